This is an optimization exercise on Yosys and OpenROAD, whose aim is small area and few clock cycles, not a production implementation. RTL that was checked went through simulation tests only; none was proved equivalent to the original. Order is by start time. A run may have started before the one above it ended, and the first run may already hold edits. Some runs may be left out. An edit can pass the tests and still lose a function that they never use. Function not checked in runs 1, 8 to 15 and 21: the RTL went through the layout flow alone. No activity file was given, so power comes from the tool's default toggle rates.

<file path="flow/config.mk">
export PLATFORM = sky130hd
export DESIGN_NAME = d_domain
export DESIGN_NICKNAME = d_domain
export VERILOG_FILES = /design/flow/design.v
export SDC_FILE = /design/flow/constraint.sdc
export NUM_CORES = 4
export LEC_CHECK = 0
export CAP_MARGIN = 20
export CORE_MARGIN = 2
export CORE_UTILIZATION = 40
export SLEW_MARGIN = 20
</file>
<file path="flow/constraint.sdc">
create_clock -name core_clock -period 5.0 [get_ports {ui_clk}]
set_input_delay 1.0000 -clock core_clock [delete_from_list [all_inputs] [get_ports {ui_clk}]]
set_output_delay 1.0000 -clock core_clock [all_outputs]
set_load 0.01 [all_outputs]
</file>
<file path="flow/design.v">
`timescale 1ns/1ps
`default_nettype none
package dd_pkg;
    localparam int OPCODE_W  = 15;
    localparam int PAYLOAD_W = 17;
    localparam logic [OPCODE_W-1:0] OP_CONFIG     = 15'd1;
    localparam logic [OPCODE_W-1:0] OP_TRAIN_DONE = 15'd2;
    localparam logic [OPCODE_W-1:0] OP_DRAM_READY = 15'd3;
    localparam logic [OPCODE_W-1:0] OP_WINDOW     = 15'd4;
    localparam logic [OPCODE_W-1:0] OP_WRITE_DONE = 15'd5;
    localparam logic [OPCODE_W-1:0] OP_PROGRESS   = 15'd6;
    localparam int CONFIG_WORDS  = 39;
    localparam int CONFIG_FIELDS = 9;
    localparam int CONFIG_CNT_W  = $clog2(CONFIG_WORDS + 1);
    localparam int DRAM_DATA_W   = 256;
    localparam int APP_ADDR_W    = 29;
    localparam int APP_MASK_W    = DRAM_DATA_W / 8;
    localparam int WIN_ADDR_W    = 32;
    localparam int ADDR_STEP     = 8;
    localparam int PROGRESS_STEP = 10000;
    localparam int PROG_CNT_W    = $clog2(PROGRESS_STEP + 1);
    localparam logic [2:0] APP_CMD_WRITE = 3'b000;
    typedef struct packed {
        logic [PAYLOAD_W-1:0] payload;
        logic [OPCODE_W-1:0]  opcode;
    } cmd_word_t;
    typedef logic [DRAM_DATA_W-1:0] dram_word_t;
    typedef struct packed {
        logic                  en;
        logic [2:0]            cmd;
        logic [APP_ADDR_W-1:0] addr;
        logic                  wdf_wren;
        dram_word_t            wdf_data;
        logic                  wdf_end;
        logic [APP_MASK_W-1:0] wdf_mask;
    } app_write_t;
    typedef struct packed {
        logic [1:0]  asic_mode;
        logic [15:0] training_epochs;
        logic [15:0] inference_epochs;
        logic [1:0]  dataset;
        logic [15:0] timesteps;
        logic [15:0] input_size;
        logic        long_streaming;
        logic        binary_classifier;
        logic        loser_encourage;
    } asic_config_t;
endpackage
`default_nettype wire
`timescale 1ns/1ps
`default_nettype none
module stream_slice #(
    parameter int W = 32
) (
    input  logic     ui_clk,
    input  logic     rst,
    input  logic     in_valid,
    output logic     in_ready,
    input  logic [W-1:0] in_data,
    output logic     out_valid,
    input  logic     out_ready,
    output logic [W-1:0] out_data
);
    logic     skid_valid;
    logic [W-1:0] skid_data;
    always_ff @(posedge ui_clk) begin
        if (rst) begin
            out_valid  <= 1'b0;
            skid_valid <= 1'b0;
            in_ready   <= 1'b0;
        end else if (out_ready || !out_valid) begin
            if (skid_valid) begin
                out_valid  <= 1'b1;
                out_data   <= skid_data;
                skid_valid <= 1'b0;
            end else begin
                out_valid <= in_valid && in_ready;
                out_data  <= in_data;
            end
            in_ready <= 1'b1;
        end else if (in_valid && in_ready) begin
            skid_valid <= 1'b1;
            skid_data  <= in_data;
            in_ready   <= 1'b0;
        end else begin
            in_ready <= !skid_valid;
        end
    end
endmodule
`default_nettype wire
`timescale 1ns/1ps
`default_nettype none
module cmd_decoder (
    input  logic                 p2d_valid,
    output logic                 p2d_ready,
    input  dd_pkg::cmd_word_t            p2d_cmd,
    output logic                 cfg_valid,
    input  logic                 cfg_ready,
    output logic                 win_valid,
    output logic [dd_pkg::PAYLOAD_W-1:0] win_payload
);
    logic is_cfg;
    logic is_win;
    always_comb begin
        is_cfg = (p2d_cmd.opcode == dd_pkg::OP_CONFIG);
        is_win = (p2d_cmd.opcode == dd_pkg::OP_WINDOW);
    end
    always_comb begin
        cfg_valid   = p2d_valid && is_cfg;
        win_valid   = p2d_valid && is_win;
        win_payload = p2d_cmd.payload;
    end
    always_comb begin
        if (is_cfg) begin
            p2d_ready = cfg_ready;
        end else begin
            p2d_ready = 1'b1;
        end
    end
endmodule
`default_nettype wire
`timescale 1ns/1ps
`default_nettype none
module config_capture (
    input  logic         ui_clk,
    input  logic         rst,
    input  logic         cfg_valid,
    output logic         cfg_ready,
    input  dd_pkg::cmd_word_t    cfg_cmd,
    output logic         d2a_valid,
    input  logic         d2a_ready,
    output dd_pkg::cmd_word_t    d2a_cmd,
    input  logic         a2d_valid,
    output logic         a2d_ready,
    input  dd_pkg::cmd_word_t    a2d_cmd,
    output logic         done_valid,
    input  logic         done_ready,
    output dd_pkg::cmd_word_t    done_cmd,
    output dd_pkg::asic_config_t asic_config
);
    localparam int CNT_W = dd_pkg::CONFIG_CNT_W;
    logic [CNT_W-1:0] cfg_count;
    logic                    cfg_fire;
    logic                    seq_full;
    logic                    is_done;
    stream_slice #(
        .W (dd_pkg::OPCODE_W + dd_pkg::PAYLOAD_W)
    ) u_d2a_slice (
        .ui_clk    (ui_clk),
        .rst       (rst),
        .in_valid  (cfg_valid),
        .in_ready  (cfg_ready),
        .in_data   (cfg_cmd),
        .out_valid (d2a_valid),
        .out_ready (d2a_ready),
        .out_data  (d2a_cmd)
    );
    always_comb begin
        cfg_fire = cfg_valid && cfg_ready;
        seq_full = (cfg_count == CNT_W'(dd_pkg::CONFIG_WORDS));
        is_done  = (a2d_cmd.opcode == dd_pkg::OP_TRAIN_DONE);
    end
    always_comb begin
        done_valid = a2d_valid && is_done && seq_full;
        done_cmd   = a2d_cmd;
        a2d_ready  = is_done ? (seq_full && done_ready) : 1'b1;
    end
    always_ff @(posedge ui_clk) begin
        if (rst) begin
            cfg_count   <= '0;
            asic_config <= '0;
        end else begin
            if (done_valid && done_ready) begin
                cfg_count <= '0;
            end else if (cfg_fire && !seq_full) begin
                cfg_count <= cfg_count + 1'b1;
            end
            if (cfg_fire && cfg_count < CNT_W'(dd_pkg::CONFIG_FIELDS)) begin
                case (cfg_count)
                    0: asic_config.asic_mode         <= cfg_cmd.payload[1:0];
                    1: asic_config.training_epochs   <= cfg_cmd.payload[15:0];
                    2: asic_config.inference_epochs  <= cfg_cmd.payload[15:0];
                    3: asic_config.dataset           <= cfg_cmd.payload[1:0];
                    4: asic_config.timesteps         <= cfg_cmd.payload[15:0];
                    5: asic_config.input_size        <= cfg_cmd.payload[15:0];
                    6: asic_config.long_streaming    <= cfg_cmd.payload[0];
                    7: asic_config.binary_classifier <= cfg_cmd.payload[0];
                    default: asic_config.loser_encourage <= cfg_cmd.payload[0];
                endcase
            end
        end
    end
endmodule
`default_nettype wire
`timescale 1ns/1ps
`default_nettype none
module dram_writer (
    input  logic                 ui_clk,
    input  logic                 rst,
    input  logic                 win_valid,
    input  logic [dd_pkg::PAYLOAD_W-1:0] win_payload,
    input  logic                 data_valid,
    output logic                 data_ready,
    input  dd_pkg::dram_word_t           data,
    input  logic                 app_rdy,
    input  logic                 app_wdf_rdy,
    output dd_pkg::app_write_t           app_req,
    output logic                 event_valid,
    input  logic                 event_ready,
    output dd_pkg::cmd_word_t            event_cmd
);
    localparam int AW = dd_pkg::WIN_ADDR_W;
    localparam int PW = dd_pkg::PROG_CNT_W;
    logic                  sl_valid;
    logic                  sl_ready;
    dd_pkg::dram_word_t            sl_data;
    logic                  wr_fire;
    logic [dd_pkg::WIN_ADDR_W-1:0] base_addr;
    logic [dd_pkg::WIN_ADDR_W-1:0] last_addr;
    logic [1:0]            win_idx;
    logic [dd_pkg::WIN_ADDR_W-1:0] write_count;
    logic [dd_pkg::WIN_ADDR_W-1:0] next_count;
    logic [dd_pkg::APP_ADDR_W-1:0] wr_addr;
    logic [dd_pkg::PROG_CNT_W-1:0] prog_acc;
    logic [dd_pkg::PROG_CNT_W-1:0] prog_next;
    logic                  prog_hit;
    logic                  last_hit;
    stream_slice #(
        .W (dd_pkg::DRAM_DATA_W)
    ) u_data_slice (
        .ui_clk    (ui_clk),
        .rst       (rst),
        .in_valid  (data_valid),
        .in_ready  (data_ready),
        .in_data   (data),
        .out_valid (sl_valid),
        .out_ready (sl_ready),
        .out_data  (sl_data)
    );
    always_comb begin
        sl_ready   = app_rdy && app_wdf_rdy && !event_valid;
        wr_fire    = sl_valid && sl_ready;
        wr_addr    = base_addr[dd_pkg::APP_ADDR_W-1:0] + write_count[dd_pkg::APP_ADDR_W-1:0];
        next_count = write_count + AW'(dd_pkg::ADDR_STEP);
        last_hit   = (last_addr == AW'(wr_addr));
        prog_next  = prog_acc + PW'(dd_pkg::ADDR_STEP);
        prog_hit   = (prog_next == PW'(dd_pkg::PROGRESS_STEP));
    end
    always_ff @(posedge ui_clk) begin
        if (rst) begin
            base_addr   <= '0;
            last_addr   <= '0;
            win_idx     <= '0;
            write_count <= '0;
            prog_acc    <= '0;
            event_valid <= 1'b0;
            app_req     <= '0;
        end else begin
            app_req <= '0;
            if (win_valid) begin
                case (win_idx)
                    2'd0: base_addr[15:0]  <= win_payload[15:0];
                    2'd1: base_addr[31:16] <= win_payload[15:0];
                    2'd2: last_addr[15:0]  <= win_payload[15:0];
                    default: last_addr[31:16] <= win_payload[15:0];
                endcase
                win_idx     <= win_idx + 1'b1;
                write_count <= '0;
                prog_acc    <= '0;
            end else if (wr_fire) begin
                write_count <= next_count;
                prog_acc    <= prog_hit ? '0 : prog_next;
            end
            if (wr_fire) begin
                app_req.en       <= 1'b1;
                app_req.cmd      <= dd_pkg::APP_CMD_WRITE;
                app_req.addr     <= wr_addr;
                app_req.wdf_wren <= 1'b1;
                app_req.wdf_data <= sl_data;
                app_req.wdf_end  <= 1'b1;
                app_req.wdf_mask <= '0;
            end
            if (wr_fire && last_hit) begin
                event_valid       <= 1'b1;
                event_cmd.opcode  <= dd_pkg::OP_WRITE_DONE;
                event_cmd.payload <= '0;
            end else if (wr_fire && prog_hit) begin
                event_valid       <= 1'b1;
                event_cmd.opcode  <= dd_pkg::OP_PROGRESS;
                event_cmd.payload <= next_count[dd_pkg::PAYLOAD_W-1:0];
            end else if (event_ready) begin
                event_valid <= 1'b0;
            end
        end
    end
endmodule
`default_nettype wire
`timescale 1ns/1ps
`default_nettype none
module status_arbiter (
    input  logic      ui_clk,
    input  logic      rst,
    input  logic      calib_done,
    input  logic      done_valid,
    output logic      done_ready,
    input  dd_pkg::cmd_word_t done_cmd,
    input  logic      event_valid,
    output logic      event_ready,
    input  dd_pkg::cmd_word_t event_cmd,
    output logic      d2p_valid,
    input  logic      d2p_ready,
    output dd_pkg::cmd_word_t d2p_cmd
);
    logic ready_sent;
    logic ready_due;
    logic load;
    always_comb begin
        ready_due = calib_done && !ready_sent;
        load      = !d2p_valid || d2p_ready;
    end
    always_comb begin
        done_ready  = load && !ready_due;
        event_ready = load && !ready_due && !done_valid;
    end
    always_ff @(posedge ui_clk) begin
        if (rst) begin
            ready_sent <= 1'b0;
            d2p_valid  <= 1'b0;
        end else if (load) begin
            if (ready_due) begin
                d2p_valid       <= 1'b1;
                d2p_cmd.opcode  <= dd_pkg::OP_DRAM_READY;
                d2p_cmd.payload <= '0;
                ready_sent      <= 1'b1;
            end else if (done_valid) begin
                d2p_valid <= 1'b1;
                d2p_cmd   <= done_cmd;
            end else if (event_valid) begin
                d2p_valid <= 1'b1;
                d2p_cmd   <= event_cmd;
            end else begin
                d2p_valid <= 1'b0;
            end
        end
    end
endmodule
`default_nettype wire
`timescale 1ns/1ps
`default_nettype none
module d_domain_top (
    input  logic         ui_clk,
    input  logic         rst,
    input  logic         p2d_cmd_valid,
    output logic         p2d_cmd_ready,
    input  dd_pkg::cmd_word_t    p2d_cmd,
    input  logic         p2d_data_valid,
    output logic         p2d_data_ready,
    input  dd_pkg::dram_word_t   p2d_data,
    input  logic         a2d_cmd_valid,
    output logic         a2d_cmd_ready,
    input  dd_pkg::cmd_word_t    a2d_cmd,
    input  logic         calib_done,
    input  logic         app_rdy,
    input  logic         app_wdf_rdy,
    output logic         d2p_cmd_valid,
    input  logic         d2p_cmd_ready,
    output dd_pkg::cmd_word_t    d2p_cmd,
    output logic         d2a_cmd_valid,
    input  logic         d2a_cmd_ready,
    output dd_pkg::cmd_word_t    d2a_cmd,
    output dd_pkg::app_write_t   app_req,
    output dd_pkg::asic_config_t asic_config
);
    logic                 cfg_valid;
    logic                 cfg_ready;
    logic                 win_valid;
    logic [dd_pkg::PAYLOAD_W-1:0] win_payload;
    logic                 done_valid;
    logic                 done_ready;
    dd_pkg::cmd_word_t            done_cmd;
    logic                 event_valid;
    logic                 event_ready;
    dd_pkg::cmd_word_t            event_cmd;
    cmd_decoder u_cmd_decoder (
        .p2d_valid   (p2d_cmd_valid),
        .p2d_ready   (p2d_cmd_ready),
        .p2d_cmd     (p2d_cmd),
        .cfg_valid   (cfg_valid),
        .cfg_ready   (cfg_ready),
        .win_valid   (win_valid),
        .win_payload (win_payload)
    );
    config_capture u_config_capture (
        .ui_clk      (ui_clk),
        .rst         (rst),
        .cfg_valid   (cfg_valid),
        .cfg_ready   (cfg_ready),
        .cfg_cmd     (p2d_cmd),
        .d2a_valid   (d2a_cmd_valid),
        .d2a_ready   (d2a_cmd_ready),
        .d2a_cmd     (d2a_cmd),
        .a2d_valid   (a2d_cmd_valid),
        .a2d_ready   (a2d_cmd_ready),
        .a2d_cmd     (a2d_cmd),
        .done_valid  (done_valid),
        .done_ready  (done_ready),
        .done_cmd    (done_cmd),
        .asic_config (asic_config)
    );
    dram_writer u_dram_writer (
        .ui_clk      (ui_clk),
        .rst         (rst),
        .win_valid   (win_valid),
        .win_payload (win_payload),
        .data_valid  (p2d_data_valid),
        .data_ready  (p2d_data_ready),
        .data        (p2d_data),
        .app_rdy     (app_rdy),
        .app_wdf_rdy (app_wdf_rdy),
        .app_req     (app_req),
        .event_valid (event_valid),
        .event_ready (event_ready),
        .event_cmd   (event_cmd)
    );
    status_arbiter u_status_arbiter (
        .ui_clk      (ui_clk),
        .rst         (rst),
        .calib_done  (calib_done),
        .done_valid  (done_valid),
        .done_ready  (done_ready),
        .done_cmd    (done_cmd),
        .event_valid (event_valid),
        .event_ready (event_ready),
        .event_cmd   (event_cmd),
        .d2p_valid   (d2p_cmd_valid),
        .d2p_ready   (d2p_cmd_ready),
        .d2p_cmd     (d2p_cmd)
    );
endmodule
`default_nettype wire
`timescale 1ns/1ps
`default_nettype none
module d_domain (
    input  logic         ui_clk,
    input  logic         rst,
    input  logic         p2d_cmd_valid,
    output logic         p2d_cmd_ready,
    input  logic [31:0]  p2d_cmd,
    input  logic         p2d_data_valid,
    output logic         p2d_data_ready,
    input  logic [255:0] p2d_data,
    input  logic         a2d_cmd_valid,
    output logic         a2d_cmd_ready,
    input  logic [31:0]  a2d_cmd,
    input  logic         calib_done,
    input  logic         app_rdy,
    input  logic         app_wdf_rdy,
    output logic         d2p_cmd_valid,
    input  logic         d2p_cmd_ready,
    output logic [31:0]  d2p_cmd,
    output logic         d2a_cmd_valid,
    input  logic         d2a_cmd_ready,
    output logic [31:0]  d2a_cmd,
    output logic         app_en,
    output logic [2:0]   app_cmd,
    output logic [28:0]  app_addr,
    output logic         app_wdf_wren,
    output logic [255:0] app_wdf_data,
    output logic         app_wdf_end,
    output logic [31:0]  app_wdf_mask,
    output logic [1:0]   cfg_asic_mode,
    output logic [15:0]  cfg_training_epochs,
    output logic [15:0]  cfg_inference_epochs,
    output logic [1:0]   cfg_dataset,
    output logic [15:0]  cfg_timesteps,
    output logic [15:0]  cfg_input_size,
    output logic         cfg_long_streaming,
    output logic         cfg_binary_classifier,
    output logic         cfg_loser_encourage
);
    dd_pkg::app_write_t   app_req;
    dd_pkg::asic_config_t asic_config;
    d_domain_top u_top (
        .ui_clk         (ui_clk),
        .rst            (rst),
        .p2d_cmd_valid  (p2d_cmd_valid),
        .p2d_cmd_ready  (p2d_cmd_ready),
        .p2d_cmd        (p2d_cmd),
        .p2d_data_valid (p2d_data_valid),
        .p2d_data_ready (p2d_data_ready),
        .p2d_data       (p2d_data),
        .a2d_cmd_valid  (a2d_cmd_valid),
        .a2d_cmd_ready  (a2d_cmd_ready),
        .a2d_cmd        (a2d_cmd),
        .calib_done     (calib_done),
        .app_rdy        (app_rdy),
        .app_wdf_rdy    (app_wdf_rdy),
        .d2p_cmd_valid  (d2p_cmd_valid),
        .d2p_cmd_ready  (d2p_cmd_ready),
        .d2p_cmd        (d2p_cmd),
        .d2a_cmd_valid  (d2a_cmd_valid),
        .d2a_cmd_ready  (d2a_cmd_ready),
        .d2a_cmd        (d2a_cmd),
        .app_req        (app_req),
        .asic_config    (asic_config)
    );
    always_comb begin
        app_en                = app_req.en;
        app_cmd               = app_req.cmd;
        app_addr              = app_req.addr;
        app_wdf_wren          = app_req.wdf_wren;
        app_wdf_data          = app_req.wdf_data;
        app_wdf_end           = app_req.wdf_end;
        app_wdf_mask          = app_req.wdf_mask;
        cfg_asic_mode         = asic_config.asic_mode;
        cfg_training_epochs   = asic_config.training_epochs;
        cfg_inference_epochs  = asic_config.inference_epochs;
        cfg_dataset           = asic_config.dataset;
        cfg_timesteps         = asic_config.timesteps;
        cfg_input_size        = asic_config.input_size;
        cfg_long_streaming    = asic_config.long_streaming;
        cfg_binary_classifier = asic_config.binary_classifier;
        cfg_loser_encourage   = asic_config.loser_encourage;
    end
endmodule
`default_nettype wire
</file>
<file path="flow/run.sh">
#!/bin/bash
# synth_recipe.tcl (not shown) runs the flow's synth.tcl, then flattens the netlist and writes it again
# the make line also repeats each setting of config.mk as NAME=value (left out here)
make -C /OpenROAD-flow-scripts/flow DESIGN_CONFIG=/design/flow/config.mk WORK_HOME=/design/flow/orfs CLKGATE_MAP_FILE= SYNTH_SCRIPT=/design/flow/synth_recipe.tcl finish
</file>
==> results_dict.tcl, run 1 <==
set metrics [dict create \
    status "finished clean" \
    cts_tree "built" \
    cpPeakStageDelay_ns 0.47 \
    core-area_um2 100000 \
    cts.sinks 1096 \
    post-cts-setup-buffers 0 \
    top_register "u_top.u_dram_writer.app_req" \
    crit_chain "ha_1 > inv_1 > fa_1 > nor2b_1 > o21ai_0 > a21boi_0 > nand2b_1 > xor3_1 > a2111oi_0 > nand4_1 > o41ai_2 > buf_4" \
    clk_pin_slew_ns 0.06 \
    clk_path_buf_depth 3 \
    rows 116 \
    viasPerCell 4.92 \
    dp_hpwl_um 79100 \
    period_needed_ns 4.12 \
    die_h_um 322 \
    vias 25000 \
    post-route-drc-count 0 \
    largestRegisters "u_top.u_dram_writer.app_req: 286 flops, u_top.u_dram_writer.u_data_slice.out_data: 256 flops, u_top.u_dram_writer.u_data_slice.skid_data: 256 flops" \
    drive_gt1_share_pct 14.2 \
    gr-total-overflow 0 \
    cpMaxStageDelayCell "a21boi_0" \
    antenna_found_initial 30 \
    power_mw 19.2 \
    ys_seq_elements 1096 \
    async_reset_ff_share_pct 0 \
    slew_viol_final 0 \
    finalSetupViolCount 0 \
    grt_max_degree 140 \
    pwr_density_cell_nw_per_um2 361 \
    r2r_setup_slack_ns 0.88 \
    clk_latency_ns 0.72 \
    finalHoldViolCount 0 \
    netlist-cell-type-count 82 \
    syn2layout_area_growth_pct 31.7 \
    switching_power_mw 4.07 \
    ys_top_cells_by_area "edfxtp_1 46%, dfxtp_1 23%, mux2_2 8.0%" \
    dp_cells 4867 \
    numCtsBuffers 115 \
    internal_power_mw 15.2 \
    synthCells 2923 \
    period_share_pct 82.5 \
    leakagePower_nw 18.8 \
    grt_pass1_wl_um 163000 \
    sw_frac_of_total_pct 21.2 \
    slew_headroom_pct 31.9 \
    ant_nets 0 \
    hold_class "flip-flop to flip-flop" \
    drt_iter0_drc 1532 \
    pwr-share-seq_pct 51.1 \
    rsz0062_at_grt "no" \
    crit_buf_inv 2 \
    synth_area_per_cell_um2 13.8 \
    cp_top_family "compound AO/OA/AOI/OAI gates" \
    grt_pass1_vias 24900 \
    cp_max_fo 16 \
    critPathLaunchType "flip-flop" \
    ys_seq_area_share_pct 69.7 \
    gp_congestion 0.872 \
    fin_worst_skew_ns 0.0419 \
    yosysTopAreaCell "edfxtp_1" \
    portBuffers 757 \
    htree_levels 3 \
    drv_cap 0 \
    ys_warn_count 7 \
    boundaryPins 793 \
    synth_top_area_share_pct 46.3 \
    pwr-share-comb_pct 4.3 \
    fin_nets 4053 \
    peakVddDrop_mv 0.295 \
    routedWlPerCell_um 22.1 \
    routed_wl_um 113000 \
    synth_area_um2 40500 \
    arrival_ns 4.50 \
    crit_required_ns 5.38 \
    post_cts_resized 0 \
    first_pass_iters 5 \
    grt_usage_pct 21.2 \
    max_freq_mhz 242 \
    root_buffer "clkbuf_16" \
    crit_type "flip-flop to flip-flop" \
    synth-edff-count 624 \
    die_w_um 322 \
    initial_utilization_pct 40.4 \
    die-area_um2 104000 \
    cts_hold_buf 0 \
    worstSetupEndpointType "flip-flop" \
    ys.flop_type "edfxtp_1" \
    final_cells 5096 \
    worst_pin_slew_ns 1.01 \
    largest_register_ffs 286 \
    p_clk_share_pct 44.6 \
]
placed cells by master (no fill, tap or decap), types with 48 or more instances in the layout:
master and count:
clkdlybuf4s50_1 756, edfxtp_1 624, dfxtp_1 471, mux2_2 289, and2_1 273, nand2_1 222
a21oi_1 155, nor2_1 145, clkbuf_16 120, nand3_1 82, mux2i_1 52, xnor2_1 48
power groups by stage:
stage / sequential [mW] / combinational (mW) / clock [mW]
after CTS: 9.82 / 0.844 / 8.80
after floorplan: 10.1 / 0.302 / 0
after detailed placement: 10.0 / 0.840 / 0
after global placement: 10.0 / 0.830 / 0
after global routing: 9.83 / 0.896 / 9.14
final: 9.82 / 0.831 / 8.58
path summary, 6_finish.rpt:
| check | cells after the start | from | to |
|---|---|---|---|
| max | 12 | u_top.u_dram_writer.write_count[3]$_SDFFE_PP0P_ | u_top.u_dram_writer.event_cmd[22]$_SDFFCE_PP0P_ |
| max reg2reg | 12 | u_top.u_dram_writer.write_count[3]$_SDFFE_PP0P_ | u_top.u_dram_writer.event_cmd[22]$_SDFFCE_PP0P_ |
| min reg2reg | 1 | u_top.u_dram_writer.u_data_slice.out_data[39]$_DFFE_PP_ | u_top.u_dram_writer.app_req[72]$_SDFF_PP0_ |
| min | 1 | u_top.u_dram_writer.u_data_slice.out_data[39]$_DFFE_PP_ | u_top.u_dram_writer.app_req[72]$_SDFF_PP0_ |
metrics by stage:
step	TNS [ns]	cell area (µm²)	hold slack, ns	setup slack, ns	utilization, %
2_1_floorplan	-681.92	40700	0.420	-2.66	-
3_3_place_gp	0	49400	0.422	0.558	49.3
5_1_grt	0	53300	0.437	0.582	53.2
6_report	0	53300	0.422	0.875	53.2
4_1_cts	0	53300	0.427	0.913	53.2
3_5_place_dp	0	49400	0.424	0.528	49.3
routing by layer:
layer / part of all wire (%) / wire [µm] / global-route usage (%)
met1: 39 / 44200 / 24.5
met5: 0.21 / 238 / 0
met4: 2.9 / 3230 / 6.72
met2: 48 / 54400 / 35.6
met3: 9.6 / 10800 / 8.99
cell families after synthesis:
logic type	share of synthesized area [%]
other cells	0.00927
flops	69.7
buf+inv	2.51
xor+xnor	2.19
fa+ha+maj	1.16
simple gates	11.3
mux	9.33
compound gates	3.86
cells in the mapped netlist, drive strengths merged, types with 7 or more instances:
master / number
nand2b: 7
a21o: 11
and4: 10
mux2i: 52
o21ai: 29
and2: 274
buf: 66
edfxtp: 624
ha: 36
xnor2: 48
o21a: 9
xor2: 40
and3: 14
nor2: 145
nor3: 28
clkbuf: 128
a21oi: 156
nand3: 84
or3: 11
dfxtp: 472
nor4: 15
nand2: 223
nor2b: 13
or4: 7
nand4: 19
mux2: 289
a31oi: 10
inv: 22
area by class of cell:
| class | count | area [µm²] |
|---|---|---|
| multi-input cells | 1657 | 11500 |
| clock inverters | 57 | 531 |
| repair buffers | 794 | 8020 |
| well taps | 1298 | 1620 |
| diodes | 10 | 25.0 |
| clock buffers | 162 | 3330 |
| fillers | 8415 | 46800 |
| flip-flops and latches | 1096 | 28200 |
| inverters | 22 | 87.6 |
==> run 2, diff against run 1 <==
==> flow/design.v (replaced) <==
`timescale 1ns/1ps
`timescale 1ns/1ps
`timescale 1ns/1ps
`timescale 1ns/1ps
`timescale 1ns/1ps
`timescale 1ns/1ps
`timescale 1ns/1ps
`timescale 1ns/1ps
`default_nettype none
module d_domain (
    input  logic         ui_clk,
    input  logic         rst,
    input  logic         p2d_cmd_valid,
    output logic         p2d_cmd_ready,
    input  logic [31:0]  p2d_cmd,
    input  logic         p2d_data_valid,
    output logic         p2d_data_ready,
    input  logic [255:0] p2d_data,
    input  logic         a2d_cmd_valid,
    output logic         a2d_cmd_ready,
    input  logic [31:0]  a2d_cmd,
    input  logic         calib_done,
    input  logic         app_rdy,
    input  logic         app_wdf_rdy,
    output logic         d2p_cmd_valid,
    input  logic         d2p_cmd_ready,
    output logic [31:0]  d2p_cmd,
    output logic         d2a_cmd_valid,
    input  logic         d2a_cmd_ready,
    output logic [31:0]  d2a_cmd,
    output logic         app_en,
    output logic [2:0]   app_cmd,
    output logic [28:0]  app_addr,
    output logic         app_wdf_wren,
    output logic [255:0] app_wdf_data,
    output logic         app_wdf_end,
    output logic [31:0]  app_wdf_mask,
    output logic [1:0]   cfg_asic_mode,
    output logic [15:0]  cfg_training_epochs,
    output logic [15:0]  cfg_inference_epochs,
    output logic [1:0]   cfg_dataset,
    output logic [15:0]  cfg_timesteps,
    output logic [15:0]  cfg_input_size,
    output logic         cfg_long_streaming,
    output logic         cfg_binary_classifier,
    output logic         cfg_loser_encourage
);
    logic [16:0] p2d_pay;
    logic        is_cfg, is_win, is_td;
    always_comb begin
        p2d_pay = p2d_cmd[31:15];
        is_cfg  = (p2d_cmd[14:0] == 15'd1);
        is_win  = (p2d_cmd[14:0] == 15'd4);
        is_td   = (a2d_cmd[14:0] == 15'd2);
    end
    logic        d2a_v;
    logic [16:0] d2a_pay;
    logic [5:0]  cfg_cnt;
    logic        seq_full;
    logic        cfg_ready;
    logic        cfg_fire;
    logic        td_fire;
    always_comb begin
        seq_full  = (cfg_cnt == 6'd39);
        cfg_ready = !d2a_v || d2a_cmd_ready;
        cfg_fire  = p2d_cmd_valid && is_cfg && cfg_ready;
    end
    always_ff @(posedge ui_clk) begin
        if (rst) begin
            d2a_v <= 1'b0;
        end else if (cfg_ready) begin
            d2a_v <= cfg_fire;
        end
        if (cfg_ready) begin
            d2a_pay <= p2d_pay;
        end
    end
    always_comb begin
        d2a_cmd_valid = d2a_v;
        d2a_cmd       = {d2a_pay, 15'd1};
    end
    logic [15:0] cfg_d;
    logic [8:0]  cfg_ld;
    always_comb begin
        cfg_d = p2d_pay[15:0] & {16{!rst}};
        for (int i = 0; i < 9; i++) begin
            cfg_ld[i] = rst || (cfg_fire && cfg_cnt == 6'(i));
        end
    end
    always_ff @(posedge ui_clk) begin
        if (rst) begin
            cfg_cnt <= '0;
        end else if (td_fire) begin
            cfg_cnt <= '0;
        end else if (cfg_fire && !seq_full) begin
            cfg_cnt <= cfg_cnt + 1'b1;
        end
        if (cfg_ld[0]) cfg_asic_mode         <= cfg_d[1:0];
        if (cfg_ld[1]) cfg_training_epochs   <= cfg_d;
        if (cfg_ld[2]) cfg_inference_epochs  <= cfg_d;
        if (cfg_ld[3]) cfg_dataset           <= cfg_d[1:0];
        if (cfg_ld[4]) cfg_timesteps         <= cfg_d;
        if (cfg_ld[5]) cfg_input_size        <= cfg_d;
        if (cfg_ld[6]) cfg_long_streaming    <= cfg_d[0];
        if (cfg_ld[7]) cfg_binary_classifier <= cfg_d[0];
        if (cfg_ld[8]) cfg_loser_encourage   <= cfg_d[0];
    end
    logic [28:0]  base;        
    logic [28:0]  last;        
    logic         last_ok;     
    logic [1:0]   win_idx;
    logic [28:3]  wa;          
    logic [10:0]  pmod;        
    logic [12:0]  pacc;        
    logic         wen;
    logic [255:0] wdata;
    logic [28:0]  addr;
    logic         done_hit;
    logic         prog_hit;
    logic         hit;
    logic         pend_v;      
    logic         pend_done;   
    logic         blk;
    logic         win_fire;
    logic         wr_fire;
    always_comb begin
        addr     = {wa, base[2:0]};
        done_hit = wen && last_ok && (addr == last);
        prog_hit = wen && (pmod == 11'd1249);
        hit      = done_hit || prog_hit;
        blk      = pend_v || hit;
        win_fire = p2d_cmd_valid && is_win && !blk;
        p2d_data_ready = app_rdy && app_wdf_rdy && !blk;
        wr_fire  = p2d_data_valid && p2d_data_ready && !rst;
    end
    always_comb begin
        if (is_cfg) begin
            p2d_cmd_ready = cfg_ready;
        end else if (is_win) begin
            p2d_cmd_ready = !blk;
        end else begin
            p2d_cmd_ready = 1'b1;
        end
    end
    always_ff @(posedge ui_clk) begin
        wen   <= wr_fire;
        wdata <= wr_fire ? p2d_data : '0;
    end
    always_ff @(posedge ui_clk) begin
        if (rst) begin
            base    <= '0;
            last    <= '0;
            last_ok <= 1'b1;
            win_idx <= '0;
            wa      <= '0;
            pmod    <= '0;
            pacc    <= '0;
        end else if (win_fire) begin
            case (win_idx)
                2'd0: begin
                    base[15:0] <= p2d_pay[15:0];
                    wa         <= {base[28:16], p2d_pay[15:3]};
                end
                2'd1: begin
                    base[28:16] <= p2d_pay[12:0];
                    wa          <= {p2d_pay[12:0], base[15:3]};
                end
                2'd2: begin
                    last[15:0] <= p2d_pay[15:0];
                    wa         <= base[28:3];
                end
                default: begin
                    last[28:16] <= p2d_pay[12:0];
                    last_ok     <= (p2d_pay[15:13] == 3'd0);
                    wa          <= base[28:3];
                end
            endcase
            win_idx <= win_idx + 1'b1;
            pmod    <= '0;
            pacc    <= '0;
        end else if (wen) begin
            wa <= wa + 1'b1;
            if (pmod == 11'd1249) begin
                pmod <= '0;
                pacc <= pacc + 13'd625;
            end else begin
                pmod <= pmod + 1'b1;
            end
        end
    end
    always_comb begin
        app_en       = wen;
        app_cmd      = 3'b000;
        app_addr     = wen ? addr : '0;
        app_wdf_wren = wen;
        app_wdf_data = wdata;
        app_wdf_end  = wen;
        app_wdf_mask = '0;
    end
    logic        d2p_v;
    logic [2:0]  d2p_op;
    logic [16:0] d2p_pay;
    logic        rdy_sent;
    logic        rdy_due;
    logic        load;
    logic        ev_take;
    always_comb begin
        load    = !d2p_v || d2p_cmd_ready;
        rdy_due = calib_done && !rdy_sent;
        ev_take = load && !rdy_due && pend_v;
        td_fire = a2d_cmd_valid && is_td && seq_full && load && !rdy_due && !pend_v;
        a2d_cmd_ready = is_td ? (seq_full && load && !rdy_due && !pend_v) : 1'b1;
    end
    always_ff @(posedge ui_clk) begin
        if (rst) begin
            pend_v <= 1'b0;
        end else if (hit) begin
            pend_v <= 1'b1;
        end else if (ev_take) begin
            pend_v <= 1'b0;
        end
        if (hit) begin
            pend_done <= done_hit;
        end
    end
    always_ff @(posedge ui_clk) begin
        if (rst) begin
            d2p_v    <= 1'b0;
            rdy_sent <= 1'b0;
        end else if (load) begin
            if (rdy_due) begin
                d2p_v    <= 1'b1;
                d2p_op   <= 3'd3;
                d2p_pay  <= '0;
                rdy_sent <= 1'b1;
            end else if (pend_v) begin
                d2p_v   <= 1'b1;
                d2p_op  <= pend_done ? 3'd5 : 3'd6;
                d2p_pay <= pend_done ? 17'd0 : {pacc, 4'd0};
            end else if (td_fire) begin
                d2p_v   <= 1'b1;
                d2p_op  <= 3'd2;
                d2p_pay <= a2d_cmd[31:15];
            end else begin
                d2p_v <= 1'b0;
            end
        end
    end
    always_comb begin
        d2p_cmd_valid = d2p_v;
        d2p_cmd       = {d2p_pay, 12'd0, d2p_op};
    end
endmodule
`default_nettype wire
==> results_dict.tcl, run 2 <==
set metrics [dict create \
    synth_area_per_cell_um2 11.7 \
    async_reset_ff_share_pct 0 \
    yosysTopAreaCell "dfxtp_1" \
    rows 76 \
    first-error "[ERROR PPL-0024] Number of IO pins (793) exceeds maximum number of available positions (760). Increase the die perimeter from 847.40um to 1078.48um." \
    synth-edff-count 109 \
    synthTopCellsByCount "378 x dfxtp_1, 289 x and2_1, 109 x edfxtp_1" \
    stop_stage "3_2_place_iop" \
    ys_warn_count 1 \
    netlist-cell-type-count 50 \
    die_w_um 212 \
    synth_top_area_share_pct 43.8 \
    ys_seq_elements 487 \
    initial_utilization_pct 40.3 \
    synthCells 1480 \
    ys_seq_area_share_pct 62.7 \
    ys_top_cells_by_area "dfxtp_1 44%, edfxtp_1 19%, and2_1 10%" \
    synth_area_um2 17300 \
    ys.flop_type "dfxtp_1" \
    synth_most_common_cell "dfxtp_1" \
    die_h_um 212 \
    status "stopped before the end" \
]
==> run 2: changes by cell type after synthesis, moves of 74 or more <==
cell	change
edfxtp_1	-515
mux2_2	-289
nand2_1	-191
a21oi_1	-146
dfxtp_1	-94
nand2b_1	+74
==> run 2: cell families after synthesis <==
kind of cell             Yosys count  synth area share [%]
AND/OR/NAND/NOR                  578                  19.4
flip-flops                       487                  62.7
buffers and inverters            167                  5.31
AO/OA/AOI/OAI                     94                  4.11
XOR/XNOR                          80                  4.05
multiplexers                      60                  3.48
adder cells (fa/ha/maj)           12                 0.869
other                              2                0.0435
Testbench counts for the RTL of run 2, summed over its fixed seeds: cycles 27,101.
==> run 3, diff against run 2 <==
==> flow/flow/run.sh (new file) <==
#!/bin/bash
# Standard ORFS layout, with the port buffers made from the smallest buffer
# cell instead of the one buffer_ports picks by default.
set -euo pipefail
bash standard.sh \
  BUFFER_PORTS_ARGS="-buffer_cell sky130_fd_sc_hd__buf_1" \
  finish > make_finish.log 2>&1
==> flow/standard.sh (new file) <==
#!/bin/bash
# synth_recipe.tcl (not shown) runs the flow's synth.tcl, then flattens the netlist and writes it again
# the make line also repeats each setting of config.mk as NAME=value (left out here)
make -C /OpenROAD-flow-scripts/flow DESIGN_CONFIG=/design/flow/config.mk WORK_HOME=/design/flow/orfs CLKGATE_MAP_FILE= SYNTH_SCRIPT=/design/flow/synth_recipe.tcl "${@:-finish}"
--- a/flow/config.mk
+++ b/flow/config.mk
@@ -6,6 +6,6 @@
 export NUM_CORES = 4
 export LEC_CHECK = 0
 export CAP_MARGIN = 20
-export CORE_MARGIN = 2
-export CORE_UTILIZATION = 40
+export CORE_AREA = 10 10 310 310
+export DIE_AREA = 0 0 320 320
 export SLEW_MARGIN = 20
removed: flow/run.sh
==> results_dict.tcl, run 3 <==
set metrics [dict create \
    period_share_pct 85.1 \
    layout_common_cells "729 x buf_1, 377 x dfxtp_1, 289 x and2_1" \
    clk_latency_ns 0.66 \
    p_clk_share_pct 49.8 \
    max_freq_mhz 235 \
    synthSimpleGateAreaFrac_pct 19.4 \
    cts_tree "built" \
    post-cts-setup-buffers 0 \
    synth_comb_area_leader "simple AND/OR/NAND/NOR gates" \
    clk_path_buf_depth 3 \
    finalHoldViolCount 0 \
    synth_compound_gate_area_share_pct 4.11 \
    critPathLaunchType "flip-flop" \
    ys.flop_type "dfxtp_1" \
    ys_top_cells_by_area "dfxtp_1 44%, edfxtp_1 19%, and2_1 10%" \
    boundaryPins 793 \
    cp_top_family "simple AND/OR/NAND/NOR gates" \
    synth_area_per_cell_um2 11.7 \
    holdWs_ns 0.474 \
    period_needed_ns 4.25 \
    ant_nets 0 \
    fin_nets 2543 \
    drive_gt1_share_pct 5.51 \
    grt_usage_pct 15.1 \
    synth_xor_area_share_pct 4.05 \
    layout_commonest_cell "buf_1" \
    hold_class "flip-flop to flip-flop" \
    die_w_um 320 \
    die-area_um2 102000 \
    crit_type "flip-flop to output pin" \
    antenna_found_initial 49 \
    multi_input_area_um2 5770 \
    status "finished clean" \
    post-route-drc-count 0 \
    rsz0062_at_grt "no" \
    die_h_um 320 \
    worstSetupEndpointType "output pin" \
    leakagePower_nw 8.94 \
    fillers 9592 \
    gr-total-overflow 0 \
    internal_power_mw 7.00 \
    crit_chain "xor2_1 > nor4_1 > nand4_1 > nor2_1 > o311ai_0 > a21o_1 > buf_1" \
    vias 13300 \
    rows 109 \
    drv_cap 0 \
    initial_utilization_pct 19.5 \
    largestRegisters "wdata: 256 flops, base: 29 flops, last: 29 flops" \
    clk_pin_slew_ns 0.07 \
    drt_iter0_drc 772 \
    seq_area_um2 10800 \
    routedWlPerCell_um 23.7 \
    pwr-share-seq_pct 45.5 \
    ys_seq_elements 487 \
    crit_buf_inv 1 \
    fin_worst_skew_ns 0.0378 \
    synth.area.mux_share_pct 3.48 \
    synth-edff-count 109 \
    netlist-cell-type-count 50 \
    synth_top_area_share_pct 43.8 \
    routed_wl_um 81000 \
    portBuffers 730 \
    grt_max_degree 154 \
    ys_seq_area_share_pct 62.7 \
    worst_pin_slew_ns 1.00 \
    sw_frac_of_total_pct 23.5 \
    finalSetupViolCount 0 \
    synthTopCellsByCount "378 x dfxtp_1, 289 x and2_1, 109 x edfxtp_1" \
    synthAdderAreaFrac_pct 0.869 \
    yosysTopAreaCell "dfxtp_1" \
    tns_ns 0 \
    synth_most_common_cell "dfxtp_1" \
    synthCells 1480 \
    slew_headroom_pct 32.5 \
    slew_viol_final 0 \
    core-area_um2 88800 \
    largest_register_ffs 256 \
    switching_power_mw 2.15 \
    numCtsBuffers 57 \
    viasPerCell 3.88 \
    gp_congestion 0.849 \
    synth_area_um2 17300 \
    cts.sinks 487 \
    utilization_pct 26.0 \
    cp_max_fo 7 \
    top_register "wdata" \
    first_pass_iters 5 \
    syn2layout_area_growth_pct 33.7 \
    ys_warn_count 1 \
    pwr-share-comb_pct 4.7 \
    grt_pass1_vias 13900 \
    dp_hpwl_um 65600 \
    cts_hold_buf 0 \
    crit_required_ns 4.00 \
    root_buffer "clkbuf_16" \
    async_reset_ff_share_pct 0 \
    htree_levels 2 \
    cpPeakStageDelay_ns 0.67 \
    peakVddDrop_mv 0.261 \
    cpMaxStageDelayCell "nor2_1" \
    post_cts_resized 0 \
    arrival_ns 3.25 \
    pwr_density_cell_nw_per_um2 396 \
    grt_pass1_wl_um 111000 \
]
==> run 3: cell counts after synthesis <==
Identical to the previous run, type by type.
==> run 3: worst min-delay path, delay by kind of cell (launching register included) <==
kind	cells	cell delay (ns)
DFF	1	0.31
muxes	1	0.06
and+or+nand+nor	1	0.06
==> run 3: kinds of logic (layout without fill, tap and decap cells) <==
kind of cell | after synthesis | after routing
and+or+nand+nor | 578 | 578
DFF | 487 | 487
buffers and inverters | 167 | 877
AOI/OAI and AO/OA | 94 | 94
xor gates and xnor gates | 80 | 80
muxes | 60 | 60
adders and majority gates | 12 | 12
other | 2 | 69
==> run 3: per-stage QoR <==
| step | total power, mW | instances | area [µm²] | worst slack [ns] |
|---|---|---|---|---|
| 2_1_floorplan | 4.46 | 1540 | 17500 | 1.47 |
| 3_3_place_gp | 4.68 | 3307 | 21000 | 1.16 |
| 3_5_place_dp | 4.68 | 3307 | 21000 | 1.16 |
| 4_1_cts | 9.29 | 3415 | 23100 | 0.646 |
| 5_1_grt | 9.50 | 3418 | 23100 | 0.563 |
| 6_report | 9.15 | 3422 | 23100 | 0.747 |
==> run 3: area by class of cell <==
cell class	count	share of cell area, %
clock buffer	70	6.83
timing repair buffer	741	12.3
tap	1165	6.31
inverter	28	0.455
clock inverter	38	2.13
multi-input combinational	886	25.0
sequential	487	46.9
antenna	7	0.0758
==> run 3: worst paths after layout <==
| path | from | end | slack, ns | cells past startpoint |
|---|---|---|---|---|
| min reg2reg | base[8]$_SDFFE_PP0P_ | base[8]$_SDFFE_PP0P_ | 0.47 | 2 |
| max reg2reg | wa[7]$_SDFFE_PP0P_ | wdata[143]$_SDFF_PN0_ | 1.84 | 7 |
| min | base[8]$_SDFFE_PP0P_ | base[8]$_SDFFE_PP0P_ | 0.47 | 2 |
| max | wa[7]$_SDFFE_PP0P_ | p2d_cmd_ready | 0.75 | 7 |
==> run 3: power by group through the flow <==
| stage | clock network, mW | logic [mW] | registers (mW) |
|---|---|---|---|
| 2_1_floorplan | 0 | 0.169 | 4.29 |
| 6_report | 4.56 | 0.431 | 4.16 |
| 3_5_place_dp | 0 | 0.434 | 4.25 |
| 5_1_grt | 4.85 | 0.476 | 4.17 |
| 3_3_place_gp | 0 | 0.436 | 4.25 |
| 4_1_cts | 4.69 | 0.438 | 4.16 |
==> run 3: routing by layer <==
layer  track usage (%)  part of all wire [%]  vias up
met3              6.08                   9.4      158
met2              27.7                    52      569
met1              15.7                    36     6297
li1                  -                     -     6236
met5                 0                 0.070        -
met4              3.99                   2.4        8
==> run 4, diff against run 3 <==
==> flow/run.sh (new file) <==
#!/bin/bash
# synth_recipe.tcl (not shown) runs the flow's synth.tcl, then flattens the netlist and writes it again
# the make line also repeats each setting of config.mk as NAME=value (left out here)
make -C /OpenROAD-flow-scripts/flow DESIGN_CONFIG=/design/flow/config.mk WORK_HOME=/design/flow/orfs CLKGATE_MAP_FILE= SYNTH_SCRIPT=/design/flow/synth_recipe.tcl finish
removed: flow/flow/run.sh
removed: flow/standard.sh
==> results_dict.tcl, run 4 <==
set metrics [dict create \
    placed_area_um2 25600 \
    rows 109 \
    fin_nets 2552 \
    grt_usage_pct 15.5 \
    grt_pass1_wl_um 113000 \
    clk_latency_ns 0.65 \
    ant_nets 0 \
    cts.sinks 487 \
    ys_warn_count 1 \
    slew_viol_final 0 \
    pwr_density_cell_nw_per_um2 343 \
    antenna_found_initial 56 \
    max_freq_mhz 236 \
    grt_max_degree 162 \
    min_from "rdy_sent$_SDFFE_PP0P_" \
    portBuffers 730 \
    crit_required_ns 4.00 \
    finalHoldViolCount 0 \
    numCtsBuffers 58 \
    design_area_um2 27800 \
    largest_register_ffs 256 \
    status "finished clean" \
    cp-startpoint "wen$_DFF_P_" \
    critPathLaunchType "flip-flop" \
    syn2layout_area_growth_pct 61.0 \
    slew_headroom_pct 35.1 \
    ys_seq_area_share_pct 62.7 \
    tns_ns 0 \
    setup_slack_ns 0.757 \
    synth_top_area_share_pct 43.8 \
    gp_congestion 0.854 \
    grt_pass1_vias 13800 \
    cts_tree "built" \
    synth_area_um2 17300 \
    drv_cap 0 \
    yosysTopAreaCell "dfxtp_1" \
    routedWlPerCell_um 24.3 \
    crit_type "flip-flop to output pin" \
    post_cts_resized 0 \
    drive_gt1_share_pct 5.97 \
    root_buffer "clkbuf_16" \
    arrival_ns 3.24 \
    htree_levels 2 \
    worst_pin_slew_ns 0.959 \
    synthTopCellsByCount "378 x dfxtp_1, 289 x and2_1, 109 x edfxtp_1" \
    initial_utilization_pct 19.5 \
    drt_iter0_drc 756 \
    layout_commonest_cell "clkdlybuf4s50_1" \
    boundaryPins 793 \
    cts_hold_buf 0 \
    rsz0062_at_grt "no" \
    gr-total-overflow 0 \
    period_needed_ns 4.24 \
    synthCells 1480 \
    first_pass_iters 5 \
    pre_cts_ws_ns 1.17 \
    synth_most_common_cell "dfxtp_1" \
    ys_seq_elements 487 \
    fin_worst_skew_ns 0.0580 \
    finalSetupViolCount 0 \
    synth-edff-count 109 \
    ys_top_cells_by_area "dfxtp_1 44%, edfxtp_1 19%, and2_1 10%" \
    die_h_um 320 \
    worstSetupEndpointType "output pin" \
    netlist-cell-type-count 50 \
    leakagePower_nw 10.9 \
    die_w_um 320 \
    top_register "wdata" \
    async_reset_ff_share_pct 0 \
    cp_max_fo 12 \
    clk_pin_slew_ns 0.06 \
    clk_path_buf_depth 3 \
    hold_class "flip-flop to flip-flop" \
    viasPerCell 3.87 \
    period_share_pct 84.9 \
    die-area_um2 102000 \
    post-route-drc-count 0 \
    core-area_um2 88800 \
    peakVddDrop_mv 0.266 \
    dp_hpwl_um 67000 \
    vias 13300 \
    layout_common_cells "729 x clkdlybuf4s50_1, 377 x dfxtp_1, 289 x and2_1" \
    routed_wl_um 83200 \
    ys.flop_type "dfxtp_1" \
    synth_area_per_cell_um2 11.7 \
    post-cts-setup-buffers 0 \
    largestRegisters "wdata: 256 flops, base: 29 flops, last: 29 flops" \
    r2r_start "wen$_DFF_P_" \
]
==> run 4: cell counts after synthesis <==
Identical to the previous run, type by type.
==> run 4: layout make-up <==
class                           count  area (µm²)
Inverter                           28         105
Fill cell                        9026       61000
Sequential cell                   487       10800
Clock buffer                       77        1680
Antenna cell                        5        12.5
Clock inverter                     33         464
Tap cell                         1165        1460
Timing Repair Buffer              749        7480
Multi-Input combinational cell    886        5770
==> run 4: power breakdown <==
part           switching [mW]  internal (mW)  total (mW)  leakage [nW]
Clock                    1.83           2.85        4.68          1.04
Sequential             0.0331           4.13        4.16          4.11
Combinational           0.283          0.430       0.714          5.71
==> run 4: critical path, cell delays in order, from the launching register on <==
cell,delay (ns)
dfxtp_2,0.65
clkinv_1,0.48
nor4_1,0.57
buf_4,0.23
or2_2,0.12
nor2_1,0.04
clkdlybuf4s50_1,0.51
==> run 4: path summary, 6_finish.rpt <==
path,slack [ns],end,cells after the start
max,0.76,p2d_data_ready,6
min,0.47,rdy_sent$_SDFFE_PP0P_,2
max reg2reg,1.93,wdata[100]$_SDFF_PN0_,7
min reg2reg,0.47,rdy_sent$_SDFFE_PP0P_,2
==> run 4: cell families (layout without fill, tap and decap cells) <==
| group | after synthesis | after routing | synth area share (%) |
|---|---|---|---|
| muxes | 60 | 60 | 3.48 |
| adders and majority gates | 12 | 12 | 0.869 |
| AOI/OAI and AO/OA | 94 | 94 | 4.11 |
| xor gates and xnor gates | 80 | 80 | 4.05 |
| other | 2 | 67 | 0.0435 |
| and+or+nand+nor | 578 | 578 | 19.4 |
| DFF | 487 | 487 | 62.7 |
| buffers and inverters | 167 | 887 | 5.31 |
==> run 4: per-layer routing <==
layer,vias up,share of wire (%),GRT usage (%)
li1,6254,-,-
met1,6279,34,15.4
met5,-,0.048,0
met2,563,52,28.5
met3,177,12,8.06
met4,6,2.5,3.45
==> run 4: through the flow <==
step	cells	power (mW)	util (%)	hold slack [ns]
floorplan	1540	4.46	-	0.428
global route	3426	9.90	31.3	0.489
global placement	3314	4.97	28.9	0.441
CTS	3424	9.71	31.3	0.472
finish	3430	9.55	31.3	0.474
detailed placement	3314	4.96	28.9	0.457
==> run 5, diff against run 4 <==
==> flow/flow/run.sh (new file) <==
#!/bin/bash
# Standard ORFS layout with two changes:
#  - port buffers use the smallest buffer cell (buf_1) instead of the default pick;
#  - the clock tree uses clkbuf_8 with larger sink clusters and no dummy loads.
set -euo pipefail
bash standard.sh \
  BUFFER_PORTS_ARGS="-buffer_cell sky130_fd_sc_hd__buf_1" \
  CTS_ARGS="-sink_clustering_enable -repair_clock_nets -dont_use_dummy_load -buf_list sky130_fd_sc_hd__clkbuf_8 -sink_clustering_size 12 -sink_clustering_max_diameter 100" \
  finish > make_finish.log 2>&1
==> flow/standard.sh (new file) <==
#!/bin/bash
# synth_recipe.tcl (not shown) runs the flow's synth.tcl, then flattens the netlist and writes it again
# the make line also repeats each setting of config.mk as NAME=value (left out here)
make -C /OpenROAD-flow-scripts/flow DESIGN_CONFIG=/design/flow/config.mk WORK_HOME=/design/flow/orfs CLKGATE_MAP_FILE= SYNTH_SCRIPT=/design/flow/synth_recipe.tcl "${@:-finish}"
removed: flow/run.sh
==> results_dict.tcl, run 5 <==
set metrics [dict create \
    routedWlPerCell_um 24.0 \
    ant_nets 0 \
    routed_wl_um 80700 \
    ys_warn_count 1 \
    drv_cap 0 \
    syn2layout_area_growth_pct 25.8 \
    grt_pass1_wl_um 110000 \
    crit_required_ns 4.00 \
    gp_congestion 0.849 \
    die_h_um 320 \
    critPathLaunchType "flip-flop" \
    finalHoldViolCount 0 \
    cts_tree "built" \
    grt_max_degree 154 \
    hold_class "flip-flop to flip-flop" \
    period_share_pct 85.3 \
    r2r_setup_slack_ns 1.89 \
    core-area_um2 88800 \
    clk_pin_slew_ns 0.09 \
    top_layer_used "met5" \
    ys_top_cells_by_area "dfxtp_1 44%, edfxtp_1 19%, and2_1 10%" \
    first_pass_iters 7 \
    pre_cts_ws_ns 1.16 \
    layout_commonest_cell "buf_1" \
    fin_nets 2536 \
    top_register "wdata" \
    rsz0062_at_grt "no" \
    netlist-cell-type-count 50 \
    synthTopCellsByCount "378 x dfxtp_1, 289 x and2_1, 109 x edfxtp_1" \
    cp_max_fo 7 \
    worst_pin_slew_ns 1.01 \
    synthCells 1480 \
    post-cts-setup-buffers 0 \
    largest_register_ffs 256 \
    post-route-drc-count 0 \
    initial_utilization_pct 19.5 \
    post_cts_resized 0 \
    synth_area_um2 17300 \
    ys_seq_elements 487 \
    setup_slack_ns 0.737 \
    crit_path_end "p2d_cmd_ready" \
    synth_area_per_cell_um2 11.7 \
    drt_iter0_drc 790 \
    drive_gt1_share_pct 3.42 \
    leakagePower_nw 8.29 \
    vias 13100 \
    pwr_density_cell_nw_per_um2 316 \
    synth_most_common_cell "dfxtp_1" \
    cts.sinks 487 \
    viasPerCell 3.89 \
    fin_worst_skew_ns 0.0823 \
    boundaryPins 793 \
    gr-total-overflow 0 \
    async_reset_ff_share_pct 0 \
    grt_usage_pct 15.0 \
    peakVddDrop_mv 0.226 \
    layout_common_cells "729 x buf_1, 377 x dfxtp_1, 289 x and2_1" \
    arrival_ns 3.26 \
    root_buffer "clkbuf_8" \
    die_w_um 320 \
    slew_headroom_pct 32.4 \
    numCtsBuffers 50 \
    max_freq_mhz 235 \
    route.met3.wl_um 7240 \
    yosysTopAreaCell "dfxtp_1" \
    largestRegisters "wdata: 256 flops, base: 29 flops, last: 29 flops" \
    slew_viol_final 0 \
    r2r_start "wa[7]$_SDFFE_PP0P_" \
    htree_levels 2 \
    period_needed_ns 4.26 \
    ys_seq_area_share_pct 62.7 \
    clk_path_buf_depth 3 \
    cp-startpoint "wa[7]$_SDFFE_PP0P_" \
    grt_pass1_vias 13700 \
    status "finished clean" \
    crit_type "flip-flop to output pin" \
    synth-edff-count 109 \
    clk_latency_ns 0.69 \
    tns_ns 0 \
    dp_hpwl_um 65600 \
    portBuffers 730 \
    r2r_end "wdata[143]$_SDFF_PN0_" \
    ys.flop_type "dfxtp_1" \
    cts_hold_buf 0 \
    worstSetupEndpointType "output pin" \
    die-area_um2 102000 \
    r2r_cells 7 \
    m1WireLength_um 29500 \
    wl_met2_um 41800 \
    synth_top_area_share_pct 43.8 \
    finalSetupViolCount 0 \
    rows 109 \
    antenna_found_initial 49 \
]
run 5: cell types whose count changed in the layout (fill, tap and decap cells not counted), moves of 5 or more:
cell / delta
clkinv_2: -8
bufinv_16: -9
clkbuf_16: -59
clkinvlp_4: -5
diode_2: +5
buf_4: -6
clkbuf_8: +36
clkdlybuf4s50_1: -729
buf_1: +729
run 5: power breakdown:
group	switching (mW)	internal, mW	leakage (nW)
clock network	1.39	0.886	0.360
registers	0.0356	4.12	4.11
logic	0.282	0.147	3.81
total	1.71	5.15	8.29
run 5: worst min-delay path by stage:
stage / cells after the start / endpoint / startpoint
detailed placement: 2 / base[8]$_SDFFE_PP0P_ / base[8]$_SDFFE_PP0P_
CTS: 2 / wdata[14]$_SDFF_PN0_ / p2d_data[14]
global placement: 2 / rdy_sent$_SDFFE_PP0P_ / rdy_sent$_SDFFE_PP0P_
global route: 2 / wdata[254]$_SDFF_PN0_ / p2d_data[254]
finish: 2 / base[24]$_SDFFE_PP0P_ / base[24]$_SDFFE_PP0P_
floorplan: 2 / rdy_sent$_SDFFE_PP0P_ / rdy_sent$_SDFFE_PP0P_
run 5: logic make-up after synthesis:
kind of cell / Yosys count / synth area share (%)
other: 2 / 0.0435
AO/OA/AOI/OAI: 94 / 4.11
XOR/XNOR: 80 / 4.05
adder cells (fa/ha/maj): 12 / 0.869
multiplexers: 60 / 3.48
AND/OR/NAND/NOR: 578 / 19.4
buffers and inverters: 167 / 5.31
flip-flops: 487 / 62.7
run 5: routing by layer:
layer / GRT usage (%) / vias up
met5: 0 / -
met4: 4.34 / 6
met3: 5.82 / 158
met2: 27.4 / 540
met1: 15.8 / 6234
li1: - / 6156
run 5: layout make-up:
| type | instances | area (µm²) |
|---|---|---|
| clock buffers | 50 | 688 |
| multi-input cells | 886 | 5770 |
| diodes | 10 | 25.0 |
| repair buffers | 741 | 2850 |
| fillers | 9697 | 67000 |
| well taps | 1165 | 1460 |
| inverters | 28 | 105 |
| flip-flops and latches | 487 | 10800 |
run 5: stage by stage:
stage / cell area [µm²] / hold slack, ns / power (mW) / utilization [%] / instances
3_5_place_dp: 21000 / 0.467 / 4.68 / 23.7 / 3307
4_1_cts: 21700 / 0.414 / 7.00 / 24.5 / 3357
2_1_floorplan: 17500 / 0.428 / 4.46 / - / 1540
5_1_grt: 21700 / 0.448 / 7.18 / 24.5 / 3362
6_report: 21700 / 0.474 / 6.86 / 24.5 / 3367
3_3_place_gp: 21000 / 0.440 / 4.68 / 23.7 / 3307
run 5: critical path: stages, from the launching register on:
cell	delay, ns
dfxtp_1	0.39
xor2_1	0.19
nor4_1	0.49
nand4_1	0.29
nor2_1	0.67
o311ai_0	0.23
a21o_1	0.22
buf_1	0.13
==> run 6, diff against run 5 <==
--- a/flow/design.v
+++ b/flow/design.v
@@ -198,7 +198,7 @@
         app_wdf_mask = '0;
     end
     logic        d2p_v;
-    logic [2:0]  d2p_op;
+    logic [1:0]  d2p_op;
     logic [16:0] d2p_pay;
     logic        rdy_sent;
     logic        rdy_due;
@@ -230,16 +230,16 @@
         end else if (load) begin
             if (rdy_due) begin
                 d2p_v    <= 1'b1;
-                d2p_op   <= 3'd3;
+                d2p_op   <= 2'd1;
                 d2p_pay  <= '0;
                 rdy_sent <= 1'b1;
             end else if (pend_v) begin
                 d2p_v   <= 1'b1;
-                d2p_op  <= pend_done ? 3'd5 : 3'd6;
+                d2p_op  <= pend_done ? 2'd2 : 2'd3;
                 d2p_pay <= pend_done ? 17'd0 : {pacc, 4'd0};
             end else if (td_fire) begin
                 d2p_v   <= 1'b1;
-                d2p_op  <= 3'd2;
+                d2p_op  <= 2'd0;
                 d2p_pay <= a2d_cmd[31:15];
             end else begin
                 d2p_v <= 1'b0;
@@ -248,7 +248,7 @@
     end
     always_comb begin
         d2p_cmd_valid = d2p_v;
-        d2p_cmd       = {d2p_pay, 12'd0, d2p_op};
+        d2p_cmd       = {d2p_pay, 12'd0, d2p_op[1], !(d2p_op == 2'd2), ^d2p_op};
     end
 endmodule
 `default_nettype wire
==> flow/flow/run.sh (replaced) <==
#!/bin/bash
# Standard ORFS layout with these changes:
#  - port buffers use the smallest buffer cell (buf_1) instead of the default pick;
#  - the clock tree uses clkbuf_8 with larger sink clusters and no dummy loads;
#  - constant outputs keep the synthesized tie cells (no tie-per-pin repair).
set -euo pipefail
bash standard.sh \
  BUFFER_PORTS_ARGS="-buffer_cell sky130_fd_sc_hd__buf_1" \
  CTS_ARGS="-sink_clustering_enable -repair_clock_nets -dont_use_dummy_load -buf_list sky130_fd_sc_hd__clkbuf_8 -sink_clustering_size 12 -sink_clustering_max_diameter 100" \
  SKIP_REPAIR_TIE_FANOUT=1 \
  finish > make_finish.log 2>&1
==> results_dict.tcl, run 6 <==
set metrics [dict create \
    status "finished clean" \
    pwr-share-comb_pct 6.6 \
    holdWs_ns 0.490 \
    synth-edff-count 108 \
    synth_top_area_share_pct 43.5 \
    crit_type "flip-flop to output pin" \
    worst_pin_slew_ns 1.08 \
    fin_nets 2474 \
    netlist-cell-type-count 56 \
    htree_levels 2 \
    ys_seq_area_share_pct 62.2 \
    clk_path_buf_depth 3 \
    core-area_um2 88800 \
    routedWlPerCell_um 24.2 \
    setup_slack_ns 0.699 \
    cpPeakStageDelay_ns 0.58 \
    ys_warn_count 1 \
    peakVddDrop_mv 0.236 \
    post-route-drc-count 0 \
    max_freq_mhz 233 \
    post_cts_resized 0 \
    ys.flop_type "dfxtp_1" \
    ys_top_cells_by_area "dfxtp_1 44%, edfxtp_1 19%, and2_1 10%" \
    placed_area_um2 20700 \
    portBuffers 730 \
    pre_cts_ws_ns 1.33 \
    critPathLaunchType "flip-flop" \
    dp_hpwl_um 65100 \
    grt_max_degree 145 \
    yosysTopAreaCell "dfxtp_1" \
    tns_ns 0 \
    clk_pin_slew_ns 0.10 \
    synthCells 1478 \
    vias 13400 \
    pwr-share-seq_pct 60.8 \
    largestRegisters "wdata: 256 flops, base: 29 flops, last: 29 flops" \
    syn2layout_area_growth_pct 23.2 \
    cp_max_fo 7 \
    p_clk_share_pct 32.6 \
    boundaryPins 793 \
    die_w_um 320 \
    fin_worst_skew_ns 0.0995 \
    slew_headroom_pct 28.1 \
    antenna_found_initial 23 \
    async_reset_ff_share_pct 0 \
    design_area_um2 21400 \
    first_pass_iters 5 \
    rsz0062_at_grt "no" \
    synth_area_per_cell_um2 11.8 \
    die-area_um2 102000 \
    pwr_density_cell_nw_per_um2 319 \
    slew_viol_final 0 \
    period_needed_ns 4.30 \
    worstSetupEndpointType "output pin" \
    cts_hold_buf 0 \
    switching_power_mw 1.71 \
    sw_frac_of_total_pct 25.1 \
    cts_tree "built" \
    clk_latency_ns 0.69 \
    grt_pass1_wl_um 108000 \
    ys_seq_elements 486 \
    finalHoldViolCount 0 \
    synthTopCellsByCount "378 x dfxtp_1, 290 x and2_1, 108 x edfxtp_1" \
    gp_congestion 0.877 \
    routed_wl_um 80000 \
    root_buffer "clkbuf_8" \
    synth_most_common_cell "dfxtp_1" \
    drt_iter0_drc 908 \
    layout_common_cells "729 x buf_1, 377 x dfxtp_1, 290 x and2_1" \
    die_h_um 320 \
    largest_register_ffs 256 \
    top_register "wdata" \
    internal_power_mw 5.11 \
    cpMaxStageDelayCell "nor4_1" \
    grt_usage_pct 14.8 \
    synth_area_um2 17400 \
    post-cts-setup-buffers 0 \
    gr-total-overflow 0 \
    hold_class "input pin to flip-flop" \
    drive_gt1_share_pct 3.99 \
    leakagePower_nw 7.62 \
    initial_utilization_pct 19.6 \
    viasPerCell 4.07 \
    finalSetupViolCount 0 \
    arrival_ns 3.30 \
    cts.sinks 486 \
    rows 109 \
    crit_chain "xor2_1 > nor4_1 > nand4_2 > o21ai_4 > o21ai_0 > a2111o_1 > buf_1" \
    numCtsBuffers 48 \
    grt_pass1_vias 13500 \
    crit_required_ns 4.00 \
    ant_nets 0 \
    drv_cap 0 \
    period_share_pct 86.0 \
    layout_commonest_cell "buf_1" \
]
## run 6: stage by stage
stage | cells | total power, mW | utilization (%)
after floorplan | 1478 | 4.46 | -
after global placement | 3246 | 4.70 | 23.3
after detailed placement | 3246 | 4.70 | 23.3
after CTS | 3294 | 6.94 | 24.1
after global routing | 3299 | 7.11 | 24.1
final | 3302 | 6.82 | 24.1
## run 6: cell families after synthesis
kind of cell	after synthesis	synth area share [%]
xor gates and xnor gates	73	3.68
DFF	486	62.2
and+or+nand+nor	565	19.9
AOI/OAI and AO/OA	164	6.61
buffers and inverters	173	6.51
adders and majority gates	13	0.936
muxes	2	0.115
other	2	0.0432
## run 6: worst max-delay path, delay by kind of cell (launching register included)
kind                   cells  cell delay [ns]
AND/OR/NAND/NOR            2             0.99
AO/OA/AOI/OAI              3             0.94
flip-flops                 1             0.39
XOR/XNOR                   1             0.18
buffers and inverters      1             0.14
## run 6: path summary, 6_finish.rpt
path | startpoint | end | slack (ns) | depth (start not counted)
worst max-delay path | wa[19]$_SDFFE_PP0P_ | p2d_cmd_ready | 0.70 | 7
worst min-delay path | p2d_data[93] | wdata[93]$_SDFF_PN0_ | 0.49 | 2
worst max register to register | wa[19]$_SDFFE_PP0P_ | pmod[2]$_SDFFE_PP0P_ | 1.63 | 7
worst min register to register | rdy_sent$_SDFFE_PP0P_ | rdy_sent$_SDFFE_PP0P_ | 0.49 | 2
## run 6: final cells by class
class,count,area [µm²]
clock buffer,48,661
sequential,486,10800
inverter,31,116
multi-input combinational,819,5480
tap,1165,1460
timing repair buffer,745,2870
antenna,8,20.0
fill,9740,67400
## run 6: power by group through the flow
| stage | registers [mW] | clock network, mW | logic (mW) |
|---|---|---|---|
| global route | 4.16 | 2.45 | 0.495 |
| finish | 4.15 | 2.22 | 0.451 |
| global placement | 4.24 | 0 | 0.459 |
| detailed placement | 4.24 | 0 | 0.458 |
| CTS | 4.15 | 2.33 | 0.460 |
| floorplan | 4.28 | 0 | 0.179 |
## run 6: per-layer routing
metal / vias to the layer above / global-route usage [%] / share of wire (%) / wire (µm)
li1: 6220 / - / - / -
met1: 6440 / 15.8 / 37 / 29600
met2: 670 / 26.6 / 51 / 40600
met3: 116 / 5.23 / 8.9 / 7160
met4: 0 / 5.04 / 3.3 / 2620
met5: - / 0 / 0 / 0
Testbench counts for the RTL of run 6, summed over its fixed seeds: cycles 27,101.
==> run 7, diff against run 6 <==
==> flow/design.v (replaced) <==
`timescale 1ns/1ps
`timescale 1ns/1ps
`default_nettype none
module wdata_reg (
    input  logic         ui_clk,
    input  logic         fire,
    input  logic [255:0] din,
    output logic         wen,
    output logic [255:0] wdata
);
    always_ff @(posedge ui_clk) begin
        wen   <= fire;
        wdata <= fire ? din : '0;
    end
endmodule
`default_nettype wire
`timescale 1ns/1ps
`default_nettype none
module cmd_decoder (
    input  logic [14:0] p2d_op,
    input  logic [14:0] a2d_op,
    input  logic        cfg_ready,
    input  logic        blk,
    output logic        is_cfg,
    output logic        is_win,
    output logic        is_td,
    output logic        p2d_ready
);
    always_comb begin
        is_cfg = (p2d_op == 15'd1);
        is_win = (p2d_op == 15'd4);
        is_td  = (a2d_op == 15'd2);
        if (is_cfg) begin
            p2d_ready = cfg_ready;
        end else if (is_win) begin
            p2d_ready = !blk;
        end else begin
            p2d_ready = 1'b1;
        end
    end
endmodule
`default_nettype wire
`timescale 1ns/1ps
`default_nettype none
module config_capture (
    input  logic        ui_clk,
    input  logic        rst,
    input  logic        p2d_valid,
    input  logic        is_cfg,
    input  logic [16:0] p2d_pay,
    input  logic        d2a_ready,
    input  logic        td_fire,
    output logic        cfg_ready,
    output logic        d2a_v,
    output logic [16:0] d2a_pay,
    output logic        seq_full,
    output logic [1:0]  cfg_asic_mode,
    output logic [15:0] cfg_training_epochs,
    output logic [15:0] cfg_inference_epochs,
    output logic [1:0]  cfg_dataset,
    output logic [15:0] cfg_timesteps,
    output logic [15:0] cfg_input_size,
    output logic        cfg_long_streaming,
    output logic        cfg_binary_classifier,
    output logic        cfg_loser_encourage
);
    logic [5:0]  cfg_cnt;
    logic        cfg_fire;
    logic [15:0] cfg_d;
    logic [8:0]  cfg_ld;
    always_comb begin
        seq_full  = (cfg_cnt == 6'd39);
        cfg_ready = !d2a_v || d2a_ready;
        cfg_fire  = p2d_valid && is_cfg && cfg_ready;
        cfg_d = p2d_pay[15:0] & {16{!rst}};
        for (int i = 0; i < 9; i++) begin
            cfg_ld[i] = rst || (cfg_fire && cfg_cnt == 6'(i));
        end
    end
    always_ff @(posedge ui_clk) begin
        if (rst) begin
            d2a_v <= 1'b0;
        end else if (cfg_ready) begin
            d2a_v <= cfg_fire;
        end
        if (cfg_ready) begin
            d2a_pay <= p2d_pay;
        end
    end
    always_ff @(posedge ui_clk) begin
        if (rst) begin
            cfg_cnt <= '0;
        end else if (td_fire) begin
            cfg_cnt <= '0;
        end else if (cfg_fire && !seq_full) begin
            cfg_cnt <= cfg_cnt + 1'b1;
        end
        if (cfg_ld[0]) cfg_asic_mode         <= cfg_d[1:0];
        if (cfg_ld[1]) cfg_training_epochs   <= cfg_d;
        if (cfg_ld[2]) cfg_inference_epochs  <= cfg_d;
        if (cfg_ld[3]) cfg_dataset           <= cfg_d[1:0];
        if (cfg_ld[4]) cfg_timesteps         <= cfg_d;
        if (cfg_ld[5]) cfg_input_size        <= cfg_d;
        if (cfg_ld[6]) cfg_long_streaming    <= cfg_d[0];
        if (cfg_ld[7]) cfg_binary_classifier <= cfg_d[0];
        if (cfg_ld[8]) cfg_loser_encourage   <= cfg_d[0];
    end
endmodule
`default_nettype wire
`timescale 1ns/1ps
`default_nettype none
module dram_writer (
    input  logic        ui_clk,
    input  logic        rst,
    input  logic        win_fire,
    input  logic [15:0] win_pay,
    input  logic        wen,
    output logic [28:0] app_addr,
    output logic        done_hit,
    output logic        prog_hit,
    output logic [12:0] pacc
);
    logic [28:0] base;        
    logic [28:0] last;        
    logic        last_ok;     
    logic [1:0]  win_idx;
    logic        fresh;       
    logic [28:3] wa;          
    logic [10:0] pmod;        
    logic [28:3] cur;         
    logic [10:0] pcur;        
    logic        pwrap;
    logic [28:0] addr;
    always_comb begin
        cur      = fresh ? base[28:3] : wa;
        pcur     = fresh ? 11'd0 : pmod;
        pwrap    = (pcur == 11'd1249);
        addr     = {cur, base[2:0]};
        done_hit = wen && last_ok && (addr == last);
        prog_hit = wen && pwrap;
        app_addr = wen ? addr : '0;
    end
    always_ff @(posedge ui_clk) begin
        if (rst) begin
            base    <= '0;
            last    <= '0;
            last_ok <= 1'b1;
            win_idx <= '0;
        end else if (win_fire) begin
            case (win_idx)
                2'd0: base[15:0]  <= win_pay;
                2'd1: base[28:16] <= win_pay[12:0];
                2'd2: last[15:0]  <= win_pay;
                default: begin
                    last[28:16] <= win_pay[12:0];
                    last_ok     <= (win_pay[15:13] == 3'd0);
                end
            endcase
            win_idx <= win_idx + 1'b1;
        end
    end
    always_ff @(posedge ui_clk) begin
        if (rst || win_fire) begin
            fresh <= 1'b1;
        end else if (wen) begin
            fresh <= 1'b0;
        end
        wa <= cur + 26'(wen);
        if (wen) begin
            pmod <= pwrap ? 11'd0 : pcur + 1'b1;
        end
        if (rst || win_fire) begin
            pacc <= '0;
        end else if (prog_hit) begin
            pacc <= pacc + 13'd625;
        end
    end
endmodule
`default_nettype wire
`timescale 1ns/1ps
`default_nettype none
module status_arbiter (
    input  logic        ui_clk,
    input  logic        rst,
    input  logic        calib_done,
    input  logic        done_hit,
    input  logic        prog_hit,
    input  logic [12:0] pacc,
    input  logic        a2d_valid,
    input  logic        is_td,
    input  logic [16:0] a2d_pay,
    input  logic        seq_full,
    input  logic        d2p_ready,
    output logic        a2d_ready,
    output logic        td_fire,
    output logic        blk,
    output logic        d2p_v,
    output logic [31:0] d2p_cmd
);
    logic        hit;
    logic        pend_v;      
    logic        pend_done;   
    logic [1:0]  d2p_op;      
    logic [16:0] d2p_pay;
    logic        rdy_sent;
    logic        rdy_due;
    logic        load;
    logic        ev_take;
    logic        done_now;    
    always_comb begin
        hit     = done_hit || prog_hit;
        blk     = pend_v || hit;
        load    = !d2p_v || d2p_ready;
        rdy_due = calib_done && !rdy_sent;
        ev_take  = load && !rdy_due && pend_v;
        done_now = load && !rdy_due && done_hit;
        td_fire  = a2d_valid && is_td && seq_full && load && !rdy_due && !pend_v && !done_hit;
        a2d_ready = is_td ? (seq_full && load && !rdy_due && !pend_v && !done_hit) : 1'b1;
    end
    always_ff @(posedge ui_clk) begin
        if (rst) begin
            pend_v <= 1'b0;
        end else if (hit && !done_now) begin
            pend_v <= 1'b1;
        end else if (ev_take) begin
            pend_v <= 1'b0;
        end
        if (hit) begin
            pend_done <= done_hit;
        end
    end
    always_ff @(posedge ui_clk) begin
        if (rst) begin
            d2p_v    <= 1'b0;
            rdy_sent <= 1'b0;
        end else if (load) begin
            if (rdy_due) begin
                d2p_v    <= 1'b1;
                d2p_op   <= 2'd1;
                d2p_pay  <= '0;
                rdy_sent <= 1'b1;
            end else if (pend_v || done_hit) begin
                d2p_v   <= 1'b1;
                d2p_op  <= (done_hit || pend_done) ? 2'd2 : 2'd3;
                d2p_pay <= (done_hit || pend_done) ? 17'd0 : {pacc, 4'd0};
            end else if (td_fire) begin
                d2p_v   <= 1'b1;
                d2p_op  <= 2'd0;
                d2p_pay <= a2d_pay;
            end else begin
                d2p_v <= 1'b0;
            end
        end
    end
    assign d2p_cmd = {d2p_pay, 12'd0, d2p_op[1], !(d2p_op == 2'd2), ^d2p_op};
endmodule
`default_nettype wire
`timescale 1ns/1ps
`timescale 1ns/1ps
`default_nettype none
module d_domain (
    input  logic         ui_clk,
    input  logic         rst,
    input  logic         p2d_cmd_valid,
    output logic         p2d_cmd_ready,
    input  logic [31:0]  p2d_cmd,
    input  logic         p2d_data_valid,
    output logic         p2d_data_ready,
    input  logic [255:0] p2d_data,
    input  logic         a2d_cmd_valid,
    output logic         a2d_cmd_ready,
    input  logic [31:0]  a2d_cmd,
    input  logic         calib_done,
    input  logic         app_rdy,
    input  logic         app_wdf_rdy,
    output logic         d2p_cmd_valid,
    input  logic         d2p_cmd_ready,
    output logic [31:0]  d2p_cmd,
    output logic         d2a_cmd_valid,
    input  logic         d2a_cmd_ready,
    output logic [31:0]  d2a_cmd,
    output logic         app_en,
    output logic [2:0]   app_cmd,
    output logic [28:0]  app_addr,
    output logic         app_wdf_wren,
    output logic [255:0] app_wdf_data,
    output logic         app_wdf_end,
    output logic [31:0]  app_wdf_mask,
    output logic [1:0]   cfg_asic_mode,
    output logic [15:0]  cfg_training_epochs,
    output logic [15:0]  cfg_inference_epochs,
    output logic [1:0]   cfg_dataset,
    output logic [15:0]  cfg_timesteps,
    output logic [15:0]  cfg_input_size,
    output logic         cfg_long_streaming,
    output logic         cfg_binary_classifier,
    output logic         cfg_loser_encourage
);
    logic        is_cfg, is_win, is_td;
    logic        cfg_ready;
    logic        seq_full;
    logic        td_fire;
    logic        blk;
    logic        win_fire;
    logic        wr_fire;
    logic        wen;
    logic        done_hit;
    logic        prog_hit;
    logic [12:0] pacc;
    logic        d2a_v;
    logic [16:0] d2a_pay;
    cmd_decoder u_dec (
        .p2d_op    (p2d_cmd[14:0]),
        .a2d_op    (a2d_cmd[14:0]),
        .cfg_ready (cfg_ready),
        .blk       (blk),
        .is_cfg    (is_cfg),
        .is_win    (is_win),
        .is_td     (is_td),
        .p2d_ready (p2d_cmd_ready)
    );
    config_capture u_cfg (
        .ui_clk                (ui_clk),
        .rst                   (rst),
        .p2d_valid             (p2d_cmd_valid),
        .is_cfg                (is_cfg),
        .p2d_pay               (p2d_cmd[31:15]),
        .d2a_ready             (d2a_cmd_ready),
        .td_fire               (td_fire),
        .cfg_ready             (cfg_ready),
        .d2a_v                 (d2a_v),
        .d2a_pay               (d2a_pay),
        .seq_full              (seq_full),
        .cfg_asic_mode         (cfg_asic_mode),
        .cfg_training_epochs   (cfg_training_epochs),
        .cfg_inference_epochs  (cfg_inference_epochs),
        .cfg_dataset           (cfg_dataset),
        .cfg_timesteps         (cfg_timesteps),
        .cfg_input_size        (cfg_input_size),
        .cfg_long_streaming    (cfg_long_streaming),
        .cfg_binary_classifier (cfg_binary_classifier),
        .cfg_loser_encourage   (cfg_loser_encourage)
    );
    always_comb begin
        d2a_cmd_valid  = d2a_v;
        d2a_cmd        = {d2a_pay, 15'd1};
        win_fire       = p2d_cmd_valid && is_win && !blk;
        p2d_data_ready = app_rdy && app_wdf_rdy && !blk;
        wr_fire        = p2d_data_valid && p2d_data_ready && !rst;
    end
    wdata_reg u_wdata (
        .ui_clk (ui_clk),
        .fire   (wr_fire),
        .din    (p2d_data),
        .wen    (wen),
        .wdata  (app_wdf_data)
    );
    dram_writer u_writer (
        .ui_clk   (ui_clk),
        .rst      (rst),
        .win_fire (win_fire),
        .win_pay  (p2d_cmd[30:15]),
        .wen      (wen),
        .app_addr (app_addr),
        .done_hit (done_hit),
        .prog_hit (prog_hit),
        .pacc     (pacc)
    );
    always_comb begin
        app_en       = wen;
        app_cmd      = 3'b000;
        app_wdf_wren = wen;
        app_wdf_end  = wen;
        app_wdf_mask = '0;
    end
    status_arbiter u_status (
        .ui_clk     (ui_clk),
        .rst        (rst),
        .calib_done (calib_done),
        .done_hit   (done_hit),
        .prog_hit   (prog_hit),
        .pacc       (pacc),
        .a2d_valid  (a2d_cmd_valid),
        .is_td      (is_td),
        .a2d_pay    (a2d_cmd[31:15]),
        .seq_full   (seq_full),
        .d2p_ready  (d2p_cmd_ready),
        .a2d_ready  (a2d_cmd_ready),
        .td_fire    (td_fire),
        .blk        (blk),
        .d2p_v      (d2p_cmd_valid),
        .d2p_cmd    (d2p_cmd)
    );
endmodule
`default_nettype wire
==> flow/flow/run.sh (replaced) <==
#!/bin/bash
# Standard ORFS layout (standard.sh) with these changes:
#  - synthesis is the standard flow's own script, except that abc maps with the
#    area-oriented script flow/abc_area.script instead of ORFS's speed script
#    (registers are mapped before abc, so they are the standard ones);
#  - port buffers use the smallest buffer cell (buf_1);
#  - the clock tree uses clkbuf_8 with larger sink clusters and no dummy loads;
#  - constant outputs keep the synthesized tie cells (no tie-per-pin repair).
# Each ORFS step writes its full log under orfs/logs/; make's output goes to
# make_finish.log.
set -euo pipefail
HERE=$(pwd)
{
  echo "proc abc {args} {"
  echo "  set i [lsearch -exact \$args -script]"
  echo "  if {\$i >= 0} { lset args [expr {\$i + 1}] $HERE/flow/abc_area.script }"
  echo "  puts \"abc with script $HERE/flow/abc_area.script\""
  echo "  yosys abc {*}\$args"
  echo "}"
  cat synth_recipe.tcl
} > flow_synth.tcl
bash standard.sh \
  SYNTH_SCRIPT="$HERE/flow_synth.tcl" \
  BUFFER_PORTS_ARGS="-buffer_cell sky130_fd_sc_hd__buf_1" \
  CTS_ARGS="-sink_clustering_enable -repair_clock_nets -dont_use_dummy_load -buf_list sky130_fd_sc_hd__clkbuf_8 -sink_clustering_size 12 -sink_clustering_max_diameter 100" \
  SKIP_REPAIR_TIE_FANOUT=1 \
  finish > make_finish.log 2>&1
==> flow/flow/abc_area.script (new file) <==
strash
dc2
balance
rewrite -z
refactor -z
rewrite -z
dch -f
amap
topo
==> results_dict.tcl, run 7 <==
set metrics [dict create \
    status "finished clean" \
    r2r_start "u_writer.fresh$_SDFFE_PP1P_" \
    p_clk_share_pct 31.7 \
    peakVddDrop_mv 0.193 \
    pwr_density_cell_nw_per_um2 325 \
    slew_headroom_pct 38.1 \
    viasPerCell 4.01 \
    pwr-share-comb_pct 7.4 \
    drive_gt1_share_pct 5.19 \
    first_pass_iters 5 \
    fin_worst_skew_ns 0.102 \
    holdPathStages 2 \
    routedWlPerCell_um 22.7 \
    cts_hold_buf 0 \
    critPathLaunchType "flip-flop" \
    finalSetupViolCount 0 \
    ys_top_cells_by_area "dfxtp_1 45%, edfxtp_1 22%, nor2b_1 11%" \
    ys_warn_count 6 \
    hold_class "flip-flop to flip-flop" \
    ys.flop_type "dfxtp_1" \
    slew_viol_final 0 \
    design_area_um2 21100 \
    cpPeakStageDelay_ns 0.46 \
    layout_common_cells "728 x buf_1, 367 x dfxtp_1, 281 x nor2b_1" \
    drv_cap 0 \
    gp_congestion 0.914 \
    die-area_um2 102000 \
    worstSetupEndpointType "output pin" \
    crit_chain "buf_6 > o22ai_4 > clkinv_2 > a221o_1 > or4_1 > or4_4 > nor4_4 > buf_4 > nor2_1 > nand2_1 > inv_2 > nor2_1 > o22ai_1 > clkbuf_2" \
    utilization_pct 23.8 \
    cts.sinks 487 \
    clk_latency_ns 0.67 \
    vias 13400 \
    holdWs_ns 0.461 \
    root_buffer "clkbuf_8" \
    period_needed_ns 4.78 \
    post-route-drc-count 0 \
    numCtsBuffers 47 \
    internal_power_mw 5.15 \
    sw_frac_of_total_pct 24.8 \
    rows 109 \
    arrival_ns 3.78 \
    synthCells 1410 \
    grt_usage_pct 14.0 \
    finalHoldViolCount 0 \
    crit_top_cell "nor2_1" \
    boundaryPins 793 \
    synthTopCellsByCount "368 x dfxtp_1, 281 x nor2b_1, 164 x nor2_1" \
    r2r_setup_slack_ns 0.67 \
    gr-total-overflow 0 \
    fin_nets 2503 \
    clk_pin_slew_ns 0.09 \
    largest_register_ffs 256 \
    clk_path_buf_depth 3 \
    portBuffers 730 \
    rsz0062_at_grt "no" \
    ant_nets 0 \
    tns_ns 0 \
    synth_top_area_share_pct 45.3 \
    ys_seq_elements 487 \
    synth_area_per_cell_um2 11.5 \
    pwr-share-seq_pct 61.0 \
    cp-startpoint "u_writer.fresh$_SDFFE_PP1P_" \
    async_reset_ff_share_pct 0 \
    layout_commonest_cell "buf_1" \
    dp_hpwl_um 62000 \
    leakagePower_nw 6.93 \
    cts_tree "built" \
    drt_iter0_drc 893 \
    grt_max_degree 80 \
    core-area_um2 88800 \
    initial_utilization_pct 18.3 \
    cp_max_fo 14 \
    r2r_cells 25 \
    antenna_found_initial 46 \
    synth-edff-count 119 \
    die_h_um 320 \
    synth_most_common_cell "dfxtp_1" \
    crit_type "flip-flop to output pin" \
    crit_required_ns 4.00 \
    synth_area_um2 16200 \
    placed_area_um2 20300 \
    die_w_um 320 \
    period_share_pct 95.6 \
    yosysTopAreaCell "dfxtp_1" \
    grt_pass1_vias 13700 \
    worst_pin_slew_ns 0.929 \
    routed_wl_um 75700 \
    max_freq_mhz 209 \
    syn2layout_area_growth_pct 29.9 \
    grt_pass1_wl_um 104000 \
    switching_power_mw 1.70 \
    ys_seq_area_share_pct 67.3 \
    min_from "u_writer.last[1]$_SDFFE_PP0P_" \
    cpMaxStageDelayCell "or4_1" \
    htree_levels 2 \
    netlist-cell-type-count 38 \
]
## run 7: cell count changes in the layout (fill, tap and decap cells not counted), moves of 18 or more
cell and delta:
nor2b_1 +277, and2_1 -290, a22oi_1 +61, o22ai_1 +24, nand2b_1 -23, inv_1 -31
nand2_1 +18, o21ai_0 -31, clkinv_1 +66, a221oi_1 -25, xor2_1 -58, nand3b_1 -62
nor2_1 +120
## run 7: critical path: cells and delay by family (launching register included)
kind / cells / cell delay (ns)
DFF: 1 / 0.40
and+or+nand+nor: 6 / 1.33
buffers and inverters: 5 / 0.69
AOI/OAI and AO/OA: 3 / 0.67
## run 7: layer usage
layer | share of wire [%] | wire, µm | global-route usage (%) | vias up
met5 | 0.044 | 33 | 0 | -
met4 | 2.3 | 1760 | 2.63 | 6
met3 | 15 | 11000 | 8.22 | 148
met2 | 48 | 36500 | 24.6 | 723
met1 | 35 | 26400 | 14.4 | 6256
li1 | - | - | - | 6218
## run 7: final cells by class
| cell class | count | area (µm²) |
|---|---|---|
| Clock buffer | 47 | 647 |
| Sequential cell | 487 | 10900 |
| Antenna cell | 8 | 20.0 |
| Timing Repair Buffer | 764 | 3050 |
| Inverter | 72 | 285 |
| Timing Repair inverter | 1 | 8.76 |
| Fill cell | 9716 | 67700 |
| Multi-Input combinational cell | 786 | 4690 |
| Tap cell | 1165 | 1460 |
## run 7: kinds of logic after synthesis
group,count (synthesis),share of synthesized area [%]
compound gates,206,8.60
xor+xnor,1,0.0539
flops,487,67.3
simple gates,563,18.2
buf+inv,137,4.67
fa+ha+maj,14,1.08
other cells,2,0.0462
## run 7: final timing paths
check / to
max: p2d_cmd_ready
min: u_writer.last[1]$_SDFFE_PP0P_
min reg2reg: u_writer.last[1]$_SDFFE_PP0P_
max reg2reg: u_writer.wa[27]$_DFF_P_
## run 7: repair_timing
action | CTS | global route
setup buffers | 4 | 0
cloned | 0 | 1
gates resized for setup | 10 | 13
endpoints found under the setup margin | 3 | 3
## run 7: per-stage QoR
step                      worst slack (ns)  total power [mW]  instances
after floorplan                      0.125              4.51       1410
after global placement               0.379              4.77       3270
after detailed placement             0.381              4.77       3270
after CTS                           0.0174              6.97       3321
after global routing                0.0371              7.15       3323
final                                0.218              6.85       3330
## run 7: power groups by stage
stage	logic [mW]	clock network [mW]	registers, mW
2_1_floorplan	0.192	0	4.32
3_3_place_gp	0.500	0	4.27
3_5_place_dp	0.500	0	4.27
4_1_cts	0.508	2.29	4.18
5_1_grt	0.552	2.41	4.19
6_report	0.503	2.17	4.18
Testbench counts for the RTL of run 7, summed over its fixed seeds: cycles 27,041.
==> run 8, diff against run 7 <==
--- a/flow/design.v
+++ b/flow/design.v
@@ -118,7 +118,7 @@
     output logic [28:0] app_addr,
     output logic        done_hit,
     output logic        prog_hit,
-    output logic [12:0] pacc
+    output logic [13:0] pcnt         
 );
     logic [28:0] base;        
     logic [28:0] last;        
@@ -126,7 +126,8 @@
     logic [1:0]  win_idx;
     logic        fresh;       
     logic [28:3] wa;          
-    logic [10:0] pmod;        
+    localparam logic [10:0] PCNT_1249 = 11'd68;
+    logic [10:0] pmod;
     logic [28:3] cur;         
     logic [10:0] pcur;        
     logic        pwrap;
@@ -134,11 +135,12 @@
     always_comb begin
         cur      = fresh ? base[28:3] : wa;
         pcur     = fresh ? 11'd0 : pmod;
-        pwrap    = (pcur == 11'd1249);
+        pwrap    = (pcur == PCNT_1249);
         addr     = {cur, base[2:0]};
         done_hit = wen && last_ok && (addr == last);
         prog_hit = wen && pwrap;
         app_addr = wen ? addr : '0;
+        pcnt     = wa[16:3] - base[16:3];
     end
     always_ff @(posedge ui_clk) begin
         if (rst) begin
@@ -167,12 +169,7 @@
         end
         wa <= cur + 26'(wen);
         if (wen) begin
-            pmod <= pwrap ? 11'd0 : pcur + 1'b1;
-        end
-        if (rst || win_fire) begin
-            pacc <= '0;
-        end else if (prog_hit) begin
-            pacc <= pacc + 13'd625;
+            pmod <= pwrap ? 11'd0 : {pcur[9:0], !(pcur[10] ^ pcur[8])};
         end
     end
 endmodule
@@ -185,7 +182,7 @@
     input  logic        calib_done,
     input  logic        done_hit,
     input  logic        prog_hit,
-    input  logic [12:0] pacc,
+    input  logic [13:0] pcnt,
     input  logic        a2d_valid,
     input  logic        is_td,
     input  logic [16:0] a2d_pay,
@@ -242,7 +239,7 @@
             end else if (pend_v || done_hit) begin
                 d2p_v   <= 1'b1;
                 d2p_op  <= (done_hit || pend_done) ? 2'd2 : 2'd3;
-                d2p_pay <= (done_hit || pend_done) ? 17'd0 : {pacc, 4'd0};
+                d2p_pay <= (done_hit || pend_done) ? 17'd0 : {pcnt, 3'd0};
             end else if (td_fire) begin
                 d2p_v   <= 1'b1;
                 d2p_op  <= 2'd0;
@@ -306,7 +303,7 @@
     logic        wen;
     logic        done_hit;
     logic        prog_hit;
-    logic [12:0] pacc;
+    logic [13:0] pcnt;
     logic        d2a_v;
     logic [16:0] d2a_pay;
     cmd_decoder u_dec (
@@ -364,7 +361,7 @@
         .app_addr (app_addr),
         .done_hit (done_hit),
         .prog_hit (prog_hit),
-        .pacc     (pacc)
+        .pcnt     (pcnt)
     );
     always_comb begin
         app_en       = wen;
@@ -379,7 +376,7 @@
         .calib_done (calib_done),
         .done_hit   (done_hit),
         .prog_hit   (prog_hit),
-        .pacc       (pacc),
+        .pcnt       (pcnt),
         .a2d_valid  (a2d_cmd_valid),
         .is_td      (is_td),
         .a2d_pay    (a2d_cmd[31:15]),
--- a/flow/flow/run.sh
+++ b/flow/flow/run.sh
@@ -4,7 +4,7 @@
 #    area-oriented script flow/abc_area.script instead of ORFS's speed script
 #    (registers are mapped before abc, so they are the standard ones);
 #  - port buffers use the smallest buffer cell (buf_1);
-#  - the clock tree uses clkbuf_8 with larger sink clusters and no dummy loads;
+#  - the clock tree uses clkbuf_4 with small sink clusters and no dummy loads;
 #  - constant outputs keep the synthesized tie cells (no tie-per-pin repair).
 # Each ORFS step writes its full log under orfs/logs/; make's output goes to
 # make_finish.log.
@@ -22,6 +22,6 @@
 bash standard.sh \
   SYNTH_SCRIPT="$HERE/flow_synth.tcl" \
   BUFFER_PORTS_ARGS="-buffer_cell sky130_fd_sc_hd__buf_1" \
-  CTS_ARGS="-sink_clustering_enable -repair_clock_nets -dont_use_dummy_load -buf_list sky130_fd_sc_hd__clkbuf_8 -sink_clustering_size 12 -sink_clustering_max_diameter 100" \
+  CTS_ARGS="-sink_clustering_enable -repair_clock_nets -dont_use_dummy_load -buf_list sky130_fd_sc_hd__clkbuf_4 -sink_clustering_size 8 -sink_clustering_max_diameter 60" \
   SKIP_REPAIR_TIE_FANOUT=1 \
   finish > make_finish.log 2>&1
==> results_dict.tcl, run 8 <==
set metrics [dict create \
    worstSetupEndpointType "output pin" \
    synth_area_per_cell_um2 11.5 \
    clk_path_buf_depth 3 \
    r2r_cells 29 \
    initial_utilization_pct 18.1 \
    die-area_um2 102000 \
    root_buffer "clkbuf_4" \
    cts_tree "built" \
    synthTopCellsByCount "355 x dfxtp_1, 281 x nor2b_1, 164 x nor2_1" \
    leakagePower_nw 7.09 \
    final_cells 3366 \
    crit_buf_inv 4 \
    pwr-share-seq_pct 60.8 \
    portBuffers 730 \
    core-area_um2 88800 \
    crit_required_ns 4.00 \
    cp.depth 11 \
    peakVddDrop_mv 0.196 \
    drive_gt1_share_pct 7.21 \
    fin_worst_skew_ns 0.154 \
    period_share_pct 95.6 \
    cp_top_family "compound AO/OA/AOI/OAI gates" \
    slew_viol_final 0 \
    gr-total-overflow 0 \
    ys_seq_elements 474 \
    grt_pass1_vias 14000 \
    largest_register_ffs 256 \
    clk_latency_ns 0.86 \
    grt_pass1_wl_um 110000 \
    crit_chain "clkinv_2 > buf_4 > o22ai_1 > o221ai_1 > a2111o_1 > nor4_4 > buf_4 > nand2b_1 > nor2_2 > and3_1 > buf_1" \
    numCtsBuffers 78 \
    cp_max_fo 19 \
    routed_wl_um 81700 \
    slew_headroom_pct 39.8 \
    switching_power_mw 1.75 \
    ys.flop_type "dfxtp_1" \
    first_pass_iters 7 \
    synthCells 1394 \
    vias 13500 \
    synth_most_common_cell "dfxtp_1" \
    post-route-drc-count 0 \
    design_area_um2 21000 \
    syn2layout_area_growth_pct 30.8 \
    period_needed_ns 4.78 \
    layout_common_cells "722 x buf_1, 354 x dfxtp_1, 281 x nor2b_1" \
    worst_pin_slew_ns 0.903 \
    arrival_ns 3.78 \
    power_mw 6.70 \
    die_h_um 320 \
    cpMaxStageDelayCell "o22ai_1" \
    cts.sinks 474 \
    internal_power_mw 4.95 \
    ys_seq_area_share_pct 66.5 \
    setup_slack_ns 0.220 \
    layout_commonest_cell "buf_1" \
    rows 109 \
    hold_class "input pin to flip-flop" \
    fin_nets 2549 \
    htree_levels 3 \
    synth_area_um2 16100 \
    grt_max_degree 79 \
    holdPathStages 2 \
    yosysTopAreaCell "dfxtp_1" \
    pwr_density_cell_nw_per_um2 319 \
    tns_ns 0 \
    finalSetupViolCount 0 \
    ys_top_cells_by_area "dfxtp_1 44%, edfxtp_1 22%, nor2b_1 11%" \
    rsz0062_at_grt "no" \
    ant_nets 0 \
    die_w_um 320 \
    boundaryPins 793 \
    p_clk_share_pct 30.5 \
    drt_iter0_drc 922 \
    sw_frac_of_total_pct 26.1 \
    drv_cap 0 \
    routedWlPerCell_um 24.3 \
    cpPeakStageDelay_ns 0.55 \
    finalHoldViolCount 0 \
    placed_area_um2 20300 \
    pre_cts_ws_ns 0.459 \
    max_freq_mhz 209 \
    synth-edff-count 119 \
    ys_warn_count 6 \
    crit_type "flip-flop to output pin" \
    async_reset_ff_share_pct 0 \
    fillers 9818 \
    gp_congestion 0.894 \
    viasPerCell 4.01 \
    dp_cells 3278 \
    grt_usage_pct 15.3 \
    crit_top_cell "buf_4" \
    status "finished clean" \
    netlist-cell-type-count 47 \
    pwr-share-comb_pct 8.6 \
    clk_pin_slew_ns 0.09 \
    critPathLaunchType "flip-flop" \
    antenna_found_initial 32 \
    dp_hpwl_um 67600 \
    synth_top_area_share_pct 44.3 \
    cts_hold_buf 0 \
]
## run 8: timing repair
action / 4_1_cts / 5_1_grt
gates resized for setup: 7 / 7
pin swaps: 1 / 0
endpoints found under the setup margin: 3 / 3
setup buffers: 0 / 1
## run 8: layout make-up
cell class | instances | area [µm²] | share of cell area, %
diodes | 9 | 22.5 | 0.107
multi-input cells | 769 | 4660 | 22.2
inverters | 86 | 324 | 1.54
well taps | 1165 | 1460 | 6.94
repair buffers | 785 | 3270 | 15.6
flip-flops and latches | 474 | 10700 | 50.9
clock buffers | 78 | 586 | 2.79
## run 8: per-stage QoR
step	hold WS (ns)	util, %
after CTS	0.174	23.6
after floorplan	0.427	-
final	0.333	23.7
after global routing	0.230	23.6
after global placement	0.456	22.9
after detailed placement	0.460	22.9
## run 8: kinds of logic (layout without fill, tap and decap cells)
group / count (synthesis) / after routing / share of synthesized area, %
simple gates: 540 / 540 / 17.7
flops: 474 / 474 / 66.5
compound gates: 201 / 201 / 8.69
buf+inv: 151 / 949 / 5.05
fa+ha+maj: 25 / 25 / 1.99
other cells: 2 / 11 / 0.0468
xor+xnor: 1 / 1 / 0.0545
## run 8: power by group through the flow
stage | combinational (mW) | sequential [mW] | clock, mW
4_1_cts | 0.589 | 4.08 | 2.17
6_report | 0.579 | 4.08 | 2.05
2_1_floorplan | 0.227 | 4.21 | 0
3_3_place_gp | 0.584 | 4.16 | 0
3_5_place_dp | 0.582 | 4.16 | 0
5_1_grt | 0.630 | 4.09 | 2.30
## run 8: path summary, 6_finish.rpt
check	from	to	slack (ns)
worst min-delay path	p2d_data[249]	u_wdata.wdata[249]$_SDFF_PN0_	0.33
worst min register to register	u_writer.base[11]$_SDFFE_PP0P_	u_writer.base[11]$_SDFFE_PP0P_	0.48
worst max register to register	u_writer.fresh$_SDFFE_PP1P_	u_writer.wa[27]$_DFF_P_	0.76
worst max-delay path	u_writer.fresh$_SDFFE_PP1P_	p2d_data_ready	0.22
## run 8: worst reg2reg max path: cells and delay by family, from the launching register on
family	cells	cell delay (ns)
adders and majority gates	2	0.38
AOI/OAI and AO/OA	2	0.26
buffers and inverters	4	0.50
DFF	1	0.41
and+or+nand+nor	21	2.55
## run 8: routing by layer
| metal | wire length (µm) | vias to the layer above | track usage, % |
|---|---|---|---|
| met5 | 48 | - | 0 |
| met4 | 1850 | 8 | 3.88 |
| met3 | 11100 | 151 | 8.20 |
| met2 | 39700 | 775 | 26.6 |
| met1 | 29000 | 6353 | 15.9 |
| li1 | - | 6224 | - |
==> run 9, diff against run 8 <==
--- a/flow/config.mk
+++ b/flow/config.mk
@@ -8,4 +8,5 @@
 export CAP_MARGIN = 20
 export CORE_AREA = 10 10 310 310
 export DIE_AREA = 0 0 320 320
+export PLACE_DENSITY = 0.35
 export SLEW_MARGIN = 20
==> results_dict.tcl, run 9 <==
set metrics [dict create \
    status "finished clean" \
    first_pass_iters 5 \
    rsz0062_at_grt "no" \
    post-route-drc-count 0 \
    rows 109 \
    drive_gt1_share_pct 5.85 \
    netlist-cell-type-count 47 \
    internal_power_mw 4.94 \
    viasPerCell 3.93 \
    cts_tree "built" \
    route.met3.wl_um 7770 \
    yosysTopAreaCell "dfxtp_1" \
    boundaryPins 793 \
    tns_ns 0 \
    die_w_um 320 \
    synth_area_um2 16100 \
    critPathLaunchType "flip-flop" \
    synth_area_per_cell_um2 11.5 \
    drt_iter0_drc 601 \
    m1WireLength_um 26500 \
    grt_pass1_vias 14100 \
    routedWlPerCell_um 22.0 \
    grt_pass1_wl_um 102000 \
    ys_top_cells_by_area "dfxtp_1 44%, edfxtp_1 22%, nor2b_1 11%" \
    largest_register_ffs 256 \
    cts.sinks 474 \
    slew_headroom_pct 36.3 \
    hold_class "input pin to flip-flop" \
    fin_nets 2529 \
    core-area_um2 88800 \
    max_freq_mhz 210 \
    ys_seq_elements 474 \
    portBuffers 730 \
    wl_met2_um 37800 \
    fillers 9865 \
    synthCells 1394 \
    pwr-share-comb_pct 8.0 \
    synth_most_common_cell "dfxtp_1" \
    cts_hold_buf 0 \
    pwr_density_cell_nw_per_um2 321 \
    syn2layout_area_growth_pct 29.3 \
    ys_warn_count 6 \
    gr-total-overflow 0 \
    root_buffer "clkbuf_4" \
    dp_hpwl_um 60100 \
    slew_viol_final 0 \
    leakagePower_nw 6.94 \
    top_layer_used "met5" \
    layout_commonest_cell "buf_1" \
    cp_max_fo 34 \
    clk_path_buf_depth 3 \
    clk_latency_ns 0.88 \
    finalSetupViolCount 0 \
    numCtsBuffers 77 \
    vias 13100 \
    crit_type "flip-flop to output pin" \
    sw_frac_of_total_pct 25.9 \
    crit_required_ns 4.00 \
    antenna_found_initial 20 \
    ys.flop_type "dfxtp_1" \
    arrival_ns 3.76 \
    pwr-share-seq_pct 61.2 \
    finalHoldViolCount 0 \
    fin_worst_skew_ns 0.101 \
    layout_common_cells "728 x buf_1, 354 x dfxtp_1, 281 x nor2b_1" \
    die_h_um 320 \
    ys_seq_area_share_pct 66.5 \
    clk_pin_slew_ns 0.09 \
    async_reset_ff_share_pct 0 \
    routed_wl_um 73600 \
    ant_nets 0 \
    p_clk_share_pct 30.8 \
    period_share_pct 95.3 \
    utilization_pct 23.4 \
    peakVddDrop_mv 0.169 \
    die-area_um2 102000 \
    initial_utilization_pct 18.1 \
    gp_congestion 0.831 \
    grt_usage_pct 13.8 \
    worstSetupEndpointType "output pin" \
    drv_cap 0 \
    switching_power_mw 1.72 \
    grt_max_degree 99 \
    synthTopCellsByCount "355 x dfxtp_1, 281 x nor2b_1, 164 x nor2_1" \
    period_needed_ns 4.76 \
    worst_pin_slew_ns 0.955 \
    synth_top_area_share_pct 44.3 \
    htree_levels 3 \
    synth-edff-count 119 \
]
-- run 9: final timing paths --
path                                       start  slack [ns]                        endpoint  cells past startpoint
hold reg to reg   u_writer.base[13]$_SDFFE_PP0P_        0.48  u_writer.base[13]$_SDFFE_PP0P_                      2
setup / recovery     u_writer.fresh$_SDFFE_PP1P_        0.24                  p2d_data_ready                     13
setup reg to reg     u_writer.fresh$_SDFFE_PP1P_        0.59         u_writer.wa[27]$_DFF_P_                     28
hold / removal                     p2d_data[119]        0.31   u_wdata.wdata[119]$_SDFF_PN0_                      2
-- run 9: kinds of logic (layout without fill, tap and decap cells) --
logic type / count (synthesis) / count (layout) / synth area share (%)
AND/OR/NAND/NOR: 540 / 540 / 17.7
flip-flops: 474 / 474 / 66.5
AO/OA/AOI/OAI: 201 / 201 / 8.69
buffers and inverters: 151 / 929 / 5.05
adder cells (fa/ha/maj): 25 / 25 / 1.99
other: 2 / 9 / 0.0468
XOR/XNOR: 1 / 1 / 0.0545
-- run 9: metal layers --
metal | vias to the layer above | global-route usage, %
met1 | 6207 | 13.8
li1 | 6210 | -
met5 | - | 0
met3 | 116 | 6.57
met4 | 2 | 3.70
met2 | 591 | 25.3
-- run 9: repair_timing --
action / CTS / global route
setup endpoints to repair: 3 / 4
pin swaps: 0 / 1
gates resized for setup: 12 / 3
setup buffers: 1 / 2
-- run 9: critical path, cell delays in order (launching register included) --
cell,delay [ns]
dfxtp_4,0.38
buf_12,0.18
o22ai_4,0.20
clkinv_2,0.12
a21oi_1,0.19
o221ai_1,0.16
a2111o_1,0.30
or3_1,0.33
nor4_2,0.24
buf_4,0.18
nand2b_1,0.15
nor2_2,0.10
and3_1,0.22
buf_2,0.16
-- run 9: layout make-up --
cell class | count | area (µm²) | share of cell area [%]
Tap cell | 1165 | 1460 | 7.02
Antenna cell | 7 | 17.5 | 0.0844
Sequential cell | 474 | 10700 | 51.5
Clock buffer | 77 | 578 | 2.78
Timing Repair Buffer | 766 | 3050 | 14.7
Inverter | 86 | 337 | 1.62
Multi-Input combinational cell | 769 | 4640 | 22.3
-- run 9: power groups by stage --
stage | clock network, mW | logic (mW) | registers, mW
2_1_floorplan | 0 | 0.227 | 4.21
3_3_place_gp | 0 | 0.541 | 4.17
3_5_place_dp | 0 | 0.539 | 4.17
4_1_cts | 2.21 | 0.544 | 4.08
5_1_grt | 2.35 | 0.593 | 4.09
6_report | 2.05 | 0.533 | 4.08
-- run 9: metrics by stage --
step                worst slack (ns)  cells  area, µm²  hold WS [ns]  power, mW
global route                  0.0124   3340      20800         0.220       7.03
floorplan                      0.128   1394      16100         0.427       4.44
finish                         0.236   3344      20800         0.313       6.66
detailed placement             0.428   3257      20100         0.465       4.70
CTS                          0.00367   3335      20700         0.127       6.84
global placement               0.440   3257      20100         0.462       4.71
==> run 10, diff against run 9 <==
--- a/flow/config.mk
+++ b/flow/config.mk
@@ -8,5 +8,5 @@
 export CAP_MARGIN = 20
 export CORE_AREA = 10 10 310 310
 export DIE_AREA = 0 0 320 320
-export PLACE_DENSITY = 0.35
+export PLACE_DENSITY = 0.8
 export SLEW_MARGIN = 20
==> results_dict.tcl, run 10 <==
set metrics [dict create \
    clk_pin_slew_ns 0.09 \
    r2r_setup_slack_ns 0.92 \
    die_h_um 320 \
    fin_nets 2555 \
    peakVddDrop_mv 0.190 \
    utilization_pct 23.7 \
    synth-edff-count 119 \
    crit_top_cell "buf_4" \
    root_buffer "clkbuf_4" \
    viasPerCell 4.07 \
    worstSetupEndpointType "output pin" \
    yosysTopAreaCell "dfxtp_1" \
    boundaryPins 793 \
    slew_viol_final 0 \
    htree_levels 3 \
    async_reset_ff_share_pct 0 \
    ys_top_cells_by_area "dfxtp_1 44%, edfxtp_1 22%, nor2b_1 11%" \
    fillers 9613 \
    cp_max_fo 15 \
    routed_wl_um 80800 \
    rows 109 \
    cp-startpoint "u_writer.fresh$_SDFFE_PP1P_" \
    ys_seq_area_share_pct 66.5 \
    dp_hpwl_um 67600 \
    met2_usage_pct 26.0 \
    cts_hold_buf 0 \
    first_pass_iters 5 \
    cpMaxStageDelayCell "dfxtp_4" \
    grt_pass1_wl_um 110000 \
    dp_cells 3285 \
    drt_iter0_drc 1238 \
    design_area_um2 21100 \
    r2r_end "u_writer.wa[27]$_DFF_P_" \
    period_share_pct 94.8 \
    finalSetupViolCount 0 \
    routedWlPerCell_um 23.9 \
    initial_utilization_pct 18.1 \
    power_mw 6.64 \
    fin_worst_skew_ns 0.107 \
    gr-total-overflow 0 \
    holdWs_ns 0.324 \
    critPathLaunchType "flip-flop" \
    r2r_cells 29 \
    grt_pass1_vias 14100 \
    die-area_um2 102000 \
    pre_cts_ws_ns 0.642 \
    drive_gt1_share_pct 7.32 \
    antenna_found_initial 65 \
    synthCells 1394 \
    synth_area_per_cell_um2 11.5 \
    leakagePower_nw 7.11 \
    layout_commonest_cell "buf_1" \
    crit_type "flip-flop to output pin" \
    core-area_um2 88800 \
    gp_congestion 0.960 \
    ys_seq_elements 474 \
    crit_required_ns 4.00 \
    met1_usage_pct 15.4 \
    pwr_density_cell_nw_per_um2 315 \
    crit_path_end "p2d_cmd_ready" \
    worst_pin_slew_ns 0.941 \
    grt_max_degree 79 \
    synthTopCellsByCount "355 x dfxtp_1, 281 x nor2b_1, 164 x nor2_1" \
    grt_use_met3_pct 8.03 \
    numCtsBuffers 73 \
    ant_nets 0 \
    arrival_ns 3.74 \
    hold_class "input pin to flip-flop" \
    setup_slack_ns 0.258 \
    slew_headroom_pct 37.2 \
    max_freq_mhz 211 \
    synth_top_area_share_pct 44.3 \
    post-route-drc-count 0 \
    crit_chain "buf_4 > buf_6 > o22ai_4 > clkinv_2 > a21oi_2 > o221ai_1 > a2111o_1 > or3_4 > nor4_4 > buf_4 > nand2b_4 > nor2_2 > nor2_1 > o21ai_0 > buf_2" \
    synth_area_um2 16100 \
    placed_area_um2 20400 \
    drv_cap 0 \
    cpPeakStageDelay_ns 0.37 \
    largest_register_ffs 256 \
    synth_most_common_cell "dfxtp_1" \
    ys_warn_count 6 \
    netlist-cell-type-count 47 \
    tns_ns 0 \
    layout_common_cells "723 x buf_1, 354 x dfxtp_1, 281 x nor2b_1" \
    finalHoldViolCount 0 \
    die_w_um 320 \
    vias 13700 \
    ys.flop_type "dfxtp_1" \
    cts_tree "built" \
    portBuffers 730 \
    clk_latency_ns 0.87 \
    grt_busiest_layer "met2" \
    syn2layout_area_growth_pct 31.2 \
    clk_path_buf_depth 3 \
    r2r_start "u_writer.fresh$_SDFFE_PP1P_" \
    period_needed_ns 4.74 \
    final_cells 3375 \
    cts.sinks 474 \
    grt_usage_pct 15.1 \
    status "finished clean" \
]
[run 10: cell counts after synthesis]
No cell type changed its count.
[run 10: cell type report]
cell class	count	area, µm²	area share [%]
diodes	12	30.0	0.143
repair buffers	796	3360	16.0
flip-flops and latches	474	10700	50.7
inverters	86	327	1.55
multi-input cells	769	4660	22.1
clock buffers	73	548	2.60
well taps	1165	1460	6.92
[run 10: kinds of logic after synthesis]
group,Yosys count,synth area share (%)
buffers and inverters,151,5.05
xor gates and xnor gates,1,0.0545
DFF,474,66.5
and+or+nand+nor,540,17.7
other,2,0.0468
AOI/OAI and AO/OA,201,8.69
adders and majority gates,25,1.99
[run 10: critical path: cells and delay by family (launching register included)]
family                 cells  cell delay (ns)
buffers and inverters      5             0.78
AO/OA/AOI/OAI              5             0.85
flip-flops                 1             0.37
AND/OR/NAND/NOR            5             0.87
[run 10: layer usage]
metal  share of wire, %  vias to the layer above
met5              0.031                        -
met4                4.5                        4
met3                 13                      237
met2                 48                      905
met1                 35                     6324
li1                   -                     6258
[run 10: where the power goes]
group	switching [mW]	internal [mW]	leakage [nW]	total (mW)
clock	1.31	0.669	0.336	1.98
sequential	0.0368	4.04	4.02	4.07
combinational	0.374	0.209	2.75	0.583
total	1.73	4.92	7.11	6.64
[run 10: timing repair]
action / in CTS / in global routing
endpoints found under the setup margin: 3 / 3
pin swaps: 1 / 2
resized for setup: 12 / 7
setup buffers: 4 / 1
[run 10: worst min-delay path by stage]
stage                                    from                              to  cells past startpoint
3_5_place_dp   u_writer.base[13]$_SDFFE_PP0P_  u_writer.base[13]$_SDFFE_PP0P_                      2
5_1_grt                         p2d_data[232]   u_wdata.wdata[232]$_SDFF_PN0_                      2
6_report                         p2d_data[49]    u_wdata.wdata[49]$_SDFF_PN0_                      2
2_1_floorplan   u_writer.last_ok$_SDFFE_PP1P_   u_writer.last_ok$_SDFFE_PP1P_                      2
4_1_cts                          p2d_data[11]    u_wdata.wdata[11]$_SDFF_PN0_                      2
3_3_place_gp   u_writer.base[13]$_SDFFE_PP0P_  u_writer.base[13]$_SDFFE_PP0P_                      2
==> run 11, diff against run 10 <==
--- a/flow/config.mk
+++ b/flow/config.mk
@@ -8,5 +8,5 @@
 export CAP_MARGIN = 20
 export CORE_AREA = 10 10 310 310
 export DIE_AREA = 0 0 320 320
-export PLACE_DENSITY = 0.8
+export PLACE_DENSITY = 0.2
 export SLEW_MARGIN = 20
==> results_dict.tcl, run 11 <==
set metrics [dict create \
    layout_common_cells "728 x buf_1, 354 x dfxtp_1, 281 x nor2b_1" \
    initial_utilization_pct 18.1 \
    ant_nets 0 \
    pwr-share-seq_pct 60.0 \
    gr-total-overflow 0 \
    ys_seq_area_share_pct 66.5 \
    cts.sinks 474 \
    rsz0062_at_grt "yes" \
    grt_pass1_vias 13700 \
    top_layer_used "met5" \
    layout_commonest_cell "buf_1" \
    slew_viol_final 0 \
    clk_pin_slew_ns 0.10 \
    leakagePower_nw 7.05 \
    synth-edff-count 119 \
    core-area_um2 88800 \
    drv_cap 0 \
    finalHoldViolCount 0 \
    ys_warn_count 6 \
    numCtsBuffers 76 \
    pwr_density_cell_nw_per_um2 323 \
    drt_iter0_drc 525 \
    grt_usage_pct 16.2 \
    cts_tree "built" \
    design_area_um2 21000 \
    synthCells 1394 \
    cpPeakStageDelay_ns 0.39 \
    largest_register_ffs 256 \
    pwr-share-comb_pct 8.4 \
    ys_seq_elements 474 \
    synth_area_um2 16100 \
    seq_area_um2 10700 \
    status "finished clean" \
    viasPerCell 3.87 \
    utilization_pct 23.7 \
    peakVddDrop_mv 0.139 \
    fin_worst_skew_ns 0.103 \
    multi_input_area_um2 4700 \
    synth_most_common_cell "dfxtp_1" \
    routed_wl_um 86200 \
    yosysTopAreaCell "dfxtp_1" \
    crit_type "flip-flop to output pin" \
    p_clk_share_pct 31.6 \
    cpMaxStageDelayCell "dfxtp_4" \
    ys.flop_type "dfxtp_1" \
    crit_required_ns 4.00 \
    rows 109 \
    die_w_um 320 \
    drive_gt1_share_pct 7.21 \
    worst_pin_slew_ns 0.919 \
    arrival_ns 3.76 \
    synth_area_per_cell_um2 11.5 \
    crit_chain "inv_8 > buf_12 > o22ai_1 > buf_4 > nand2_1 > o21ai_0 > a2111o_1 > or3_1 > nor4_4 > buf_6 > nand2b_4 > nor2_4 > nor2_1 > o21ai_2 > clkbuf_2" \
    htree_levels 3 \
    setup_slack_ns 0.245 \
    max_freq_mhz 210 \
    netlist-cell-type-count 47 \
    boundaryPins 793 \
    gp_congestion 0.788 \
    hold_class "input pin to flip-flop" \
    slew_headroom_pct 38.2 \
    synth_top_area_share_pct 44.3 \
    ys_top_cells_by_area "dfxtp_1 44%, edfxtp_1 22%, nor2b_1 11%" \
    root_buffer "clkbuf_4" \
    internal_power_mw 4.94 \
    placed_area_um2 20200 \
    cp_max_fo 14 \
    fillers 9865 \
    period_share_pct 95.1 \
    pre_cts_ws_ns 0.298 \
    power_mw 6.79 \
    finalSetupViolCount 0 \
    async_reset_ff_share_pct 0 \
    antenna_found_initial 24 \
    sw_frac_of_total_pct 27.3 \
    m1WireLength_um 31900 \
    fin_nets 2549 \
    period_needed_ns 4.76 \
    cts_hold_buf 0 \
    worstSetupEndpointType "output pin" \
    synthTopCellsByCount "355 x dfxtp_1, 281 x nor2b_1, 164 x nor2_1" \
    syn2layout_area_growth_pct 30.8 \
    clk_path_buf_depth 3 \
    die_h_um 320 \
    wl_met2_um 44600 \
    first_pass_iters 5 \
    post-route-drc-count 0 \
    routedWlPerCell_um 25.6 \
    clk_latency_ns 0.87 \
    portBuffers 730 \
    vias 13000 \
    die-area_um2 102000 \
    grt_max_degree 64 \
    route.met3.wl_um 8110 \
    critPathLaunchType "flip-flop" \
    dp_hpwl_um 70500 \
    grt_pass1_wl_um 116000 \
    holdWs_ns 0.305 \
    switching_power_mw 1.85 \
]
## run 11: cell counts after synthesis
Identical to the previous run, type by type.
## run 11: per-layer routing
| metal | up-vias | track usage (%) |
|---|---|---|
| met1 | 6123 | 16.9 |
| li1 | 6239 | - |
| met4 | 28 | 3.57 |
| met2 | 507 | 29.7 |
| met3 | 121 | 7.10 |
| met5 | - | 0 |
## run 11: critical path: cells and delay by family (launching register included)
family,cells,cell delay [ns]
AO/OA/AOI/OAI,4,0.71
flip-flops,1,0.39
buffers and inverters,5,0.72
AND/OR/NAND/NOR,6,1.13
## run 11: worst paths after layout
path / startpoint / endpoint / slack, ns / cells after the start
hold / removal: p2d_data[106] / u_wdata.wdata[106]$_SDFF_PN0_ / 0.31 / 2
hold reg to reg: u_writer.base[11]$_SDFFE_PP0P_ / u_writer.base[11]$_SDFFE_PP0P_ / 0.47 / 2
setup / recovery: u_writer.fresh$_SDFFE_PP1P_ / p2d_cmd_ready / 0.24 / 15
setup reg to reg: u_writer.fresh$_SDFFE_PP1P_ / u_writer.wa[28]$_DFF_P_ / 0.69 / 27
## run 11: timing repair
item / 4_1_cts / 5_1_grt
gates resized for setup: 14 / 13
pin swaps: 1 / 3
endpoints found under the setup margin: 3 / 4
setup buffers: 0 / 6
## run 11: logic make-up after synthesis
kind of cell | after synthesis | synth area share [%]
and+or+nand+nor | 540 | 17.7
AOI/OAI and AO/OA | 201 | 8.69
adders and majority gates | 25 | 1.99
buffers and inverters | 151 | 5.05
xor gates and xnor gates | 1 | 0.0545
other | 2 | 0.0468
DFF | 474 | 66.5
## run 11: metrics by stage
stage	std cells	TNS, ns
after global routing	3359	-0.0167
after global placement	3275	0
final	3363	0
after CTS	3351	-0.00813
after detailed placement	3275	0
after floorplan	1394	0
## run 11: power groups by stage
stage                     registers (mW)  logic [mW]  clock network [mW]
after floorplan                     4.21       0.227                   0
after global placement              4.17       0.593                   0
after detailed placement            4.16       0.585                   0
after CTS                           4.08       0.592                2.35
after global routing                4.09       0.633                2.47
final                               4.07       0.570                2.15
## run 11: area by class of cell
type | instances | share of cell area (%)
Sequential cell | 474 | 50.9
Antenna cell | 6 | 0.0715
Clock buffer | 76 | 2.72
Timing Repair Buffer | 787 | 15.4
Multi-Input combinational cell | 769 | 22.4
Inverter | 86 | 1.58
Tap cell | 1165 | 6.94
==> run 12, diff against run 11 <==
--- a/flow/config.mk
+++ b/flow/config.mk
@@ -8,5 +8,5 @@
 export CAP_MARGIN = 20
 export CORE_AREA = 10 10 310 310
 export DIE_AREA = 0 0 320 320
-export PLACE_DENSITY = 0.2
+export PLACE_DENSITY = 0.27
 export SLEW_MARGIN = 20
==> results_dict.tcl, run 12 <==
set metrics [dict create \
    cts_tree "built" \
    finalSetupViolCount 0 \
    rows 109 \
    r2r_cells 29 \
    numCtsBuffers 77 \
    largest_register_ffs 256 \
    cts.sinks 474 \
    layout_commonest_cell "buf_1" \
    drt_iter0_drc 518 \
    viasPerCell 3.85 \
    cp_max_fo 34 \
    slew_viol_final 0 \
    ys_seq_elements 474 \
    gr-total-overflow 0 \
    status "finished clean" \
    peakVddDrop_mv 0.167 \
    die-area_um2 102000 \
    fillers 9816 \
    fin_nets 2526 \
    first_pass_iters 4 \
    root_buffer "clkbuf_4" \
    synthCells 1394 \
    min_from "p2d_cmd[31]" \
    yosysTopAreaCell "dfxtp_1" \
    routedWlPerCell_um 24.0 \
    period_needed_ns 4.72 \
    vias 12900 \
    netlist-cell-type-count 47 \
    async_reset_ff_share_pct 0 \
    htree_levels 3 \
    die_w_um 320 \
    setup_slack_ns 0.281 \
    boundaryPins 793 \
    critPathLaunchType "flip-flop" \
    r2r_start "u_writer.fresh$_SDFFE_PP1P_" \
    leakagePower_nw 6.95 \
    grt_max_degree 114 \
    dp_hpwl_um 64600 \
    final_cells 3343 \
    grt_pass1_vias 13600 \
    layout_common_cells "728 x buf_1, 354 x dfxtp_1, 281 x nor2b_1" \
    period_share_pct 94.4 \
    ys_seq_area_share_pct 66.5 \
    design_area_um2 20800 \
    worstSetupEndpointType "output pin" \
    post-route-drc-count 0 \
    pwr_density_cell_nw_per_um2 324 \
    crit_required_ns 4.00 \
    synth_area_um2 16100 \
    r2r_setup_slack_ns 0.48 \
    ys_warn_count 6 \
    synth-edff-count 119 \
    pre_cts_ws_ns 0.167 \
    ys_top_cells_by_area "dfxtp_1 44%, edfxtp_1 22%, nor2b_1 11%" \
    clk_latency_ns 0.81 \
    fin_worst_skew_ns 0.103 \
    crit_type "flip-flop to output pin" \
    clk_path_buf_depth 3 \
    antenna_found_initial 24 \
    ys.flop_type "dfxtp_1" \
    dp_cells 3255 \
    portBuffers 730 \
    clk_pin_slew_ns 0.10 \
    syn2layout_area_growth_pct 29.7 \
    drv_cap 0 \
    crit_path_end "p2d_cmd_ready" \
    cp-startpoint "u_writer.fresh$_SDFFE_PP1P_" \
    synth_most_common_cell "dfxtp_1" \
    max_freq_mhz 212 \
    synth_top_area_share_pct 44.3 \
    grt_usage_pct 15.1 \
    routed_wl_um 80400 \
    arrival_ns 3.72 \
    ant_nets 0 \
    placed_area_um2 20100 \
    worst_pin_slew_ns 0.929 \
    synthTopCellsByCount "355 x dfxtp_1, 281 x nor2b_1, 164 x nor2_1" \
    drive_gt1_share_pct 6.09 \
    synth_area_per_cell_um2 11.5 \
    cts_hold_buf 0 \
    grt_pass1_wl_um 110000 \
    r2r_end "u_writer.wa[27]$_DFF_P_" \
    die_h_um 320 \
    hold_class "input pin to flip-flop" \
    gp_congestion 0.788 \
    slew_headroom_pct 38.0 \
    finalHoldViolCount 0 \
    initial_utilization_pct 18.1 \
    core-area_um2 88800 \
]
run 12: cell counts after synthesis:
Identical to the previous run, type by type.
run 12: worst min-delay path by stage:
stage          slack, ns                              to  cells past startpoint
4_1_cts             0.17     u_cfg.d2a_pay[16]$_DFFE_PP_                      1
6_report            0.31     u_cfg.d2a_pay[16]$_DFFE_PP_                      1
3_3_place_gp        0.47  u_writer.base[13]$_SDFFE_PP0P_                      2
3_5_place_dp        0.46  u_writer.base[13]$_SDFFE_PP0P_                      2
2_1_floorplan       0.43   u_writer.last_ok$_SDFFE_PP1P_                      2
5_1_grt             0.21     u_cfg.d2a_pay[16]$_DFFE_PP_                      1
run 12: through the flow:
step | hold slack [ns] | utilization (%) | power (mW) | TNS, ns
6_report | 0.315 | 23.5 | 6.74 | 0
5_1_grt | 0.205 | 23.4 | 7.11 | -0.00165
4_1_cts | 0.169 | 23.4 | 6.93 | 0
3_5_place_dp | 0.464 | 22.6 | 4.72 | 0
3_3_place_gp | 0.470 | 22.6 | 4.73 | 0
2_1_floorplan | 0.427 | - | 4.44 | 0
run 12: cell families after synthesis:
kind of cell | share of synthesized area, %
and+or+nand+nor | 17.7
DFF | 66.5
AOI/OAI and AO/OA | 8.69
buffers and inverters | 5.05
adders and majority gates | 1.99
other | 0.0468
xor gates and xnor gates | 0.0545
run 12: critical path, stage by stage, from the launching register on:
cell and delay, ns:
dfxtp_4 0.39, buf_12 0.19, o22ai_1 0.17, buf_4 0.17
nor2_1 0.05, a21oi_1 0.13, o221ai_1 0.13, a2111o_1 0.29
or3_1 0.36, nor4_4 0.22, buf_6 0.18, nand2b_1 0.13
nor2_1 0.09, nor2_1 0.12, o21ai_0 0.09, buf_1 0.18
run 12: layout make-up:
| class | instances | area [µm²] | share of cell area, % |
|---|---|---|---|
| flip-flops and latches | 474 | 10700 | 51.3 |
| multi-input cells | 769 | 4690 | 22.5 |
| repair buffers | 763 | 3060 | 14.7 |
| well taps | 1165 | 1460 | 7.00 |
| clock buffers | 77 | 578 | 2.78 |
| inverters | 86 | 337 | 1.62 |
| diodes | 9 | 22.5 | 0.108 |
run 12: layer usage:
layer	track usage [%]	vias up	wire (µm)
met1	15.8	6019	30200
li1	-	6190	-
met5	0	-	85
met2	27.1	523	40400
met3	7.45	125	8460
met4	3.10	12	1310
run 12: power breakdown:
part | switching, mW | total [mW] | internal (mW)
clock | 1.41 | 2.11 | 0.705
combinational | 0.353 | 0.551 | 0.197
sequential | 0.0345 | 4.07 | 4.04
total | 1.80 | 6.74 | 4.94
run 12: what timing repair did:
| action | in CTS | in global routing |
|---|---|---|
| endpoints found under the setup margin | 3 | 5 |
| setup buffers | 0 | 2 |
| endpoints found under the hold margin | 0 | 0 |
| pin swaps | 1 | 0 |
| gates cloned | 0 | 0 |
| gates resized for setup | 13 | 10 |
==> run 13, diff against run 12 <==
--- a/flow/design.v
+++ b/flow/design.v
@@ -64,17 +64,19 @@
     output logic        cfg_binary_classifier,
     output logic        cfg_loser_encourage
 );
+    localparam logic [53:0] CNT_STATES = {6'd59, 6'd61, 6'd62, 6'd31, 6'd15, 6'd7, 6'd3, 6'd1, 6'd0};
+    localparam logic [5:0] CNT_FULL = 6'd45;
     logic [5:0]  cfg_cnt;
     logic        cfg_fire;
     logic [15:0] cfg_d;
     logic [8:0]  cfg_ld;
     always_comb begin
-        seq_full  = (cfg_cnt == 6'd39);
+        seq_full  = (cfg_cnt == CNT_FULL);
         cfg_ready = !d2a_v || d2a_ready;
         cfg_fire  = p2d_valid && is_cfg && cfg_ready;
         cfg_d = p2d_pay[15:0] & {16{!rst}};
         for (int i = 0; i < 9; i++) begin
-            cfg_ld[i] = rst || (cfg_fire && cfg_cnt == 6'(i));
+            cfg_ld[i] = rst || (cfg_fire && cfg_cnt == CNT_STATES[6*i +: 6]);
         end
     end
     always_ff @(posedge ui_clk) begin
@@ -93,7 +95,7 @@
         end else if (td_fire) begin
             cfg_cnt <= '0;
         end else if (cfg_fire && !seq_full) begin
-            cfg_cnt <= cfg_cnt + 1'b1;
+            cfg_cnt <= {cfg_cnt[4:0], !(cfg_cnt[5] ^ cfg_cnt[4])};
         end
         if (cfg_ld[0]) cfg_asic_mode         <= cfg_d[1:0];
         if (cfg_ld[1]) cfg_training_epochs   <= cfg_d;
@@ -142,22 +144,21 @@
         app_addr = wen ? addr : '0;
         pcnt     = wa[16:3] - base[16:3];
     end
+    logic [15:0] win_d;
+    always_comb begin
+        win_d = win_pay & {16{!rst}};
+    end
     always_ff @(posedge ui_clk) begin
+        if (rst || (win_fire && win_idx == 2'd0)) base[15:0]  <= win_d;
+        if (rst || (win_fire && win_idx == 2'd1)) base[28:16] <= win_d[12:0];
+        if (rst || (win_fire && win_idx == 2'd2)) last[15:0]  <= win_d;
+        if (rst || (win_fire && win_idx == 2'd3)) begin
+            last[28:16] <= win_d[12:0];
+            last_ok     <= (win_d[15:13] == 3'd0);
+        end
         if (rst) begin
-            base    <= '0;
-            last    <= '0;
-            last_ok <= 1'b1;
             win_idx <= '0;
         end else if (win_fire) begin
-            case (win_idx)
-                2'd0: base[15:0]  <= win_pay;
-                2'd1: base[28:16] <= win_pay[12:0];
-                2'd2: last[15:0]  <= win_pay;
-                default: begin
-                    last[28:16] <= win_pay[12:0];
-                    last_ok     <= (win_pay[15:13] == 3'd0);
-                end
-            endcase
             win_idx <= win_idx + 1'b1;
         end
     end
--- a/flow/config.mk
+++ b/flow/config.mk
@@ -8,5 +8,5 @@
 export CAP_MARGIN = 20
 export CORE_AREA = 10 10 310 310
 export DIE_AREA = 0 0 320 320
-export PLACE_DENSITY = 0.27
+export PLACE_DENSITY = 0.35
 export SLEW_MARGIN = 20
==> results_dict.tcl, run 13 <==
set metrics [dict create \
    synth_area_um2 16000 \
    async_reset_ff_share_pct 0 \
    rows 109 \
    largest_register_ffs 256 \
    finalSetupViolCount 0 \
    arrival_ns 3.85 \
    fin_worst_skew_ns 0.152 \
    power_mw 7.06 \
    synthAdderAreaFrac_pct 2.00 \
    grt_pass1_wl_um 111000 \
    dp_cells 3148 \
    layout_commonest_cell "buf_1" \
    clk_latency_ns 0.86 \
    worstSetupEndpointType "output pin" \
    pre_cts_ws_ns 0.0835 \
    portBuffers 730 \
    final_cells 3266 \
    holdWs_ns 0.329 \
    synthCells 1281 \
    r2r_setup_slack_ns 0.76 \
    r2r_cells 14 \
    root_buffer "clkbuf_4" \
    slew_viol_final 0 \
    peakVddDrop_mv 0.155 \
    ys_warn_count 6 \
    netlist-cell-type-count 42 \
    grt_max_degree 82 \
    cts_hold_buf 0 \
    drt_iter0_drc 679 \
    dp_hpwl_um 67000 \
    core-area_um2 88800 \
    synthSimpleGateAreaFrac_pct 16.4 \
    synth_compound_gate_area_share_pct 5.90 \
    setup_slack_ns 0.152 \
    boundaryPins 793 \
    holdPathStages 1 \
    vias 12600 \
    syn2layout_area_growth_pct 32.6 \
    htree_levels 3 \
    synth_comb_area_leader "simple AND/OR/NAND/NOR gates" \
    grt_usage_pct 15.6 \
    layout_common_cells "725 x buf_1, 295 x dfxtp_1, 279 x nor2b_1" \
    fillers 9793 \
    max_freq_mhz 206 \
    die-area_um2 102000 \
    crit_type "flip-flop to output pin" \
    worst_pin_slew_ns 1.07 \
    synth.area.mux_share_pct 0 \
    leakagePower_nw 7.17 \
    yosysTopAreaCell "dfxtp_1" \
    crit_required_ns 4.00 \
    die_h_um 320 \
    drv_cap 0 \
    synth_xor_area_share_pct 0 \
    ys_seq_elements 474 \
    drive_gt1_share_pct 8.90 \
    top_layer_used "met4" \
    m1WireLength_um 29200 \
    cp_max_fo 12 \
    routed_wl_um 82600 \
    synth_most_common_cell "dfxtp_1" \
    grt_pass1_vias 13700 \
    synth-edff-count 178 \
    synth_area_per_cell_um2 12.5 \
    gr-total-overflow 0 \
    ant_nets 0 \
    cts.sinks 474 \
    antenna_found_initial 46 \
    cts_tree "built" \
    slew_headroom_pct 28.6 \
    finalHoldViolCount 0 \
    synthTopCellsByCount "296 x dfxtp_1, 279 x nor2b_1, 178 x edfxtp_1" \
    routedWlPerCell_um 25.3 \
    clk_pin_slew_ns 0.09 \
    critPathLaunchType "flip-flop" \
    initial_utilization_pct 18.0 \
    ys_seq_area_share_pct 70.4 \
    die_w_um 320 \
    status "finished clean" \
    period_share_pct 97.0 \
    first_pass_iters 5 \
    wl_met2_um 40200 \
    period_needed_ns 4.85 \
    post-route-drc-count 0 \
    gp_congestion 0.843 \
    fin_nets 2446 \
    ys_top_cells_by_area "dfxtp_1 37%, edfxtp_1 33%, nor2b_1 11%" \
    pwr_density_cell_nw_per_um2 333 \
    hold_class "input pin to flip-flop" \
    ys.flop_type "dfxtp_1" \
    rsz0062_at_grt "yes" \
    numCtsBuffers 78 \
    clk_path_buf_depth 3 \
    viasPerCell 3.86 \
    synth_top_area_share_pct 37.0 \
    route.met3.wl_um 10900 \
]
## run 13: changes by cell type after synthesis, sizes merged, moves of 7 or more
| cell | before | now |
|---|---|---|
| dfxtp | 355 | 296 |
| edfxtp | 119 | 178 |
| nor2 | 164 | 107 |
| a22oi | 58 | 2 |
| a22o | 8 | 0 |
| nand3 | 12 | 5 |
| o21ai | 24 | 17 |
## run 13: per-layer routing
metal / global-route usage (%) / vias up
met5: 0 / -
met4: 5.08 / 0
met3: 8.85 / 143
met2: 26.6 / 592
met1: 15.9 / 6008
li1: - / 5855
## run 13: critical path, stage by stage (launching register included)
cell and delay, ns:
dfxtp_4 0.41, clkinv_8 0.13, buf_4 0.20, o22ai_2 0.16
o22ai_1 0.10, a221o_1 0.27, or4_1 0.39, or4_4 0.44
nor4_4 0.23, buf_4 0.18, nand2b_4 0.13, nor2_4 0.06
and3_4 0.19, clkbuf_2 0.13
## run 13: final timing paths
| check | from | to |
|---|---|---|
| hold / removal | p2d_cmd[15] | u_cfg.d2a_pay[0]$_DFFE_PP_ |
| setup reg to reg | u_writer.fresh$_SDFFE_PP1P_ | u_status.d2p_pay[10]$_SDFFCE_PP0P_ |
| setup / recovery | u_writer.fresh$_SDFFE_PP1P_ | p2d_data_ready |
| hold reg to reg | u_status.rdy_sent$_SDFFE_PP0P_ | u_status.rdy_sent$_SDFFE_PP0P_ |
## run 13: through the flow
| step | TNS (ns) | utilization [%] | instance area (µm²) |
|---|---|---|---|
| floorplan | 0 | - | 16000 |
| global placement | 0 | 22.7 | 20100 |
| detailed placement | 0 | 22.7 | 20100 |
| CTS | -0.606 | 23.8 | 21100 |
| global route | -0.235 | 23.9 | 21200 |
| finish | 0 | 23.9 | 21200 |
## run 13: logic make-up (layout without fill, tap and decap cells)
kind of cell | Yosys count | after routing
buffers and inverters | 157 | 965
flip-flops | 474 | 474
AO/OA/AOI/OAI | 140 | 140
other | 2 | 14
AND/OR/NAND/NOR | 483 | 483
adder cells (fa/ha/maj) | 25 | 25
## run 13: final cells by class
class | count | area (µm²) | share of cell area (%)
multi-input combinational | 650 | 4150 | 19.6
sequential | 474 | 11300 | 53.1
clock buffer | 78 | 586 | 2.76
antenna | 12 | 30.0 | 0.142
inverter | 92 | 360 | 1.70
tap | 1165 | 1460 | 6.87
timing repair buffer | 794 | 3350 | 15.8
timing repair inverter | 1 | 8.76 | 0.0413
## run 13: timing repair
action                                  in CTS  in global routing
endpoints found under the setup margin       6                  4
setup buffers                               25                  3
endpoints found under the hold margin        0                  0
pin swaps                                    3                  3
resized for setup                           34                 19
gates cloned                                 2                  0
## run 13: report_power, final
part,switching (mW),internal [mW],total [mW]
clock,1.37,0.712,2.08
combinational,0.457,0.277,0.734
sequential,0.0760,4.17,4.25
total,1.90,5.16,7.06
==> run 14, diff against run 13 <==
--- a/flow/config.mk
+++ b/flow/config.mk
@@ -8,5 +8,5 @@
 export CAP_MARGIN = 20
 export CORE_AREA = 10 10 310 310
 export DIE_AREA = 0 0 320 320
-export PLACE_DENSITY = 0.35
+export PLACE_DENSITY = 0.45
 export SLEW_MARGIN = 20
==> results_dict.tcl, run 14 <==
set metrics [dict create \
    status "finished clean" \
    critPathLaunchType "flip-flop" \
    cp_max_fo 5 \
    ant_nets 0 \
    r2r_setup_slack_ns 0.77 \
    power_mw 7.06 \
    rsz0062_at_grt "yes" \
    portBuffers 730 \
    routed_wl_um 85400 \
    pwr_density_cell_nw_per_um2 329 \
    ys_top_cells_by_area "dfxtp_1 37%, edfxtp_1 33%, nor2b_1 11%" \
    drt_iter0_drc 646 \
    cts.sinks 474 \
    synth_top_area_share_pct 37.0 \
    worstSetupEndpointType "output pin" \
    ys.flop_type "dfxtp_1" \
    hold_class "input pin to flip-flop" \
    peakVddDrop_mv 0.165 \
    slew_viol_final 0 \
    crit_type "flip-flop to output pin" \
    fin_worst_skew_ns 0.115 \
    syn2layout_area_growth_pct 34.0 \
    synth_area_um2 16000 \
    routedWlPerCell_um 26.1 \
    cpPeakStageDelay_ns 0.46 \
    crit_required_ns 4.00 \
    vias 12600 \
    synth_most_common_cell "dfxtp_1" \
    ys_seq_area_share_pct 70.4 \
    synthTopCellsByCount "296 x dfxtp_1, 279 x nor2b_1, 178 x edfxtp_1" \
    grt_pass1_wl_um 113000 \
    arrival_ns 3.94 \
    min_from "p2d_data[190]" \
    pre_cts_ws_ns 0.104 \
    placed_area_um2 20200 \
    dp_hpwl_um 69600 \
    cts_tree "built" \
    synthCells 1281 \
    r2r_end "u_writer.wa[27]$_DFF_P_" \
    root_buffer "clkbuf_4" \
    finalSetupViolCount 0 \
    setup_slack_ns 0.0566 \
    leakagePower_nw 7.25 \
    gp_congestion 0.861 \
    crit_top_cell "buf_12" \
    die_h_um 320 \
    core-area_um2 88800 \
    numCtsBuffers 75 \
    grt_max_degree 62 \
    htree_levels 3 \
    drive_gt1_share_pct 9.32 \
    first_pass_iters 5 \
    grt_usage_pct 16.1 \
    r2r_start "u_writer.fresh$_SDFFE_PP1P_" \
    cts_hold_buf 0 \
    crit_chain "buf_12 > buf_12 > buf_12 > o22ai_4 > o22ai_2 > a221o_1 > or4_1 > or4_4 > nor4_4 > buf_4 > nand2b_4 > nor2_4 > and3_4 > buf_6" \
    ys_warn_count 6 \
    synth-edff-count 178 \
    clk_pin_slew_ns 0.11 \
    yosysTopAreaCell "dfxtp_1" \
    layout_common_cells "726 x buf_1, 295 x dfxtp_1, 278 x nor2b_1" \
    max_freq_mhz 202 \
    antenna_found_initial 56 \
    worst_pin_slew_ns 0.969 \
    period_needed_ns 4.94 \
    netlist-cell-type-count 42 \
    initial_utilization_pct 18.0 \
    design_area_um2 21500 \
    drv_cap 0 \
    fin_nets 2450 \
    crit_buf_inv 5 \
    grt_pass1_vias 13400 \
    boundaryPins 793 \
    holdPathStages 2 \
    post-route-drc-count 0 \
    ys_seq_elements 474 \
    tns_ns 0 \
    largest_register_ffs 256 \
    layout_commonest_cell "buf_1" \
    viasPerCell 3.83 \
    die-area_um2 102000 \
    period_share_pct 98.9 \
    async_reset_ff_share_pct 0 \
    r2r_cells 31 \
    finalHoldViolCount 0 \
    slew_headroom_pct 35.4 \
    clk_latency_ns 0.90 \
    die_w_um 320 \
    cpMaxStageDelayCell "or4_1" \
    min_to "u_wdata.wdata[190]$_SDFF_PN0_" \
    synth_area_per_cell_um2 12.5 \
    rows 109 \
    clk_path_buf_depth 3 \
    cp_top_family "simple AND/OR/NAND/NOR gates" \
    gr-total-overflow 0 \
]
## run 14: kinds of logic (layout without fill, tap and decap cells)
group	count (synthesis)	in the layout	synth area share [%]
flops	474	474	70.4
fa+ha+maj	25	25	2.00
other cells	2	18	0.0469
simple gates	483	483	16.4
compound gates	140	140	5.90
buf+inv	157	969	5.21
## run 14: worst max-delay path by stage
stage	start	to	slack, ns	depth (start not counted)
after global placement	u_writer.fresh$_SDFFE_PP1P_	p2d_data_ready	0.15	14
after detailed placement	u_writer.fresh$_SDFFE_PP1P_	p2d_data_ready	0.10	14
final	u_writer.fresh$_SDFFE_PP1P_	p2d_data_ready	0.06	14
after floorplan	u_writer.fresh$_SDFFE_PP1P_	u_wdata.wen$_DFF_P_	0.003	13
after global routing	u_writer.fresh$_SDFFE_PP1P_	p2d_cmd_ready	-0.25	15
after CTS	u_writer.fresh$_SDFFE_PP1P_	p2d_cmd_ready	-0.24	15
## run 14: layout make-up
type                            count  area (µm²)
Tap cell                         1165        1460
Timing Repair Buffer              801        3530
Antenna cell                       16        40.0
Inverter                           92         362
Fill cell                        9784       67300
Clock buffer                       75         563
Sequential cell                   474       11300
Timing Repair inverter              1        11.3
Multi-Input combinational cell    650        4220
## run 14: repair_timing
action | CTS | global route
resized for setup | 49 | 19
setup buffers | 28 | 7
setup endpoints to repair | 3 | 3
pin swaps | 17 | 15
cloned | 2 | 0
## run 14: report_power, final
part | internal [mW] | switching [mW]
registers | 4.17 | 0.0753
logic | 0.286 | 0.459
clock network | 0.686 | 1.38
total | 5.14 | 1.92
## run 14: layer usage
layer	global-route usage (%)	wire (µm)
met1	17.0	30400
met2	27.3	40800
met3	10.1	12600
met4	2.79	1500
met5	0	34
## run 14: worst reg2reg max path, delay by kind of cell (launching register included)
kind	cells	cell delay, ns
AND/OR/NAND/NOR	22	2.77
buffers and inverters	5	0.47
flip-flops	1	0.38
adder cells (fa/ha/maj)	2	0.38
AO/OA/AOI/OAI	2	0.20
## run 14: stage by stage
step	cells	util, %	hold WS, ns
CTS	3251	24.0	0.135
global placement	3146	22.7	0.500
global route	3264	24.1	0.133
detailed placement	3146	22.7	0.513
floorplan	1281	-	0.470
finish	3274	24.2	0.295
==> run 15, diff against run 14 <==
--- a/flow/design.v
+++ b/flow/design.v
@@ -144,21 +144,22 @@
         app_addr = wen ? addr : '0;
         pcnt     = wa[16:3] - base[16:3];
     end
-    logic [15:0] win_d;
-    always_comb begin
-        win_d = win_pay & {16{!rst}};
-    end
     always_ff @(posedge ui_clk) begin
-        if (rst || (win_fire && win_idx == 2'd0)) base[15:0]  <= win_d;
-        if (rst || (win_fire && win_idx == 2'd1)) base[28:16] <= win_d[12:0];
-        if (rst || (win_fire && win_idx == 2'd2)) last[15:0]  <= win_d;
-        if (rst || (win_fire && win_idx == 2'd3)) begin
-            last[28:16] <= win_d[12:0];
-            last_ok     <= (win_d[15:13] == 3'd0);
-        end
         if (rst) begin
+            base    <= '0;
+            last    <= '0;
+            last_ok <= 1'b1;
             win_idx <= '0;
         end else if (win_fire) begin
+            case (win_idx)
+                2'd0: base[15:0]  <= win_pay;
+                2'd1: base[28:16] <= win_pay[12:0];
+                2'd2: last[15:0]  <= win_pay;
+                default: begin
+                    last[28:16] <= win_pay[12:0];
+                    last_ok     <= (win_pay[15:13] == 3'd0);
+                end
+            endcase
             win_idx <= win_idx + 1'b1;
         end
     end
--- a/flow/config.mk
+++ b/flow/config.mk
@@ -8,5 +8,5 @@
 export CAP_MARGIN = 20
 export CORE_AREA = 10 10 310 310
 export DIE_AREA = 0 0 320 320
-export PLACE_DENSITY = 0.45
+export PLACE_DENSITY = 0.35
 export SLEW_MARGIN = 20
==> results_dict.tcl, run 15 <==
set metrics [dict create \
    status "finished clean" \
    fillers 9886 \
    internal_power_mw 4.93 \
    syn2layout_area_growth_pct 29.9 \
    final_cells 3352 \
    drive_gt1_share_pct 6.30 \
    die_h_um 320 \
    drv_cap 0 \
    portBuffers 730 \
    r2r_setup_slack_ns 0.49 \
    p_clk_share_pct 30.9 \
    numCtsBuffers 76 \
    finalHoldViolCount 0 \
    rsz0062_at_grt "yes" \
    ant_nets 0 \
    sw_frac_of_total_pct 26.2 \
    period_share_pct 93.3 \
    pwr-share-seq_pct 61.0 \
    finalSetupViolCount 0 \
    synthTopCellsByCount "355 x dfxtp_1, 278 x nor2b_1, 138 x nor2_1" \
    synthCells 1393 \
    slew_headroom_pct 47.2 \
    grt_usage_pct 14.4 \
    clk_latency_ns 0.87 \
    switching_power_mw 1.75 \
    gr-total-overflow 0 \
    pre_cts_ws_ns 0.147 \
    htree_levels 3 \
    critPathLaunchType "flip-flop" \
    max_freq_mhz 214 \
    async_reset_ff_share_pct 0 \
    grt_max_degree 132 \
    synth_most_common_cell "dfxtp_1" \
    cp_max_fo 14 \
    cts.sinks 474 \
    boundaryPins 793 \
    netlist-cell-type-count 46 \
    crit_type "flip-flop to output pin" \
    rows 109 \
    drt_iter0_drc 696 \
    die-area_um2 102000 \
    grt_pass1_wl_um 106000 \
    die_w_um 320 \
    worst_pin_slew_ns 0.793 \
    synth_area_per_cell_um2 11.5 \
    synth-edff-count 119 \
    dp_cells 3254 \
    clk_path_buf_depth 3 \
    cts_hold_buf 0 \
    synth_top_area_share_pct 44.3 \
    antenna_found_initial 39 \
    fin_nets 2531 \
    setup_slack_ns 0.334 \
    ys_seq_area_share_pct 66.6 \
    worstSetupEndpointType "output pin" \
    ys_top_cells_by_area "dfxtp_1 44%, edfxtp_1 22%, nor2b_1 11%" \
    layout_common_cells "728 x buf_1, 354 x dfxtp_1, 278 x nor2b_1" \
    hold_class "input pin to flip-flop" \
    peakVddDrop_mv 0.149 \
    pwr-share-comb_pct 8.1 \
    grt_pass1_vias 13800 \
    vias 13200 \
    pwr_density_cell_nw_per_um2 321 \
    first_pass_iters 5 \
    slew_viol_final 0 \
    ys.flop_type "dfxtp_1" \
    yosysTopAreaCell "dfxtp_1" \
    placed_area_um2 20100 \
    dp_hpwl_um 62200 \
    design_area_um2 20800 \
    ys_seq_elements 474 \
    crit_required_ns 4.00 \
    routed_wl_um 77000 \
    arrival_ns 3.67 \
    ys_warn_count 6 \
    synth_area_um2 16000 \
    post-route-drc-count 0 \
    initial_utilization_pct 18.1 \
    core-area_um2 88800 \
    leakagePower_nw 6.96 \
    fin_worst_skew_ns 0.0996 \
    root_buffer "clkbuf_4" \
    routedWlPerCell_um 23.0 \
    period_needed_ns 4.67 \
    layout_commonest_cell "buf_1" \
    power_mw 6.68 \
    gp_congestion 0.810 \
    cts_tree "built" \
    viasPerCell 3.93 \
    largest_register_ffs 256 \
    clk_pin_slew_ns 0.11 \
]
[run 15: cell types whose count changed in the layout (fill, tap and decap cells not counted), sizes merged, moves of 7 or more]
cell	delta
a21oi	+14
buf	-34
edfxtp	-59
dfxtp	+59
o21ai	+26
clkinv	+7
a22oi	+38
nor2	+31
[run 15: metrics by stage]
stage | TNS (ns) | hold WS (ns) | utilization (%)
floorplan | 0 | 0.427 | -
global placement | 0 | 0.454 | 22.6
detailed placement | 0 | 0.448 | 22.6
CTS | 0 | 0.152 | 23.3
global route | -0.0528 | 0.168 | 23.5
finish | 0 | 0.339 | 23.5
[run 15: worst max-delay path: stages, from the launching register on]
cell and delay [ns]:
dfxtp_4 0.42, buf_12 0.17, o22ai_4 0.17, buf_6 0.13, nor2_1 0.04, a21oi_1 0.11
o221ai_1 0.12, a2111o_1 0.32, nor3_2 0.11, nand4b_1 0.18, nor4_4 0.45, nand2b_4 0.22
nor2_2 0.05, nor2_1 0.09, o21ai_0 0.08, buf_1 0.14
[run 15: path summary, 6_finish.rpt]
path,startpoint,end,cells past startpoint
max,u_writer.fresh$_SDFFE_PP1P_,p2d_cmd_ready,15
min,p2d_data[238],u_wdata.wdata[238]$_SDFF_PN0_,2
max reg2reg,u_writer.fresh$_SDFFE_PP1P_,u_writer.wa[27]$_DFF_P_,28
min reg2reg,u_writer.last[0]$_SDFFE_PP0P_,u_writer.last[0]$_SDFFE_PP0P_,2
[run 15: logic make-up after synthesis]
kind of cell    synth area share [%]
fa+ha+maj                       2.00
flops                           66.6
other cells                   0.0468
simple gates                    16.8
buf+inv                         5.29
compound gates                  9.30
[run 15: per-layer routing]
metal / wire, µm / GRT usage [%] / vias to the layer above / part of all wire, %
li1: - / - / 6196 / -
met4: 2100 / 3.70 / 2 / 2.7
met1: 27900 / 14.6 / 6225 / 36
met2: 39000 / 26.0 / 580 / 51
met3: 8040 / 7.04 / 155 / 10
met5: 13 / 0 / - / 0.017
[run 15: what timing repair did]
item	CTS	global route
pin swaps	0	1
setup endpoints to repair	3	6
setup buffers	0	7
gates resized for setup	4	21
cloned	0	2
[run 15: power by group through the flow]
stage	logic (mW)	clock network [mW]	registers, mW
2_1_floorplan	0.228	0	4.21
3_3_place_gp	0.545	0	4.16
3_5_place_dp	0.544	0	4.16
4_1_cts	0.549	2.24	4.08
5_1_grt	0.601	2.38	4.09
6_report	0.540	2.07	4.08
[run 15: layout make-up]
type | count | area, µm² | share of cell area (%)
clock buffer | 76 | 571 | 2.74
timing repair inverter | 1 | 6.26 | 0.0300
multi-input combinational | 758 | 4630 | 22.2
timing repair buffer | 769 | 3090 | 14.8
antenna | 13 | 32.5 | 0.156
inverter | 96 | 368 | 1.76
tap | 1165 | 1460 | 6.99
sequential | 474 | 10700 | 51.2
==> run 16, diff against run 15 <==
--- a/flow/design.v
+++ b/flow/design.v
@@ -20,7 +20,7 @@
     input  logic [14:0] p2d_op,
     input  logic [14:0] a2d_op,
     input  logic        cfg_ready,
-    input  logic        blk,
+    input  logic        blk_win,
     output logic        is_cfg,
     output logic        is_win,
     output logic        is_td,
@@ -33,7 +33,7 @@
         if (is_cfg) begin
             p2d_ready = cfg_ready;
         end else if (is_win) begin
-            p2d_ready = !blk;
+            p2d_ready = !blk_win;
         end else begin
             p2d_ready = 1'b1;
         end
@@ -134,12 +134,15 @@
     logic [10:0] pcur;        
     logic        pwrap;
     logic [28:0] addr;
+    logic [28:3] nxt;         
+    logic        match;       
     always_comb begin
         cur      = fresh ? base[28:3] : wa;
         pcur     = fresh ? 11'd0 : pmod;
         pwrap    = (pcur == PCNT_1249);
         addr     = {cur, base[2:0]};
-        done_hit = wen && last_ok && (addr == last);
+        nxt      = cur + 26'(wen);
+        done_hit = wen && last_ok && match;
         prog_hit = wen && pwrap;
         app_addr = wen ? addr : '0;
         pcnt     = wa[16:3] - base[16:3];
@@ -169,7 +172,8 @@
         end else if (wen) begin
             fresh <= 1'b0;
         end
-        wa <= cur + 26'(wen);
+        wa    <= nxt;
+        match <= ({nxt, base[2:0]} == last);
         if (wen) begin
             pmod <= pwrap ? 11'd0 : {pcur[9:0], !(pcur[10] ^ pcur[8])};
         end
@@ -193,6 +197,7 @@
     output logic        a2d_ready,
     output logic        td_fire,
     output logic        blk,
+    output logic        blk_win,
     output logic        d2p_v,
     output logic [31:0] d2p_cmd
 );
@@ -209,6 +214,7 @@
     always_comb begin
         hit     = done_hit || prog_hit;
         blk     = pend_v || hit;
+        blk_win = pend_v || prog_hit;
         load    = !d2p_v || d2p_ready;
         rdy_due = calib_done && !rdy_sent;
         ev_take  = load && !rdy_due && pend_v;
@@ -300,6 +306,7 @@
     logic        seq_full;
     logic        td_fire;
     logic        blk;
+    logic        blk_win;
     logic        win_fire;
     logic        wr_fire;
     logic        wen;
@@ -312,7 +319,7 @@
         .p2d_op    (p2d_cmd[14:0]),
         .a2d_op    (a2d_cmd[14:0]),
         .cfg_ready (cfg_ready),
-        .blk       (blk),
+        .blk_win   (blk_win),
         .is_cfg    (is_cfg),
         .is_win    (is_win),
         .is_td     (is_td),
@@ -343,8 +350,8 @@
     always_comb begin
         d2a_cmd_valid  = d2a_v;
         d2a_cmd        = {d2a_pay, 15'd1};
-        win_fire       = p2d_cmd_valid && is_win && !blk;
-        p2d_data_ready = app_rdy && app_wdf_rdy && !blk;
+        win_fire       = p2d_cmd_valid && is_win && !blk_win;
+        p2d_data_ready = app_rdy && app_wdf_rdy && !blk && !(p2d_cmd_valid && is_win);
         wr_fire        = p2d_data_valid && p2d_data_ready && !rst;
     end
     wdata_reg u_wdata (
@@ -387,6 +394,7 @@
         .a2d_ready  (a2d_cmd_ready),
         .td_fire    (td_fire),
         .blk        (blk),
+        .blk_win    (blk_win),
         .d2p_v      (d2p_cmd_valid),
         .d2p_cmd    (d2p_cmd)
     );
==> results_dict.tcl, run 16 <==
set metrics [dict create \
    synthCells 1420 \
    routedWlPerCell_um 23.8 \
    cts.sinks 475 \
    syn2layout_area_growth_pct 28.7 \
    die_h_um 320 \
    hold_class "input pin to flip-flop" \
    synthTopCellsByCount "356 x dfxtp_1, 284 x nor2b_1, 167 x nor2_1" \
    finalHoldViolCount 0 \
    clk_pin_slew_ns 0.10 \
    post_cts_resized 0 \
    slew_headroom_pct 34.4 \
    grt_usage_pct 15.0 \
    critPathLaunchType "flip-flop" \
    grt_busiest_layer "met2" \
    period_needed_ns 4.56 \
    ant_nets 0 \
    routed_wl_um 79900 \
    die-area_um2 102000 \
    clk_latency_ns 0.89 \
    rows 109 \
    leakagePower_nw 6.89 \
    finalSetupViolCount 0 \
    grt_use_met3_pct 8.09 \
    worst_pin_slew_ns 0.984 \
    crit_type "flip-flop to flip-flop" \
    ys_seq_area_share_pct 66.3 \
    tns_ns 0 \
    slew_viol_final 0 \
    power_mw 6.74 \
    yosysTopAreaCell "dfxtp_1" \
    boundaryPins 793 \
    core-area_um2 88800 \
    grt_max_degree 72 \
    pwr_density_cell_nw_per_um2 324 \
    synth_area_um2 16100 \
    post-route-drc-count 0 \
    holdWs_ns 0.276 \
    max_freq_mhz 219 \
    cts_tree "built" \
    first_pass_iters 5 \
    die_w_um 320 \
    r2r_start "u_writer.fresh$_SDFFE_PP1P_" \
    grt_pass1_vias 14200 \
    fin_nets 2544 \
    gr-total-overflow 0 \
    cts_hold_buf 0 \
    cp_max_fo 5 \
    async_reset_ff_share_pct 0 \
    period_share_pct 91.2 \
    antenna_found_initial 43 \
    rsz0062_at_grt "no" \
    netlist-cell-type-count 38 \
    layout_common_cells "729 x buf_1, 355 x dfxtp_1, 284 x nor2b_1" \
    worstSetupEndpointType "flip-flop" \
    gp_congestion 0.857 \
    dp_hpwl_um 65200 \
    drt_iter0_drc 775 \
    largest_register_ffs 256 \
    grt_pass1_wl_um 109000 \
    clk_path_buf_depth 3 \
    min_from "p2d_cmd[31]" \
    vias 13300 \
    htree_levels 3 \
    drive_gt1_share_pct 5.53 \
    initial_utilization_pct 18.2 \
    ys_warn_count 6 \
    peakVddDrop_mv 0.156 \
    ys_top_cells_by_area "dfxtp_1 44%, edfxtp_1 22%, nor2b_1 11%" \
    status "finished clean" \
    ys.flop_type "dfxtp_1" \
    holdPathStages 1 \
    synth-edff-count 119 \
    met2_usage_pct 25.9 \
    cp-startpoint "u_writer.fresh$_SDFFE_PP1P_" \
    utilization_pct 23.4 \
    root_buffer "clkbuf_4" \
    layout_commonest_cell "buf_1" \
    synth_area_per_cell_um2 11.4 \
    arrival_ns 5.36 \
    crit_required_ns 5.81 \
    fin_worst_skew_ns 0.0691 \
    drv_cap 0 \
    met1_usage_pct 15.4 \
    pre_cts_ws_ns 0.360 \
    viasPerCell 3.95 \
    numCtsBuffers 77 \
    synth_most_common_cell "dfxtp_1" \
    r2r_cells 26 \
    synth_top_area_share_pct 44.2 \
    portBuffers 730 \
    post-cts-setup-buffers 0 \
    setup_slack_ns 0.442 \
    ys_seq_elements 475 \
]
## run 16: cells by family (layout without fill, tap and decap cells)
logic type      count (synthesis)  count (layout)  share of synthesized area, %
other cells                     2              12                        0.0465
compound gates                206             206                          8.38
flops                         475             475                          66.3
xor+xnor                        1               1                        0.0543
simple gates                  545             545                          17.8
buf+inv                       166             933                          5.37
fa+ha+maj                      25              25                          1.98
## run 16: through the flow
stage | instances | instance area [µm²]
floorplan | 1420 | 16200
global placement | 3275 | 20100
detailed placement | 3275 | 20100
CTS | 3352 | 20700
global route | 3359 | 20800
finish | 3362 | 20800
## run 16: power by group
| group | switching, mW | total [mW] | internal, mW |
|---|---|---|---|
| clock | 1.40 | 2.10 | 0.705 |
| sequential | 0.0383 | 4.09 | 4.05 |
| combinational | 0.356 | 0.552 | 0.196 |
## run 16: path summary, 6_finish.rpt
kind,slack [ns],endpoint
setup reg to reg,0.44,u_writer.match$_DFF_P_
hold / removal,0.28,u_cfg.d2a_pay[16]$_DFFE_PP_
hold reg to reg,0.49,u_writer.last[28]$_SDFFE_PP0P_
setup / recovery,0.44,u_writer.match$_DFF_P_
## run 16: layer usage
| layer | wire (µm) | vias up |
|---|---|---|
| li1 | - | 6254 |
| met4 | 2030 | 4 |
| met5 | 24 | - |
| met3 | 9800 | 162 |
| met1 | 28600 | 6207 |
| met2 | 39500 | 655 |
## run 16: area by class of cell
cell class | count | area (µm²)
diodes | 10 | 25.0
multi-input cells | 779 | 4670
inverters | 101 | 380
well taps | 1165 | 1460
fillers | 9913 | 68000
clock buffers | 77 | 578
repair buffers | 755 | 2970
flip-flops and latches | 475 | 10700
## run 16: critical path, stage by stage (launching register included)
cell	delay (ns)
dfxtp_2	0.37
clkinv_2	0.10
nor2_1	0.15
a21oi_2	0.05
ha_2	0.18
ha_1	0.30
nor2_1	0.10
a21oi_1	0.05
a2111oi_1	0.36
o21ai_1	0.13
a21oi_1	0.13
o2111ai_1	0.14
a2111oi_1	0.29
nor4b_2	0.30
o21ai_0	0.13
a21oi_1	0.12
o21ai_0	0.09
a2111oi_0	0.34
nor2b_1	0.18
nand2_1	0.06
a211o_1	0.24
nor2_1	0.10
nand2b_1	0.07
nor2_1	0.09
nand2_1	0.06
a211o_1	0.22
nor4_1	0.15
Testbench counts for the RTL of run 16, summed over its fixed seeds: cycles 27,041.
==> run 17, diff against run 16 <==
--- a/flow/config.mk
+++ b/flow/config.mk
@@ -6,7 +6,7 @@
 export NUM_CORES = 4
 export LEC_CHECK = 0
 export CAP_MARGIN = 20
-export CORE_AREA = 10 10 310 310
-export DIE_AREA = 0 0 320 320
+export CORE_AREA = 5 5 285 285
+export DIE_AREA = 0 0 290 290
 export PLACE_DENSITY = 0.35
 export SLEW_MARGIN = 20
==> results_dict.tcl, run 17 <==
set metrics [dict create \
    status "finished clean" \
    dp_cells 3157 \
    hold_class "input pin to flip-flop" \
    grt_pass1_wl_um 105000 \
    peakVddDrop_mv 0.162 \
    portBuffers 730 \
    max_freq_mhz 216 \
    worst_pin_slew_ns 1.00 \
    ant_nets 0 \
    cp_max_fo 4 \
    htree_levels 3 \
    synth_comb_area_leader "simple AND/OR/NAND/NOR gates" \
    synth_compound_gate_area_share_pct 8.38 \
    routed_wl_um 75400 \
    utilization_pct 26.8 \
    gp_congestion 0.855 \
    routedWlPerCell_um 23.2 \
    ys_warn_count 6 \
    synthSimpleGateAreaFrac_pct 17.8 \
    synthCells 1420 \
    period_share_pct 92.7 \
    pwr-share-comb_pct 8.3 \
    period_needed_ns 4.64 \
    slew_headroom_pct 32.7 \
    arrival_ns 5.31 \
    switching_power_mw 1.76 \
    cpPeakStageDelay_ns 0.37 \
    pwr-share-seq_pct 61.1 \
    drt_iter0_drc 595 \
    clk_latency_ns 0.81 \
    crit_top_cell "a21oi_1" \
    finalSetupViolCount 0 \
    post-route-drc-count 0 \
    netlist-cell-type-count 38 \
    cts_tree "built" \
    worstSetupEndpointType "flip-flop" \
    grt_max_degree 74 \
    crit_type "flip-flop to flip-flop" \
    synth-edff-count 119 \
    synthTopCellsByCount "356 x dfxtp_1, 284 x nor2b_1, 167 x nor2_1" \
    crit_required_ns 5.68 \
    synth_most_common_cell "dfxtp_1" \
    grt_pass1_vias 14000 \
    root_buffer "clkbuf_4" \
    rows 102 \
    first_pass_iters 6 \
    numCtsBuffers 73 \
    slew_viol_final 0 \
    drive_gt1_share_pct 6.57 \
    final_cells 3247 \
    synthAdderAreaFrac_pct 1.98 \
    pwr_density_cell_nw_per_um2 322 \
    grt_use_met3_pct 8.76 \
    die-area_um2 84100 \
    finalHoldViolCount 0 \
    layout_commonest_cell "buf_1" \
    ys.flop_type "dfxtp_1" \
    design_area_um2 20800 \
    clk_pin_slew_ns 0.09 \
    grt_busiest_layer "met2" \
    drv_cap 0 \
    critPathLaunchType "flip-flop" \
    yosysTopAreaCell "dfxtp_1" \
    synth_area_per_cell_um2 11.4 \
    core-area_um2 77600 \
    cts.sinks 475 \
    gr-total-overflow 0 \
    syn2layout_area_growth_pct 28.7 \
    placed_area_um2 20000 \
    async_reset_ff_share_pct 0 \
    synth_xor_area_share_pct 0.0543 \
    synth_top_area_share_pct 44.2 \
    cpMaxStageDelayCell "dfxtp_4" \
    vias 13300 \
    synth_area_um2 16100 \
    rsz0062_at_grt "yes" \
    ys_top_cells_by_area "dfxtp_1 44%, edfxtp_1 22%, nor2b_1 11%" \
    boundaryPins 793 \
    grt_usage_pct 17.1 \
    sw_frac_of_total_pct 26.3 \
    initial_utilization_pct 20.8 \
    power_mw 6.68 \
    p_clk_share_pct 30.5 \
    met2_usage_pct 28.4 \
    dp_hpwl_um 60000 \
    ys_seq_elements 475 \
    viasPerCell 4.09 \
    leakagePower_nw 6.91 \
    antenna_found_initial 50 \
    largest_register_ffs 256 \
    layout_common_cells "729 x buf_1, 355 x dfxtp_1, 283 x nor2b_1" \
    die_h_um 290 \
    clk_path_buf_depth 3 \
    die_w_um 290 \
    ys_seq_area_share_pct 66.3 \
    internal_power_mw 4.92 \
    synth.area.mux_share_pct 0 \
    met1_usage_pct 18.9 \
    fin_worst_skew_ns 0.0762 \
    cts_hold_buf 0 \
    fin_nets 2549 \
]
-- run 17: kinds of logic after synthesis --
logic type / Yosys count
adders and majority gates: 25
other: 2
AOI/OAI and AO/OA: 206
buffers and inverters: 166
and+or+nand+nor: 545
DFF: 475
xor gates and xnor gates: 1
-- run 17: final cells by class --
type / count / area, µm²
Clock buffer: 73 / 548
Timing Repair Buffer: 764 / 3020
Sequential cell: 475 / 10700
Tap cell: 1040 / 1300
Multi-Input combinational cell: 779 / 4770
Fill cell: 8531 / 56800
Inverter: 101 / 382
Antenna cell: 15 / 37.5
-- run 17: power groups by stage --
stage          logic, mW  registers (mW)  clock network, mW
4_1_cts            0.557            4.09               2.21
2_1_floorplan      0.234            4.22                  0
3_3_place_gp       0.558            4.18                  0
6_report           0.558            4.08               2.04
5_1_grt            0.616            4.10               2.34
3_5_place_dp       0.554            4.17                  0
-- run 17: repair_timing --
action / in CTS / in global routing
setup buffers: 0 / 2
gates resized for setup: 0 / 41
setup endpoints to repair: 0 / 1
-- run 17: metrics by stage --
stage | hold slack, ns | TNS, ns | worst slack [ns]
after floorplan | 0.419 | 0 | 0.334
after global placement | 0.479 | 0 | 0.186
after detailed placement | 0.492 | 0 | 0.257
after CTS | 0.200 | 0 | 0.209
after global routing | 0.239 | -0.0437 | -0.0437
final | 0.361 | 0 | 0.363
-- run 17: path summary, 6_finish.rpt --
kind,start,to,slack [ns],cells past startpoint
max,u_writer.fresh$_SDFFE_PP1P_,u_writer.match$_DFF_P_,0.36,27
min reg2reg,u_writer.last[28]$_SDFFE_PP0P_,u_writer.last[28]$_SDFFE_PP0P_,0.50,2
max reg2reg,u_writer.fresh$_SDFFE_PP1P_,u_writer.match$_DFF_P_,0.36,27
min,p2d_cmd[31],u_cfg.d2a_pay[16]$_DFFE_PP_,0.36,1
-- run 17: per-layer routing --
metal	vias to the layer above	wire, µm
met5	-	48
met3	159	8710
met4	8	2580
met1	6227	28400
met2	616	35600
li1	6270	-
-- run 17: critical path: cells and delay by family, from the launching register on --
| family | cells | cell delay, ns |
|---|---|---|
| AND/OR/NAND/NOR | 10 | 1.21 |
| adder cells (fa/ha/maj) | 2 | 0.43 |
| flip-flops | 1 | 0.37 |
| AO/OA/AOI/OAI | 13 | 2.33 |
| buffers and inverters | 2 | 0.20 |
==> run 18, diff against run 17 <==
--- a/flow/flow/run.sh
+++ b/flow/flow/run.sh
@@ -22,6 +22,6 @@
 bash standard.sh \
   SYNTH_SCRIPT="$HERE/flow_synth.tcl" \
   BUFFER_PORTS_ARGS="-buffer_cell sky130_fd_sc_hd__buf_1" \
-  CTS_ARGS="-sink_clustering_enable -repair_clock_nets -dont_use_dummy_load -buf_list sky130_fd_sc_hd__clkbuf_4 -sink_clustering_size 8 -sink_clustering_max_diameter 60" \
+  CTS_ARGS="-sink_clustering_enable -repair_clock_nets -dont_use_dummy_load -buf_list sky130_fd_sc_hd__clkbuf_4 -sink_clustering_size 9 -sink_clustering_max_diameter 60 -sink_clustering_buffer sky130_fd_sc_hd__clkbuf_4" \
   SKIP_REPAIR_TIE_FANOUT=1 \
   finish > make_finish.log 2>&1
--- a/flow/config.mk
+++ b/flow/config.mk
@@ -6,7 +6,7 @@
 export NUM_CORES = 4
 export LEC_CHECK = 0
 export CAP_MARGIN = 20
-export CORE_AREA = 5 5 285 285
-export DIE_AREA = 0 0 290 290
+export CORE_AREA = 10 10 310 310
+export DIE_AREA = 0 0 320 320
 export PLACE_DENSITY = 0.35
 export SLEW_MARGIN = 20
==> results_dict.tcl, run 18 <==
set metrics [dict create \
    status "finished clean" \
    largest_register_ffs 256 \
    pwr_density_cell_nw_per_um2 321 \
    clk_latency_ns 0.87 \
    period_needed_ns 4.59 \
    slew_headroom_pct 35.0 \
    grt_usage_pct 14.9 \
    crit_required_ns 5.78 \
    post-route-drc-count 0 \
    met2_usage_pct 25.7 \
    viasPerCell 3.95 \
    async_reset_ff_share_pct 0 \
    rows 109 \
    boundaryPins 793 \
    gp_congestion 0.857 \
    post-cts-setup-buffers 0 \
    cts.sinks 475 \
    setup_slack_ns 0.409 \
    yosysTopAreaCell "dfxtp_1" \
    ys.flop_type "dfxtp_1" \
    ys_seq_area_share_pct 66.3 \
    portBuffers 730 \
    fin_nets 2539 \
    utilization_pct 23.4 \
    cp_max_fo 5 \
    clk_pin_slew_ns 0.11 \
    dp_hpwl_um 65200 \
    die-area_um2 102000 \
    layout_common_cells "729 x buf_1, 355 x dfxtp_1, 284 x nor2b_1" \
    worst_pin_slew_ns 0.975 \
    synthTopCellsByCount "356 x dfxtp_1, 284 x nor2b_1, 167 x nor2_1" \
    slew_viol_final 0 \
    layout_commonest_cell "buf_1" \
    drive_gt1_share_pct 5.32 \
    netlist-cell-type-count 38 \
    r2r_setup_slack_ns 0.41 \
    ys_warn_count 6 \
    routed_wl_um 79700 \
    critPathLaunchType "flip-flop" \
    crit_type "flip-flop to flip-flop" \
    dp_cells 3275 \
    initial_utilization_pct 18.2 \
    drv_cap 0 \
    fin_worst_skew_ns 0.0728 \
    synth_area_per_cell_um2 11.4 \
    ant_nets 0 \
    synthCells 1420 \
    synth_most_common_cell "dfxtp_1" \
    gr-total-overflow 0 \
    die_h_um 320 \
    holdWs_ns 0.306 \
    finalHoldViolCount 0 \
    antenna_found_initial 44 \
    holdPathStages 2 \
    syn2layout_area_growth_pct 28.6 \
    hold_class "input pin to flip-flop" \
    routedWlPerCell_um 23.7 \
    rsz0062_at_grt "no" \
    cts_hold_buf 0 \
    clk_path_buf_depth 3 \
    drt_iter0_drc 755 \
    synth_area_um2 16100 \
    core-area_um2 88800 \
    peakVddDrop_mv 0.151 \
    arrival_ns 5.37 \
    grt_busiest_layer "met2" \
    grt_pass1_vias 14100 \
    synth_top_area_share_pct 44.2 \
    cts_tree "built" \
    finalSetupViolCount 0 \
    numCtsBuffers 72 \
    grt_max_degree 72 \
    ys_seq_elements 475 \
    tns_ns 0 \
    r2r_cells 26 \
    first_pass_iters 5 \
    htree_levels 3 \
    synth-edff-count 119 \
    grt_use_met3_pct 7.99 \
    max_freq_mhz 218 \
    root_buffer "clkbuf_4" \
    leakagePower_nw 6.86 \
    met1_usage_pct 15.4 \
    die_w_um 320 \
    final_cells 3360 \
    grt_pass1_wl_um 109000 \
    worstSetupEndpointType "flip-flop" \
    pre_cts_ws_ns 0.360 \
    period_share_pct 91.8 \
    vias 13300 \
    ys_top_cells_by_area "dfxtp_1 44%, edfxtp_1 22%, nor2b_1 11%" \
]
## run 18: cell count changes in the layout (fill, tap and decap cells not counted), sizes merged
cell,delta
clkbuf,-1
clkinv,+1
diode,-2
buf,-9
inv,-1
## run 18: power by group
group	internal, mW	switching [mW]	total, mW
clock network	0.660	1.36	2.02
logic	0.196	0.356	0.551
registers	4.05	0.0383	4.09
## run 18: final timing paths
path                                   from                             end
min                           p2d_data[150]   u_wdata.wdata[150]$_SDFF_PN0_
max reg2reg     u_writer.fresh$_SDFFE_PP1P_          u_writer.match$_DFF_P_
max             u_writer.fresh$_SDFFE_PP1P_          u_writer.match$_DFF_P_
min reg2reg  u_writer.last[28]$_SDFFE_PP0P_  u_writer.last[28]$_SDFFE_PP0P_
## run 18: area by class of cell
type / count / area, µm²
flip-flops and latches: 475 / 10700
diodes: 13 / 32.5
inverters: 101 / 380
clock buffers: 72 / 541
repair buffers: 755 / 2970
well taps: 1165 / 1460
fillers: 9891 / 68000
multi-input cells: 779 / 4670
## run 18: what timing repair did
item | in CTS | in global routing
gates resized for setup | 0 | 15
endpoints found under the setup margin | 0 | 1
endpoints found under the hold margin | 0 | 0
## run 18: critical path, stage by stage (launching register included)
cell,delay (ns)
dfxtp_2,0.37
clkinv_2,0.10
nor2_1,0.15
a21oi_2,0.05
ha_2,0.18
ha_1,0.30
nor2_1,0.09
a21oi_1,0.05
a2111oi_1,0.36
o21ai_1,0.13
a21oi_1,0.13
o2111ai_1,0.14
a2111oi_1,0.29
nor4b_2,0.30
o21ai_0,0.13
a21oi_1,0.12
o21ai_0,0.09
a2111oi_0,0.34
nor2b_1,0.18
nand2_1,0.06
a211o_1,0.24
nor2_1,0.10
nand2b_1,0.07
nor2_1,0.09
nand2_1,0.06
a211o_1,0.22
nor4_1,0.16
## run 18: logic make-up (layout without fill, tap and decap cells)
logic type               count (synthesis)  count (layout)  share of synthesized area, %
AO/OA/AOI/OAI                          206             206                          8.38
flip-flops                             475             475                          66.3
adder cells (fa/ha/maj)                 25              25                          1.98
XOR/XNOR                                 1               1                        0.0543
AND/OR/NAND/NOR                        545             545                          17.8
buffers and inverters                  166             928                          5.37
other                                    2              15                        0.0465
## run 18: stage by stage
stage	cell area, µm²	total power [mW]
2_1_floorplan	16200	4.46
3_3_place_gp	20100	4.74
3_5_place_dp	20100	4.74
4_1_cts	20700	6.83
6_report	20700	6.66
5_1_grt	20700	7.03
## run 18: per-layer routing
layer  wire [µm]  part of all wire, %
met5          24                0.030
met2       39400                   49
met3       10500                   13
met1       27800                   35
met4        1970                  2.5
==> run 19, diff against run 18 <==
--- a/flow/config.mk
+++ b/flow/config.mk
@@ -8,5 +8,6 @@
 export CAP_MARGIN = 20
 export CORE_AREA = 10 10 310 310
 export DIE_AREA = 0 0 320 320
+export GPL_TIMING_DRIVEN = 0
 export PLACE_DENSITY = 0.35
 export SLEW_MARGIN = 20
==> results_dict.tcl, run 19 <==
set metrics [dict create \
    peakVddDrop_mv 0.163 \
    cp_max_fo 11 \
    synth_most_common_cell "dfxtp_1" \
    slew_headroom_pct 35.8 \
    ys_seq_area_share_pct 66.3 \
    dp_cells 3326 \
    layout_commonest_cell "buf_1" \
    die-area_um2 102000 \
    finalHoldViolCount 0 \
    slew_viol_final 0 \
    fin_worst_skew_ns 0.112 \
    routedWlPerCell_um 23.7 \
    crit_buf_inv 4 \
    cts_tree "built" \
    layout_common_cells "729 x buf_1, 354 x dfxtp_1, 283 x nor2b_1" \
    finalSetupViolCount 0 \
    cts_hold_buf 0 \
    arrival_ns 5.29 \
    crit_required_ns 5.67 \
    synthTopCellsByCount "356 x dfxtp_1, 284 x nor2b_1, 167 x nor2_1" \
    cp_top_family "compound AO/OA/AOI/OAI gates" \
    ys.flop_type "dfxtp_1" \
    critPathLaunchType "flip-flop" \
    clk_pin_slew_ns 0.10 \
    syn2layout_area_growth_pct 32.4 \
    die_w_um 320 \
    cpPeakStageDelay_ns 0.42 \
    yosysTopAreaCell "dfxtp_1" \
    grt_usage_pct 15.1 \
    portBuffers 730 \
    root_buffer "clkbuf_4" \
    initial_utilization_pct 18.2 \
    ys_top_cells_by_area "dfxtp_1 44%, edfxtp_1 22%, nor2b_1 11%" \
    synth_top_area_share_pct 44.2 \
    first_pass_iters 5 \
    ant_nets 0 \
    synth_area_um2 16100 \
    cts.sinks 475 \
    rsz0062_at_grt "yes" \
    numCtsBuffers 71 \
    final_cells 3413 \
    synth_area_per_cell_um2 11.4 \
    largest_register_ffs 256 \
    grt_pass1_vias 14200 \
    grt_pass1_wl_um 111000 \
    period_needed_ns 4.62 \
    crit_chain "clkinv_8 > buf_4 > buf_4 > o22ai_1 > clkinv_1 > nand2_1 > o21ai_0 > a21oi_2 > o2111ai_2 > a2111oi_2 > nor4b_4 > o21ai_0 > a21oi_1 > o21ai_0 > a2111oi_2 > nor2b_2 > nand2_1 > a211o_1 > nor2_1 > nand2b_1 > nor2_1 > nand2_1 > a211o_1 > nor4_2" \
    status "finished clean" \
    clk_path_buf_depth 3 \
    antenna_found_initial 50 \
    synth-edff-count 119 \
    pwr_density_cell_nw_per_um2 314 \
    crit_type "flip-flop to flip-flop" \
    dp_hpwl_um 65400 \
    fin_nets 2596 \
    fillers 9808 \
    drive_gt1_share_pct 8.26 \
    worst_pin_slew_ns 0.958 \
    max_freq_mhz 217 \
    die_h_um 320 \
    htree_levels 3 \
    period_share_pct 92.4 \
    hold_class "input pin to flip-flop" \
    worstSetupEndpointType "flip-flop" \
    drt_iter0_drc 683 \
    cpMaxStageDelayCell "dfxtp_4" \
    grt_max_degree 62 \
    rows 109 \
    gp_congestion 0.831 \
    power_mw 6.70 \
    leakagePower_nw 7.25 \
    vias 13500 \
    netlist-cell-type-count 38 \
    drv_cap 0 \
    gr-total-overflow 0 \
    async_reset_ff_share_pct 0 \
    routed_wl_um 80700 \
    post-route-drc-count 0 \
    viasPerCell 3.95 \
    boundaryPins 793 \
    ys_seq_elements 475 \
    core-area_um2 88800 \
    synthCells 1420 \
    clk_latency_ns 0.83 \
    ys_warn_count 6 \
]
==> run 19: worst reg2reg max path: stages (launching register included) <==
cell and delay, ns:
dfxtp_4 0.42, clkinv_8 0.07, buf_4 0.14, buf_4 0.18, o22ai_1 0.38, clkinv_1 0.15, nand2_1 0.11, o21ai_0 0.20
a21oi_2 0.21, o2111ai_2 0.15, a2111oi_2 0.37, nor4b_4 0.26, o21ai_0 0.12, a21oi_1 0.13, o21ai_0 0.13, a2111oi_2 0.24
nor2b_2 0.19, nand2_1 0.06, a211o_1 0.26, nor2_1 0.11, nand2b_1 0.10, nor2_1 0.09, nand2_1 0.06, a211o_1 0.24
nor4_2 0.17
==> run 19: final cells by class <==
cell class / instances / area (µm²) / share of cell area (%)
Buffer: 65 / 488 / 2.28
Antenna cell: 9 / 22.5 / 0.105
Tap cell: 1165 / 1460 / 6.82
Multi-Input combinational cell: 779 / 4750 / 22.3
Sequential cell: 475 / 10700 / 50.1
Clock buffer: 71 / 533 / 2.50
Inverter: 101 / 392 / 1.83
Timing Repair Buffer: 747 / 3000 / 14.0
Timing Repair inverter: 1 / 8.76 / 0.0410
==> run 19: logic make-up after synthesis <==
| logic type | synth area share [%] |
|---|---|
| other | 0.0465 |
| flip-flops | 66.3 |
| buffers and inverters | 5.37 |
| AND/OR/NAND/NOR | 17.8 |
| XOR/XNOR | 0.0543 |
| adder cells (fa/ha/maj) | 1.98 |
| AO/OA/AOI/OAI | 8.38 |
==> run 19: per-layer routing <==
metal	global-route usage, %	share of wire [%]	up-vias
met5	0	0.033	-
met4	3.00	2.3	4
met3	7.31	11	160
met2	27.3	50	613
met1	15.7	36	6354
li1	-	-	6355
==> run 19: worst paths after layout <==
kind	startpoint	to	slack, ns	cells past startpoint
max	u_writer.fresh$_SDFFE_PP1P_	u_writer.match$_DFF_P_	0.38	24
min	p2d_data[56]	u_wdata.wdata[56]$_SDFF_PN0_	0.36	2
max reg2reg	u_writer.fresh$_SDFFE_PP1P_	u_writer.match$_DFF_P_	0.38	24
min reg2reg	u_writer.last[26]$_SDFFE_PP0P_	u_writer.last[26]$_SDFFE_PP0P_	0.48	2
==> run 19: metrics by stage <==
step	TNS [ns]	cell area, µm²	utilization [%]	hold slack (ns)	worst slack [ns]
floorplan	0	16200	-	0.419	0.334
global placement	-1291.89	20300	22.9	0.466	-4.33
detailed placement	-4.23	20600	23.2	0.464	-1.70
CTS	0	21300	24.0	0.194	0.00714
global route	-0.0843	21300	24.0	0.236	-0.0843
finish	0	21400	24.1	0.355	0.381
==> run 19: report_power, final <==
group,internal (mW),total (mW),switching (mW)
sequential,4.05,4.09,0.0383
clock,0.652,2.01,1.36
combinational,0.238,0.605,0.366
total,4.94,6.70,1.77
==> run 19: timing repair <==
action,4_1_cts,5_1_grt
pin swaps,1,4
gates resized for setup,18,15
setup buffers,6,0
cloned,1,0
setup endpoints to repair,20,1
==> run 20, diff against run 19 <==
--- a/flow/config.mk
+++ b/flow/config.mk
@@ -8,6 +8,6 @@
 export CAP_MARGIN = 20
 export CORE_AREA = 10 10 310 310
 export DIE_AREA = 0 0 320 320
-export GPL_TIMING_DRIVEN = 0
+export GPL_ROUTABILITY_DRIVEN = 0
 export PLACE_DENSITY = 0.35
 export SLEW_MARGIN = 20
==> results_dict.tcl, run 20 <==
set metrics [dict create \
    rsz0062_at_grt "no" \
    first_pass_iters 5 \
    vias 13300 \
    fin_nets 2539 \
    cts_tree "built" \
    leakagePower_nw 6.86 \
    cp_top_family "compound AO/OA/AOI/OAI gates" \
    die_w_um 320 \
    cts.sinks 475 \
    pwr_density_cell_nw_per_um2 321 \
    grt_pass1_wl_um 109000 \
    ys_seq_elements 475 \
    clk_pin_slew_ns 0.11 \
    post_cts_resized 0 \
    slew_viol_final 0 \
    grt_max_degree 72 \
    ys.flop_type "dfxtp_1" \
    yosysTopAreaCell "dfxtp_1" \
    setup_slack_ns 0.409 \
    viasPerCell 3.95 \
    hold_class "input pin to flip-flop" \
    routed_wl_um 79700 \
    tns_ns 0 \
    arrival_ns 5.37 \
    ant_nets 0 \
    die_h_um 320 \
    root_buffer "clkbuf_4" \
    netlist-cell-type-count 38 \
    synthSimpleGateAreaFrac_pct 17.8 \
    layout_commonest_cell "buf_1" \
    synthCells 1420 \
    rows 109 \
    numCtsBuffers 72 \
    power_mw 6.66 \
    dp_hpwl_um 65200 \
    holdWs_ns 0.306 \
    dp_cells 3275 \
    critPathLaunchType "flip-flop" \
    synth_top_area_share_pct 44.2 \
    fin_worst_skew_ns 0.0728 \
    synth_comb_area_leader "simple AND/OR/NAND/NOR gates" \
    worstSetupEndpointType "flip-flop" \
    synth-edff-count 119 \
    clk_latency_ns 0.87 \
    post-cts-setup-buffers 0 \
    htree_levels 3 \
    peakVddDrop_mv 0.151 \
    synth.area.mux_share_pct 0 \
    cts_hold_buf 0 \
    final_cells 3360 \
    ys_warn_count 6 \
    ys_top_cells_by_area "dfxtp_1 44%, edfxtp_1 22%, nor2b_1 11%" \
    synth_xor_area_share_pct 0.0543 \
    worst_pin_slew_ns 0.975 \
    routedWlPerCell_um 23.7 \
    crit_top_cell "nor2_1" \
    max_freq_mhz 218 \
    ys_seq_area_share_pct 66.3 \
    utilization_pct 23.4 \
    portBuffers 730 \
    crit_type "flip-flop to flip-flop" \
    gr-total-overflow 0 \
    synth_compound_gate_area_share_pct 8.38 \
    synth_area_per_cell_um2 11.4 \
    grt_usage_pct 14.9 \
    clk_path_buf_depth 3 \
    status "finished clean" \
    post-route-drc-count 0 \
    finalSetupViolCount 0 \
    drt_iter0_drc 755 \
    core-area_um2 88800 \
    die-area_um2 102000 \
    layout_common_cells "729 x buf_1, 355 x dfxtp_1, 284 x nor2b_1" \
    period_needed_ns 4.59 \
    drive_gt1_share_pct 5.32 \
    cpPeakStageDelay_ns 0.37 \
    cp_max_fo 5 \
    crit_required_ns 5.78 \
    synthAdderAreaFrac_pct 1.98 \
    largest_register_ffs 256 \
    boundaryPins 793 \
    slew_headroom_pct 35.0 \
    period_share_pct 91.8 \
    grt_pass1_vias 14100 \
    synth_most_common_cell "dfxtp_1" \
    async_reset_ff_share_pct 0 \
    syn2layout_area_growth_pct 28.6 \
    crit_buf_inv 1 \
    design_area_um2 20700 \
    pre_cts_ws_ns 0.360 \
    antenna_found_initial 44 \
    drv_cap 0 \
    finalHoldViolCount 0 \
    synth_area_um2 16100 \
    placed_area_um2 20100 \
    initial_utilization_pct 18.2 \
    synthTopCellsByCount "356 x dfxtp_1, 284 x nor2b_1, 167 x nor2_1" \
    cpMaxStageDelayCell "dfxtp_2" \
]
==> run 20: layout make-up <==
| type | count | area [µm²] |
|---|---|---|
| Inverter | 101 | 380 |
| Sequential cell | 475 | 10700 |
| Clock buffer | 72 | 541 |
| Fill cell | 9891 | 68000 |
| Multi-Input combinational cell | 779 | 4670 |
| Tap cell | 1165 | 1460 |
| Antenna cell | 13 | 32.5 |
| Timing Repair Buffer | 755 | 2970 |
==> run 20: metal layers <==
metal | share of wire [%] | GRT usage, % | vias up
met5 | 0.030 | 0 | -
met4 | 2.5 | 5.14 | 4
met3 | 13 | 7.99 | 152
met2 | 49 | 25.7 | 654
met1 | 35 | 15.4 | 6224
li1 | - | - | 6236
==> run 20: path summary, 6_finish.rpt <==
| path | to | cells past startpoint | start | slack (ns) |
|---|---|---|---|---|
| min reg2reg | u_writer.last[28]$_SDFFE_PP0P_ | 2 | u_writer.last[28]$_SDFFE_PP0P_ | 0.49 |
| min | u_wdata.wdata[150]$_SDFF_PN0_ | 2 | p2d_data[150] | 0.31 |
| max reg2reg | u_writer.match$_DFF_P_ | 26 | u_writer.fresh$_SDFFE_PP1P_ | 0.41 |
| max | u_writer.match$_DFF_P_ | 26 | u_writer.fresh$_SDFFE_PP1P_ | 0.41 |
==> run 20: worst reg2reg max path, stage by stage (launching register included) <==
cell and delay, ns:
dfxtp_2 0.37, clkinv_2 0.10, nor2_1 0.15, a21oi_2 0.05, ha_2 0.18, ha_1 0.30
nor2_1 0.09, a21oi_1 0.05, a2111oi_1 0.36, o21ai_1 0.13, a21oi_1 0.13, o2111ai_1 0.14
a2111oi_1 0.29, nor4b_2 0.30, o21ai_0 0.13, a21oi_1 0.12, o21ai_0 0.09, a2111oi_0 0.34
nor2b_1 0.18, nand2_1 0.06, a211o_1 0.24, nor2_1 0.10, nand2b_1 0.07, nor2_1 0.09
nand2_1 0.06, a211o_1 0.22, nor4_1 0.16
==> run 20: kinds of logic after synthesis <==
family,Yosys count
compound gates,206
xor+xnor,1
fa+ha+maj,25
buf+inv,166
flops,475
other cells,2
simple gates,545
==> run 20: power breakdown <==
| part | switching (mW) | leakage, nW | internal, mW | total, mW |
|---|---|---|---|---|
| clock network | 1.36 | 0.331 | 0.660 | 2.02 |
| logic | 0.356 | 2.50 | 0.196 | 0.551 |
| registers | 0.0383 | 4.03 | 4.05 | 4.09 |
==> run 21, diff against run 20 <==
--- a/flow/design.v
+++ b/flow/design.v
@@ -8,10 +8,12 @@
     output logic         wen,
     output logic [255:0] wdata
 );
+    logic [255:0] held;
     always_ff @(posedge ui_clk) begin
-        wen   <= fire;
-        wdata <= fire ? din : '0;
+        wen  <= fire;
+        held <= din;
     end
+    assign wdata = wen ? held : '0;
 endmodule
 `default_nettype wire
 `timescale 1ns/1ps
--- a/flow/config.mk
+++ b/flow/config.mk
@@ -8,6 +8,5 @@
 export CAP_MARGIN = 20
 export CORE_AREA = 10 10 310 310
 export DIE_AREA = 0 0 320 320
-export GPL_ROUTABILITY_DRIVEN = 0
 export PLACE_DENSITY = 0.35
 export SLEW_MARGIN = 20
==> results_dict.tcl, run 21 <==
set metrics [dict create \
    holdPathStages 1 \
    utilization_pct 23.4 \
    layout_common_cells "729 x buf_1, 355 x dfxtp_1, 286 x nor2b_1" \
    layout_commonest_cell "buf_1" \
    period_needed_ns 4.65 \
    die_h_um 320 \
    numCtsBuffers 70 \
    clk_path_buf_depth 3 \
    viasPerCell 3.89 \
    post-route-drc-count 0 \
    die-area_um2 102000 \
    cts.sinks 475 \
    top_register "u_wdata.held" \
    synthCells 1416 \
    netlist-cell-type-count 38 \
    dp_hpwl_um 57500 \
    vias 13100 \
    first_pass_iters 5 \
    ys_top_cells_by_area "dfxtp_1 44%, edfxtp_1 22%, nor2b_1 11%" \
    grt_max_degree 134 \
    power_mw 6.71 \
    critPathLaunchType "flip-flop" \
    synth-edff-count 119 \
    yosysTopAreaCell "dfxtp_1" \
    routed_wl_um 72200 \
    ys_seq_elements 475 \
    initial_utilization_pct 18.2 \
    drive_gt1_share_pct 6.30 \
    hold_class "input pin to flip-flop" \
    clk_pin_slew_ns 0.11 \
    placed_area_um2 20200 \
    leakagePower_nw 6.99 \
    routedWlPerCell_um 21.5 \
    finalSetupViolCount 0 \
    crit_type "flip-flop to flip-flop" \
    synth_area_per_cell_um2 11.4 \
    htree_levels 3 \
    finalHoldViolCount 0 \
    core-area_um2 88800 \
    grt_pass1_wl_um 101000 \
    pwr_density_cell_nw_per_um2 323 \
    drt_iter0_drc 576 \
    root_buffer "clkbuf_4" \
    cpPeakStageDelay_ns 0.39 \
    drv_cap 0 \
    rsz0062_at_grt "yes" \
    largestRegisters "u_wdata.held: 256 flops, u_writer.base: 29 flops, u_writer.last: 29 flops" \
    grt_pass1_vias 14000 \
    cts_tree "built" \
    gp_congestion 0.788 \
    clk_latency_ns 0.84 \
    peakVddDrop_mv 0.161 \
    holdWs_ns 0.223 \
    crit_required_ns 5.70 \
    syn2layout_area_growth_pct 29.0 \
    antenna_found_initial 22 \
    grt_usage_pct 13.5 \
    async_reset_ff_share_pct 0 \
    fin_worst_skew_ns 0.0620 \
    synth_most_common_cell "dfxtp_1" \
    r2r_setup_slack_ns 0.35 \
    cpMaxStageDelayCell "dfxtp_4" \
    synth_area_um2 16100 \
    worst_pin_slew_ns 0.908 \
    synth_top_area_share_pct 44.2 \
    slew_viol_final 0 \
    largest_register_ffs 256 \
    ys_warn_count 6 \
    ys_seq_area_share_pct 66.3 \
    gr-total-overflow 0 \
    ant_nets 0 \
    crit_top_cell "nor2_1" \
    design_area_um2 20800 \
    die_w_um 320 \
    max_freq_mhz 215 \
    boundaryPins 793 \
    period_share_pct 93.1 \
    worstSetupEndpointType "flip-flop" \
    portBuffers 730 \
    ys.flop_type "dfxtp_1" \
    slew_headroom_pct 39.5 \
    arrival_ns 5.35 \
    status "finished clean" \
    r2r_cells 28 \
    fin_nets 2548 \
    synthTopCellsByCount "356 x dfxtp_1, 287 x nor2b_1, 174 x nor2_1" \
    rows 109 \
    cp_max_fo 4 \
]
==> run 21: changes by cell type after synthesis, sizes merged, moves of 3 or more <==
cell	previous run	this run
o21a	17	21
nor2b	284	287
o221ai	0	3
a21oi	41	37
o21ai	33	24
nand4	7	4
nor2	167	174
==> run 21: stage by stage <==
step | worst slack [ns] | setup TNS [ns] | instances
finish | 0.347 | 0 | 3364
global route | -0.110 | -0.110 | 3360
CTS | 0.0112 | 0 | 3355
detailed placement | -0.0541 | -0.0541 | 3284
global placement | -0.137 | -0.137 | 3284
floorplan | 0.0423 | 0 | 1416
==> run 21: cell type report <==
type                    instances  area (µm²)
multi-input cells             776        4670
repair buffers                770        3050
diodes                          8        20.0
fillers                      9948       68000
inverters                     100         388
well taps                    1165        1460
flip-flops and latches        475       10700
clock buffers                  70         526
==> run 21: path summary, 6_finish.rpt <==
kind	start	end
worst min-delay path	p2d_data[7]	u_wdata.held[7]$_DFF_P_
worst max-delay path	u_writer.fresh$_SDFFE_PP1P_	u_writer.match$_DFF_P_
worst max register to register	u_writer.fresh$_SDFFE_PP1P_	u_writer.match$_DFF_P_
worst min register to register	u_writer.last[27]$_SDFFE_PP0P_	u_writer.match$_DFF_P_
==> run 21: worst max-delay path: cells and delay by family, from the launching register on <==
family	cells	cell delay, ns
AND/OR/NAND/NOR	12	1.59
AO/OA/AOI/OAI	11	1.92
flip-flops	1	0.39
buffers and inverters	3	0.26
adder cells (fa/ha/maj)	2	0.36
==> run 21: routing by layer <==
layer	part of all wire, %	track usage (%)	vias to the layer above
li1	-	-	6262
met1	36	13.4	6104
met2	50	24.2	567
met3	11	7.11	138
met4	2.8	4.22	6
met5	0.042	0	-
==> run 21: cell families after synthesis <==
family                     after synthesis  synth area share, %
adders and majority gates               25                 1.99
DFF                                    475                 66.3
and+or+nand+nor                        547                 17.8
AOI/OAI and AO/OA                      202                 8.45
other                                    2               0.0466
buffers and inverters                  165                 5.35
==> run 21: repair_timing <==
item | CTS | global route
setup buffers | 1 | 1
gates resized for setup | 10 | 21
endpoints found under the setup margin | 1 | 1
hold buffers | 0 | 0
pin swaps | 8 | 14
==> run 21: power breakdown <==
group | switching (mW) | internal (mW) | leakage (nW)
clock network | 1.35 | 0.643 | 0.322
logic | 0.348 | 0.201 | 2.55
registers | 0.0491 | 4.12 | 4.12
==> run 22, diff against run 21 <==
--- a/flow/design.v
+++ b/flow/design.v
@@ -8,12 +8,10 @@
     output logic         wen,
     output logic [255:0] wdata
 );
-    logic [255:0] held;
     always_ff @(posedge ui_clk) begin
-        wen  <= fire;
-        held <= din;
+        wen   <= fire;
+        wdata <= fire ? din : '0;
     end
-    assign wdata = wen ? held : '0;
 endmodule
 `default_nettype wire
 `timescale 1ns/1ps
--- a/flow/flow/run.sh
+++ b/flow/flow/run.sh
@@ -5,7 +5,8 @@
 #    (registers are mapped before abc, so they are the standard ones);
 #  - port buffers use the smallest buffer cell (buf_1);
 #  - the clock tree uses clkbuf_4 with small sink clusters and no dummy loads;
-#  - constant outputs keep the synthesized tie cells (no tie-per-pin repair).
+#  - constant outputs keep the synthesized tie cells (no tie-per-pin repair);
+#  - after global routing, cells off the critical paths are sized down (RECOVER_POWER).
 # Each ORFS step writes its full log under orfs/logs/; make's output goes to
 # make_finish.log.
 set -euo pipefail
@@ -24,4 +25,5 @@
   BUFFER_PORTS_ARGS="-buffer_cell sky130_fd_sc_hd__buf_1" \
   CTS_ARGS="-sink_clustering_enable -repair_clock_nets -dont_use_dummy_load -buf_list sky130_fd_sc_hd__clkbuf_4 -sink_clustering_size 9 -sink_clustering_max_diameter 60 -sink_clustering_buffer sky130_fd_sc_hd__clkbuf_4" \
   SKIP_REPAIR_TIE_FANOUT=1 \
+  RECOVER_POWER=100 \
   finish > make_finish.log 2>&1
==> results_dict.tcl, run 22 <==
set metrics [dict create \
    route.met3.wl_um 9770 \
    syn2layout_area_growth_pct 27.8 \
    antenna_found_initial 44 \
    slew_headroom_pct -99.9 \
    synthTopCellsByCount "356 x dfxtp_1, 284 x nor2b_1, 167 x nor2_1" \
    m1WireLength_um 28300 \
    arrival_ns 5.38 \
    fin_worst_skew_ns 0.0767 \
    layout_commonest_cell "buf_1" \
    synthCells 1420 \
    period_needed_ns 4.60 \
    ant_nets 0 \
    worst_pin_slew_ns 3.00 \
    synth.area.mux_share_pct 0 \
    finalSetupViolCount 0 \
    ys_seq_area_share_pct 66.3 \
    period_share_pct 91.9 \
    ys_seq_elements 475 \
    hold_class "input pin to flip-flop" \
    ys.flop_type "dfxtp_1" \
    synth_xor_area_share_pct 0.0543 \
    gr-total-overflow 0 \
    synth_comb_area_leader "simple AND/OR/NAND/NOR gates" \
    netlist-cell-type-count 38 \
    synth-edff-count 119 \
    synth_most_common_cell "dfxtp_1" \
    numCtsBuffers 72 \
    rows 109 \
    leakagePower_nw 6.79 \
    clk_path_buf_depth 3 \
    cts.sinks 475 \
    htree_levels 3 \
    synthAdderAreaFrac_pct 1.98 \
    initial_utilization_pct 18.2 \
    grt_max_degree 72 \
    die-area_um2 102000 \
    grt_pass1_wl_um 109000 \
    max_freq_mhz 218 \
    layout_common_cells "656 x buf_1, 355 x dfxtp_1, 284 x nor2b_1" \
    drv_cap 3 \
    slew_viol_final 87 \
    core-area_um2 88800 \
    first_pass_iters 5 \
    so.violations "max-capacitance violations, max-slew violations" \
    largest_register_ffs 256 \
    grt_pass1_vias 14100 \
    ys_top_cells_by_area "dfxtp_1 44%, edfxtp_1 22%, nor2b_1 11%" \
    vias 13200 \
    gp_congestion 0.857 \
    ys_warn_count 6 \
    boundaryPins 793 \
    design_area_um2 20600 \
    clk_latency_ns 0.87 \
    fin_nets 2539 \
    viasPerCell 3.95 \
    clk_pin_slew_ns 0.11 \
    peakVddDrop_mv 0.154 \
    routedWlPerCell_um 23.7 \
    drive_gt1_share_pct 4.54 \
    cts_tree "built" \
    placed_area_um2 20100 \
    drt_iter0_drc 677 \
    routed_wl_um 79500 \
    holdWs_ns 0.304 \
    synth_area_per_cell_um2 11.4 \
    cp_max_fo 5 \
    top_layer_used "met5" \
    critPathLaunchType "flip-flop" \
    root_buffer "clkbuf_4" \
    rsz0062_at_grt "no" \
    status "complete, but fails checks" \
    tns_ns 0 \
    dp_hpwl_um 65200 \
    wl_met2_um 39600 \
    die_h_um 320 \
    synth_area_um2 16100 \
    yosysTopAreaCell "dfxtp_1" \
    dp_cells 3275 \
    synth_top_area_share_pct 44.2 \
    crit_type "flip-flop to flip-flop" \
    pwr_density_cell_nw_per_um2 323 \
    async_reset_ff_share_pct 0 \
    final_cells 3357 \
    worstSetupEndpointType "flip-flop" \
    post-route-drc-count 0 \
    synthSimpleGateAreaFrac_pct 17.8 \
    portBuffers 730 \
    die_w_um 320 \
    crit_required_ns 5.78 \
    synth_compound_gate_area_share_pct 8.38 \
    grt_usage_pct 14.9 \
    cts_hold_buf 0 \
    finalHoldViolCount 0 \
]
run 22: through the flow:
step | power (mW) | worst slack [ns] | util, %
global placement | 4.74 | 0.117 | 22.7
global route | 7.02 | 0.00679 | 23.2
finish | 6.65 | 0.405 | 23.2
detailed placement | 4.74 | 0.360 | 22.7
floorplan | 4.46 | 0.334 | -
CTS | 6.83 | 0.318 | 23.3
run 22: per-layer routing:
metal | vias up | GRT usage [%]
met3 | 145 | 7.99
met4 | 4 | 5.14
li1 | 6233 | -
met5 | - | 0
met2 | 627 | 25.7
met1 | 6237 | 15.4
run 22: final cells by class:
cell class                 count  area [µm²]
antenna                       10        25.0
tap                         1165        1460
sequential                   475       10700
fill                        9906       68200
inverter                     101         380
multi-input combinational    779        4640
clock buffer                  72         541
timing repair buffer         755        2880
run 22: power by group:
part           internal (mW)  switching, mW
sequential              4.05         0.0380
clock                  0.660           1.36
combinational          0.190          0.354
total                   4.90           1.75
run 22: path summary, 6_finish.rpt:
| path | from | endpoint | slack (ns) | cells after the start |
|---|---|---|---|---|
| setup / recovery | u_writer.fresh$_SDFFE_PP1P_ | u_writer.match$_DFF_P_ | 0.40 | 26 |
| hold / removal | p2d_data[150] | u_wdata.wdata[150]$_SDFF_PN0_ | 0.30 | 2 |
| setup reg to reg | u_writer.fresh$_SDFFE_PP1P_ | u_writer.match$_DFF_P_ | 0.40 | 26 |
| hold reg to reg | u_writer.last[28]$_SDFFE_PP0P_ | u_writer.last[28]$_SDFFE_PP0P_ | 0.49 | 2 |
run 22: cells by family (layout without fill, tap and decap cells):
group / count (synthesis) / in the layout
buf+inv: 166 / 928
simple gates: 545 / 545
fa+ha+maj: 25 / 25
xor+xnor: 1 / 1
compound gates: 206 / 206
flops: 475 / 475
other cells: 2 / 12
run 22: critical path, cell delays in order, from the launching register on:
cell	delay, ns
dfxtp_2	0.38
clkinv_2	0.10
nor2_1	0.15
a21oi_2	0.05
ha_2	0.18
ha_1	0.30
nor2_1	0.10
a21oi_1	0.05
a2111oi_1	0.36
o21ai_1	0.13
a21oi_1	0.13
o2111ai_1	0.14
a2111oi_1	0.29
nor4b_2	0.30
o21ai_0	0.13
a21oi_1	0.12
o21ai_0	0.09
a2111oi_0	0.34
nor2b_1	0.18
nand2_1	0.06
a211o_1	0.24
nor2_1	0.10
nand2b_1	0.07
nor2_1	0.09
nand2_1	0.06
a211o_1	0.22
nor4_1	0.15
run 22: repair_timing:
| item | in CTS | in global routing |
|---|---|---|
| setup buffers | 0 | 0 |
| endpoints found under the setup margin | 0 | 1 |
| resized for setup | 0 | 15 |
| endpoints found under the hold margin | 0 | 0 |
Testbench counts for the RTL of run 22, summed over its fixed seeds: cycles 27,041.
==> run 23, diff against run 22 <==
--- a/flow/flow/run.sh
+++ b/flow/flow/run.sh
@@ -5,8 +5,7 @@
 #    (registers are mapped before abc, so they are the standard ones);
 #  - port buffers use the smallest buffer cell (buf_1);
 #  - the clock tree uses clkbuf_4 with small sink clusters and no dummy loads;
-#  - constant outputs keep the synthesized tie cells (no tie-per-pin repair);
-#  - after global routing, cells off the critical paths are sized down (RECOVER_POWER).
+#  - constant outputs keep the synthesized tie cells (no tie-per-pin repair).
 # Each ORFS step writes its full log under orfs/logs/; make's output goes to
 # make_finish.log.
 set -euo pipefail
@@ -25,5 +24,4 @@
   BUFFER_PORTS_ARGS="-buffer_cell sky130_fd_sc_hd__buf_1" \
   CTS_ARGS="-sink_clustering_enable -repair_clock_nets -dont_use_dummy_load -buf_list sky130_fd_sc_hd__clkbuf_4 -sink_clustering_size 9 -sink_clustering_max_diameter 60 -sink_clustering_buffer sky130_fd_sc_hd__clkbuf_4" \
   SKIP_REPAIR_TIE_FANOUT=1 \
-  RECOVER_POWER=100 \
   finish > make_finish.log 2>&1
--- a/flow/config.mk
+++ b/flow/config.mk
@@ -5,8 +5,8 @@
 export SDC_FILE = /design/flow/constraint.sdc
 export NUM_CORES = 4
 export LEC_CHECK = 0
-export CAP_MARGIN = 20
+export CAP_MARGIN = 5
 export CORE_AREA = 10 10 310 310
 export DIE_AREA = 0 0 320 320
 export PLACE_DENSITY = 0.35
-export SLEW_MARGIN = 20
+export SLEW_MARGIN = 5
==> results_dict.tcl, run 23 <==
set metrics [dict create \
    ant_nets 0 \
    crit_type "flip-flop to flip-flop" \
    drv_cap 0 \
    clk_pin_slew_ns 0.11 \
    pre_cts_ws_ns 0.360 \
    vias 13300 \
    dp_hpwl_um 65200 \
    status "finished clean" \
    slew_viol_final 0 \
    clk_latency_ns 0.87 \
    root_buffer "clkbuf_4" \
    post-cts-setup-buffers 0 \
    sw_frac_of_total_pct 26.4 \
    synth_most_common_cell "dfxtp_1" \
    cts.sinks 475 \
    p_clk_share_pct 30.4 \
    pwr_density_cell_nw_per_um2 321 \
    hold_class "input pin to flip-flop" \
    tns_ns 0 \
    synth_area_um2 16100 \
    die-area_um2 102000 \
    period_needed_ns 4.59 \
    pwr-share-comb_pct 8.3 \
    fin_nets 2539 \
    boundaryPins 793 \
    fillers 9891 \
    seq_area_um2 10700 \
    peakVddDrop_mv 0.151 \
    holdWs_ns 0.306 \
    cp_max_fo 5 \
    arrival_ns 5.37 \
    finalSetupViolCount 0 \
    numCtsBuffers 72 \
    setup_slack_ns 0.409 \
    max_freq_mhz 218 \
    async_reset_ff_share_pct 0 \
    core-area_um2 88800 \
    grt_max_degree 72 \
    routed_wl_um 79700 \
    post-route-drc-count 0 \
    largest_register_ffs 256 \
    final_cells 3360 \
    rsz0062_at_grt "no" \
    drive_gt1_share_pct 5.32 \
    ys_warn_count 6 \
    switching_power_mw 1.76 \
    grt_usage_pct 14.9 \
    routedWlPerCell_um 23.7 \
    critPathLaunchType "flip-flop" \
    yosysTopAreaCell "dfxtp_1" \
    period_share_pct 91.8 \
    gr-total-overflow 0 \
    syn2layout_area_growth_pct 28.6 \
    htree_levels 3 \
    multi_input_area_um2 4670 \
    netlist-cell-type-count 38 \
    ys_seq_elements 475 \
    pwr-share-seq_pct 61.3 \
    crit_required_ns 5.78 \
    cts_tree "built" \
    drt_iter0_drc 755 \
    slew_headroom_pct 35.0 \
    portBuffers 730 \
    synth-edff-count 119 \
    synthCells 1420 \
    die_h_um 320 \
    gp_congestion 0.857 \
    rows 109 \
    layout_commonest_cell "buf_1" \
    utilization_pct 23.4 \
    worst_pin_slew_ns 0.975 \
    ys.flop_type "dfxtp_1" \
    synth_top_area_share_pct 44.2 \
    synthTopCellsByCount "356 x dfxtp_1, 284 x nor2b_1, 167 x nor2_1" \
    die_w_um 320 \
    fin_worst_skew_ns 0.0728 \
    first_pass_iters 5 \
    ys_seq_area_share_pct 66.3 \
    ys_top_cells_by_area "dfxtp_1 44%, edfxtp_1 22%, nor2b_1 11%" \
    worstSetupEndpointType "flip-flop" \
    initial_utilization_pct 18.2 \
    internal_power_mw 4.91 \
    cts_hold_buf 0 \
    dp_cells 3275 \
    grt_pass1_vias 14100 \
    viasPerCell 3.95 \
    synth_area_per_cell_um2 11.4 \
    leakagePower_nw 6.86 \
    clk_path_buf_depth 3 \
    layout_common_cells "729 x buf_1, 355 x dfxtp_1, 284 x nor2b_1" \
    finalHoldViolCount 0 \
    antenna_found_initial 44 \
    grt_pass1_wl_um 109000 \
]
[run 23: cell count changes in the layout (fill, tap and decap cells not counted), sizes merged]
cell    before  now
buf        666  755
diode       10   13
clkbuf     161   72
[run 23: timing repair]
| action | 4_1_cts | 5_1_grt |
|---|---|---|
| gates resized for setup | 0 | 15 |
| endpoints found under the setup margin | 0 | 1 |
| hold endpoints to repair | 0 | 0 |
[run 23: power groups by stage]
stage               Combinational [mW]  Sequential [mW]  Clock, mW
floorplan                        0.234             4.22          0
global placement                 0.565             4.18          0
detailed placement               0.563             4.18          0
CTS                              0.566             4.09       2.18
global route                     0.612             4.10       2.32
finish                           0.551             4.09       2.02
[run 23: path summary, 6_finish.rpt]
path                            cells after the start                             end  slack [ns]                            from
worst max register to register                     26          u_writer.match$_DFF_P_        0.41     u_writer.fresh$_SDFFE_PP1P_
worst min register to register                      2  u_writer.last[28]$_SDFFE_PP0P_        0.49  u_writer.last[28]$_SDFFE_PP0P_
worst min-delay path                                2   u_wdata.wdata[150]$_SDFF_PN0_        0.31                   p2d_data[150]
worst max-delay path                               26          u_writer.match$_DFF_P_        0.41     u_writer.fresh$_SDFFE_PP1P_
[run 23: kinds of logic (layout without fill, tap and decap cells)]
kind of cell               count (synthesis)  count (layout)  share of synthesized area, %
DFF                                      475             475                          66.3
xor gates and xnor gates                   1               1                        0.0543
adders and majority gates                 25              25                          1.98
AOI/OAI and AO/OA                        206             206                          8.38
buffers and inverters                    166             928                          5.37
other                                      2              15                        0.0465
and+or+nand+nor                          545             545                          17.8
[run 23: metrics by stage]
step	power, mW	area, µm²
after floorplan	4.46	16200
after global placement	4.74	20100
after detailed placement	4.74	20100
after CTS	6.83	20700
after global routing	7.03	20700
final	6.66	20700
[run 23: metal layers]
metal  track usage, %  wire length [µm]  vias to the layer above
li1                 -                 -                     6236
met3             7.99             10500                      152
met1             15.4             27800                     6224
met4             5.14              1970                        4
met5                0                24                        -
met2             25.7             39400                      654
[run 23: area by class of cell]
type	instances	share of cell area, %
Multi-Input combinational cell	779	22.5
Tap cell	1165	7.03
Clock buffer	72	2.61
Sequential cell	475	51.6
Timing Repair Buffer	755	14.3
Antenna cell	13	0.157
Inverter	101	1.83
[run 23: critical path, cell delays in order (launching register included)]
cell       delay, ns
dfxtp_2         0.37
clkinv_2        0.10
nor2_1          0.15
a21oi_2         0.05
ha_2            0.18
ha_1            0.30
nor2_1          0.09
a21oi_1         0.05
a2111oi_1       0.36
o21ai_1         0.13
a21oi_1         0.13
o2111ai_1       0.14
a2111oi_1       0.29
nor4b_2         0.30
o21ai_0         0.13
a21oi_1         0.12
o21ai_0         0.09
a2111oi_0       0.34
nor2b_1         0.18
nand2_1         0.06
a211o_1         0.24
nor2_1          0.10
nand2b_1        0.07
nor2_1          0.09
nand2_1         0.06
a211o_1         0.22
nor4_1          0.16

## separate check: timing with driven ports
The results above use ideal ports. As a check the final layouts listed here were re-extracted and re-timed, cells and wires unchanged. Step 1: set_driving_cell puts a clkbuf_16 on ui_clk and a buf_2 on each other input, an assumption about the parent block. Step 2 also shifts input and output timing later by t, the mid clock arrival at the registers, as if the neighbouring blocks saw the same clock. a / b / c = ideal ports / drivers / drivers and shift; a / b = the first two.
| run | shift t [ns] | setup slack, ns | worst hold slack (ns) | worst setup path at the end | latest minus earliest clock arrival (ns) |
|---|---|---|---|---|---|
| run 1 | 0.768 | 0.875 / 0.875 / 0.499 | 0.422 / 0.422 / 0.422 | input to register | 0.044 / 0.044 |
| run 3 | 0.688 | 0.747 / 0.695 / 1.202 | 0.474 / 0.474 / 0.474 | input to register | 0.042 / 0.041 |
| run 4 | 0.668 | 0.757 / 0.707 / 1.193 | 0.474 / 0.474 / 0.474 | input to register | 0.059 / 0.060 |
| run 5 | 0.679 | 0.737 / 0.690 / 1.217 | 0.474 / 0.474 / 0.474 | input to register | 0.105 / 0.105 |
| run 6 | 0.697 | 0.699 / 0.648 / 1.265 | 0.490 / 0.479 / 0.492 | input to register | 0.100 / 0.101 |
| run 7 | 0.679 | 0.218 / 0.161 / 0.669 | 0.461 / 0.461 / 0.461 | register to register | 0.102 / 0.102 |
| run 8 | 0.847 | 0.220 / 0.161 / 0.764 | 0.333 / 0.307 / 0.475 | register to register | 0.154 / 0.154 |
| run 9 | 0.887 | 0.236 / 0.175 / 0.590 | 0.313 / 0.289 / 0.483 | register to register | 0.104 / 0.104 |
| run 10 | 0.878 | 0.258 / 0.200 / 0.925 | 0.324 / 0.293 / 0.487 | register to register | 0.107 / 0.108 |
| run 11 | 0.892 | 0.245 / 0.177 / 0.687 | 0.305 / 0.270 / 0.471 | register to register | 0.116 / 0.116 |
| run 12 | 0.839 | 0.281 / 0.218 / 0.479 | 0.315 / 0.304 / 0.479 | register to register | 0.146 / 0.146 |
| run 13 | 0.843 | 0.152 / 0.091 / 0.762 | 0.329 / 0.307 / 0.531 | register to register | 0.152 / 0.152 |
| run 14 | 0.905 | 0.057 / -0.004 / 0.768 | 0.295 / 0.270 / 0.536 | register to register | 0.117 / 0.117 |
| run 15 | 0.875 | 0.334 / 0.274 / 0.487 | 0.339 / 0.313 / 0.470 | register to register | 0.099 / 0.099 |
| run 16 | 0.911 | 0.442 / 0.442 / 0.442 | 0.276 / 0.249 / 0.489 | register to register | 0.069 / 0.069 |
| run 17 | 0.817 | 0.363 / 0.363 / 0.363 | 0.361 / 0.334 / 0.504 | register to register | 0.088 / 0.088 |
| run 18 | 0.891 | 0.409 / 0.409 / 0.409 | 0.306 / 0.281 / 0.494 | register to register | 0.085 / 0.085 |
| run 19 | 0.829 | 0.381 / 0.381 / 0.381 | 0.355 / 0.341 / 0.476 | register to register | 0.113 / 0.114 |
| run 20 | 0.891 | 0.409 / 0.409 / 0.409 | 0.306 / 0.281 / 0.494 | register to register | 0.085 / 0.085 |
| run 21 | 0.844 | 0.347 / 0.347 / 0.347 | 0.223 / 0.200 / 0.511 | register to register | 0.142 / 0.143 |
| run 22 | 0.891 | 0.405 / 0.405 / -0.194 | 0.304 / 0.279 / 0.488 | input to register | 0.089 / 0.089 |
| run 23 | 0.891 | 0.409 / 0.409 / 0.409 | 0.306 / 0.281 / 0.494 | register to register | 0.085 / 0.085 |
For run 22, which loses most, drivers alone change the setup slack by 0.000 ns; drivers and shift together by -0.599 ns.
